Context: an optimization exercise on an open-source flow, tuned for a short achievable clock period and few clock cycles per item. The choices shown serve that exercise and are no tape-out recipe.
At most, simulation tests tie the RTL to the original design; equivalence was not proved.
Runs are listed by start time; runs that overlapped did not see each other's results, and the first one shown may already differ from the original design.
The series may have gaps, and a smaller design here may also do less where the tests do not look.
No functional check of the RTL was part of runs 1 to 11, 14, 17 and 18.

File: design/flow/config.mk
export PLATFORM = sky130hd
export DESIGN_NAME = meter_poll_retry_sequencer_unit
export DESIGN_NICKNAME = meter_poll_retry_sequencer_unit
export VERILOG_FILES = /design/flow/design.v
export SDC_FILE = /design/flow/constraint.sdc
export NUM_CORES = 4
export LEC_CHECK = 0
export CAP_MARGIN = 20
export CORE_MARGIN = 2
export CORE_UTILIZATION = 40
export SLEW_MARGIN = 20
File: design/flow/constraint.sdc
create_clock -name core_clock -period 5.0 [get_ports {clk}]
set_input_delay 1.0000 -clock core_clock [delete_from_list [all_inputs] [get_ports {clk}]]
set_output_delay 1.0000 -clock core_clock [all_outputs]
set_load 0.01 [all_outputs]
File: design/flow/design.v
`default_nettype none
package mprs_pkg;
  localparam int RX_DEPTH = 64;
  localparam int RX_AW    = $clog2(RX_DEPTH);
  localparam int RX_CW    = $clog2(RX_DEPTH + 1);
  localparam logic [15:0] POLL_RST  = 16'd1000;
  localparam logic [11:0] WAIT_RST  = 12'd100;
  localparam logic [3:0]  RETRY_RST = 4'd5;
  localparam logic CMD_TICK = 1'b0;
  localparam logic CMD_BYTE = 1'b1;
  localparam logic [1:0] REG_POLL  = 2'd0;
  localparam logic [1:0] REG_WAIT  = 2'd1;
  localparam logic [1:0] REG_RETRY = 2'd2;
  localparam logic [RX_AW-1:0] ADDR_VEXP = RX_AW'(7);
  localparam logic [RX_AW-1:0] ADDR_CEXP = RX_AW'(8);
  localparam logic [RX_AW-1:0] ADDR_PEXP = RX_AW'(9);
  localparam logic [3:0] Q_LAST     = 4'd15;
  localparam logic [3:0] Q_CURRENT  = 4'd3;
  localparam logic [3:0] Q_POWER    = 4'd6;
  localparam logic [3:0] Q_PF       = 4'd12;
  localparam logic signed [7:0] EXP_FIXED = -8'sd2;
  typedef enum logic [2:0] {
    ACT_REQ_SCALE  = 3'd0,
    ACT_REQ_VALUES = 3'd1,
    ACT_VALUE      = 3'd2,
    ACT_ERR_SCALE  = 3'd3,
    ACT_ERR_VALUES = 3'd4
  } act_t;
  typedef enum logic [1:0] {
    PH_IDLE   = 2'd0,
    PH_SCALE  = 2'd1,
    PH_VALUES = 2'd2
  } phase_t;
  typedef enum logic [3:0] {
    DP_NONE,
    DP_ACCEPT,
    DP_EXP0,
    DP_EXP1,
    DP_EXP2,
    DP_EXP3,
    DP_VLO,
    DP_VHI,
    DP_VCAP,
    DP_VEMIT
  } dp_op_t;
  typedef enum logic [3:0] {
    ST_IDLE,
    ST_EXP0,
    ST_EXP1,
    ST_EXP2,
    ST_EXP3,
    ST_VLO,
    ST_VHI,
    ST_VCAP,
    ST_VOUT
  } ctl_state_t;
  typedef struct packed {
    logic       command;
    logic [7:0] rx_byte;
  } in_item_t;
  typedef struct packed {
    logic [2:0]        action;
    logic [3:0]        quantity;
    logic [15:0]       raw_value;
    logic signed [7:0] decimal_exponent;
    logic              last;
  } out_item_t;
  typedef struct packed {
    logic [15:0] poll_period;
    logic [11:0] reply_wait;
    logic [3:0]  retry_limit;
  } cfg_t;
  typedef struct packed {
    logic out_free;
    logic go_exp;
    logic go_values;
    logic last_val;
  } dp_status_t;
endpackage
`default_nettype wire
`default_nettype none
import mprs_pkg::*;
module meter_poll_retry_sequencer_unit
(
  input  wire        clk,
  input  wire        rst_n,
  input  wire        in_valid,
  output logic       in_stall,
  input  mprs_pkg::in_item_t   in_data,
  output logic       out_valid,
  input  wire        out_stall,
  output mprs_pkg::out_item_t  out_data,
  input  wire        psel,
  input  wire        penable,
  input  wire        pwrite,
  input  wire [3:0]  paddr,
  input  wire [31:0] pwdata,
  output logic [31:0] prdata,
  output logic       pready
);
  localparam int CQ_DEPTH = 4;
  logic [15:0] poll_r;
  logic [11:0] wait_r;
  logic [3:0]  retry_r;
  logic        wr_en;
  assign pready = 1'b1;
  assign wr_en  = psel && penable && pwrite;
  always_ff @(posedge clk) begin
    if (!rst_n) begin
      poll_r  <= POLL_RST;
      wait_r  <= WAIT_RST;
      retry_r <= RETRY_RST;
    end else if (wr_en) begin
      case (paddr[3:2])
        REG_POLL:  poll_r  <= pwdata[15:0];
        REG_WAIT:  wait_r  <= pwdata[11:0];
        REG_RETRY: retry_r <= pwdata[3:0];
        default: begin
        end
      endcase
    end
  end
  always_comb begin
    case (paddr[3:2])
      REG_POLL:  prdata = {16'h0000, poll_r};
      REG_WAIT:  prdata = {20'h00000, wait_r};
      REG_RETRY: prdata = {28'h0000000, retry_r};
      default:   prdata = '0;
    endcase
  end
  logic [1:0]       phase_r;
  logic             waiting_r;
  logic [3:0]       attempts_r;
  logic [11:0]      timer_r;
  logic [15:0]      since_r;
  logic [RX_CW-1:0] bcnt_r;
  logic [7:0]       vexp_r, cexp_r, pexp_r;
  logic [7:0]          mem [RX_DEPTH];
  logic [RX_DEPTH-1:0] vld_r;
  logic        in_stall_r;
  logic        take, is_byte, tick, wr_ok;
  logic [15:0] since_inc;
  logic        busy, closed, good;
  logic        tk_poll, tk_resend, tk_count, tk_retry, tk_fail, go_exp, go_values;
  logic        res_any;
  logic [2:0]  res_act;
  function automatic logic [7:0] rd(input int a);
    rd = vld_r[a] ? mem[a] : 8'h00;
  endfunction
  assign take    = in_valid && !in_stall_r;
  assign is_byte = in_data.command == CMD_BYTE;
  assign tick    = take && !is_byte;
  assign wr_ok   = waiting_r && (phase_r != PH_IDLE) && (bcnt_r < RX_CW'(RX_DEPTH));
  assign since_inc = (since_r == 16'hFFFF) ? since_r : since_r + 16'd1;
  assign busy      = phase_r != PH_IDLE;
  assign closed    = busy && waiting_r && !(timer_r < wait_r);
  assign good      = closed && (bcnt_r != '0);
  assign tk_poll   = !busy && (since_inc >= poll_r);
  assign tk_resend = busy && !waiting_r;
  assign tk_count  = busy && waiting_r && (timer_r < wait_r);
  assign go_exp    = good && (phase_r == PH_SCALE);
  assign go_values = good && (phase_r == PH_VALUES);
  assign tk_retry  = closed && !good && (attempts_r < retry_r);
  assign tk_fail   = closed && !good && !(attempts_r < retry_r);
  assign res_any = tk_poll || tk_resend || tk_retry || go_exp || tk_fail;
  always_comb begin
    if (tk_poll) begin
      res_act = ACT_REQ_SCALE;
    end else if (tk_resend || tk_retry) begin
      res_act = (phase_r == PH_SCALE) ? ACT_REQ_SCALE : ACT_REQ_VALUES;
    end else if (go_exp) begin
      res_act = ACT_REQ_VALUES;
    end else begin
      res_act = (phase_r == PH_SCALE) ? ACT_ERR_SCALE : ACT_ERR_VALUES;
    end
  end
  logic [1:0]       phase_nxt;
  logic             waiting_nxt;
  logic [3:0]       attempts_nxt;
  logic [11:0]      timer_nxt;
  logic [15:0]      since_nxt;
  logic [RX_CW-1:0] bcnt_nxt;
  always_comb begin
    phase_nxt    = phase_r;
    waiting_nxt  = waiting_r;
    attempts_nxt = attempts_r;
    timer_nxt    = timer_r;
    since_nxt    = since_r;
    bcnt_nxt     = bcnt_r;
    if (take && is_byte) begin
      if (wr_ok) begin
        bcnt_nxt = bcnt_r + RX_CW'(1);
      end
    end else if (tick) begin
      since_nxt = since_inc;
      if (tk_poll) begin
        phase_nxt    = PH_SCALE;
        attempts_nxt = '0;
        bcnt_nxt     = '0;
        waiting_nxt  = 1'b1;
        timer_nxt    = '0;
      end else if (tk_resend || tk_retry) begin
        if (tk_retry) begin
          attempts_nxt = attempts_r + 4'd1;
        end
        waiting_nxt = 1'b1;
        timer_nxt   = '0;
      end else if (tk_count) begin
        timer_nxt = timer_r + 12'd1;
      end else if (go_exp) begin
        phase_nxt    = PH_VALUES;
        attempts_nxt = '0;
        bcnt_nxt     = '0;
        waiting_nxt  = 1'b1;
        timer_nxt    = '0;
      end else if (go_values) begin
        since_nxt   = '0;
        phase_nxt   = PH_IDLE;
        waiting_nxt = 1'b0;
      end else if (tk_fail) begin
        phase_nxt   = PH_IDLE;
        waiting_nxt = 1'b0;
      end
    end
  end
  always_ff @(posedge clk) begin
    if (!rst_n) begin
      phase_r    <= PH_IDLE;
      waiting_r  <= 1'b0;
      attempts_r <= '0;
      timer_r    <= '0;
      since_r    <= '0;
      bcnt_r     <= '0;
      vexp_r     <= '0;
      cexp_r     <= '0;
      pexp_r     <= '0;
    end else begin
      phase_r    <= phase_nxt;
      waiting_r  <= waiting_nxt;
      attempts_r <= attempts_nxt;
      timer_r    <= timer_nxt;
      since_r    <= since_nxt;
      bcnt_r     <= bcnt_nxt;
      if (tick && go_exp) begin
        vexp_r <= rd(ADDR_VEXP);
        cexp_r <= rd(ADDR_CEXP);
        pexp_r <= rd(ADDR_PEXP);
      end
    end
  end
  always_ff @(posedge clk) begin
    if (take && is_byte && wr_ok) begin
      mem[bcnt_r[RX_AW-1:0]] <= in_data.rx_byte;
    end
  end
  always_ff @(posedge clk) begin
    if (!rst_n) begin
      vld_r <= '0;
    end else if (take && is_byte && wr_ok) begin
      vld_r[bcnt_r[RX_AW-1:0]] <= 1'b1;
    end
  end
  logic [15:0] vq_r [16];
  logic [15:0] vq_ld [16];
  logic [7:0]  ve_r, ce_r, pe_r;
  logic [4:0]  vcnt_r, vcnt_nxt;
  logic [3:0]  vk_r;
  logic        v_avail, v_pop;
  always_comb begin
    for (int k = 0; k < 16; k++) begin
      if (k < 12) begin
        vq_ld[k] = {rd(7 + 2 * k), rd(6 + 2 * k)};
      end else if (k == 15) begin
        vq_ld[k] = {rd(34), rd(33)};
      end else begin
        vq_ld[k] = {8'h00, rd(18 + k)};
      end
    end
  end
  assign v_avail = vcnt_r != '0;
  always_ff @(posedge clk) begin
    if (!v_avail) begin
      for (int k = 0; k < 16; k++) vq_r[k] <= vq_ld[k];
      ve_r <= vexp_r;
      ce_r <= cexp_r;
      pe_r <= pexp_r;
    end else if (v_pop) begin
      for (int k = 0; k < 15; k++) vq_r[k] <= vq_r[k + 1];
    end
  end
  always_comb begin
    vcnt_nxt = vcnt_r;
    if (tick && go_values) begin
      vcnt_nxt = 5'd16;
    end else if (v_pop) begin
      vcnt_nxt = vcnt_r - 5'd1;
    end
  end
  always_ff @(posedge clk) begin
    if (!rst_n) begin
      vcnt_r <= '0;
      vk_r   <= '0;
    end else begin
      vcnt_r <= vcnt_nxt;
      if (!v_avail) begin
        vk_r <= '0;
      end else if (v_pop) begin
        vk_r <= vk_r + 4'd1;
      end
    end
  end
  logic [2:0] cq_r [CQ_DEPTH];
  logic [2:0] cq_cnt_r, cq_cnt_nxt;
  logic       c_avail, c_pop, c_push, bypass;
  assign c_avail = cq_cnt_r != '0;
  always_ff @(posedge clk) begin
    for (int i = 0; i < CQ_DEPTH; i++) begin
      if (c_push && (3'(i) == cq_cnt_r - 3'(c_pop))) begin
        cq_r[i] <= res_act;
      end else if (c_pop && i < CQ_DEPTH - 1) begin
        cq_r[i] <= cq_r[i + 1];
      end
    end
  end
  always_comb begin
    cq_cnt_nxt = cq_cnt_r + 3'(c_push) - 3'(c_pop);
  end
  always_ff @(posedge clk) begin
    if (!rst_n) begin
      cq_cnt_r <= '0;
    end else begin
      cq_cnt_r <= cq_cnt_nxt;
    end
  end
  logic       out_valid_r, out_free;
  mprs_pkg::out_item_t out_data_r, val_item, ctl_item;
  logic [7:0] val_exp;
  assign out_free = !out_valid_r || !out_stall;
  assign v_pop    = out_free && v_avail;
  assign c_pop    = out_free && !v_avail && c_avail;
  assign bypass   = out_free && !v_avail && !c_avail;
  assign c_push   = tick && res_any && !bypass;
  always_comb begin
    if (vk_r < Q_CURRENT) begin
      val_exp = ve_r;
    end else if (vk_r < Q_POWER) begin
      val_exp = ce_r;
    end else if (vk_r < Q_PF) begin
      val_exp = pe_r;
    end else begin
      val_exp = EXP_FIXED;
    end
    val_item                  = '0;
    val_item.action           = ACT_VALUE;
    val_item.quantity         = vk_r;
    val_item.raw_value        = vq_r[0];
    val_item.decimal_exponent = val_exp;
    val_item.last             = vk_r == Q_LAST;
    ctl_item        = '0;
    ctl_item.action = c_avail ? cq_r[0] : res_act;
    ctl_item.last   = 1'b1;
  end
  always_ff @(posedge clk) begin
    if (!rst_n) begin
      out_valid_r <= 1'b0;
    end else if (out_free) begin
      out_valid_r <= v_avail || c_avail || (tick && res_any);
    end
  end
  always_ff @(posedge clk) begin
    if (out_free) begin
      out_data_r <= v_avail ? val_item : ctl_item;
    end
  end
  assign out_valid = out_valid_r;
  assign out_data  = out_data_r;
  always_ff @(posedge clk) begin
    if (!rst_n) begin
      in_stall_r <= 1'b0;
    end else begin
      in_stall_r <= (cq_cnt_nxt == 3'(CQ_DEPTH)) ||
                    ((phase_nxt == PH_VALUES) && ((vcnt_nxt != '0) || (cq_cnt_nxt != '0)));
    end
  end
  assign in_stall = in_stall_r;
endmodule
`default_nettype wire
File: design/flow/run.sh
#!/bin/bash
# synth_recipe.tcl (not shown) runs the flow's synth.tcl, then flattens the netlist and writes it again
# the make line also repeats each setting of config.mk as NAME=value (left out here)
make -C /OpenROAD-flow-scripts/flow DESIGN_CONFIG=/design/flow/config.mk WORK_HOME=/design/flow/orfs CLKGATE_MAP_FILE= SYNTH_SCRIPT=/design/flow/synth_recipe.tcl finish
==> impl_metrics.tcl, run 1 <==
set metrics [dict create \
    track_usage_pct 16.4 \
    period_needed_ps 4780 \
    core_area_um2 69800 \
    min_path_type "reg -> reg" \
    first_pass_iters 6 \
    required_ps 5490 \
    drtIter0Drc 1306 \
    num-nets-final 2621 \
    gp_congestion 0.843 \
    dieArea_um2 72400 \
    drv_slew 0 \
    areaGrowthSynthToFinish_pct 15.2 \
    path_clk_slew_ps 60 \
    cp-start-kind "flip-flop" \
    synthTopCellsByArea "edfxtp_1 57%, dfxtp_1 12%, nand2_1 8.2%, nand3_1 4.8%, a21oi_1 2.2%" \
    antenna_cells 0 \
    status "timing/DRC/antenna clean" \
    ys_seq_elements 697 \
    grt_max_degree 155 \
    vias 18200 \
    fmax_ghz 0.209 \
    start_util_pct 40.3 \
    synth_area_um2 28100 \
    crit_path_end_kind "flip-flop" \
    async_reset_ff_share_pct 0 \
    wirelength_mm 59.8 \
    crit_path_top_delay_cell "fa_1" \
    final_layout_size_suffix_gt1_share_pct 8.25 \
    cts_hold_buf 0 \
    pin_count 119 \
    synth_edf_count 532 \
    r2r_start "since_r[3]$_SDFFE_PN0P_" \
    period_share_pct 95.7 \
    finalSetupViolations 0 \
    reg2reg_depth 23 \
    antenna_found_initial 0 \
    clock_skew_ps 24.9 \
    crit_chain "and4_4, and4_4, and2_4, nand4_1, xnor2_1, ha_1, nand2b_4, a21o_1, a31oi_1, o211ai_1, buf_4, a32o_2, o21ai_2, or2_4, ha_1, inv_1, ha_1, inv_1, fa_1, nand2b_1, a221o_1, and3b_1, o32ai_1" \
    fin_tns_setup_ps 0 \
    r2r_end "in_stall_r$_SDFF_PN0_" \
    synth_cells 2458 \
    ys.warnings.count 4 \
    worst_path_largest_cell_delay_ps 530 \
    placedCellCount 3381 \
    hold_depth 0 \
    layoutNonFillerInstCount 3521 \
    chipHeight_um 269 \
    seq_area_frac_synth_pct 68.6 \
    cts_buffers 75 \
    path_common_cell "ha_1" \
    yosys.cell_types.count 73 \
    drc_errors 0 \
    grt_pass1_vias 17900 \
    cts_buffer_depth 3 \
    cp_max_fo 6 \
    h-tree-depth 3 \
    yosys.cell_count.top_type "nand2_1" \
    die_x_um 269 \
    ff2ff_setup_slack_ps 220 \
    cp_top_family "simple AND/OR/NAND/NOR gates" \
    critical_path_buf_inv_count 3 \
    port_buffers 83 \
    avgSynthCellArea_um2 11.4 \
    worstHoldStart "vexp_r[5]$_SDFFE_PN0P_" \
    synth_top_area_share_pct 56.8 \
    overflow 0 \
    slew_headroom_pct 34.2 \
    maxCapViolations 0 \
    dp_hpwl_mm 36.7 \
    cts_root_buf "clkbuf_16" \
    ys.flop_type "edfxtp_1" \
    worstSetupPathType "reg -> reg" \
    yosysTopAreaCell "edfxtp_1" \
    tritoncts "built" \
    cp.arrival_ps 5280 \
    min_to "ve_r[5]$_DFFE_PP_" \
    worst_slew_pin_slew_ps 988 \
    fillers 6248 \
    synth_common_cells "613 x nand2_1, 532 x edfxtp_1, 267 x nand3_1" \
    clock_sinks 697 \
    grt_first_pass_wirelength_mm 96.1 \
    vias_per_cell 5.16 \
    rows 97 \
    clk_latency_ps 620 \
    hold_viol 0 \
    postRouteAntennaNets 0 \
    wl_per_cell_um 17.0 \
]
[registers in the layout (all words and copies together), names as in the netlist, 5 cells and up]
register	cells
poll_r	16
mem	232
pe_r	8
cexp_r	8
vexp_r	8
vq_r	256
bcnt_r	7
ve_r	8
vld_r	29
ce_r	8
cq_r	12
pexp_r	8
vcnt_r	5
wait_r	12
out_data_r	32
since_r	16
timer_r	12
[through the flow]
| stage | cell area, um^2 | hold slack [ps] | utilization [%] | setup WS (ps) |
|---|---|---|---|---|
| floorplan | 28200 | 408 | - | 251 |
| global placement | 29900 | 414 | 42.9 | 129 |
| CTS | 32300 | 423 | 46.3 | 0.0751 |
| finish | 32400 | 418 | 46.4 | 217 |
| global route | 32400 | 428 | 46.4 | -22.7 |
| detailed placement | 29900 | 415 | 42.9 | 43.8 |
[placed cells by master (no fill, tap or decap), types with 11 or more instances in the layout]
master,instances
edfxtp_1,532
o211ai_1,15
and2_1,44
dfxtp_1,159
a21oi_1,126
nand4_1,16
xnor2_1,14
a31oi_1,12
clkinv_2,12
buf_4,45
nand2b_1,15
ha_1,43
nand2_1,612
inv_1,53
conb_1,17
or3_1,12
mux2_2,11
clkbuf_16,75
nand3_1,267
mux2i_1,29
o21ai_0,28
a22oi_1,11
clkbuf_1,18
nor3_1,28
clkdlybuf4s50_1,82
nor2_1,140
[logic make-up after synthesis]
family / synth area share (%)
fa+ha+maj: 2.03
compound gates: 5.51
xor+xnor: 0.716
buf+inv: 3.19
other cells: 0.0267
mux: 1.51
simple gates: 18.5
flops: 68.6
[repair_timing]
action	in CTS	in global routing
setup buffers	0	5
setup endpoints to repair	1	2
pin swaps	1	15
resized for setup	0	25
endpoints found under the hold margin	0	0
[layer usage]
metal	track usage, %	wire length (um)	part of all wire [%]
met1	22.6	27600	46
met3	2.48	2860	4.8
met5	0	0	0
met2	26.3	27600	46
met4	6.01	1730	2.9
[worst max path at each step]
stage	endpoint	cells past startpoint	slack [ps]	start
2_1_floorplan	vq_r[0][0]$_DFFE_PP_	4	250	out_stall
3_3_place_gp	in_stall_r$_SDFF_PN0_	22	130	since_r[6]$_SDFFE_PN0P_
3_5_place_dp	in_stall_r$_SDFF_PN0_	22	40	since_r[6]$_SDFFE_PN0P_
4_1_cts	in_stall_r$_SDFF_PN0_	21	0.08	since_r[6]$_SDFFE_PN0P_
5_1_grt	in_stall_r$_SDFF_PN0_	23	-20	since_r[3]$_SDFFE_PN0P_
6_report	in_stall_r$_SDFF_PN0_	23	220	since_r[3]$_SDFFE_PN0P_
[final cells by class]
cell class                      count  area, um^2  area share, %
Tap cell                          940        1180           3.63
Timing Repair Buffer              132        1230           3.81
Sequential cell                   697       19300           59.5
Clock buffer                      101        2050           6.34
Multi-Input combinational cell   1561        8100           25.0
Inverter                           57         223          0.687
Clock inverter                     33         320          0.989
Power of run 1 is not shown: the default activity estimate is doubtful for this run.
==> run 2, diff against run 1 <==
--- a/design/flow/config.mk
+++ b/design/flow/config.mk
@@ -5,7 +5,9 @@
 export SDC_FILE = /design/flow/constraint.sdc
 export NUM_CORES = 4
 export LEC_CHECK = 0
+export ABC_CLOCK_PERIOD_IN_PS = 2500
 export CAP_MARGIN = 20
 export CORE_MARGIN = 2
 export CORE_UTILIZATION = 40
+export SETUP_SLACK_MARGIN = 2.5
 export SLEW_MARGIN = 20
==> run 2 against run 1 <==
Still clean. Final cell count rose by 2.4%. Wire length is 11% higher. Design area up 7.4%. Sequential share of layout area is 3.9 points lower. Hold slack better by 29 ps. Non-clock buffer count grew 76. Critical endpoint unchanged.
==> impl_metrics.tcl, run 2 <==
set metrics [dict create \
    status "timing/DRC/antenna clean" \
    hold_viol 0 \
    core_area_um2 69800 \
    synthSimpleGateAreaFrac_pct 18.5 \
    slew_headroom_pct 33.3 \
    track_usage_pct 17.5 \
    async_reset_ff_share_pct 0 \
    port_buffers 83 \
    grt_pass1_vias 18200 \
    cp_max_fo 5 \
    rows 97 \
    postRouteAntennaNets 0 \
    worstSetupPathType "reg -> reg" \
    synth_mux_area_share_pct 1.51 \
    chipHeight_um 269 \
    ys.flop_type "edfxtp_1" \
    synth_area_um2 28100 \
    synth_fa_ha_area_share_pct 2.03 \
    layout_common_cells "583 x nand2_1, 532 x edfxtp_1, 262 x nand3_1" \
    avgSynthCellArea_um2 11.4 \
    period_share_pct 93.4 \
    cp.arrival_ps 5160 \
    drtIter0Drc 1501 \
    antenna_found_initial 1 \
    period_needed_ps 4670 \
    crit_path_end_kind "flip-flop" \
    h-tree-depth 3 \
    wirelength_mm 66.4 \
    fin_tns_setup_ps 0 \
    die_x_um 269 \
    path_clk_slew_ps 60 \
    min_path_type "reg -> reg" \
    fmax_ghz 0.214 \
    gp_congestion 0.820 \
    reg2reg_depth 23 \
    grt_setup_unrepaired "yes" \
    synth_common_cells "613 x nand2_1, 532 x edfxtp_1, 267 x nand3_1" \
    grt_first_pass_wirelength_mm 101 \
    drv_slew 0 \
    ys_seq_elements 697 \
    final_common_cell "nand2_1" \
    synth_top_area_share_pct 56.8 \
    synth-compound-area-share_pct 5.51 \
    synth_edf_count 532 \
    overflow 0 \
    stdcell_area_um2 34800 \
    clock_sinks 697 \
    maxCapViolations 0 \
    dieArea_um2 72400 \
    seq_area_frac_synth_pct 68.6 \
    worst_slew_pin_slew_ps 992 \
    dp_hpwl_mm 36.6 \
    pin_count 119 \
    cts_buffers 75 \
    vias 18800 \
    grt_max_degree 126 \
    clk_latency_ps 620 \
    yosysTopAreaCell "edfxtp_1" \
    required_ps 5490 \
    cts_root_buf "clkbuf_16" \
    yosys.cell_count.top_type "nand2_1" \
    wl_per_cell_um 18.4 \
    placed_cell_area_um2 30300 \
    tritoncts "built" \
    final_layout_size_suffix_gt1_share_pct 18.6 \
    synth_comb_area_leader "simple AND/OR/NAND/NOR gates" \
    drc_errors 0 \
    cts_hold_buf 0 \
    vias_per_cell 5.20 \
    cp-start-kind "flip-flop" \
    start_util_pct 40.3 \
    clock_skew_ps 27.1 \
    yosys.cell_types.count 73 \
    ys.warnings.count 4 \
    finalSetupViolations 0 \
    areaGrowthSynthToFinish_pct 23.7 \
    regMostFlops "vq_r" \
    cts_buffer_depth 3 \
    num-nets-final 2701 \
    first_pass_iters 5 \
    hold_depth 0 \
    synthTopCellsByArea "edfxtp_1 57%, dfxtp_1 12%, nand2_1 8.2%, nand3_1 4.8%, a21oi_1 2.2%" \
    synth-xor-area-share_pct 0.716 \
    synth_cells 2458 \
    largest_reg_flops 256 \
]
-- run 2: cell counts after synthesis --
Identical to the previous run, type by type.
-- run 2: through the flow --
stage / instances / hold WS (ps) / worst slack, ps / utilization [%]
finish: 3607 / 447 / 328 / 49.8
global route: 3607 / 453 / 157 / 49.8
CTS: 3562 / 427 / 422 / 48.2
detailed placement: 3366 / 415 / 124 / 43.4
global placement: 3366 / 415 / 182 / 43.4
floorplan: 2473 / 408 / 548 / -
-- run 2: worst paths after layout --
kind	startpoint	to	slack (ps)
worst max-delay path	since_r[4]$_SDFFE_PN0P_	in_stall_r$_SDFF_PN0_	330
worst min-delay path	cexp_r[3]$_SDFFE_PN0P_	ce_r[3]$_DFFE_PP_	450
worst max register to register	since_r[4]$_SDFFE_PN0P_	in_stall_r$_SDFF_PN0_	330
worst min register to register	cexp_r[3]$_SDFFE_PN0P_	ce_r[3]$_DFFE_PP_	450
-- run 2: logic make-up after synthesis --
logic type               after synthesis
AND/OR/NAND/NOR                     1183
adder cells (fa/ha/maj)               45
multiplexers                          41
buffers and inverters                215
other                                  2
flip-flops                           697
AO/OA/AOI/OAI                        252
XOR/XNOR                              23
-- run 2: area by class of cell --
type,instances,area [um^2]
tap,940,1180
fill,5941,35000
clock buffer,107,2170
timing repair buffer,208,2190
inverter,57,265
sequential,697,19300
antenna,1,2.50
clock inverter,32,367
multi-input combinational,1565,9280
-- run 2: critical path: stages, from the launching register on --
cell      delay [ps]
dfxtp_4          350
and4_4           220
and4_4           250
and2_4           170
nand4_1          160
buf_4            190
mux2_4           310
ha_4             210
a21o_1           190
a31oi_1          130
o211ai_1         120
buf_4            160
a32o_2           250
o21ai_2          150
or2_4            160
ha_4             190
inv_2             60
ha_4             120
inv_2             30
fa_1             490
nand2b_1          80
a221o_1          260
and3b_1          210
o32ai_1           70
-- run 2: timing repair --
item,in CTS,in global routing
pin swaps,28,73
endpoints found under the setup margin,693,425
resized for setup,201,183
cloned,7,6
setup buffers,50,38
-- run 2: layer usage --
metal  global-route usage, %  part of all wire, %
met5                       0                    0
met4                    5.37                  2.5
met3                    2.69                  5.0
met2                    29.0                   47
met1                    23.9                   45
Power of run 2 is not shown: the default activity estimate is doubtful for this run.
==> run 3, diff against run 2 <==
--- a/design/flow/design.v
+++ b/design/flow/design.v
@@ -102,6 +102,8 @@
   logic [15:0] poll_r;
   logic [11:0] wait_r;
   logic [3:0]  retry_r;
+  logic [15:0] pollm1_r;     
+  logic        poll0_r;      
   logic        wr_en;
   assign pready = 1'b1;
   assign wr_en  = psel && penable && pwrite;
@@ -110,9 +112,15 @@
       poll_r  <= POLL_RST;
       wait_r  <= WAIT_RST;
       retry_r <= RETRY_RST;
+      pollm1_r <= POLL_RST - 16'd1;
+      poll0_r  <= 1'b0;
     end else if (wr_en) begin
       case (paddr[3:2])
-        REG_POLL:  poll_r  <= pwdata[15:0];
+        REG_POLL: begin
+          poll_r   <= pwdata[15:0];
+          pollm1_r <= pwdata[15:0] - 16'd1;
+          poll0_r  <= pwdata[15:0] == 16'd0;
+        end
         REG_WAIT:  wait_r  <= pwdata[11:0];
         REG_RETRY: retry_r <= pwdata[3:0];
         default: begin
@@ -155,7 +163,7 @@
   assign busy      = phase_r != PH_IDLE;
   assign closed    = busy && waiting_r && !(timer_r < wait_r);
   assign good      = closed && (bcnt_r != '0);
-  assign tk_poll   = !busy && (since_inc >= poll_r);
+  assign tk_poll   = !busy && (poll0_r || (since_r >= pollm1_r));
   assign tk_resend = busy && !waiting_r;
   assign tk_count  = busy && waiting_r && (timer_r < wait_r);
   assign go_exp    = good && (phase_r == PH_SCALE);
@@ -374,12 +382,15 @@
   end
   assign out_valid = out_valid_r;
   assign out_data  = out_data_r;
+  logic phase_values_nxt;
+  assign phase_values_nxt = (phase_r == PH_VALUES) ? !(tick && (go_values || tk_fail))
+                                                   : (tick && go_exp);
   always_ff @(posedge clk) begin
     if (!rst_n) begin
       in_stall_r <= 1'b0;
     end else begin
-      in_stall_r <= (cq_cnt_nxt == 3'(CQ_DEPTH)) ||
-                    ((phase_nxt == PH_VALUES) && ((vcnt_nxt != '0) || (cq_cnt_nxt != '0)));
+      in_stall_r <= (cq_cnt_r == 3'(CQ_DEPTH)) || ((cq_cnt_r == 3'(CQ_DEPTH - 1)) && c_push) ||
+                    (phase_values_nxt && (v_avail || c_avail || c_push));
     end
   end
   assign in_stall = in_stall_r;
==> run 3 against run 2 <==
Area after synthesis increased by 2.1%. Worst setup slack improved by 1500 ps. Hold slack got worse by 22 ps. First-iteration DRC count increased by 11%. Register-to-register slack improved by 1500 ps. Largest cell class unchanged.
==> impl_metrics.tcl, run 3 <==
set metrics [dict create \
    status "timing/DRC/antenna clean" \
    grt_use_met3_pct 3.02 \
    period_needed_ps 3210 \
    largest_reg_flops 256 \
    synth_cells 2511 \
    grt_first_pass_wirelength_mm 102 \
    port_buffers 83 \
    vias_per_cell 5.15 \
    yosys.cell_count.top_type "nand2_1" \
    cp.arrival_ps 3710 \
    dieArea_um2 73900 \
    overflow 0 \
    slew_headroom_pct 34.3 \
    first_pass_iters 6 \
    min_path_type "reg -> reg" \
    cp_top_family "adder cells" \
    use_met2_pct 28.9 \
    ys.warnings.count 4 \
    gp_congestion 0.812 \
    seq_area_frac_synth_pct 68.3 \
    postRouteAntennaNets 0 \
    worst_path_largest_cell_delay_ps 390 \
    met1_usage_pct 24.1 \
    cts_buffers 76 \
    finalSetupViolations 0 \
    stdcell_area_um2 34500 \
    multiInputGateArea_um2 9130 \
    clock_skew_ps 21.2 \
    path_clk_slew_ps 60 \
    regMostFlops "vq_r" \
    yosys.cell_types.count 69 \
    required_ps 5500 \
    seq_area_um2 19700 \
    areaGrowthSynthToFinish_pct 20.1 \
    h-tree-depth 3 \
    grt_pass1_vias 18500 \
    final_layout_size_suffix_gt1_share_pct 15.5 \
    fin_tns_setup_ps 0 \
    placedCellCount 3423 \
    drv_slew 0 \
    drc_errors 0 \
    synth_top_area_share_pct 55.6 \
    final_common_cell "nand2_1" \
    whs_ps 426 \
    cts_root_buf "clkbuf_16" \
    period_share_pct 64.2 \
    antenna_found_initial 2 \
    dp_hpwl_mm 37.4 \
    grt_max_degree 119 \
    layoutNonFillerInstCount 3634 \
    vias 18700 \
    cts_buffer_depth 3 \
    synthTopCellsByArea "edfxtp_1 56%, dfxtp_1 13%, nand2_1 8.2%, nand3_1 4.8%, ha_1 2.0%" \
    drtIter0Drc 1665 \
    placed_cell_area_um2 30700 \
    crit_path_end_kind "flip-flop" \
    clock_sinks 714 \
    wirelength_mm 65.7 \
    layout_common_cells "614 x nand2_1, 532 x edfxtp_1, 276 x nand3_1" \
    crit_path_top_delay_cell "or3_1" \
    track_usage_pct 17.6 \
    ys_seq_elements 714 \
    worstSetupPathType "reg -> reg" \
    clk_latency_ps 630 \
    hold_viol 0 \
    chipHeight_um 272 \
    crit_chain "inv_1, ha_1, nand4_1, or3_1, o41a_1, a31oi_4, a21o_4, nand2_4, ha_4, inv_2, ha_4, inv_2, fa_2, xnor2_2, xnor2_1, nor2_1" \
    fillers 6256 \
    synth_common_cells "624 x nand2_1, 532 x edfxtp_1, 276 x nand3_1" \
    synth_edf_count 532 \
    cp-start-kind "flip-flop" \
    die_x_um 272 \
    cts_hold_buf 0 \
    busiest_layer "met2" \
    core_area_um2 71200 \
    start_util_pct 40.3 \
    cp_max_fo 2 \
    fmax_ghz 0.312 \
    tritoncts "built" \
    ys.flop_type "edfxtp_1" \
    worst_slew_pin_slew_ps 983 \
    yosysTopAreaCell "edfxtp_1" \
    avgSynthCellArea_um2 11.4 \
    wl_per_cell_um 18.1 \
    pin_count 119 \
    critical_path_buf_inv_count 3 \
    rows 98 \
    grt_setup_unrepaired "yes" \
    synth_area_um2 28700 \
    async_reset_ff_share_pct 0 \
    maxCapViolations 0 \
    num-nets-final 2716 \
]
-- run 3: cell count changes after synthesis, moves of 10 or more --
cell     delta
dfxtp_1    +17
xor2_1     +10
nand2_1    +11
o21a_1     +18
a21oi_1    -25
-- run 3: what timing repair did --
action                                  4_1_cts  5_1_grt
resized for setup                           181      104
setup buffers                                29       30
gates cloned                                  7        1
pin swaps                                    24       22
endpoints found under the setup margin      707      396
-- run 3: worst paths after layout --
| path | startpoint | end | slack, ps | cells after the start |
|---|---|---|---|---|
| setup / recovery | pollm1_r[12]$_SDFFE_PN0P_ | cq_cnt_r[2]$_SDFF_PN0_ | 1790 | 16 |
| hold / removal | vexp_r[7]$_SDFFE_PN0P_ | ve_r[7]$_DFFE_PP_ | 430 | 0 |
| setup reg to reg | pollm1_r[12]$_SDFFE_PN0P_ | cq_cnt_r[2]$_SDFF_PN0_ | 1790 | 16 |
| hold reg to reg | vexp_r[7]$_SDFFE_PN0P_ | ve_r[7]$_DFFE_PP_ | 430 | 0 |
-- run 3: per-stage QoR --
stage               utilization, %  setup WS, ps
floorplan                        -          1730
global placement              43.1           978
detailed placement            43.1           924
CTS                           47.5          1750
global route                  48.4          1650
finish                        48.4          1790
-- run 3: per-layer routing --
layer / routed length [um] / vias to the layer above / part of all wire (%)
met5: 0 / - / 0
met4: 1320 / 0 / 2.0
met3: 3650 / 101 / 5.5
met2: 31400 / 498 / 48
met1: 29400 / 9135 / 45
li1: - / 8995 / -
-- run 3: area by class of cell --
| type | instances | share of cell area (%) |
|---|---|---|
| Clock inverter | 35 | 1.18 |
| Inverter | 56 | 0.646 |
| Tap cell | 950 | 3.45 |
| Multi-Input combinational cell | 1599 | 26.5 |
| Clock buffer | 107 | 6.15 |
| Antenna cell | 2 | 0.0145 |
| Timing Repair Buffer | 171 | 5.04 |
| Sequential cell | 714 | 57.0 |
-- run 3: worst register-to-register path, stage by stage, from the launching register on --
cell and delay (ps):
dfxtp_2 330, inv_1 50, ha_1 280, nand4_1 130, or3_1 390, o41a_1 390, a31oi_4 210, a21o_4 130
nand2_4 60, ha_4 220, inv_2 60, ha_4 120, inv_2 30, fa_2 340, xnor2_2 140, xnor2_1 160
nor2_1 50
-- run 3: cells by family (layout without fill, tap and decap cells) --
group,Yosys count,count (layout),share of synthesized area [%]
fa+ha+maj,46,46,2.03
mux,37,37,1.33
simple gates,1216,1221,18.7
xor+xnor,40,40,1.22
buf+inv,218,369,3.12
compound gates,238,238,5.28
flops,714,714,68.3
other cells,2,19,0.0262
Power of run 3 is not shown: the default activity estimate is doubtful for this run.
==> run 4, diff against run 3 <==
--- a/design/flow/design.v
+++ b/design/flow/design.v
@@ -271,9 +271,9 @@
   logic [15:0] vq_r [16];
   logic [15:0] vq_ld [16];
   logic [7:0]  ve_r, ce_r, pe_r;
-  logic [4:0]  vcnt_r, vcnt_nxt;
   logic [3:0]  vk_r;
-  logic        v_avail, v_pop;
+  logic        vact_r;
+  logic        v_pop;
   always_comb begin
     for (int k = 0; k < 16; k++) begin
       if (k < 12) begin
@@ -285,9 +285,8 @@
       end
     end
   end
-  assign v_avail = vcnt_r != '0;
   always_ff @(posedge clk) begin
-    if (!v_avail) begin
+    if (!vact_r) begin
       for (int k = 0; k < 16; k++) vq_r[k] <= vq_ld[k];
       ve_r <= vexp_r;
       ce_r <= cexp_r;
@@ -296,57 +295,54 @@
       for (int k = 0; k < 15; k++) vq_r[k] <= vq_r[k + 1];
     end
   end
-  always_comb begin
-    vcnt_nxt = vcnt_r;
-    if (tick && go_values) begin
-      vcnt_nxt = 5'd16;
-    end else if (v_pop) begin
-      vcnt_nxt = vcnt_r - 5'd1;
-    end
-  end
   always_ff @(posedge clk) begin
     if (!rst_n) begin
-      vcnt_r <= '0;
+      vact_r <= 1'b0;
       vk_r   <= '0;
     end else begin
-      vcnt_r <= vcnt_nxt;
-      if (!v_avail) begin
-        vk_r <= '0;
-      end else if (v_pop) begin
+      if (tick && go_values) begin
+        vact_r <= 1'b1;
+      end else if (v_pop && (vk_r == Q_LAST)) begin
+        vact_r <= 1'b0;
+      end
+      if (v_pop) begin
         vk_r <= vk_r + 4'd1;
       end
     end
   end
-  logic [2:0] cq_r [CQ_DEPTH];
-  logic [2:0] cq_cnt_r, cq_cnt_nxt;
-  logic       c_avail, c_pop, c_push, bypass;
-  assign c_avail = cq_cnt_r != '0;
+  logic [2:0]          cq_r [CQ_DEPTH];
+  logic [CQ_DEPTH-1:0] cq_v, cq_vs, cq_we;
+  logic                c_avail, c_pop, c_push, bypass;
+  assign c_avail = cq_v[0];
+  assign cq_vs   = c_pop ? {1'b0, cq_v[CQ_DEPTH-1:1]} : cq_v;
+  always_comb begin
+    for (int i = 0; i < CQ_DEPTH; i++) begin
+      cq_we[i] = c_push && !cq_vs[i] && ((i == 0) || cq_vs[(i == 0) ? 0 : i - 1]);
+    end
+  end
   always_ff @(posedge clk) begin
     for (int i = 0; i < CQ_DEPTH; i++) begin
-      if (c_push && (3'(i) == cq_cnt_r - 3'(c_pop))) begin
+      if (cq_we[i]) begin
         cq_r[i] <= res_act;
       end else if (c_pop && i < CQ_DEPTH - 1) begin
-        cq_r[i] <= cq_r[i + 1];
+        cq_r[i] <= cq_r[(i < CQ_DEPTH - 1) ? i + 1 : i];
       end
     end
   end
-  always_comb begin
-    cq_cnt_nxt = cq_cnt_r + 3'(c_push) - 3'(c_pop);
-  end
   always_ff @(posedge clk) begin
     if (!rst_n) begin
-      cq_cnt_r <= '0;
+      cq_v <= '0;
     end else begin
-      cq_cnt_r <= cq_cnt_nxt;
+      cq_v <= cq_vs | cq_we;
     end
   end
   logic       out_valid_r, out_free;
   mprs_pkg::out_item_t out_data_r, val_item, ctl_item;
   logic [7:0] val_exp;
   assign out_free = !out_valid_r || !out_stall;
-  assign v_pop    = out_free && v_avail;
-  assign c_pop    = out_free && !v_avail && c_avail;
-  assign bypass   = out_free && !v_avail && !c_avail;
+  assign v_pop    = out_free && vact_r;
+  assign c_pop    = out_free && !vact_r && c_avail;
+  assign bypass   = out_free && !vact_r && !c_avail;
   assign c_push   = tick && res_any && !bypass;
   always_comb begin
     if (vk_r < Q_CURRENT) begin
@@ -372,12 +368,12 @@
     if (!rst_n) begin
       out_valid_r <= 1'b0;
     end else if (out_free) begin
-      out_valid_r <= v_avail || c_avail || (tick && res_any);
+      out_valid_r <= vact_r || c_avail || (tick && res_any);
     end
   end
   always_ff @(posedge clk) begin
     if (out_free) begin
-      out_data_r <= v_avail ? val_item : ctl_item;
+      out_data_r <= vact_r ? val_item : ctl_item;
     end
   end
   assign out_valid = out_valid_r;
@@ -389,8 +385,8 @@
     if (!rst_n) begin
       in_stall_r <= 1'b0;
     end else begin
-      in_stall_r <= (cq_cnt_r == 3'(CQ_DEPTH)) || ((cq_cnt_r == 3'(CQ_DEPTH - 1)) && c_push) ||
-                    (phase_values_nxt && (v_avail || c_avail || c_push));
+      in_stall_r <= cq_v[CQ_DEPTH-1] || (cq_v[CQ_DEPTH-2] && c_push) ||
+                    (phase_values_nxt && (vact_r || c_avail || c_push));
     end
   end
   assign in_stall = in_stall_r;
==> run 4 against run 3 <==
Area after synthesis decreased by 2.7%. Die area fell by 2.6%. Highest routed layer unchanged. Maximum frequency is 14% higher. Worst setup slack better by 400 ps. Critical endpoint is now cq_r[2][2]$_DFFE_PP_. Sequential share of layout area is 0.78 points higher. Still clean. Synthesized cell count decreased by 16%.
==> impl_metrics.tcl, run 4 <==
set metrics [dict create \
    status "timing/DRC/antenna clean" \
    path_clk_slew_ps 60 \
    r2r_end "cq_r[2][2]$_DFFE_PP_" \
    grt_first_pass_wirelength_mm 92.4 \
    wl_per_cell_um 18.4 \
    ys_seq_elements 711 \
    port_buffers 83 \
    dieArea_um2 72000 \
    pin_count 119 \
    clock_sinks 711 \
    antenna_found_initial 0 \
    dp_hpwl_mm 35.5 \
    synthTopCellsByArea "edfxtp_1 57%, dfxtp_1 13%, a22o_1 6.0%, nand2_1 2.9%, nor2_1 1.9%" \
    rows 96 \
    crit_path_end_kind "flip-flop" \
    seq_area_um2 19600 \
    fin_tns_setup_ps 0 \
    cts_hold_buf 0 \
    grt_setup_unrepaired "yes" \
    postRouteAntennaNets 0 \
    fmax_ghz 0.356 \
    grt_max_degree 110 \
    slew_headroom_pct 26.1 \
    critical_path_buf_inv_count 4 \
    cts_root_buf "clkbuf_16" \
    synth_cells 2118 \
    min_path_type "reg -> reg" \
    areaGrowthSynthToFinish_pct 21.5 \
    overflow 0 \
    final_layout_size_suffix_gt1_share_pct 19.7 \
    die_x_um 268 \
    first_pass_iters 5 \
    ff2ff_setup_slack_ps 2190 \
    vias_per_cell 5.25 \
    crit_path_top_delay_cell "a211oi_4" \
    chipHeight_um 268 \
    yosys.cell_count.top_type "edfxtp_1" \
    synth_common_cells "532 x edfxtp_1, 219 x nand2_1, 193 x a22o_1" \
    fillers 5850 \
    min_to "ce_r[2]$_DFFE_PN_" \
    vias 17100 \
    worst_slew_pin_slew_ps 1110 \
    cp-start-kind "flip-flop" \
    cp_max_fo 6 \
    yosys.cell_types.count 68 \
    start_util_pct 40.6 \
    r2r_start "wait_r[11]$_SDFFE_PN0P_" \
    drc_errors 0 \
    worstHoldStart "cexp_r[2]$_SDFFE_PN0P_" \
    clock_skew_ps 28.6 \
    ys.warnings.count 4 \
    drtIter0Drc 1293 \
    synth_edf_count 532 \
    hold_viol 0 \
    layout_common_cells "532 x edfxtp_1, 207 x nand2_1, 193 x a22o_1" \
    maxCapViolations 0 \
    reg2reg_depth 12 \
    drv_slew 0 \
    synth_top_area_share_pct 57.2 \
    path_common_cell "buf_4" \
    finalSetupViolations 0 \
    crit_chain "inv_2, ha_4, buf_4, nand2_1, o21ai_2, nand2b_4, a211oi_4, buf_4, buf_6, o41ai_4, or2_4, mux2_4" \
    track_usage_pct 16.4 \
    wirelength_mm 59.9 \
    ys.flop_type "edfxtp_1" \
    core_area_um2 68800 \
    grt_pass1_vias 16800 \
    tritoncts "built" \
    period_needed_ps 2810 \
    cts_buffer_depth 3 \
    yosysTopAreaCell "edfxtp_1" \
    largest_reg_flops 256 \
    h-tree-depth 3 \
    regMostFlops "vq_r" \
    clk_latency_ps 620 \
    worstSetupPathType "reg -> reg" \
    synth_area_um2 27900 \
    async_reset_ff_share_pct 0 \
    multiInputGateArea_um2 8740 \
    worst_path_largest_cell_delay_ps 340 \
    cp.arrival_ps 3170 \
    num-nets-final 2353 \
    required_ps 5370 \
    seq_area_frac_synth_pct 70.0 \
    gp_congestion 0.792 \
    cts_buffers 75 \
    final_common_cell "edfxtp_1" \
    avgSynthCellArea_um2 13.2 \
    antenna_cells 0 \
    hold_depth 0 \
    cp_top_family "compound AO/OA/AOI/OAI gates" \
    period_share_pct 56.1 \
]
run 4: cell count changes after synthesis, sizes merged, moves of 22 or more:
cell / delta
clkbuf: -27
nand2: -405
o21ai: +42
nand3: -209
a22o: +193
nor2b: +22
run 4: cell type report:
cell class,instances,area share (%)
Sequential cell,711,57.8
Clock inverter,42,1.12
Clock buffer,97,6.01
Inverter,50,0.553
Multi-Input combinational cell,1233,25.8
Tap cell,931,3.43
Timing Repair Buffer,190,5.31
run 4: worst max path at each step:
stage / from / end / slack (ps) / cells after the start
after floorplan: wait_r[6]$_SDFFE_PN1P_ / cq_r[1][1]$_DFFE_PP_ / 2320 / 9
after global routing: timer_r[8]$_SDFFE_PN0P_ / cq_r[0][2]$_DFFE_PP_ / 2110 / 10
after detailed placement: paddr[2] / prdata[2] / 940 / 4
after global placement: paddr[2] / prdata[2] / 970 / 4
final: wait_r[11]$_SDFFE_PN0P_ / cq_r[2][2]$_DFFE_PP_ / 2190 / 12
after CTS: paddr[2] / prdata[2] / 2170 / 5
run 4: routing by layer:
layer	up-vias	wire (um)	track usage, %
met5	-	0	0
met4	0	1580	6.22
met3	112	2520	2.67
met2	370	28900	27.3
met1	8440	26800	21.6
li1	8172	-	-
run 4: stage by stage:
step           utilization, %  area (um^2)  hold slack [ps]  setup slack (ps)  instances
2_1_floorplan               -        28500              408              2320       2133
3_3_place_gp             43.6        30000              414               967       3026
3_5_place_dp             43.6        30000              419               935       3026
4_1_cts                  48.5        33400              425              2170       3235
5_1_grt                  49.3        33900              438              2110       3254
6_report                 49.3        33900              427              2190       3254
run 4: kinds of logic (layout without fill, tap and decap cells):
group / count (synthesis) / count (layout) / synth area share, %
AOI/OAI and AO/OA: 487 / 487 / 12.6
xor gates and xnor gates: 32 / 32 / 1.00
adders and majority gates: 40 / 40 / 1.79
buffers and inverters: 195 / 379 / 2.87
DFF: 711 / 711 / 70.0
muxes: 41 / 41 / 1.51
other: 2 / 17 / 0.0269
and+or+nand+nor: 610 / 616 / 10.2
run 4: what timing repair did:
action                                  in CTS  in global routing
endpoints found under the hold margin        0                  0
gates cloned                                 6                  0
pin swaps                                   47                 40
endpoints found under the setup margin     465                275
setup buffers                               64                 19
gates resized for setup                    262                 92
Power of run 4 is not shown: the default activity estimate is doubtful for this run.
==> run 5, diff against run 4 <==
--- a/design/flow/config.mk
+++ b/design/flow/config.mk
@@ -9,5 +9,5 @@
 export CAP_MARGIN = 20
 export CORE_MARGIN = 2
 export CORE_UTILIZATION = 40
-export SETUP_SLACK_MARGIN = 2.5
+export SETUP_SLACK_MARGIN = 2.2
 export SLEW_MARGIN = 20
==> run 5 against run 4 <==
Worst setup slack got worse by 24 ps. Critical path depth decreased by 2. Design area decreased by 2.7%. Die area unchanged. Utilization decreased by 1.3 points. Hold slack improved by 4.5 ps. Wire length decreased by 3.9%. First-iteration DRC count decreased by 4.1%. Non-clock buffer count decreased by 30. Clock skew about the same. Register-to-register slack got worse by 20 ps. Largest cell class unchanged. Highest routed layer is now met5.
==> impl_metrics.tcl, run 5 <==
set metrics [dict create \
    status "timing/DRC/antenna clean" \
    ys.warnings.count 4 \
    first_pass_iters 5 \
    port_buffers 83 \
    dp_hpwl_mm 35.1 \
    tritoncts "built" \
    seq_area_um2 19600 \
    dieArea_um2 72000 \
    cp.arrival_ps 3200 \
    worst_slew_pin_slew_ps 945 \
    ys_seq_elements 711 \
    cp_max_fo 6 \
    vias_per_cell 5.19 \
    h-tree-depth 3 \
    postRouteAntennaNets 0 \
    period_share_pct 56.6 \
    slew_headroom_pct 36.9 \
    hold_depth 0 \
    multiInputGateArea_um2 8190 \
    fillers 5969 \
    min_to "ce_r[3]$_DFFE_PN_" \
    avgSynthCellArea_um2 13.2 \
    cts_hold_buf 0 \
    track_usage_pct 16.1 \
    path_clk_slew_ps 60 \
    cp-start-kind "flip-flop" \
    seq_area_frac_synth_pct 70.0 \
    r2r_end "cq_r[1][0]$_DFFE_PP_" \
    fmax_ghz 0.353 \
    grt_max_degree 164 \
    final_common_cell "edfxtp_1" \
    synth_cells 2118 \
    worstHoldStart "cexp_r[3]$_SDFFE_PN0P_" \
    die_x_um 268 \
    period_needed_ps 2830 \
    vias 16700 \
    gp_congestion 0.809 \
    fin_util_pct 48.0 \
    rows 96 \
    areaGrowthSynthToFinish_pct 18.2 \
    critPathLaunch "timer_r[5]$_SDFFE_PN0P_" \
    worstSetupPathType "reg -> reg" \
    antenna_found_initial 2 \
    yosys.cell_types.count 68 \
    reg2reg_depth 10 \
    clk_latency_ps 620 \
    drc_errors 0 \
    start_util_pct 40.6 \
    r2r_start "timer_r[5]$_SDFFE_PN0P_" \
    grt_pass1_vias 16600 \
    drtIter0Drc 1240 \
    yosysTopAreaCell "edfxtp_1" \
    min_path_type "reg -> reg" \
    async_reset_ff_share_pct 0 \
    synth_edf_count 532 \
    ys.flop_type "edfxtp_1" \
    cts_root_buf "clkbuf_16" \
    clock_skew_ps 28.5 \
    largest_reg_flops 256 \
    finalSetupViolations 0 \
    grt_first_pass_wirelength_mm 91.3 \
    pin_count 119 \
    chipHeight_um 268 \
    maxCapViolations 0 \
    hold_viol 0 \
    grt_setup_unrepaired "yes" \
    drv_slew 0 \
    ff2ff_setup_slack_ps 2170 \
    cts_buffers 73 \
    clock_sinks 711 \
    yosys.cell_count.top_type "edfxtp_1" \
    synth_common_cells "532 x edfxtp_1, 219 x nand2_1, 193 x a22o_1" \
    synthTopCellsByArea "edfxtp_1 57%, dfxtp_1 13%, a22o_1 6.0%, nand2_1 2.9%, nor2_1 1.9%" \
    cts_buffer_depth 3 \
    layout_common_cells "532 x edfxtp_1, 211 x nand2_1, 193 x a22o_1" \
    overflow 0 \
    regMostFlops "vq_r" \
    fin_tns_setup_ps 0 \
    synth_area_um2 27900 \
    synth_top_area_share_pct 57.2 \
    core_area_um2 68800 \
    required_ps 5370 \
    wirelength_mm 57.5 \
    crit_path_end_kind "flip-flop" \
    wl_per_cell_um 17.9 \
    final_layout_size_suffix_gt1_share_pct 14.7 \
    num-nets-final 2316 \
]
-- run 5: cell types whose count changed in the layout (fill, tap and decap cells not counted), sizes merged, moves of 3 or more --
cell,before,now
dlygate4sd2,30,15
clkinv,32,29
nand2,222,219
clkdlybuf4s50,25,58
bufinv,4,7
buf,127,80
-- run 5: critical path: stages (launching register included) --
cell and delay (ps):
dfxtp_4 370, ha_4 240, a21oi_2 160, o21ai_2 100, a22oi_2 350, a211oi_4 120, buf_12 160, o41ai_4 560
a2111oi_4 80, buf_4 180, mux2_4 290
-- run 5: layer usage --
metal,vias up,global-route usage (%),wire (um)
met1,8205,21.7,26300
met3,64,2.67,2450
met5,-,0,13
li1,8090,-,-
met2,345,26.7,27800
met4,2,4.44,970
-- run 5: area by class of cell --
class                           instances  area share (%)
Sequential cell                       711            59.4
Multi-Input combinational cell       1228            24.8
Clock buffer                           95            6.03
Timing Repair Buffer                  160            4.33
Tap cell                              931            3.53
Clock inverter                         40            1.38
Inverter                               50           0.568
Antenna cell                            1         0.00758
-- run 5: logic make-up after synthesis --
kind of cell,share of synthesized area [%]
flops,70.0
simple gates,10.2
compound gates,12.6
buf+inv,2.87
mux,1.51
fa+ha+maj,1.79
xor+xnor,1.00
other cells,0.0269
-- run 5: metrics by stage --
step,instance area (um^2),hold slack (ps),instances,setup slack (ps)
floorplan,28000,408,2133,1770
global placement,29700,412,3030,893
detailed placement,29700,419,3030,856
CTS,32500,434,3182,2050
global route,33000,446,3216,1990
finish,33000,432,3216,2170
-- run 5: how the worst max path moves through the flow --
stage | to | cells after the start | slack (ps)
after floorplan | vq_r[0][0]$_DFFE_PP_ | 3 | 1770
after global placement | prdata[3] | 5 | 890
after detailed placement | mem[6][3]$_DFFE_PP_ | 5 | 860
after CTS | cq_r[1][0]$_DFFE_PP_ | 6 | 2050
after global routing | cq_r[1][0]$_DFFE_PP_ | 10 | 1990
final | cq_r[1][0]$_DFFE_PP_ | 10 | 2170
-- run 5: repair_timing --
action	in CTS	in global routing
setup endpoints to repair	319	250
resized for setup	100	95
setup buffers	17	32
pin swaps	9	28
cloned	0	1
Power of run 5 is not shown: the default activity estimate is doubtful for this run.
==> run 6, diff against run 5 <==
--- a/design/flow/config.mk
+++ b/design/flow/config.mk
@@ -9,5 +9,5 @@
 export CAP_MARGIN = 20
 export CORE_MARGIN = 2
 export CORE_UTILIZATION = 40
-export SETUP_SLACK_MARGIN = 2.2
+export SETUP_SLACK_MARGIN = 3.0
 export SLEW_MARGIN = 20
==> run 6 against run 5 <==
Critical path depth increased by 2. First-iteration DRC count rose by 8.5%. Largest cell class unchanged. Still clean on timing, DRC and antenna. Wire length increased by 8.7%. Die area unchanged. Register-to-register slack about the same. Sequential share of layout area fell by 3.1 points.
==> impl_metrics.tcl, run 6 <==
set metrics [dict create \
    fillers 5657 \
    grt_first_pass_wirelength_mm 96.3 \
    slew_headroom_pct 35.5 \
    final_layout_size_suffix_gt1_share_pct 25.9 \
    whs_ps 418 \
    grt_max_degree 101 \
    final_common_cell "edfxtp_1" \
    path_clk_slew_ps 60 \
    tritoncts "built" \
    postRouteAntennaNets 0 \
    synth_edf_count 532 \
    num-nets-final 2408 \
    rows 96 \
    async_reset_ff_share_pct 0 \
    antenna_cells 0 \
    layout_common_cells "532 x edfxtp_1, 203 x nand2_1, 193 x a22o_1" \
    drc_errors 0 \
    min_path_type "reg -> reg" \
    synth_top_area_share_pct 57.2 \
    synthTopCellsByArea "edfxtp_1 57%, dfxtp_1 13%, a22o_1 6.0%, nand2_1 2.9%, nor2_1 1.9%" \
    placedCellCount 3023 \
    cts_root_buf "clkbuf_16" \
    avgSynthCellArea_um2 13.2 \
    cp_max_fo 5 \
    grt_pass1_vias 17100 \
    h-tree-depth 3 \
    wirelength_mm 62.5 \
    clock_sinks 711 \
    pin_count 119 \
    synth_cells 2118 \
    clk_latency_ps 630 \
    required_ps 5370 \
    cts_buffers 75 \
    synth_area_um2 27900 \
    seq_area_frac_synth_pct 70.0 \
    dieArea_um2 72000 \
    cts_buffer_depth 3 \
    grt_use_met3_pct 2.77 \
    busiest_layer "met2" \
    cp-start-kind "flip-flop" \
    hold_viol 0 \
    fin_tns_setup_ps 0 \
    layoutNonFillerInstCount 3305 \
    status "timing/DRC/antenna clean" \
    areaGrowthSynthToFinish_pct 25.0 \
    clock_skew_ps 33.4 \
    yosys.cell_types.count 68 \
    drv_slew 0 \
    antenna_found_initial 1 \
    drtIter0Drc 1346 \
    yosysTopAreaCell "edfxtp_1" \
    dp_hpwl_mm 35.9 \
    gp_congestion 0.784 \
    cp.arrival_ps 3200 \
    ys.flop_type "edfxtp_1" \
    chipHeight_um 268 \
    first_pass_iters 7 \
    track_usage_pct 17.2 \
    vias 17400 \
    worst_slew_pin_slew_ps 967 \
    synth_common_cells "532 x edfxtp_1, 219 x nand2_1, 193 x a22o_1" \
    yosys.cell_count.top_type "edfxtp_1" \
    wl_per_cell_um 18.9 \
    ys.warnings.count 4 \
    die_x_um 268 \
    setup_slack_ps 2170 \
    regMostFlops "vq_r" \
    crit_path_end_kind "flip-flop" \
    start_util_pct 40.6 \
    maxCapViolations 0 \
    vias_per_cell 5.28 \
    grt_setup_unrepaired "yes" \
    cts_hold_buf 0 \
    core_area_um2 68800 \
    period_needed_ps 2840 \
    use_met2_pct 29.2 \
    worstSetupPathType "reg -> reg" \
    finalSetupViolations 0 \
    preCtsSetupSlack_ps 951 \
    ys_seq_elements 711 \
    period_share_pct 56.7 \
    overflow 0 \
    largest_reg_flops 256 \
    fmax_ghz 0.353 \
    met1_usage_pct 22.9 \
    port_buffers 83 \
]
-- run 6: cell counts after synthesis --
No cell type changed its count.
-- run 6: critical path, stage by stage (launching register included) --
cell,delay [ps]
dfxtp_2,340
inv_2,50
ha_4,270
nand4_1,140
nor4_2,330
a22oi_2,140
buf_6,160
buf_6,110
a21oi_4,200
buf_6,140
o41ai_4,100
or2_4,320
mux2_4,300
-- run 6: through the flow --
stage / util (%) / cell area [um^2]
final: 50.8 / 34900
after global routing: 50.8 / 34900
after CTS: 49.5 / 34100
after detailed placement: 43.8 / 30100
after global placement: 43.8 / 30100
after floorplan: - / 28800
-- run 6: cell type report --
cell class,count,area (um^2),share of cell area [%]
well taps,931,1160,3.33
repair buffers,243,2360,6.76
inverters,50,203,0.580
multi-input cells,1235,9160,26.2
clock inverters,25,251,0.720
flip-flops and latches,711,19600,56.2
clock buffers,110,2150,6.16
-- run 6: routing by layer --
metal / up-vias / share of wire (%)
met5: - / 0
met4: 0 / 1.6
met3: 80 / 5.0
met2: 442 / 49
met1: 8633 / 44
li1: 8283 / -
-- run 6: timing repair --
action                                  4_1_cts  5_1_grt
setup buffers                                95       40
resized for setup                           457      125
pin swaps                                    98       75
endpoints found under the setup margin      930      501
cloned                                       12        0
-- run 6: path summary, 6_finish.rpt --
| path | from | end | slack [ps] | cells past startpoint |
|---|---|---|---|---|
| hold reg to reg | vexp_r[6]$_SDFFE_PN0P_ | ve_r[6]$_DFFE_PN_ | 420 | 0 |
| hold / removal | vexp_r[6]$_SDFFE_PN0P_ | ve_r[6]$_DFFE_PN_ | 420 | 0 |
| setup / recovery | wait_r[7]$_SDFFE_PN0P_ | cq_r[2][2]$_DFFE_PP_ | 2170 | 12 |
| setup reg to reg | wait_r[7]$_SDFFE_PN0P_ | cq_r[2][2]$_DFFE_PP_ | 2170 | 12 |
-- run 6: cells by family (layout without fill, tap and decap cells) --
family          count (synthesis)  after routing  synth area share, %
compound gates                487            487                 12.6
fa+ha+maj                      40             40                 1.79
simple gates                  610            618                 10.2
mux                            41             41                 1.51
xor+xnor                       32             32                 1.00
other cells                     2             17               0.0269
flops                         711            711                 70.0
buf+inv                       195            428                 2.87
Power of run 6 is not shown: the default activity estimate is doubtful for this run.
==> run 7, diff against run 6 <==
--- a/design/flow/design.v
+++ b/design/flow/design.v
@@ -99,33 +99,35 @@
   output logic       pready
 );
   localparam int CQ_DEPTH = 4;
-  logic [15:0] poll_r;
-  logic [11:0] wait_r;
-  logic [3:0]  retry_r;
-  logic [15:0] pollm1_r;     
-  logic        poll0_r;      
+  logic [15:0] poll_r, poll_nxt;
+  logic [11:0] wait_r, wait_nxt;
+  logic [3:0]  retry_r, retry_nxt;
   logic        wr_en;
   assign pready = 1'b1;
   assign wr_en  = psel && penable && pwrite;
+  always_comb begin
+    poll_nxt  = poll_r;
+    wait_nxt  = wait_r;
+    retry_nxt = retry_r;
+    if (wr_en) begin
+      case (paddr[3:2])
+        REG_POLL:  poll_nxt  = pwdata[15:0];
+        REG_WAIT:  wait_nxt  = pwdata[11:0];
+        REG_RETRY: retry_nxt = pwdata[3:0];
+        default: begin
+        end
+      endcase
+    end
+  end
   always_ff @(posedge clk) begin
     if (!rst_n) begin
       poll_r  <= POLL_RST;
       wait_r  <= WAIT_RST;
       retry_r <= RETRY_RST;
-      pollm1_r <= POLL_RST - 16'd1;
-      poll0_r  <= 1'b0;
-    end else if (wr_en) begin
-      case (paddr[3:2])
-        REG_POLL: begin
-          poll_r   <= pwdata[15:0];
-          pollm1_r <= pwdata[15:0] - 16'd1;
-          poll0_r  <= pwdata[15:0] == 16'd0;
-        end
-        REG_WAIT:  wait_r  <= pwdata[11:0];
-        REG_RETRY: retry_r <= pwdata[3:0];
-        default: begin
-        end
-      endcase
+    end else begin
+      poll_r  <= poll_nxt;
+      wait_r  <= wait_nxt;
+      retry_r <= retry_nxt;
     end
   end
   always_comb begin
@@ -147,29 +149,31 @@
   logic [RX_DEPTH-1:0] vld_r;
   logic        in_stall_r;
   logic        take, is_byte, tick, wr_ok;
-  logic [15:0] since_inc;
+  logic [15:0] since_inc, since_inc2;
   logic        busy, closed, good;
   logic        tk_poll, tk_resend, tk_count, tk_retry, tk_fail, go_exp, go_values;
   logic        res_any;
   logic [2:0]  res_act;
+  logic        tlt_r, bnz_r, alt_r, sge_r;
   function automatic logic [7:0] rd(input int a);
     rd = vld_r[a] ? mem[a] : 8'h00;
   endfunction
   assign take    = in_valid && !in_stall_r;
   assign is_byte = in_data.command == CMD_BYTE;
   assign tick    = take && !is_byte;
-  assign wr_ok   = waiting_r && (phase_r != PH_IDLE) && (bcnt_r < RX_CW'(RX_DEPTH));
-  assign since_inc = (since_r == 16'hFFFF) ? since_r : since_r + 16'd1;
+  assign wr_ok   = waiting_r && (phase_r != PH_IDLE) && !bcnt_r[RX_CW-1];
+  assign since_inc  = (since_r == 16'hFFFF) ? since_r : since_r + 16'd1;
+  assign since_inc2 = (since_inc == 16'hFFFF) ? since_inc : since_inc + 16'd1;
   assign busy      = phase_r != PH_IDLE;
-  assign closed    = busy && waiting_r && !(timer_r < wait_r);
-  assign good      = closed && (bcnt_r != '0);
-  assign tk_poll   = !busy && (poll0_r || (since_r >= pollm1_r));
+  assign closed    = busy && waiting_r && !tlt_r;
+  assign good      = closed && bnz_r;
+  assign tk_poll   = !busy && sge_r;
   assign tk_resend = busy && !waiting_r;
-  assign tk_count  = busy && waiting_r && (timer_r < wait_r);
+  assign tk_count  = busy && waiting_r && tlt_r;
   assign go_exp    = good && (phase_r == PH_SCALE);
   assign go_values = good && (phase_r == PH_VALUES);
-  assign tk_retry  = closed && !good && (attempts_r < retry_r);
-  assign tk_fail   = closed && !good && !(attempts_r < retry_r);
+  assign tk_retry  = closed && !bnz_r && alt_r;
+  assign tk_fail   = closed && !bnz_r && !alt_r;
   assign res_any = tk_poll || tk_resend || tk_retry || go_exp || tk_fail;
   always_comb begin
     if (tk_poll) begin
@@ -231,6 +235,46 @@
       end
     end
   end
+  logic tlt_nxt, bnz_nxt, alt_nxt, sge_nxt;
+  logic tmr_clr, tmr_inc, att_clr, att_inc, bc_clr, bc_inc, sn_inc, sn_clr;
+  assign tmr_clr = tick && (tk_poll || tk_resend || tk_retry || go_exp);
+  assign tmr_inc = tick && tk_count;
+  assign att_clr = tick && (tk_poll || go_exp);
+  assign att_inc = tick && tk_retry;
+  assign bc_clr  = tick && (tk_poll || go_exp);
+  assign bc_inc  = take && is_byte && wr_ok;
+  assign sn_clr  = tick && go_values;
+  assign sn_inc  = tick && !go_values;
+  always_comb begin
+    if (tmr_clr) begin
+      tlt_nxt = wait_nxt != 12'd0;
+    end else if (tmr_inc) begin
+      tlt_nxt = (timer_r + 12'd1) < wait_nxt;
+    end else begin
+      tlt_nxt = timer_r < wait_nxt;
+    end
+    if (att_clr) begin
+      alt_nxt = retry_nxt != 4'd0;
+    end else if (att_inc) begin
+      alt_nxt = (attempts_r + 4'd1) < retry_nxt;
+    end else begin
+      alt_nxt = attempts_r < retry_nxt;
+    end
+    if (bc_clr) begin
+      bnz_nxt = 1'b0;
+    end else if (bc_inc) begin
+      bnz_nxt = 1'b1;
+    end else begin
+      bnz_nxt = bnz_r;
+    end
+    if (sn_clr) begin
+      sge_nxt = poll_nxt <= 16'd1;
+    end else if (sn_inc) begin
+      sge_nxt = since_inc2 >= poll_nxt;
+    end else begin
+      sge_nxt = since_inc >= poll_nxt;
+    end
+  end
   always_ff @(posedge clk) begin
     if (!rst_n) begin
       phase_r    <= PH_IDLE;
@@ -242,7 +286,15 @@
       vexp_r     <= '0;
       cexp_r     <= '0;
       pexp_r     <= '0;
+      tlt_r      <= 1'b1;           
+      bnz_r      <= 1'b0;
+      alt_r      <= 1'b1;           
+      sge_r      <= 1'b0;           
     end else begin
+      tlt_r      <= tlt_nxt;
+      bnz_r      <= bnz_nxt;
+      alt_r      <= alt_nxt;
+      sge_r      <= sge_nxt;
       phase_r    <= phase_nxt;
       waiting_r  <= waiting_nxt;
       attempts_r <= attempts_nxt;
--- a/design/flow/config.mk
+++ b/design/flow/config.mk
@@ -9,5 +9,5 @@
 export CAP_MARGIN = 20
 export CORE_MARGIN = 2
 export CORE_UTILIZATION = 40
-export SETUP_SLACK_MARGIN = 3.0
+export SETUP_SLACK_MARGIN = 2.5
 export SLEW_MARGIN = 20
==> run 7 against run 6 <==
Synthesized cell count is 4.1% higher. First-iteration DRC count is 1.8% lower. Sequential cell count is 13 lower. Non-clock buffer count is 57 lower. Clock-buffer cell count is 4 lower. Area after synthesis is 2.6% higher. Register-to-register slack worse by 1100 ps. Critical path type unchanged. Highest routed layer unchanged.
==> impl_metrics.tcl, run 7 <==
set metrics [dict create \
    status "timing/DRC/antenna clean" \
    synth_common_cells "532 x edfxtp_1, 210 x nand2_1, 192 x a22o_1" \
    crit_path_top_delay_cell "or4_4" \
    postRouteAntennaNets 0 \
    pin_count 119 \
    path_clk_slew_ps 60 \
    ys.flop_type "edfxtp_1" \
    grt_max_degree 96 \
    yosys.cell_count.top_type "edfxtp_1" \
    fmax_ghz 0.253 \
    synth_area_um2 28700 \
    yosysTopAreaCell "edfxtp_1" \
    clk_latency_ps 620 \
    synth_top_area_share_pct 55.7 \
    min_path_type "reg -> reg" \
    cts_buffer_depth 3 \
    start_util_pct 40.2 \
    clock_skew_ps 24.7 \
    regMostFlops "vq_r" \
    period_needed_ps 3950 \
    slew_headroom_pct 30.5 \
    async_reset_ff_share_pct 0 \
    num-nets-final 2450 \
    cp.arrival_ps 4430 \
    ys_seq_elements 698 \
    dp_hpwl_mm 39.1 \
    clock_sinks 698 \
    worst_path_largest_cell_delay_ps 610 \
    overflow 0 \
    drv_slew 0 \
    crit_chain "ha_4, nand3_4, or4_4, mux2i_4, nand3_1, or4_4, a21oi_4, xnor2_1, ha_1, a21o_1, a21o_1, a211o_1, o211ai_1, a21oi_2, o41ai_2, a31oi_1" \
    cp-start-kind "flip-flop" \
    worstSetupPathType "reg -> reg" \
    synth_cells 2204 \
    hold_viol 0 \
    reg2reg_depth 16 \
    areaGrowthSynthToFinish_pct 20.2 \
    core_area_um2 71200 \
    vias_per_cell 5.40 \
    r2r_start "since_r[1]$_SDFFE_PN0P_" \
    layout_common_cells "532 x edfxtp_1, 201 x nand2_1, 192 x a22o_1" \
    wirelength_mm 63.6 \
    synth_edf_count 532 \
    die_x_um 272 \
    h-tree-depth 3 \
    preCtsSetupSlack_ps 585 \
    ys.warnings.count 4 \
    drtIter0Drc 1322 \
    wl_per_cell_um 19.1 \
    cp_max_fo 5 \
    critical_path_buf_inv_count 0 \
    yosys.cell_types.count 78 \
    ff2ff_setup_slack_ps 1050 \
    r2r_end "sge_r$_SDFF_PN0_" \
    avgSynthCellArea_um2 13.0 \
    largest_reg_flops 256 \
    hold_depth 0 \
    crit_path_end_kind "flip-flop" \
    grt_pass1_vias 17700 \
    tritoncts "built" \
    track_usage_pct 16.9 \
    cts_buffers 74 \
    final_common_cell "edfxtp_1" \
    finalSetupViolations 0 \
    final_layout_size_suffix_gt1_share_pct 17.5 \
    cp_top_family "simple AND/OR/NAND/NOR gates" \
    vias 18000 \
    antenna_cells 0 \
    grt_setup_unrepaired "yes" \
    setup_slack_ps 1050 \
    period_share_pct 79.0 \
    port_buffers 83 \
    required_ps 5480 \
    gp_congestion 0.792 \
    cts_root_buf "clkbuf_16" \
    antenna_found_initial 0 \
    rows 98 \
    worst_slew_pin_slew_ps 1040 \
    seq_area_frac_synth_pct 67.3 \
    first_pass_iters 8 \
    min_to "ce_r[0]$_DFFE_PN_" \
    maxCapViolations 0 \
    worstHoldStart "cexp_r[0]$_SDFFE_PN0P_" \
    synthTopCellsByArea "edfxtp_1 56%, dfxtp_1 12%, a22o_1 5.9%, ha_1 3.1%, nand2_1 2.8%" \
    dieArea_um2 73800 \
    grt_first_pass_wirelength_mm 98.7 \
    chipHeight_um 272 \
    drc_errors 0 \
    fin_tns_setup_ps 0 \
]
==> run 7: cell count changes in the layout (fill, tap and decap cells not counted), moves of 18 or more <==
cell,previous run,this run
ha_1,29,66
nand3_1,44,62
buf_6,43,23
buf_4,99,70
buf_2,46,13
clkdlybuf4s50_1,14,38
a21oi_1,81,106
a21oi_2,21,2
nor2_1,98,129
==> run 7: worst max-delay path by stage <==
stage                                  startpoint          endpoint  slack (ps)  cells after the start
final                     since_r[1]$_SDFFE_PN0P_  sge_r$_SDFF_PN0_        1050                     16
after detailed placement  since_r[0]$_SDFFE_PN0P_  sge_r$_SDFF_PN0_         580                     17
after CTS                 since_r[1]$_SDFFE_PN0P_  sge_r$_SDFF_PN0_        1020                     16
after floorplan           since_r[1]$_SDFFE_PN0P_  sge_r$_SDFF_PN0_        1210                     18
after global placement    since_r[0]$_SDFFE_PN0P_  sge_r$_SDFF_PN0_         620                     17
after global routing      since_r[1]$_SDFFE_PN0P_  sge_r$_SDFF_PN0_         900                     16
==> run 7: cells by family (layout without fill, tap and decap cells) <==
group	count (synthesis)	count (layout)	synth area share, %
mux	64	64	2.31
compound gates	514	514	12.7
other cells	2	17	0.0262
fa+ha+maj	70	70	3.06
flops	698	698	67.3
buf+inv	179	346	2.65
simple gates	640	642	10.8
xor+xnor	37	37	1.13
==> run 7: layout make-up <==
cell class	count	area [um^2]
multi-input cells	1344	9550
clock buffers	106	2110
clock inverters	30	318
inverters	24	98.8
fillers	6084	36800
repair buffers	186	1850
well taps	950	1190
flip-flops and latches	698	19300
==> run 7: timing repair <==
item | in CTS | in global routing
resized for setup | 195 | 76
setup buffers | 46 | 23
cloned | 3 | 1
hold buffers | 0 | 0
endpoints found under the setup margin | 311 | 177
pin swaps | 30 | 30
==> run 7: metrics by stage <==
stage	util (%)	instances	area [um^2]	hold slack, ps
2_1_floorplan	-	2219	29300	408
3_3_place_gp	43.3	3129	30800	412
3_5_place_dp	43.3	3129	30800	416
4_1_cts	47.7	3314	34000	419
5_1_grt	48.4	3338	34500	426
6_report	48.4	3338	34500	412
==> run 7: worst register-to-register path, cell delays in order, from the launching register on <==
cell and delay, ps:
dfxtp_4 370, ha_4 160, nand3_4 110, or4_4 600, mux2i_4 210, nand3_1 90
or4_4 610, a21oi_4 160, xnor2_1 130, ha_1 260, a21o_1 190, a21o_1 160
a211o_1 250, o211ai_1 100, a21oi_2 90, o41ai_2 210, a31oi_1 120
==> run 7: per-layer routing <==
layer	vias up	GRT usage, %	part of all wire [%]
met5	-	0	0
met2	499	27.7	48
li1	8511	-	-
met3	102	2.64	4.8
met1	8904	22.9	45
met4	0	5.73	2.3
Power of run 7 is not shown: the default activity estimate is doubtful for this run.
==> run 8, diff against run 7 <==
--- a/design/flow/config.mk
+++ b/design/flow/config.mk
@@ -8,6 +8,6 @@
 export ABC_CLOCK_PERIOD_IN_PS = 2500
 export CAP_MARGIN = 20
 export CORE_MARGIN = 2
-export CORE_UTILIZATION = 40
+export CORE_UTILIZATION = 65
 export SETUP_SLACK_MARGIN = 2.5
 export SLEW_MARGIN = 20
==> run 8 against run 7 <==
Critical path depth down 1. Non-clock buffer count down 7. Clock-buffer cell count down 13. Clock skew down 13 ps. Hold slack better by 17 ps. Maximum frequency about the same. Die area down 38%. Critical path type unchanged. Still clean.
==> impl_metrics.tcl, run 8 <==
set metrics [dict create \
    seq_area_um2 19300 \
    vias_per_cell 6.11 \
    slew_headroom_pct 35.3 \
    yosys.cell_count.top_type "edfxtp_1" \
    overflow 0 \
    ys.flop_type "edfxtp_1" \
    pin_count 119 \
    cts_buffer_depth 3 \
    cp_max_fo 7 \
    core_area_um2 43300 \
    areaGrowthSynthToFinish_pct 17.5 \
    chipHeight_um 214 \
    fillers 2590 \
    whs_ps 429 \
    wl_per_cell_um 20.6 \
    cts_hold_buf 0 \
    yosys.cell_types.count 78 \
    worstSetupPathType "reg -> reg" \
    synth_cells 2204 \
    synthTopCellsByArea "edfxtp_1 56%, dfxtp_1 12%, a22o_1 5.9%, ha_1 3.1%, nand2_1 2.8%" \
    cp.arrival_ps 4390 \
    multiInputGateArea_um2 9520 \
    drc_errors 0 \
    tritoncts "built" \
    postRouteAntennaNets 0 \
    layout_common_cells "532 x edfxtp_1, 200 x nand2_1, 192 x a22o_1" \
    final_common_cell "edfxtp_1" \
    grt_max_degree 154 \
    rows 76 \
    regMostFlops "vq_r" \
    worst_slew_pin_slew_ps 971 \
    clk_latency_ps 580 \
    synth_area_um2 28700 \
    cts_buffers 69 \
    drv_slew 0 \
    crit_path_end_kind "flip-flop" \
    cts_root_buf "clkbuf_16" \
    crit_path_top_delay_cell "or4_4" \
    dp_hpwl_mm 37.4 \
    largest_reg_flops 256 \
    drtIter0Drc 1460 \
    maxCapViolations 0 \
    synth_top_area_share_pct 55.7 \
    async_reset_ff_share_pct 0 \
    num-nets-final 2437 \
    synth_edf_count 532 \
    dieArea_um2 45800 \
    ys_seq_elements 698 \
    worst_path_largest_cell_delay_ps 570 \
    grt_setup_unrepaired "yes" \
    period_share_pct 79.0 \
    h-tree-depth 3 \
    clock_skew_ps 11.7 \
    fin_tns_setup_ps 0 \
    start_util_pct 66.2 \
    first_pass_iters 5 \
    hold_viol 0 \
    antenna_cells 0 \
    seq_area_frac_synth_pct 67.3 \
    crit_chain "nand4_1, or4_4, a21oi_4, nand3_4, or4_4, a21oi_4, xnor2_2, ha_1, a21o_1, a21o_1, a211o_1, o211ai_1, a21oi_1, o41ai_2, a31oi_1" \
    avgSynthCellArea_um2 13.0 \
    clock_sinks 698 \
    port_buffers 83 \
    vias 18000 \
    yosysTopAreaCell "edfxtp_1" \
    final_layout_size_suffix_gt1_share_pct 16.6 \
    finalSetupViolations 0 \
    wirelength_mm 60.8 \
    path_clk_slew_ps 50 \
    antenna_found_initial 0 \
    gp_congestion 0.858 \
    grt_first_pass_wirelength_mm 95.7 \
    required_ps 5440 \
    synth_common_cells "532 x edfxtp_1, 210 x nand2_1, 192 x a22o_1" \
    die_x_um 214 \
    track_usage_pct 26.4 \
    status "timing/DRC/antenna clean" \
    ys.warnings.count 4 \
    grt_pass1_vias 17900 \
    fmax_ghz 0.253 \
    period_needed_ps 3950 \
    min_path_type "reg -> reg" \
    cp-start-kind "flip-flop" \
]
==> run 8: cell types whose count changed in the layout (fill, tap and decap cells not counted), moves of 4 or more <==
cell | previous run | this run
buf_8 | 7 | 1
buf_4 | 70 | 65
buf_12 | 9 | 14
mux2i_4 | 9 | 5
dlygate4sd2_1 | 13 | 3
clkinv_1 | 4 | 11
clkinv_2 | 13 | 7
o21ai_1 | 4 | 8
clkbuf_1 | 22 | 16
mux2i_2 | 6 | 10
clkbuf_16 | 77 | 72
clkdlybuf4s50_1 | 38 | 51
==> run 8: timing repair <==
item                                    CTS  global route
pin swaps                                32            20
setup buffers                            49            14
gates cloned                              1             0
resized for setup                       177            67
endpoints found under the setup margin  416            94
==> run 8: layout make-up <==
| cell class | instances | area share [%] |
|---|---|---|
| tap | 585 | 2.17 |
| clock inverter | 29 | 0.873 |
| clock buffer | 93 | 5.73 |
| sequential | 698 | 57.4 |
| multi-input combinational | 1343 | 28.3 |
| timing repair buffer | 179 | 5.20 |
| inverter | 24 | 0.290 |
==> run 8: per-stage QoR <==
stage	setup slack (ps)	instances	area, um^2	utilization, %
after CTS	1020	2937	33300	76.9
after detailed placement	546	2765	30400	70.2
after global routing	872	2951	33700	77.8
after global placement	682	2765	30400	70.2
after floorplan	1210	2219	29300	-
final	1050	2951	33700	77.8
==> run 8: cells by family (layout without fill, tap and decap cells) <==
| logic type | after synthesis | count (layout) | synth area share [%] |
|---|---|---|---|
| flip-flops | 698 | 698 | 67.3 |
| AND/OR/NAND/NOR | 640 | 641 | 10.8 |
| AO/OA/AOI/OAI | 514 | 514 | 12.7 |
| buffers and inverters | 179 | 325 | 2.65 |
| adder cells (fa/ha/maj) | 70 | 70 | 3.06 |
| multiplexers | 64 | 64 | 2.31 |
| XOR/XNOR | 37 | 37 | 1.13 |
| other | 2 | 17 | 0.0262 |
==> run 8: worst max-delay path: cells and delay by family (launching register included) <==
family                   cells  cell delay [ps]
AO/OA/AOI/OAI                9             1480
AND/OR/NAND/NOR              4             1440
flip-flops                   1              460
adder cells (fa/ha/maj)      1              340
XOR/XNOR                     1               90
==> run 8: path summary, 6_finish.rpt <==
path,to,from,slack (ps),depth (start not counted)
setup reg to reg,sge_r$_SDFF_PN0_,since_r[8]$_SDFFE_PN0P_,1050,15
setup / recovery,sge_r$_SDFF_PN0_,since_r[8]$_SDFFE_PN0P_,1050,15
hold / removal,ce_r[0]$_DFFE_PN_,cexp_r[0]$_SDFFE_PN0P_,430,0
hold reg to reg,ce_r[0]$_DFFE_PN_,cexp_r[0]$_SDFFE_PN0P_,430,0
==> run 8: layer usage <==
metal	part of all wire, %	GRT usage [%]	vias to the layer above
met1	41	34.4	8893
met4	2.3	8.83	0
met2	50	45.4	558
met5	0	0	-
li1	-	-	8476
met3	5.8	4.53	103
Power of run 8 is not shown: the default activity estimate is doubtful for this run.
==> run 9, diff against run 8 <==
--- a/design/flow/design.v
+++ b/design/flow/design.v
@@ -103,6 +103,13 @@
   logic [11:0] wait_r, wait_nxt;
   logic [3:0]  retry_r, retry_nxt;
   logic        wr_en;
+  logic        wr_poll, wr_wait, wr_retry;
+  logic [15:0] pollm2_r;      
+  logic        pollle1_r;     
+  logic [11:0] waitm1_r;      
+  logic        waitnz_r;      
+  logic [3:0]  retrym1_r;     
+  logic        retrynz_r;     
   assign pready = 1'b1;
   assign wr_en  = psel && penable && pwrite;
   always_comb begin
@@ -119,15 +126,30 @@
       endcase
     end
   end
+  assign wr_poll  = wr_en && (paddr[3:2] == REG_POLL);
+  assign wr_wait  = wr_en && (paddr[3:2] == REG_WAIT);
+  assign wr_retry = wr_en && (paddr[3:2] == REG_RETRY);
   always_ff @(posedge clk) begin
     if (!rst_n) begin
-      poll_r  <= POLL_RST;
-      wait_r  <= WAIT_RST;
-      retry_r <= RETRY_RST;
-    end else begin
-      poll_r  <= poll_nxt;
-      wait_r  <= wait_nxt;
-      retry_r <= retry_nxt;
+      poll_r    <= POLL_RST;
+      wait_r    <= WAIT_RST;
+      retry_r   <= RETRY_RST;
+      pollm2_r  <= POLL_RST - 16'd2;
+      pollle1_r <= 1'b0;
+      waitm1_r  <= WAIT_RST - 12'd1;
+      waitnz_r  <= 1'b1;
+      retrym1_r <= RETRY_RST - 4'd1;
+      retrynz_r <= 1'b1;
+    end else begin
+      poll_r    <= poll_nxt;
+      wait_r    <= wait_nxt;
+      retry_r   <= retry_nxt;
+      pollm2_r  <= poll_nxt - 16'd2;
+      pollle1_r <= poll_nxt <= 16'd1;
+      waitm1_r  <= wait_nxt - 12'd1;
+      waitnz_r  <= wait_nxt != 12'd0;
+      retrym1_r <= retry_nxt - 4'd1;
+      retrynz_r <= retry_nxt != 4'd0;
     end
   end
   always_comb begin
@@ -149,7 +171,7 @@
   logic [RX_DEPTH-1:0] vld_r;
   logic        in_stall_r;
   logic        take, is_byte, tick, wr_ok;
-  logic [15:0] since_inc, since_inc2;
+  logic [15:0] since_inc;
   logic        busy, closed, good;
   logic        tk_poll, tk_resend, tk_count, tk_retry, tk_fail, go_exp, go_values;
   logic        res_any;
@@ -163,7 +185,6 @@
   assign tick    = take && !is_byte;
   assign wr_ok   = waiting_r && (phase_r != PH_IDLE) && !bcnt_r[RX_CW-1];
   assign since_inc  = (since_r == 16'hFFFF) ? since_r : since_r + 16'd1;
-  assign since_inc2 = (since_inc == 16'hFFFF) ? since_inc : since_inc + 16'd1;
   assign busy      = phase_r != PH_IDLE;
   assign closed    = busy && waiting_r && !tlt_r;
   assign good      = closed && bnz_r;
@@ -246,19 +267,23 @@
   assign sn_clr  = tick && go_values;
   assign sn_inc  = tick && !go_values;
   always_comb begin
-    if (tmr_clr) begin
-      tlt_nxt = wait_nxt != 12'd0;
+    if (wr_wait) begin
+      tlt_nxt = timer_r < pwdata[11:0];
+    end else if (tmr_clr) begin
+      tlt_nxt = waitnz_r;
     end else if (tmr_inc) begin
-      tlt_nxt = (timer_r + 12'd1) < wait_nxt;
+      tlt_nxt = tlt_r && (timer_r != waitm1_r);
     end else begin
-      tlt_nxt = timer_r < wait_nxt;
+      tlt_nxt = tlt_r;
     end
-    if (att_clr) begin
-      alt_nxt = retry_nxt != 4'd0;
+    if (wr_retry) begin
+      alt_nxt = attempts_r < pwdata[3:0];
+    end else if (att_clr) begin
+      alt_nxt = retrynz_r;
     end else if (att_inc) begin
-      alt_nxt = (attempts_r + 4'd1) < retry_nxt;
+      alt_nxt = alt_r && (attempts_r != retrym1_r);
     end else begin
-      alt_nxt = attempts_r < retry_nxt;
+      alt_nxt = alt_r;
     end
     if (bc_clr) begin
       bnz_nxt = 1'b0;
@@ -267,12 +292,14 @@
     end else begin
       bnz_nxt = bnz_r;
     end
-    if (sn_clr) begin
-      sge_nxt = poll_nxt <= 16'd1;
+    if (wr_poll) begin
+      sge_nxt = since_inc >= pwdata[15:0];
+    end else if (sn_clr) begin
+      sge_nxt = pollle1_r;
     end else if (sn_inc) begin
-      sge_nxt = since_inc2 >= poll_nxt;
+      sge_nxt = sge_r || (since_r == pollm2_r) || (since_r == 16'hFFFE);
     end else begin
-      sge_nxt = since_inc >= poll_nxt;
+      sge_nxt = sge_r;
     end
   end
   always_ff @(posedge clk) begin
==> run 9 against run 8 <==
Maximum frequency grew 41%. Worst setup slack gained 1200 ps. Still clean. Die area grew 3.8%. Via count grew 7.9%. Final cell count grew 5.2%. Critical path type is now in -> out. Critical endpoint is now prdata[0].
==> impl_metrics.tcl, run 9 <==
set metrics [dict create \
    status "timing/DRC/antenna clean" \
    rows 78 \
    yosysTopAreaCell "edfxtp_1" \
    cp-start-kind "input pin" \
    worstHoldStart "vexp_r[5]$_SDFFE_PN0P_" \
    drv_slew 0 \
    synth_common_cells "532 x edfxtp_1, 248 x nand2_1, 200 x dfxtp_1" \
    preCtsSetupSlack_ps 919 \
    die_x_um 218 \
    clock_sinks 732 \
    ys.warnings.count 4 \
    crit_path_end_kind "primary output" \
    cts_buffers 73 \
    pin_count 119 \
    slew_headroom_pct 35.8 \
    drtIter0Drc 1884 \
    final_layout_size_suffix_gt1_share_pct 15.8 \
    grt_first_pass_wirelength_mm 105 \
    period_needed_ps 2790 \
    synthSimpleGateAreaFrac_pct 11.9 \
    fin_tns_setup_ps 0 \
    dieArea_um2 47600 \
    synth_fa_ha_area_share_pct 1.85 \
    finalSetupViolations 0 \
    cts_root_buf "clkbuf_16" \
    r2r_end "sge_r$_SDFFE_PN0P_" \
    start_util_pct 65.8 \
    wirelength_mm 68.8 \
    worstSetupPathType "in -> out" \
    synth_mux_area_share_pct 1.54 \
    drc_errors 0 \
    yosys.cell_count.top_type "edfxtp_1" \
    synth_cells 2357 \
    final_common_cell "edfxtp_1" \
    tritoncts "built" \
    reg2reg_depth 10 \
    seq_area_um2 20000 \
    critPathLaunch "paddr[3]" \
    gp_congestion 0.902 \
    ff2ff_setup_slack_ps 2510 \
    hold_viol 0 \
    cts_buffer_depth 3 \
    period_share_pct 55.9 \
    vias 19500 \
    multiInputGateArea_um2 9740 \
    port_buffers 83 \
    setup_slack_ps 2210 \
    first_pass_iters 6 \
    largest_reg_flops 256 \
    synth_edf_count 532 \
    synth_top_area_share_pct 53.6 \
    layout_common_cells "532 x edfxtp_1, 241 x nand2_1, 192 x a22o_1" \
    ys_seq_elements 732 \
    yosys.cell_types.count 80 \
    clk_latency_ps 610 \
    min_path_type "reg -> reg" \
    cts_hold_buf 0 \
    h-tree-depth 3 \
    synth-compound-area-share_pct 12.6 \
    chipHeight_um 218 \
    synth_comb_area_leader "compound AO/OA/AOI/OAI gates" \
    min_to "ve_r[5]$_DFFE_PN_" \
    postRouteAntennaNets 0 \
    synth-xor-area-share_pct 2.06 \
    regMostFlops "vq_r" \
    grt_setup_unrepaired "yes" \
    num-nets-final 2543 \
    track_usage_pct 28.9 \
    required_ps 4000 \
    overflow 0 \
    worst_slew_pin_slew_ps 963 \
    vias_per_cell 6.26 \
    clock_skew_ps 25.2 \
    cp_max_fo 6 \
    async_reset_ff_share_pct 0 \
    dp_hpwl_mm 41.3 \
    synth_area_um2 29800 \
    synthTopCellsByArea "edfxtp_1 54%, dfxtp_1 13%, a22o_1 5.6%, nand2_1 3.1%, a21oi_1 2.3%" \
    path_clk_slew_ps 60 \
    areaGrowthSynthToFinish_pct 16.4 \
    core_area_um2 45300 \
    maxCapViolations 0 \
    fillers 2771 \
    wl_per_cell_um 22.1 \
    ys.flop_type "edfxtp_1" \
    antenna_found_initial 0 \
    avgSynthCellArea_um2 12.6 \
    grt_pass1_vias 18700 \
    seq_area_frac_synth_pct 67.1 \
    antenna_cells 0 \
    grt_max_degree 217 \
    cp.arrival_ps 1790 \
    hold_depth 0 \
    r2r_start "since_r[2]$_SDFFE_PN0P_" \
    fmax_ghz 0.358 \
]
run 9: cell types whose count changed after synthesis, moves of 17 or more:
cell / change
nand2_1: +38
dfxtp_1: +34
a21oi_1: +27
nor3_1: +27
ha_1: -26
mux2i_1: -19
buf_2: +18
o21a_1: -17
xor2_1: +17
run 9: worst max path at each step:
stage | end | slack, ps | cells past startpoint
2_1_floorplan | waitm1_r[8]$_SDFF_PN0_ | 1710 | 13
3_3_place_gp | waitm1_r[8]$_SDFF_PN0_ | 960 | 9
3_5_place_dp | waitm1_r[8]$_SDFF_PN0_ | 920 | 9
4_1_cts | prdata[0] | 2210 | 6
5_1_grt | prdata[0] | 2210 | 6
6_report | prdata[0] | 2210 | 6
run 9: through the flow:
step,utilization [%],hold WS (ps),area [um^2],std cells
floorplan,-,408,30200,2372
global route,76.5,441,34700,3105
finish,76.5,430,34700,3105
detailed placement,68.9,415,31200,2910
CTS,75.7,430,34300,3092
global placement,68.9,413,31200,2910
run 9: kinds of logic (layout without fill, tap and decap cells):
kind of cell             count (synthesis)  in the layout
AO/OA/AOI/OAI                          535            535
XOR/XNOR                                70             70
AND/OR/NAND/NOR                        725            728
multiplexers                            44             44
other                                    2             17
buffers and inverters                  205            335
flip-flops                             732            732
adder cells (fa/ha/maj)                 44             44
run 9: area by class of cell:
type,count,share of cell area (%)
Clock buffer,100,6.03
Clock inverter,33,0.913
Inverter,34,0.383
Multi-Input combinational cell,1438,28.1
Sequential cell,732,57.8
Tap cell,600,2.17
Timing Repair Buffer,168,4.58
run 9: what timing repair did:
action | 4_1_cts | 5_1_grt
gates resized for setup | 204 | 62
setup buffers | 45 | 11
setup endpoints to repair | 486 | 242
gates cloned | 4 | 2
pin swaps | 34 | 21
run 9: critical path, stage by stage:
cell,delay (ps)
buf_8,100
buf_12,130
buf_6,110
mux2i_2,140
o21ai_2,140
buf_2,160
run 9: per-layer routing:
layer  vias to the layer above  GRT usage [%]  share of wire (%)
li1                       8957              -                  -
met1                      9588           40.7                 42
met2                       772           47.4                 49
met3                       133           4.24                6.3
met4                         0           7.98                2.6
met5                         -              0                  0
Power of run 9 is not shown: the default activity estimate is doubtful for this run.
==> run 10, diff against run 9 <==
--- a/design/flow/config.mk
+++ b/design/flow/config.mk
@@ -8,6 +8,6 @@
 export ABC_CLOCK_PERIOD_IN_PS = 2500
 export CAP_MARGIN = 20
 export CORE_MARGIN = 2
-export CORE_UTILIZATION = 65
+export CORE_UTILIZATION = 40
 export SETUP_SLACK_MARGIN = 2.5
 export SLEW_MARGIN = 20
==> run 10 against run 9 <==
Still clean on timing, DRC and antenna. Clock-buffer cell count shrank 6. Register-to-register slack lost 80 ps. Critical path depth grew 1. Non-clock buffer count is the same. First-iteration DRC count shrank 18%. Wire length shrank 0.13%. Utilization shrank 29 points. Sequential share of layout area shrank 0.84 points. Synthesized cell count is the same. Worst setup slack lost 42 ps. Final cell count grew 12%. Clock skew shrank 3.0 ps. Largest cell class unchanged. Highest routed layer unchanged.
==> impl_metrics.tcl, run 10 <==
set metrics [dict create \
    status "timing/DRC/antenna clean" \
    yosysTopAreaCell "edfxtp_1" \
    rows 100 \
    required_ps 4000 \
    layout_common_cells "532 x edfxtp_1, 241 x nand2_1, 192 x a22o_1" \
    period_share_pct 56.7 \
    synth_area_um2 29800 \
    preCtsSetupSlack_ps 839 \
    port_buffers 83 \
    finalSetupViolations 0 \
    worst_slew_pin_slew_ps 973 \
    reg2reg_depth 10 \
    drc_errors 0 \
    clk_latency_ps 620 \
    tritoncts "built" \
    synthTopCellsByArea "edfxtp_1 54%, dfxtp_1 13%, a22o_1 5.6%, nand2_1 3.1%, a21oi_1 2.3%" \
    chipHeight_um 277 \
    synth-compound-area-share_pct 12.6 \
    vias 19100 \
    worstHoldStart "cexp_r[6]$_SDFFE_PN0P_" \
    cts_buffer_depth 3 \
    yosys.cell_types.count 80 \
    ys.warnings.count 4 \
    antenna_found_initial 1 \
    largest_reg_flops 256 \
    min_path_type "reg -> reg" \
    cp-start-kind "input pin" \
    use_met2_pct 29.5 \
    first_pass_iters 7 \
    grt_use_met3_pct 2.57 \
    synth_comb_area_leader "compound AO/OA/AOI/OAI gates" \
    met1_usage_pct 23.8 \
    track_usage_pct 17.7 \
    placed_cell_area_um2 31600 \
    areaGrowthSynthToFinish_pct 18.1 \
    num-nets-final 2545 \
    clock_skew_ps 22.2 \
    path_clk_slew_ps 60 \
    async_reset_ff_share_pct 0 \
    cts_hold_buf 0 \
    seq_area_frac_synth_pct 67.1 \
    avgSynthCellArea_um2 12.6 \
    fin_util_pct 47.5 \
    die_x_um 277 \
    r2r_start "since_r[5]$_SDFFE_PN0P_" \
    dp_hpwl_mm 41.9 \
    synthSimpleGateAreaFrac_pct 11.9 \
    wl_per_cell_um 19.7 \
    synth_fa_ha_area_share_pct 1.85 \
    final_common_cell "edfxtp_1" \
    setup_slack_ps 2160 \
    busiest_layer "met2" \
    vias_per_cell 5.48 \
    crit_path_end_kind "primary output" \
    drtIter0Drc 1540 \
    synth-xor-area-share_pct 2.06 \
    worstSetupPathType "in -> out" \
    cp.arrival_ps 1840 \
    r2r_end "sge_r$_SDFFE_PN0P_" \
    period_needed_ps 2840 \
    synth_top_area_share_pct 53.6 \
    h-tree-depth 3 \
    grt_max_degree 146 \
    stdcell_area_um2 35200 \
    synth_mux_area_share_pct 1.54 \
    slew_headroom_pct 35.0 \
    gp_congestion 0.860 \
    cts_buffers 75 \
    cp_max_fo 4 \
    maxCapViolations 0 \
    wirelength_mm 68.7 \
    min_to "ce_r[6]$_DFFE_PN_" \
    grt_first_pass_wirelength_mm 108 \
    start_util_pct 40.2 \
    synth_cells 2357 \
    grt_pass1_vias 19100 \
    fmax_ghz 0.353 \
    drv_slew 0 \
    clock_sinks 732 \
    grt_setup_unrepaired "yes" \
    dieArea_um2 76700 \
    synth_edf_count 532 \
    fin_tns_setup_ps 0 \
    postRouteAntennaNets 0 \
    core_area_um2 74100 \
    pin_count 119 \
    regMostFlops "vq_r" \
    overflow 0 \
    hold_depth 0 \
    final_layout_size_suffix_gt1_share_pct 15.3 \
    hold_viol 0 \
    ff2ff_setup_slack_ps 2430 \
    ys_seq_elements 732 \
    synth_common_cells "532 x edfxtp_1, 248 x nand2_1, 200 x dfxtp_1" \
    ys.flop_type "edfxtp_1" \
    cts_root_buf "clkbuf_16" \
    yosys.cell_count.top_type "edfxtp_1" \
]
-- run 10: changes by cell type in the layout (fill, tap and decap cells not counted), moves of 4 or more --
cell,before,now
clkdlybuf4s50_1,38,24
clkinv_1,4,18
dlygate4sd2_1,20,33
clkinv_2,19,8
clkbuf_8,12,3
buf_4,63,70
buf_6,14,9
bufinv_16,5,9
-- run 10: per-layer routing --
layer  share of wire, %  up-vias  wire length (um)
li1                   -     8957                 -
met1                 44     9465             30400
met2                 49      531             33300
met3                4.8      132              3300
met4                2.4        0              1630
met5                  0        -                 0
-- run 10: timing repair --
item,in CTS,in global routing
resized for setup,220,55
cloned,4,0
setup buffers,36,24
pin swaps,30,21
setup endpoints to repair,628,139
-- run 10: critical path: stages --
cell and delay, ps:
buf_8 100, buf_12 130, buf_12 130, buf_6 110, mux2i_1 180, nor2_1 60, buf_2 140
-- run 10: how the worst max path moves through the flow --
stage	slack (ps)	start	end
floorplan	1710	paddr[2]	waitm1_r[8]$_SDFF_PN0_
global placement	880	paddr[2]	waitm1_r[8]$_SDFF_PN0_
detailed placement	840	paddr[3]	waitm1_r[8]$_SDFF_PN0_
CTS	2160	paddr[2]	prdata[11]
global route	2160	paddr[2]	prdata[11]
finish	2160	paddr[2]	prdata[11]
-- run 10: layout make-up --
| type | count | area (um^2) |
|---|---|---|
| Antenna cell | 1 | 2.50 |
| Multi-Input combinational cell | 1438 | 9770 |
| Tap cell | 969 | 1210 |
| Clock buffer | 94 | 1980 |
| Clock inverter | 45 | 523 |
| Sequential cell | 732 | 20000 |
| Timing Repair Buffer | 168 | 1520 |
| Inverter | 34 | 130 |
| Fill cell | 6456 | 38900 |
-- run 10: cell families after synthesis --
kind of cell	Yosys count
AOI/OAI and AO/OA	535
muxes	44
buffers and inverters	205
xor gates and xnor gates	70
other	2
and+or+nand+nor	725
adders and majority gates	44
DFF	732
-- run 10: through the flow --
step	hold slack (ps)	instances
final	427	3481
after detailed placement	415	3277
after CTS	428	3456
after global placement	414	3277
after global routing	433	3480
after floorplan	408	2372
Power of run 10 is not shown: the default activity estimate is doubtful for this run.
==> run 11, diff against run 10 <==
==> design/flow/flow/run.sh (new file) <==
#!/bin/bash
# Own layout flow: the standard synthesis and ORFS flow, with the port buffers
# inserted as real buffers (buf_4) instead of the smallest delay cell, and the
# timing repair allowed to resize across cell footprints.
set -euo pipefail
cd "$(dirname "${BASH_SOURCE[0]}")/.."
bash standard.sh synth > flow_synth.log 2>&1
export BUFFER_PORTS_ARGS="-buffer_cell sky130_fd_sc_hd__buf_4"
bash standard.sh MATCH_CELL_FOOTPRINT=0 finish > flow_layout.log 2>&1
==> design/flow/standard.sh (new file) <==
#!/bin/bash
# synth_recipe.tcl (not shown) runs the flow's synth.tcl, then flattens the netlist and writes it again
# the make line also repeats each setting of config.mk as NAME=value (left out here)
make -C /OpenROAD-flow-scripts/flow DESIGN_CONFIG=/design/flow/config.mk WORK_HOME=/design/flow/orfs CLKGATE_MAP_FILE= SYNTH_SCRIPT=/design/flow/synth_recipe.tcl "${@:-finish}"
--- a/design/flow/config.mk
+++ b/design/flow/config.mk
@@ -8,6 +8,6 @@
 export ABC_CLOCK_PERIOD_IN_PS = 2500
 export CAP_MARGIN = 20
 export CORE_MARGIN = 2
-export CORE_UTILIZATION = 40
+export CORE_UTILIZATION = 65
 export SETUP_SLACK_MARGIN = 2.5
 export SLEW_MARGIN = 20
removed: design/flow/run.sh
==> run 11 against run 10 <==
Sequential share of layout area is 1.8 points higher. Non-clock buffer count is 22 lower. Area after synthesis stayed put. Worst setup slack better by 160 ps. Largest cell class unchanged. Clock-buffer cell count is 2 lower. Maximum frequency is 5.9% higher. Utilization is 28 points higher. Hold slack better by 5.4 ps. Design area is 3.0% lower. Wire length is 2.6% lower. Die area is 38% lower.
==> impl_metrics.tcl, run 11 <==
set metrics [dict create \
    final_common_cell "edfxtp_1" \
    track_usage_pct 28.3 \
    drt-met1-wl_mm 28.8 \
    period_share_pct 53.6 \
    path_clk_slew_ps 50 \
    fin_tns_setup_ps 0 \
    critical_path_buf_inv_count 3 \
    first_pass_iters 5 \
    synthTopCellsByArea "edfxtp_1 54%, dfxtp_1 13%, a22o_1 5.6%, nand2_1 3.1%, a21oi_1 2.3%" \
    crit_path_top_delay_cell "and2_4" \
    met2RoutedLength_mm 32.3 \
    clk_latency_ps 620 \
    h-tree-depth 3 \
    start_util_pct 65.8 \
    synth_common_cells "532 x edfxtp_1, 248 x nand2_1, 200 x dfxtp_1" \
    port_buffers 83 \
    ys.flop_type "edfxtp_1" \
    synth_edf_count 532 \
    yosys.cell_count.top_type "edfxtp_1" \
    maxCapViolations 0 \
    die_x_um 218 \
    cts_root_buf "clkbuf_16" \
    grt_pass1_vias 18500 \
    wl_per_cell_um 21.7 \
    cp_top_family "buffers and inverters" \
    cp-start-kind "input pin" \
    worst_slew_pin_slew_ps 879 \
    layout_common_cells "532 x edfxtp_1, 243 x nand2_1, 192 x a22o_1" \
    hold_viol 0 \
    largest_reg_flops 256 \
    worstSetupPathType "in -> out" \
    avgSynthCellArea_um2 12.6 \
    slew_headroom_pct 41.2 \
    fillers 2844 \
    num-nets-final 2518 \
    synth_top_area_share_pct 53.6 \
    yosys.cell_types.count 80 \
    finalSetupViolations 0 \
    dp_hpwl_mm 41.1 \
    grt_max_degree 145 \
    grt_setup_unrepaired "yes" \
    core_area_um2 45300 \
    worst_path_largest_cell_delay_ps 170 \
    ys_seq_elements 732 \
    cp.arrival_ps 1680 \
    overflow 0 \
    ys.warnings.count 4 \
    cts_buffers 71 \
    required_ps 4000 \
    gp_congestion 0.885 \
    grt_first_pass_wirelength_mm 103 \
    postRouteAntennaNets 0 \
    vias_per_cell 6.21 \
    tritoncts "built" \
    async_reset_ff_share_pct 0 \
    clock_sinks 732 \
    drtIter0Drc 1612 \
    wirelength_mm 66.9 \
    cp_max_fo 7 \
    regMostFlops "vq_r" \
    final_layout_size_suffix_gt1_share_pct 16.5 \
    rows 78 \
    dieArea_um2 47600 \
    synth_area_um2 29800 \
    min_path_type "reg -> reg" \
    top_layer "met4" \
    pin_count 119 \
    crit_chain "buf_16, buf_4, nor2_4, and2_4, buf_6" \
    cts_hold_buf 0 \
    route.met3.wl_mm 3.89 \
    yosysTopAreaCell "edfxtp_1" \
    chipHeight_um 218 \
    cts_buffer_depth 3 \
    period_needed_ps 2680 \
    fmax_ghz 0.373 \
    vias 19100 \
    crit_path_end_kind "primary output" \
    whs_ps 433 \
    clock_skew_ps 23.5 \
    antenna_found_initial 0 \
    drc_errors 0 \
    status "timing/DRC/antenna clean" \
    synth_cells 2357 \
    drv_slew 0 \
    seq_area_frac_synth_pct 67.1 \
    areaGrowthSynthToFinish_pct 14.5 \
]
==> run 11: changes by cell type in the layout (fill, tap and decap cells not counted), sizes merged <==
cell | previous run | this run
dlymetal6s2s | 5 | 0
clkinv | 31 | 30
clkdlybuf4s15 | 1 | 0
nand2 | 255 | 254
bufinv | 9 | 6
inv | 37 | 34
dlygate4sd2 | 33 | 0
clkdlybuf4s50 | 24 | 0
buf | 105 | 145
clkbuf | 94 | 93
==> run 11: what timing repair did <==
action / CTS / global route
resized for setup: 87 / 28
gates cloned: 2 / 1
pin swaps: 28 / 14
setup buffers: 38 / 9
endpoints found under the setup margin: 337 / 144
==> run 11: layout make-up <==
| type | count | area [um^2] | area share (%) |
|---|---|---|---|
| Clock buffer | 92 | 1980 | 5.81 |
| Timing Repair Buffer | 146 | 1230 | 3.62 |
| Sequential cell | 732 | 20000 | 58.7 |
| Clock inverter | 38 | 364 | 1.07 |
| Multi-Input combinational cell | 1437 | 9610 | 28.2 |
| Inverter | 34 | 128 | 0.374 |
| Tap cell | 600 | 751 | 2.20 |
| Antenna cell | 1 | 2.50 | 0.00734 |
==> run 11: logic make-up after synthesis <==
kind of cell             count (synthesis)  share of synthesized area (%)
AND/OR/NAND/NOR                        725                           11.9
multiplexers                            44                           1.54
other                                    2                         0.0252
adder cells (fa/ha/maj)                 44                           1.85
buffers and inverters                  205                           2.94
XOR/XNOR                                70                           2.06
AO/OA/AOI/OAI                          535                           12.6
flip-flops                             732                           67.1
==> run 11: path summary, 6_finish.rpt <==
check / slack, ps / endpoint / start / cells past startpoint
setup reg to reg: 2450 / sge_r$_SDFFE_PN0P_ / since_r[1]$_SDFFE_PN0P_ / 10
setup / recovery: 2320 / prdata[14] / paddr[2] / 5
hold reg to reg: 430 / ve_r[2]$_DFFE_PN_ / vexp_r[2]$_SDFFE_PN0P_ / 0
hold / removal: 430 / ve_r[2]$_DFFE_PN_ / vexp_r[2]$_SDFFE_PN0P_ / 0
==> run 11: per-layer routing <==
layer	vias up	GRT usage [%]
li1	8888	-
met4	0	10.7
met2	628	45.0
met3	131	4.97
met5	-	0
met1	9481	39.4
==> run 11: metrics by stage <==
stage	instance area (um^2)	setup slack (ps)	std cells	util, %
after floorplan	30200	1710	2372	-
after global placement	30900	1150	2899	68.2
after detailed placement	30900	1100	2899	68.2
after CTS	33900	2350	3069	74.8
after global routing	34100	2290	3079	75.3
final	34100	2320	3080	75.3
==> run 11: worst register-to-register path: cells and delay by family (launching register included) <==
kind                     cells  cell delay [ps]
AND/OR/NAND/NOR              4              800
AO/OA/AOI/OAI                3              440
XOR/XNOR                     1              380
flip-flops                   1              360
adder cells (fa/ha/maj)      1              320
buffers and inverters        1              150
Power of run 11 is not shown: the default activity estimate is doubtful for this run.
==> run 12, diff against run 11 <==
--- a/design/flow/design.v
+++ b/design/flow/design.v
@@ -99,57 +99,52 @@
   output logic       pready
 );
   localparam int CQ_DEPTH = 4;
-  logic [15:0] poll_r, poll_nxt;
-  logic [11:0] wait_r, wait_nxt;
-  logic [3:0]  retry_r, retry_nxt;
-  logic        wr_en;
-  logic        wr_poll, wr_wait, wr_retry;
+  logic [15:0] poll_r;
+  logic [11:0] wait_r;
+  logic [3:0]  retry_r;
+  logic        wr_en, wr_poll, wr_wait, wr_retry;
   logic [15:0] pollm2_r;      
   logic        pollle1_r;     
   logic [11:0] waitm1_r;      
   logic        waitnz_r;      
   logic [3:0]  retrym1_r;     
   logic        retrynz_r;     
-  assign pready = 1'b1;
-  assign wr_en  = psel && penable && pwrite;
-  always_comb begin
-    poll_nxt  = poll_r;
-    wait_nxt  = wait_r;
-    retry_nxt = retry_r;
-    if (wr_en) begin
-      case (paddr[3:2])
-        REG_POLL:  poll_nxt  = pwdata[15:0];
-        REG_WAIT:  wait_nxt  = pwdata[11:0];
-        REG_RETRY: retry_nxt = pwdata[3:0];
-        default: begin
-        end
-      endcase
-    end
-  end
+  assign pready   = 1'b1;
+  assign wr_en    = psel && penable && pwrite;
   assign wr_poll  = wr_en && (paddr[3:2] == REG_POLL);
   assign wr_wait  = wr_en && (paddr[3:2] == REG_WAIT);
   assign wr_retry = wr_en && (paddr[3:2] == REG_RETRY);
   always_ff @(posedge clk) begin
     if (!rst_n) begin
       poll_r    <= POLL_RST;
-      wait_r    <= WAIT_RST;
-      retry_r   <= RETRY_RST;
       pollm2_r  <= POLL_RST - 16'd2;
       pollle1_r <= 1'b0;
-      waitm1_r  <= WAIT_RST - 12'd1;
-      waitnz_r  <= 1'b1;
+    end else if (wr_poll) begin
+      poll_r    <= pwdata[15:0];
+      pollm2_r  <= pwdata[15:0] - 16'd2;
+      pollle1_r <= pwdata[15:1] == 15'd0;
+    end
+  end
+  always_ff @(posedge clk) begin
+    if (!rst_n) begin
+      wait_r   <= WAIT_RST;
+      waitm1_r <= WAIT_RST - 12'd1;
+      waitnz_r <= 1'b1;
+    end else if (wr_wait) begin
+      wait_r   <= pwdata[11:0];
+      waitm1_r <= pwdata[11:0] - 12'd1;
+      waitnz_r <= pwdata[11:0] != 12'd0;
+    end
+  end
+  always_ff @(posedge clk) begin
+    if (!rst_n) begin
+      retry_r   <= RETRY_RST;
       retrym1_r <= RETRY_RST - 4'd1;
       retrynz_r <= 1'b1;
-    end else begin
-      poll_r    <= poll_nxt;
-      wait_r    <= wait_nxt;
-      retry_r   <= retry_nxt;
-      pollm2_r  <= poll_nxt - 16'd2;
-      pollle1_r <= poll_nxt <= 16'd1;
-      waitm1_r  <= wait_nxt - 12'd1;
-      waitnz_r  <= wait_nxt != 12'd0;
-      retrym1_r <= retry_nxt - 4'd1;
-      retrynz_r <= retry_nxt != 4'd0;
+    end else if (wr_retry) begin
+      retry_r   <= pwdata[3:0];
+      retrym1_r <= pwdata[3:0] - 4'd1;
+      retrynz_r <= pwdata[3:0] != 4'd0;
     end
   end
   always_comb begin
@@ -160,13 +155,14 @@
       default:   prdata = '0;
     endcase
   end
-  logic [1:0]       phase_r;
-  logic             waiting_r;
-  logic [3:0]       attempts_r;
-  logic [11:0]      timer_r;
-  logic [15:0]      since_r;
-  logic [RX_CW-1:0] bcnt_r;
-  logic [7:0]       vexp_r, cexp_r, pexp_r;
+  logic [1:0]        phase_r;
+  logic              waiting_r;
+  logic [3:0]        attempts_r;
+  logic [11:0]       timer_r;
+  logic [15:0]       since_r;
+  logic [RX_DEPTH:0] wptr_r;      
+  logic [7:0]        vexp_r, cexp_r, pexp_r;
+  logic              tlt_r, bnz_r, alt_r, sge_r;
   logic [7:0]          mem [RX_DEPTH];
   logic [RX_DEPTH-1:0] vld_r;
   logic        in_stall_r;
@@ -176,15 +172,14 @@
   logic        tk_poll, tk_resend, tk_count, tk_retry, tk_fail, go_exp, go_values;
   logic        res_any;
   logic [2:0]  res_act;
-  logic        tlt_r, bnz_r, alt_r, sge_r;
   function automatic logic [7:0] rd(input int a);
     rd = vld_r[a] ? mem[a] : 8'h00;
   endfunction
   assign take    = in_valid && !in_stall_r;
   assign is_byte = in_data.command == CMD_BYTE;
   assign tick    = take && !is_byte;
-  assign wr_ok   = waiting_r && (phase_r != PH_IDLE) && !bcnt_r[RX_CW-1];
-  assign since_inc  = (since_r == 16'hFFFF) ? since_r : since_r + 16'd1;
+  assign wr_ok   = waiting_r && (phase_r != PH_IDLE) && !wptr_r[RX_DEPTH];
+  assign since_inc = (since_r == 16'hFFFF) ? since_r : since_r + 16'd1;
   assign busy      = phase_r != PH_IDLE;
   assign closed    = busy && waiting_r && !tlt_r;
   assign good      = closed && bnz_r;
@@ -207,65 +202,19 @@
       res_act = (phase_r == PH_SCALE) ? ACT_ERR_SCALE : ACT_ERR_VALUES;
     end
   end
-  logic [1:0]       phase_nxt;
-  logic             waiting_nxt;
-  logic [3:0]       attempts_nxt;
-  logic [11:0]      timer_nxt;
-  logic [15:0]      since_nxt;
-  logic [RX_CW-1:0] bcnt_nxt;
-  always_comb begin
-    phase_nxt    = phase_r;
-    waiting_nxt  = waiting_r;
-    attempts_nxt = attempts_r;
-    timer_nxt    = timer_r;
-    since_nxt    = since_r;
-    bcnt_nxt     = bcnt_r;
-    if (take && is_byte) begin
-      if (wr_ok) begin
-        bcnt_nxt = bcnt_r + RX_CW'(1);
-      end
-    end else if (tick) begin
-      since_nxt = since_inc;
-      if (tk_poll) begin
-        phase_nxt    = PH_SCALE;
-        attempts_nxt = '0;
-        bcnt_nxt     = '0;
-        waiting_nxt  = 1'b1;
-        timer_nxt    = '0;
-      end else if (tk_resend || tk_retry) begin
-        if (tk_retry) begin
-          attempts_nxt = attempts_r + 4'd1;
-        end
-        waiting_nxt = 1'b1;
-        timer_nxt   = '0;
-      end else if (tk_count) begin
-        timer_nxt = timer_r + 12'd1;
-      end else if (go_exp) begin
-        phase_nxt    = PH_VALUES;
-        attempts_nxt = '0;
-        bcnt_nxt     = '0;
-        waiting_nxt  = 1'b1;
-        timer_nxt    = '0;
-      end else if (go_values) begin
-        since_nxt   = '0;
-        phase_nxt   = PH_IDLE;
-        waiting_nxt = 1'b0;
-      end else if (tk_fail) begin
-        phase_nxt   = PH_IDLE;
-        waiting_nxt = 1'b0;
-      end
-    end
-  end
-  logic tlt_nxt, bnz_nxt, alt_nxt, sge_nxt;
   logic tmr_clr, tmr_inc, att_clr, att_inc, bc_clr, bc_inc, sn_inc, sn_clr;
-  assign tmr_clr = tick && (tk_poll || tk_resend || tk_retry || go_exp);
-  assign tmr_inc = tick && tk_count;
-  assign att_clr = tick && (tk_poll || go_exp);
-  assign att_inc = tick && tk_retry;
-  assign bc_clr  = tick && (tk_poll || go_exp);
-  assign bc_inc  = take && is_byte && wr_ok;
-  assign sn_clr  = tick && go_values;
-  assign sn_inc  = tick && !go_values;
+  logic win_open, win_end;
+  assign win_open = tick && (tk_poll || tk_resend || tk_retry || go_exp);
+  assign win_end  = tick && (go_values || tk_fail);
+  assign tmr_clr  = win_open;
+  assign tmr_inc  = tick && tk_count;
+  assign att_clr  = tick && (tk_poll || go_exp);
+  assign att_inc  = tick && tk_retry;
+  assign bc_clr   = tick && (tk_poll || go_exp);
+  assign bc_inc   = take && is_byte && wr_ok;
+  assign sn_clr   = tick && go_values;
+  assign sn_inc   = tick && !go_values;
+  logic tlt_nxt, bnz_nxt, alt_nxt, sge_nxt;
   always_comb begin
     if (wr_wait) begin
       tlt_nxt = timer_r < pwdata[11:0];
@@ -309,7 +258,7 @@
       attempts_r <= '0;
       timer_r    <= '0;
       since_r    <= '0;
-      bcnt_r     <= '0;
+      wptr_r     <= (RX_DEPTH + 1)'(1);
       vexp_r     <= '0;
       cexp_r     <= '0;
       pexp_r     <= '0;
@@ -318,16 +267,42 @@
       alt_r      <= 1'b1;           
       sge_r      <= 1'b0;           
     end else begin
-      tlt_r      <= tlt_nxt;
-      bnz_r      <= bnz_nxt;
-      alt_r      <= alt_nxt;
-      sge_r      <= sge_nxt;
-      phase_r    <= phase_nxt;
-      waiting_r  <= waiting_nxt;
-      attempts_r <= attempts_nxt;
-      timer_r    <= timer_nxt;
-      since_r    <= since_nxt;
-      bcnt_r     <= bcnt_nxt;
+      tlt_r <= tlt_nxt;
+      bnz_r <= bnz_nxt;
+      alt_r <= alt_nxt;
+      sge_r <= sge_nxt;
+      if (tick && tk_poll) begin
+        phase_r <= PH_SCALE;
+      end else if (tick && go_exp) begin
+        phase_r <= PH_VALUES;
+      end else if (win_end) begin
+        phase_r <= PH_IDLE;
+      end
+      if (win_open) begin
+        waiting_r <= 1'b1;
+      end else if (win_end) begin
+        waiting_r <= 1'b0;
+      end
+      if (att_clr) begin
+        attempts_r <= '0;
+      end else if (att_inc) begin
+        attempts_r <= attempts_r + 4'd1;
+      end
+      if (tmr_clr) begin
+        timer_r <= '0;
+      end else if (tmr_inc) begin
+        timer_r <= timer_r + 12'd1;
+      end
+      if (sn_clr) begin
+        since_r <= '0;
+      end else if (sn_inc) begin
+        since_r <= since_inc;
+      end
+      if (bc_clr) begin
+        wptr_r <= (RX_DEPTH + 1)'(1);
+      end else if (bc_inc) begin
+        wptr_r <= {wptr_r[RX_DEPTH-1:0], 1'b0};
+      end
       if (tick && go_exp) begin
         vexp_r <= rd(ADDR_VEXP);
         cexp_r <= rd(ADDR_CEXP);
@@ -336,15 +311,21 @@
     end
   end
   always_ff @(posedge clk) begin
-    if (take && is_byte && wr_ok) begin
-      mem[bcnt_r[RX_AW-1:0]] <= in_data.rx_byte;
+    for (int i = 0; i < RX_DEPTH; i++) begin
+      if (bc_inc && wptr_r[i]) begin
+        mem[i] <= in_data.rx_byte;
+      end
     end
   end
   always_ff @(posedge clk) begin
     if (!rst_n) begin
       vld_r <= '0;
-    end else if (take && is_byte && wr_ok) begin
-      vld_r[bcnt_r[RX_AW-1:0]] <= 1'b1;
+    end else begin
+      for (int i = 0; i < RX_DEPTH; i++) begin
+        if (bc_inc && wptr_r[i]) begin
+          vld_r[i] <= 1'b1;
+        end
+      end
     end
   end
   logic [15:0] vq_r [16];
@@ -458,8 +439,7 @@
   assign out_valid = out_valid_r;
   assign out_data  = out_data_r;
   logic phase_values_nxt;
-  assign phase_values_nxt = (phase_r == PH_VALUES) ? !(tick && (go_values || tk_fail))
-                                                   : (tick && go_exp);
+  assign phase_values_nxt = (phase_r == PH_VALUES) ? !win_end : (tick && go_exp);
   always_ff @(posedge clk) begin
     if (!rst_n) begin
       in_stall_r <= 1'b0;
==> run 12 against run 11 <==
Register-to-register slack worse by 40 ps. First-iteration DRC count is 1.7% lower. Sequential cell count is 58 higher. Final cell count is 2.1% higher. Non-clock buffer count is 12 lower.
==> impl_metrics.tcl, run 12 <==
set metrics [dict create \
    critPathLaunch "paddr[2]" \
    postRouteAntennaNets 0 \
    tritoncts "built" \
    h-tree-depth 3 \
    ys_seq_elements 790 \
    hold_depth 0 \
    dieArea_um2 49200 \
    antenna_cells 0 \
    vias 18900 \
    wirelength_mm 61.4 \
    synthTopCellsByArea "edfxtp_1 52%, dfxtp_1 17%, a22o_1 5.5%, nand2_1 3.8%, a21oi_1 2.9%" \
    vias_per_cell 6.00 \
    first_pass_iters 17 \
    track_usage_pct 25.0 \
    maxCapViolations 0 \
    cts_buffers 77 \
    synth_area_um2 30800 \
    synth_top_area_share_pct 51.8 \
    final_common_cell "edfxtp_1" \
    worst_slew_pin_slew_ps 1060 \
    start_util_pct 66.1 \
    ys.warnings.count 5 \
    regMostFlops "vq_r" \
    core_area_um2 46700 \
    cp-start-kind "input pin" \
    clk_latency_ps 610 \
    clock_skew_ps 15.8 \
    synth_cells 2427 \
    synth_edf_count 532 \
    period_needed_ps 2620 \
    fillers 3023 \
    crit_path_end_kind "primary output" \
    grt_pass1_vias 18600 \
    wl_per_cell_um 19.5 \
    hold_viol 0 \
    drc_errors 0 \
    yosys.cell_types.count 74 \
    cts_root_buf "clkbuf_16" \
    grt_max_degree 108 \
    clock_sinks 790 \
    yosysTopAreaCell "edfxtp_1" \
    drtIter0Drc 1584 \
    num-nets-final 2563 \
    min_path_type "reg -> reg" \
    worstHoldStart "vexp_r[5]$_SDFFE_PN0P_" \
    layout_common_cells "532 x edfxtp_1, 309 x nand2_1, 241 x dfxtp_1" \
    grt_setup_unrepaired "yes" \
    synth_common_cells "532 x edfxtp_1, 312 x nand2_1, 258 x dfxtp_1" \
    required_ps 4000 \
    ff2ff_setup_slack_ps 2410 \
    worstSetupPathType "in -> out" \
    ys.flop_type "edfxtp_1" \
    die_x_um 222 \
    fin_tns_setup_ps 0 \
    final_layout_size_suffix_gt1_share_pct 12.9 \
    reg2reg_depth 10 \
    overflow 0 \
    slew_headroom_pct 29.3 \
    min_to "ve_r[5]$_DFFE_PN_" \
    fmax_ghz 0.381 \
    drv_slew 0 \
    r2r_end "sge_r$_SDFFE_PN0P_" \
    cp.arrival_ps 1620 \
    gp_congestion 0.906 \
    largest_reg_flops 256 \
    seq_area_frac_synth_pct 68.6 \
    areaGrowthSynthToFinish_pct 12.8 \
    pin_count 119 \
    finalSetupViolations 0 \
    async_reset_ff_share_pct 0 \
    cts_buffer_depth 3 \
    cp_max_fo 6 \
    chipHeight_um 222 \
    period_share_pct 52.4 \
    rows 79 \
    dp_hpwl_mm 37.1 \
    port_buffers 83 \
    r2r_start "since_r[9]$_SDFFE_PP0P_" \
    grt_first_pass_wirelength_mm 98.3 \
    status "timing/DRC/antenna clean" \
    avgSynthCellArea_um2 12.7 \
    antenna_found_initial 1 \
    yosys.cell_count.top_type "edfxtp_1" \
    path_clk_slew_ps 60 \
]
==> run 12: changes by cell type after synthesis, moves of 23 or more <==
cell	change
nor3_1	-30
o21a_1	+23
nand2_1	+64
a21oi_1	+39
and3_1	+26
xnor2_1	+36
xor2_1	-23
clkbuf_1	-23
dfxtp_1	+58
==> run 12: timing repair <==
item	CTS	global route
resized for setup	41	45
hold buffers	0	0
setup endpoints to repair	105	110
pin swaps	11	22
setup buffers	13	16
cloned	2	1
==> run 12: per-layer routing <==
| layer | wire length [um] | GRT usage (%) |
|---|---|---|
| met5 | 0 | 0 |
| met4 | 1180 | 7.48 |
| met3 | 2770 | 4.02 |
| met2 | 30900 | 43.0 |
| met1 | 26600 | 33.1 |
==> run 12: kinds of logic (layout without fill, tap and decap cells) <==
logic type	after synthesis	count (layout)	synth area share, %
muxes	24	24	0.803
xor gates and xnor gates	84	84	2.41
adders and majority gates	38	38	1.54
and+or+nand+nor	703	704	10.8
AOI/OAI and AO/OA	575	575	12.8
other	2	17	0.0244
DFF	790	790	68.6
buffers and inverters	211	306	3.01
==> run 12: cell type report <==
type	count	area, um^2	area share, %
repair buffers	134	1140	3.27
flip-flops and latches	790	21200	61.0
inverters	28	109	0.313
multi-input cells	1442	9070	26.1
clock inverters	26	250	0.720
clock buffers	118	2240	6.45
well taps	607	759	2.18
==> run 12: how the worst max path moves through the flow <==
stage               slack, ps  cells after the start                   end
finish                   2380                      5            prdata[10]
global route             2320                     11    sge_r$_SDFFE_PN0P_
CTS                      2270                     10    sge_r$_SDFFE_PN0P_
detailed placement       1390                      6  cq_r[1][0]$_DFFE_PP_
global placement         1500                      6  cq_r[1][1]$_DFFE_PP_
floorplan                2440                      4             prdata[0]
==> run 12: per-stage QoR <==
stage | instance area (um^2) | util [%] | std cells | hold slack, ps | setup slack [ps]
2_1_floorplan | 31000 | - | 2442 | 408 | 2440
3_3_place_gp | 31700 | 67.9 | 2969 | 414 | 1500
3_5_place_dp | 31700 | 67.9 | 2969 | 415 | 1390
4_1_cts | 34500 | 73.9 | 3128 | 431 | 2270
5_1_grt | 34800 | 74.5 | 3145 | 448 | 2320
6_report | 34800 | 74.5 | 3145 | 426 | 2380
==> run 12: worst max-delay path: stages <==
cell	delay [ps]
buf_16	120
buf_4	130
mux2i_1	110
nor2_1	120
buf_4	150
Testbench counts for the RTL of run 12, summed over its fixed seeds: cycles 24,013, items 24,000.
Power of run 12 is not shown: the default activity estimate is doubtful for this run.
==> run 13, diff against run 12 <==
==> design/flow/run.sh (new file) <==
#!/bin/bash
# synth_recipe.tcl (not shown) runs the flow's synth.tcl, then flattens the netlist and writes it again
# the make line also repeats each setting of config.mk as NAME=value (left out here)
make -C /OpenROAD-flow-scripts/flow DESIGN_CONFIG=/design/flow/config.mk WORK_HOME=/design/flow/orfs CLKGATE_MAP_FILE= SYNTH_SCRIPT=/design/flow/synth_recipe.tcl finish
removed: design/flow/flow/run.sh
removed: design/flow/standard.sh
==> run 13 against run 12 <==
Critical path depth grew 1. Wire length increased by 1.7%. Sequential share of layout area fell by 0.89 points. Die area unchanged. Sequential cell count unchanged. Global-route usage about the same. Critical endpoint is now prdata[2].
==> impl_metrics.tcl, run 13 <==
set metrics [dict create \
    start_util_pct 66.1 \
    maxCapViolations 0 \
    final_common_cell "edfxtp_1" \
    final_layout_size_suffix_gt1_share_pct 12.4 \
    cp_top_family "buffers and inverters" \
    antenna_found_initial 0 \
    seq_area_frac_synth_pct 68.6 \
    vias_per_cell 5.99 \
    worstSetupPathType "in -> out" \
    crit_chain "buf_16, nor2b_4, buf_6, nand2_2, o21ai_2, buf_2" \
    grt_first_pass_wirelength_mm 97.9 \
    min_path_type "reg -> reg" \
    synth_top_area_share_pct 51.8 \
    cp.arrival_ps 1670 \
    port_buffers 83 \
    drc_errors 0 \
    grt_setup_unrepaired "yes" \
    track_usage_pct 25.0 \
    period_share_pct 53.3 \
    status "timing/DRC/antenna clean" \
    overflow 0 \
    finalSetupViolations 0 \
    cp_max_fo 6 \
    hold_depth 0 \
    crit_path_top_delay_cell "buf_2" \
    drtIter0Drc 1576 \
    slew_headroom_pct 44.2 \
    synth_edf_count 532 \
    cts_buffers 78 \
    ff2ff_setup_slack_ps 2460 \
    whs_ps 429 \
    ys.warnings.count 5 \
    worst_slew_pin_slew_ps 835 \
    tritoncts "built" \
    rows 79 \
    ys.flop_type "edfxtp_1" \
    fmax_ghz 0.375 \
    yosys.cell_types.count 74 \
    path_clk_slew_ps 60 \
    worstHoldStart "cexp_r[6]$_SDFFE_PN0P_" \
    r2r_end "sge_r$_SDFFE_PN0P_" \
    worst_path_largest_cell_delay_ps 160 \
    wl_per_cell_um 19.6 \
    required_ps 4000 \
    grt_max_degree 89 \
    synth_cells 2427 \
    synthTopCellsByArea "edfxtp_1 52%, dfxtp_1 17%, a22o_1 5.5%, nand2_1 3.8%, a21oi_1 2.9%" \
    reg2reg_depth 10 \
    postRouteAntennaNets 0 \
    num-nets-final 2596 \
    critical_path_buf_inv_count 3 \
    grt_pass1_vias 18600 \
    die_x_um 222 \
    cts_hold_buf 0 \
    pin_count 119 \
    clock_sinks 790 \
    crit_path_end_kind "primary output" \
    gp_congestion 0.872 \
    synth_common_cells "532 x edfxtp_1, 312 x nand2_1, 258 x dfxtp_1" \
    clk_latency_ps 610 \
    regMostFlops "vq_r" \
    vias 19000 \
    ys_seq_elements 790 \
    period_needed_ps 2670 \
    synth_area_um2 30800 \
    largest_reg_flops 256 \
    cts_root_buf "clkbuf_16" \
    drv_slew 0 \
    fin_tns_setup_ps 0 \
    clock_skew_ps 19.8 \
    cp-start-kind "input pin" \
    dp_hpwl_mm 36.6 \
    areaGrowthSynthToFinish_pct 14.4 \
    core_area_um2 46700 \
    min_to "ce_r[6]$_DFFE_PN_" \
    yosysTopAreaCell "edfxtp_1" \
    first_pass_iters 18 \
    layout_common_cells "532 x edfxtp_1, 305 x nand2_1, 240 x dfxtp_1" \
    yosys.cell_count.top_type "edfxtp_1" \
    dieArea_um2 49200 \
    wirelength_mm 62.4 \
    avgSynthCellArea_um2 12.7 \
    hold_viol 0 \
    r2r_start "since_r[0]$_SDFFE_PP0P_" \
    chipHeight_um 222 \
    cts_buffer_depth 3 \
    async_reset_ff_share_pct 0 \
    h-tree-depth 3 \
]
[run 13: layer usage]
layer  track usage (%)  part of all wire, %
met1              33.7                   43
met2              42.5                   49
met4              7.21                  2.3
met5                 0                    0
met3              3.96                  5.0
[run 13: layout make-up]
| cell class | instances | area (um^2) |
|---|---|---|
| clock buffer | 119 | 2300 |
| fill | 3009 | 11400 |
| timing repair buffer | 164 | 1500 |
| inverter | 28 | 108 |
| clock inverter | 25 | 200 |
| sequential | 790 | 21200 |
| tap | 607 | 759 |
| multi-input combinational | 1444 | 9210 |
| antenna | 2 | 5.00 |
[run 13: cell families (layout without fill, tap and decap cells)]
group	after synthesis	count (layout)	synth area share, %
flops	790	790	68.6
xor+xnor	84	84	2.41
fa+ha+maj	38	38	1.54
simple gates	703	706	10.8
other cells	2	19	0.0244
mux	24	24	0.803
buf+inv	211	336	3.01
compound gates	575	575	12.8
[run 13: repair_timing]
action                                 in CTS  in global routing
pin swaps                                  19                 21
cloned                                      2                  2
setup endpoints to repair                 299                134
endpoints found under the hold margin       0                  0
setup buffers                              23                 21
gates resized for setup                   174                 67
[run 13: worst max path at each step]
stage | from | end | slack (ps) | cells after the start
after global placement | paddr[3] | prdata[14] | 1060 | 4
after CTS | paddr[2] | prdata[6] | 2340 | 5
after detailed placement | paddr[3] | prdata[3] | 1070 | 4
final | paddr[3] | prdata[2] | 2330 | 6
after global routing | paddr[3] | prdata[2] | 2320 | 6
after floorplan | paddr[3] | prdata[0] | 2350 | 4
[run 13: stage by stage]
stage                     util, %  setup slack, ps  instances  area (um^2)
after global routing         75.6             2320       3177        35300
after global placement       68.6             1060       2985        32000
after detailed placement     68.6             1070       2985        32000
final                        75.6             2330       3179        35300
after floorplan                 -             2350       2442        31000
after CTS                    74.7             2340       3154        34900
Power of run 13 is not shown: the default activity estimate is doubtful for this run.
==> run 14, diff against run 13 <==
--- a/design/flow/design.v
+++ b/design/flow/design.v
@@ -147,14 +147,18 @@
       retrynz_r <= pwdata[3:0] != 4'd0;
     end
   end
-  always_comb begin
-    case (paddr[3:2])
-      REG_POLL:  prdata = {16'h0000, poll_r};
-      REG_WAIT:  prdata = {20'h00000, wait_r};
-      REG_RETRY: prdata = {28'h0000000, retry_r};
-      default:   prdata = '0;
-    endcase
+  logic [31:0] prdata_r;
+  always_ff @(posedge clk) begin
+    if (!(psel && penable)) begin
+      case (paddr[3:2])
+        REG_POLL:  prdata_r <= {16'h0000, poll_r};
+        REG_WAIT:  prdata_r <= {20'h00000, wait_r};
+        REG_RETRY: prdata_r <= {28'h0000000, retry_r};
+        default:   prdata_r <= '0;
+      endcase
+    end
   end
+  assign prdata = prdata_r;
   logic [1:0]        phase_r;
   logic              waiting_r;
   logic [3:0]        attempts_r;
==> design/flow/flow/run.sh (new file) <==
#!/bin/bash
# Own layout flow: the standard synthesis and ORFS flow, with the port buffers
# inserted as real buffers (buf_4) instead of the smallest delay cell, and the
# timing repair allowed to resize across cell footprints.
set -euo pipefail
cd "$(dirname "${BASH_SOURCE[0]}")/.."
bash standard.sh synth > flow_synth.log 2>&1
export BUFFER_PORTS_ARGS="-buffer_cell sky130_fd_sc_hd__buf_4"
bash standard.sh MATCH_CELL_FOOTPRINT=0 finish > flow_layout.log 2>&1
==> design/flow/standard.sh (new file) <==
#!/bin/bash
# synth_recipe.tcl (not shown) runs the flow's synth.tcl, then flattens the netlist and writes it again
# the make line also repeats each setting of config.mk as NAME=value (left out here)
make -C /OpenROAD-flow-scripts/flow DESIGN_CONFIG=/design/flow/config.mk WORK_HOME=/design/flow/orfs CLKGATE_MAP_FILE= SYNTH_SCRIPT=/design/flow/synth_recipe.tcl "${@:-finish}"
removed: design/flow/run.sh
==> run 14 against run 13 <==
Final cell count fell by 1.9%. Still clean. Critical path depth rose by 5. Largest cell class unchanged. Worst setup slack better by 55 ps. Wire length down 7.6%. Hold slack got worse by 6.1 ps. Critical endpoint is now sge_r$_SDFFE_PN0P_. Register-to-register slack got worse by 70 ps. Non-clock buffer count fell by 52. Clock-buffer cell count shrank 6. Design area decreased by 1.7%.
==> impl_metrics.tcl, run 14 <==
set metrics [dict create \
    min_path_type "reg -> reg" \
    cts_root_buf "clkbuf_16" \
    drtIter0Drc 1328 \
    postRouteAntennaNets 0 \
    period_needed_ps 2610 \
    crit_chain "ha_4, and3_4, nand3_4, nor2_4, mux2i_2, ha_1, a21o_1, a211oi_2, nor3_2, o31ai_1, a31oi_1" \
    cts_buffer_depth 3 \
    core_area_um2 47400 \
    clock_skew_ps 19.4 \
    hold_depth 0 \
    finalSetupViolations 0 \
    slew_headroom_pct 34.9 \
    drc_errors 0 \
    pin_count 119 \
    ys_seq_elements 806 \
    avgSynthCellArea_um2 12.9 \
    fmax_ghz 0.383 \
    path_clk_slew_ps 60 \
    worst_slew_pin_slew_ps 977 \
    cts_buffers 78 \
    cp.arrival_ps 3090 \
    synth_top_area_share_pct 52.9 \
    vias_per_cell 5.84 \
    h-tree-depth 3 \
    gp_congestion 0.854 \
    yosysTopAreaCell "edfxtp_1" \
    chipHeight_um 223 \
    rows 80 \
    die_x_um 223 \
    grt_first_pass_wirelength_mm 92.4 \
    start_util_pct 65.6 \
    synthTopCellsByArea "edfxtp_1 53%, dfxtp_1 17%, a22o_1 5.4%, nand2_1 3.7%, a21oi_1 2.8%" \
    async_reset_ff_share_pct 0 \
    dp_hpwl_mm 35.6 \
    antenna_found_initial 0 \
    grt_max_degree 135 \
    clock_sinks 806 \
    grt_pass1_vias 17900 \
    clk_latency_ps 600 \
    grt_setup_unrepaired "yes" \
    areaGrowthSynthToFinish_pct 11.5 \
    yosys.cell_types.count 66 \
    largest_reg_flops 256 \
    yosys.cell_count.top_type "edfxtp_1" \
    synth_cells 2410 \
    overflow 0 \
    ys.flop_type "edfxtp_1" \
    final_layout_size_suffix_gt1_share_pct 11.6 \
    worst_path_largest_cell_delay_ps 370 \
    period_share_pct 52.2 \
    synth_area_um2 31100 \
    whs_ps 423 \
    reg2reg_depth 11 \
    status "timing/DRC/antenna clean" \
    tritoncts "built" \
    fin_tns_setup_ps 0 \
    num-nets-final 2531 \
    ys.warnings.count 5 \
    worstSetupPathType "reg -> reg" \
    synth_edf_count 548 \
    cts_hold_buf 0 \
    cp_max_fo 6 \
    required_ps 5480 \
    cp-start-kind "flip-flop" \
    maxCapViolations 0 \
    synth_common_cells "548 x edfxtp_1, 310 x nand2_1, 258 x dfxtp_1" \
    hold_viol 0 \
    wirelength_mm 57.7 \
    wl_per_cell_um 18.5 \
    final_common_cell "edfxtp_1" \
    vias 18200 \
    regMostFlops "vq_r" \
    dieArea_um2 49600 \
    track_usage_pct 23.6 \
    layout_common_cells "548 x edfxtp_1, 306 x nand2_1, 243 x dfxtp_1" \
    antenna_cells 0 \
    crit_path_top_delay_cell "dfxtp_4" \
    crit_path_end_kind "flip-flop" \
    drv_slew 0 \
    first_pass_iters 6 \
    port_buffers 83 \
    seq_area_frac_synth_pct 69.5 \
]
run 14: changes by cell type in the layout (fill, tap and decap cells not counted), moves of 17 or more:
| cell | change |
|---|---|
| and2_1 | +25 |
| and3_1 | -25 |
| clkdlybuf4s50_1 | -34 |
| xor2_1 | +17 |
| buf_4 | +43 |
| dlygate4sd2_1 | -19 |
run 14: final cells by class:
cell class,instances,area [um^2]
inverters,29,119
multi-input cells,1414,8760
clock inverters,31,309
well taps,615,769
flip-flops and latches,806,21600
repair buffers,112,878
clock buffers,113,2200
fillers,3097,12800
run 14: routing by layer:
| layer | routed length (um) | track usage (%) | vias up |
|---|---|---|---|
| met4 | 1430 | 8.12 | 0 |
| met5 | 0 | 0 | - |
| met1 | 25100 | 31.4 | 8822 |
| met2 | 28100 | 39.5 | 424 |
| met3 | 3000 | 4.32 | 109 |
| li1 | - | - | 8874 |
run 14: critical path: cells and delay by family (launching register included):
family	cells	cell delay, ps
AO/OA/AOI/OAI	4	780
adder cells (fa/ha/maj)	2	420
flip-flops	1	370
AND/OR/NAND/NOR	4	650
multiplexers	1	270
run 14: cell families (layout without fill, tap and decap cells):
family / count (synthesis) / in the layout / share of synthesized area [%]
mux: 30 / 30 / 1.01
xor+xnor: 84 / 84 / 2.36
compound gates: 557 / 557 / 12.3
fa+ha+maj: 38 / 38 / 1.53
simple gates: 688 / 688 / 10.4
buf+inv: 205 / 285 / 2.85
other cells: 2 / 17 / 0.0241
flops: 806 / 806 / 69.5
run 14: timing repair:
| action | in CTS | in global routing |
|---|---|---|
| gates resized for setup | 17 | 12 |
| setup endpoints to repair | 224 | 15 |
| setup buffers | 4 | 5 |
| pin swaps | 3 | 10 |
run 14: path summary, 6_finish.rpt:
kind / start / to / slack, ps
max: since_r[0]$_SDFFE_PP0P_ / sge_r$_SDFFE_PN0P_ / 2390
min reg2reg: cexp_r[5]$_SDFFE_PN0P_ / ce_r[5]$_DFFE_PN_ / 420
max reg2reg: since_r[0]$_SDFFE_PP0P_ / sge_r$_SDFFE_PN0P_ / 2390
min: cexp_r[5]$_SDFFE_PN0P_ / ce_r[5]$_DFFE_PN_ / 420
run 14: through the flow:
step	cells	util, %	setup slack, ps	area [um^2]
floorplan	2425	-	2480	31200
global placement	2967	67.5	1800	32000
detailed placement	2967	67.5	1790	32000
CTS	3115	72.9	2410	34600
global route	3120	73.1	2270	34700
finish	3120	73.1	2390	34700
Power of run 14 is not shown: the default activity estimate is doubtful for this run.
==> run 15, diff against run 14 <==
--- a/design/flow/design.v
+++ b/design/flow/design.v
@@ -103,7 +103,7 @@
   logic [11:0] wait_r;
   logic [3:0]  retry_r;
   logic        wr_en, wr_poll, wr_wait, wr_retry;
-  logic [15:0] pollm2_r;      
+  logic [15:0] pollm1_r;      
   logic        pollle1_r;     
   logic [11:0] waitm1_r;      
   logic        waitnz_r;      
@@ -117,11 +117,11 @@
   always_ff @(posedge clk) begin
     if (!rst_n) begin
       poll_r    <= POLL_RST;
-      pollm2_r  <= POLL_RST - 16'd2;
+      pollm1_r  <= POLL_RST - 16'd1;
       pollle1_r <= 1'b0;
     end else if (wr_poll) begin
       poll_r    <= pwdata[15:0];
-      pollm2_r  <= pwdata[15:0] - 16'd2;
+      pollm1_r  <= pwdata[15:0] - 16'd1;
       pollle1_r <= pwdata[15:1] == 15'd0;
     end
   end
@@ -147,23 +147,19 @@
       retrynz_r <= pwdata[3:0] != 4'd0;
     end
   end
-  logic [31:0] prdata_r;
-  always_ff @(posedge clk) begin
-    if (!(psel && penable)) begin
-      case (paddr[3:2])
-        REG_POLL:  prdata_r <= {16'h0000, poll_r};
-        REG_WAIT:  prdata_r <= {20'h00000, wait_r};
-        REG_RETRY: prdata_r <= {28'h0000000, retry_r};
-        default:   prdata_r <= '0;
-      endcase
-    end
+  always_comb begin
+    case (paddr[3:2])
+      REG_POLL:  prdata = {16'h0000, poll_r};
+      REG_WAIT:  prdata = {20'h00000, wait_r};
+      REG_RETRY: prdata = {28'h0000000, retry_r};
+      default:   prdata = '0;
+    endcase
   end
-  assign prdata = prdata_r;
   logic [1:0]        phase_r;
   logic              waiting_r;
   logic [3:0]        attempts_r;
   logic [11:0]       timer_r;
-  logic [15:0]       since_r;
+  logic [15:0]       sp1_r;       
   logic [RX_DEPTH:0] wptr_r;      
   logic [7:0]        vexp_r, cexp_r, pexp_r;
   logic              tlt_r, bnz_r, alt_r, sge_r;
@@ -171,7 +167,7 @@
   logic [RX_DEPTH-1:0] vld_r;
   logic        in_stall_r;
   logic        take, is_byte, tick, wr_ok;
-  logic [15:0] since_inc;
+  logic [15:0] sp1_inc;
   logic        busy, closed, good;
   logic        tk_poll, tk_resend, tk_count, tk_retry, tk_fail, go_exp, go_values;
   logic        res_any;
@@ -183,7 +179,7 @@
   assign is_byte = in_data.command == CMD_BYTE;
   assign tick    = take && !is_byte;
   assign wr_ok   = waiting_r && (phase_r != PH_IDLE) && !wptr_r[RX_DEPTH];
-  assign since_inc = (since_r == 16'hFFFF) ? since_r : since_r + 16'd1;
+  assign sp1_inc   = (sp1_r == 16'hFFFF) ? sp1_r : sp1_r + 16'd1;
   assign busy      = phase_r != PH_IDLE;
   assign closed    = busy && waiting_r && !tlt_r;
   assign good      = closed && bnz_r;
@@ -246,11 +242,11 @@
       bnz_nxt = bnz_r;
     end
     if (wr_poll) begin
-      sge_nxt = since_inc >= pwdata[15:0];
+      sge_nxt = sp1_r >= pwdata[15:0];
     end else if (sn_clr) begin
       sge_nxt = pollle1_r;
     end else if (sn_inc) begin
-      sge_nxt = sge_r || (since_r == pollm2_r) || (since_r == 16'hFFFE);
+      sge_nxt = sge_r || (sp1_r == pollm1_r) || (sp1_r == 16'hFFFF);
     end else begin
       sge_nxt = sge_r;
     end
@@ -261,7 +257,7 @@
       waiting_r  <= 1'b0;
       attempts_r <= '0;
       timer_r    <= '0;
-      since_r    <= '0;
+      sp1_r      <= 16'd1;
       wptr_r     <= (RX_DEPTH + 1)'(1);
       vexp_r     <= '0;
       cexp_r     <= '0;
@@ -298,9 +294,9 @@
         timer_r <= timer_r + 12'd1;
       end
       if (sn_clr) begin
-        since_r <= '0;
+        sp1_r <= 16'd1;
       end else if (sn_inc) begin
-        since_r <= since_inc;
+        sp1_r <= sp1_inc;
       end
       if (bc_clr) begin
         wptr_r <= (RX_DEPTH + 1)'(1);
--- a/design/flow/config.mk
+++ b/design/flow/config.mk
@@ -5,7 +5,7 @@
 export SDC_FILE = /design/flow/constraint.sdc
 export NUM_CORES = 4
 export LEC_CHECK = 0
-export ABC_CLOCK_PERIOD_IN_PS = 2500
+export ABC_CLOCK_PERIOD_IN_PS = 1500
 export CAP_MARGIN = 20
 export CORE_MARGIN = 2
 export CORE_UTILIZATION = 65
==> run 15 against run 14 <==
Still clean. First-iteration DRC count rose by 18%. Wire length rose by 6.4%. Critical path depth is 6 lower. Via count fell by 0.43%. Utilization is essentially flat. Register-to-register slack gained 250 ps. Sequential cell count shrank 15. Area after synthesis decreased by 2.5%. Clock skew increased by 6.8 ps. Critical path type is now in -> out. Critical endpoint is now prdata[1]. Largest cell class unchanged.
==> impl_metrics.tcl, run 15 <==
set metrics [dict create \
    met1_usage_pct 35.7 \
    vias_per_cell 5.99 \
    synth-xor-area-share_pct 2.08 \
    synth_mux_area_share_pct 0.969 \
    synthSimpleGateAreaFrac_pct 10.2 \
    fillers 3029 \
    fmax_ghz 0.379 \
    ff2ff_setup_slack_ps 2640 \
    grt_first_pass_wirelength_mm 96.0 \
    slew_headroom_pct 32.4 \
    tritoncts "built" \
    antenna_cells 0 \
    worstSetupPathType "in -> out" \
    synth_edf_count 532 \
    gp_congestion 0.858 \
    async_reset_ff_share_pct 0 \
    antenna_found_initial 1 \
    grt_use_met3_pct 4.24 \
    drc_errors 0 \
    min_path_type "reg -> reg" \
    postRouteAntennaNets 0 \
    ys.warnings.count 5 \
    finalSetupViolations 0 \
    crit_path_top_delay_cell "nor2b_4" \
    first_pass_iters 5 \
    die_x_um 220 \
    synth-compound-area-share_pct 12.7 \
    clock_sinks 791 \
    h-tree-depth 3 \
    final_layout_size_suffix_gt1_share_pct 10.8 \
    chipHeight_um 220 \
    placed_cell_area_um2 31300 \
    core_area_um2 46400 \
    hold_depth 0 \
    stdcell_area_um2 33900 \
    cp.depth 5 \
    yosysTopAreaCell "edfxtp_1" \
    synth_cells 2326 \
    yosys.cell_types.count 70 \
    final_common_cell "edfxtp_1" \
    drv_slew 0 \
    cts_buffers 76 \
    worst_slew_pin_slew_ps 1010 \
    synth_comb_area_leader "compound AO/OA/AOI/OAI gates" \
    whs_ps 436 \
    hold_viol 0 \
    num-nets-final 2449 \
    pin_count 119 \
    path_clk_slew_ps 60 \
    maxCapViolations 0 \
    period_needed_ps 2640 \
    status "timing/DRC/antenna clean" \
    vias 18200 \
    cts_hold_buf 0 \
    grt_setup_unrepaired "yes" \
    fin_util_pct 73.1 \
    cp.arrival_ps 1640 \
    yosys.cell_count.top_type "edfxtp_1" \
    busiest_layer "met2" \
    synth_common_cells "532 x edfxtp_1, 296 x nand2_1, 259 x dfxtp_1" \
    ys.flop_type "edfxtp_1" \
    areaGrowthSynthToFinish_pct 11.7 \
    fin_tns_setup_ps 0 \
    avgSynthCellArea_um2 13.0 \
    period_share_pct 52.8 \
    grt_max_degree 150 \
    clk_latency_ps 610 \
    grt_pass1_vias 17700 \
    layout_common_cells "532 x edfxtp_1, 294 x nand2_1, 258 x dfxtp_1" \
    drtIter0Drc 1567 \
    largest_reg_flops 256 \
    cts_buffer_depth 3 \
    critical_path_buf_inv_count 2 \
    cp-start-kind "input pin" \
    reg2reg_depth 3 \
    cts_root_buf "clkbuf_16" \
    start_util_pct 65.4 \
    seq_area_frac_synth_pct 69.7 \
    rows 79 \
    synth_area_um2 30300 \
    cp_top_family "simple AND/OR/NAND/NOR gates" \
    use_met2_pct 41.6 \
    synth_fa_ha_area_share_pct 1.44 \
    cp_max_fo 6 \
    clock_skew_ps 26.2 \
    crit_path_end_kind "primary output" \
    crit_chain "buf_16, nor2b_4, nand2_1, o21ai_1, buf_4" \
    synth_top_area_share_pct 52.7 \
    wl_per_cell_um 20.2 \
    regMostFlops "vq_r" \
    wirelength_mm 61.4 \
    worst_path_largest_cell_delay_ps 200 \
    overflow 0 \
    ys_seq_elements 791 \
    track_usage_pct 25.7 \
    required_ps 4000 \
    synthTopCellsByArea "edfxtp_1 53%, dfxtp_1 17%, a22o_1 5.5%, nand2_1 3.7%, a21oi_1 2.7%" \
    port_buffers 83 \
    dieArea_um2 48400 \
    dp_hpwl_mm 36.7 \
]
run 15: cells by family (layout without fill, tap and decap cells):
group | count (synthesis) | in the layout
other cells | 2 | 17
mux | 28 | 28
fa+ha+maj | 35 | 35
compound gates | 546 | 546
flops | 791 | 791
buf+inv | 196 | 279
simple gates | 656 | 657
xor+xnor | 72 | 72
run 15: layer usage:
| layer | share of wire, % | vias up |
|---|---|---|
| met2 | 48 | 446 |
| li1 | - | 8631 |
| met5 | 0.021 | - |
| met4 | 2.3 | 2 |
| met1 | 45 | 8965 |
| met3 | 5.2 | 107 |
run 15: metrics by stage:
| step | setup WS (ps) | std cells |
|---|---|---|
| after floorplan | 2430 | 2341 |
| after global placement | 1760 | 2885 |
| after detailed placement | 1780 | 2886 |
| after CTS | 2390 | 3031 |
| after global routing | 2350 | 3032 |
| final | 2360 | 3032 |
run 15: path summary, 6_finish.rpt:
kind                          startpoint                           end
setup / recovery                paddr[2]                     prdata[1]
hold / removal    vexp_r[6]$_SDFFE_PN0P_             ve_r[6]$_DFFE_PN_
setup reg to reg     vact_r$_SDFFE_PN0P_  out_data_r[30]$_SDFFCE_PP1N_
hold reg to reg   vexp_r[6]$_SDFFE_PN0P_             ve_r[6]$_DFFE_PN_
run 15: final cells by class:
class	instances	area, um^2	share of cell area [%]
multi-input combinational	1355	8480	25.0
inverter	34	135	0.399
tap	607	759	2.24
sequential	791	21200	62.5
clock buffer	124	2280	6.72
clock inverter	17	146	0.432
timing repair buffer	104	915	2.70
run 15: repair_timing:
| action | in CTS | in global routing |
|---|---|---|
| pin swaps | 9 | 6 |
| endpoints found under the setup margin | 142 | 210 |
| setup buffers | 2 | 0 |
| resized for setup | 20 | 9 |
| cloned | 2 | 1 |
run 15: worst reg2reg max path: stages, from the launching register on:
cell and delay, ps:
dfxtp_4 510, inv_2 640, buf_4 590, nand3_1 300
Testbench counts for the RTL of run 15, summed over its fixed seeds: cycles 24,013, items 24,000.
Power of run 15 is not shown: the default activity estimate is doubtful for this run.
==> run 16, diff against run 15 <==
--- a/design/flow/config.mk
+++ b/design/flow/config.mk
@@ -5,7 +5,7 @@
 export SDC_FILE = /design/flow/constraint.sdc
 export NUM_CORES = 4
 export LEC_CHECK = 0
-export ABC_CLOCK_PERIOD_IN_PS = 1500
+export ABC_CLOCK_PERIOD_IN_PS = 2500
 export CAP_MARGIN = 20
 export CORE_MARGIN = 2
 export CORE_UTILIZATION = 65
==> run 16 against run 15 <==
Wire length stayed put. Design area stayed put. Synthesized cell count stayed put. Clock skew stayed put. Register-to-register slack hardly changed. Sequential cell count stayed put.
==> impl_metrics.tcl, run 16 <==
set metrics [dict create \
    status "timing/DRC/antenna clean" \
    clock_skew_ps 26.2 \
    r2r_end "out_data_r[30]$_SDFFCE_PP1N_" \
    crit_path_end_kind "primary output" \
    finalSetupViolations 0 \
    cp.arrival_ps 1640 \
    synth_cells 2326 \
    synth_common_cells "532 x edfxtp_1, 296 x nand2_1, 259 x dfxtp_1" \
    yosys.cell_types.count 70 \
    critPathLaunch "paddr[2]" \
    cts_buffers 76 \
    slew_headroom_pct 32.4 \
    yosys.cell_count.top_type "edfxtp_1" \
    yosysTopAreaCell "edfxtp_1" \
    rows 79 \
    grt_pass1_vias 17700 \
    port_buffers 83 \
    vias_per_cell 5.99 \
    grt_max_degree 150 \
    grt_setup_unrepaired "yes" \
    die_x_um 220 \
    clock_sinks 791 \
    r2r_start "vact_r$_SDFFE_PN0P_" \
    path_clk_slew_ps 60 \
    dieArea_um2 48400 \
    worstSetupPathType "in -> out" \
    antenna_cells 0 \
    grt_first_pass_wirelength_mm 96.0 \
    ff2ff_setup_slack_ps 2640 \
    met1_usage_pct 35.7 \
    layout_common_cells "532 x edfxtp_1, 294 x nand2_1, 258 x dfxtp_1" \
    synth_area_um2 30300 \
    drtIter0Drc 1567 \
    chipHeight_um 220 \
    tritoncts "built" \
    synth_top_area_share_pct 52.7 \
    dp_hpwl_mm 36.7 \
    postRouteAntennaNets 0 \
    overflow 0 \
    drc_errors 0 \
    synth_edf_count 532 \
    synthTopCellsByArea "edfxtp_1 53%, dfxtp_1 17%, a22o_1 5.5%, nand2_1 3.7%, a21oi_1 2.7%" \
    stdcell_area_um2 33900 \
    ys.flop_type "edfxtp_1" \
    areaGrowthSynthToFinish_pct 11.7 \
    use_met2_pct 41.6 \
    hold_viol 0 \
    final_layout_size_suffix_gt1_share_pct 10.8 \
    min_path_type "reg -> reg" \
    regMostFlops "vq_r" \
    wl_per_cell_um 20.2 \
    reg2reg_depth 3 \
    h-tree-depth 3 \
    fillers 3029 \
    fin_tns_setup_ps 0 \
    async_reset_ff_share_pct 0 \
    num-nets-final 2449 \
    seq_area_frac_synth_pct 69.7 \
    placed_cell_area_um2 31300 \
    vias 18200 \
    cts_hold_buf 0 \
    gp_congestion 0.858 \
    final_common_cell "edfxtp_1" \
    period_needed_ps 2640 \
    largest_reg_flops 256 \
    cts_buffer_depth 3 \
    maxCapViolations 0 \
    ys.warnings.count 5 \
    cp-start-kind "input pin" \
    start_util_pct 65.4 \
    cp_max_fo 6 \
    period_share_pct 52.8 \
    pin_count 119 \
    first_pass_iters 5 \
    cp-endpoint "prdata[1]" \
    drv_slew 0 \
    worst_slew_pin_slew_ps 1010 \
    busiest_layer "met2" \
    wirelength_mm 61.4 \
    clk_latency_ps 610 \
    grt_use_met3_pct 4.24 \
    ys_seq_elements 791 \
    fmax_ghz 0.379 \
    core_area_um2 46400 \
    antenna_found_initial 1 \
    avgSynthCellArea_um2 13.0 \
    track_usage_pct 25.7 \
    fin_util_pct 73.1 \
    cts_root_buf "clkbuf_16" \
    required_ps 4000 \
]
==> run 16: worst min path at each step <==
stage                                       from                 to  slack, ps  cells after the start
final                     vexp_r[6]$_SDFFE_PN0P_  ve_r[6]$_DFFE_PN_        440                      0
after global placement    cexp_r[3]$_SDFFE_PN0P_  ce_r[3]$_DFFE_PN_        420                      0
after global routing      cexp_r[3]$_SDFFE_PN0P_  ce_r[3]$_DFFE_PN_        450                      0
after CTS                 vexp_r[6]$_SDFFE_PN0P_  ve_r[6]$_DFFE_PN_        440                      0
after detailed placement  vexp_r[6]$_SDFFE_PN0P_  ve_r[6]$_DFFE_PN_        420                      0
after floorplan           cexp_r[0]$_SDFFE_PN0P_  ce_r[0]$_DFFE_PN_        410                      0
==> run 16: layout make-up <==
type,instances,area [um^2],share of cell area [%]
clock buffers,124,2280,6.72
clock inverters,17,146,0.432
inverters,34,135,0.399
multi-input cells,1355,8480,25.0
flip-flops and latches,791,21200,62.5
well taps,607,759,2.24
repair buffers,104,915,2.70
==> run 16: stage by stage <==
stage / setup slack, ps / hold WS [ps] / instances
floorplan: 2430 / 408 / 2341
global placement: 1760 / 415 / 2885
detailed placement: 1780 / 419 / 2886
CTS: 2390 / 438 / 3031
global route: 2350 / 452 / 3032
finish: 2360 / 436 / 3032
==> run 16: kinds of logic (layout without fill, tap and decap cells) <==
| logic type | Yosys count | after routing | synth area share (%) |
|---|---|---|---|
| adder cells (fa/ha/maj) | 35 | 35 | 1.44 |
| multiplexers | 28 | 28 | 0.969 |
| AO/OA/AOI/OAI | 546 | 546 | 12.7 |
| flip-flops | 791 | 791 | 69.7 |
| other | 2 | 17 | 0.0248 |
| AND/OR/NAND/NOR | 656 | 657 | 10.2 |
| buffers and inverters | 196 | 279 | 2.84 |
| XOR/XNOR | 72 | 72 | 2.08 |
==> run 16: repair_timing <==
action	CTS	global route
pin swaps	9	6
setup buffers	2	0
cloned	2	1
resized for setup	20	9
endpoints found under the setup margin	142	210
==> run 16: worst max-delay path: stages <==
cell and delay, ps:
buf_16 110, nor2b_4 200, nand2_1 80, o21ai_1 100, buf_4 150
==> run 16: per-layer routing <==
layer	vias up	wire [um]
met1	8965	27400
met2	446	29500
met5	-	13
met4	2	1380
li1	8631	-
met3	107	3180
Power of run 16 is not shown: the default activity estimate is doubtful for this run.
==> run 17, diff against run 16 <==
--- a/design/flow/design.v
+++ b/design/flow/design.v
@@ -147,14 +147,18 @@
       retrynz_r <= pwdata[3:0] != 4'd0;
     end
   end
-  always_comb begin
-    case (paddr[3:2])
-      REG_POLL:  prdata = {16'h0000, poll_r};
-      REG_WAIT:  prdata = {20'h00000, wait_r};
-      REG_RETRY: prdata = {28'h0000000, retry_r};
-      default:   prdata = '0;
-    endcase
+  logic [31:0] prdata_r;
+  always_ff @(posedge clk) begin
+    if (!(psel && penable)) begin
+      case (paddr[3:2])
+        REG_POLL:  prdata_r <= {16'h0000, poll_r};
+        REG_WAIT:  prdata_r <= {20'h00000, wait_r};
+        REG_RETRY: prdata_r <= {28'h0000000, retry_r};
+        default:   prdata_r <= '0;
+      endcase
+    end
   end
+  assign prdata = prdata_r;
   logic [1:0]        phase_r;
   logic              waiting_r;
   logic [3:0]        attempts_r;
--- a/design/flow/config.mk
+++ b/design/flow/config.mk
@@ -5,9 +5,9 @@
 export SDC_FILE = /design/flow/constraint.sdc
 export NUM_CORES = 4
 export LEC_CHECK = 0
-export ABC_CLOCK_PERIOD_IN_PS = 2500
+export ABC_CLOCK_PERIOD_IN_PS = 2000
 export CAP_MARGIN = 20
 export CORE_MARGIN = 2
 export CORE_UTILIZATION = 65
-export SETUP_SLACK_MARGIN = 2.5
+export SETUP_SLACK_MARGIN = 3.0
 export SLEW_MARGIN = 20
==> run 17 against run 16 <==
Final cell count up 2.8%. Wire length grew 8.6%. Sequential share of layout area down 2.4 points. Area after synthesis is 1.3% higher. Worst setup slack gained 450 ps. Register-to-register slack improved by 350 ps. Clock skew is essentially flat. Die area is 1.3% higher. Clock-buffer cell count down 15. Synthesized cell count grew 0.99%. Design area up 6.4%.
==> impl_metrics.tcl, run 17 <==
set metrics [dict create \
    overflow 0 \
    slew_headroom_pct 56.0 \
    avgSynthCellArea_um2 13.1 \
    ys.warnings.count 5 \
    grt_pass1_vias 18300 \
    cts_buffers 77 \
    postRouteAntennaNets 0 \
    crit_path_end_kind "primary output" \
    port_buffers 83 \
    clk_latency_ps 620 \
    vias 18900 \
    ys_seq_elements 807 \
    synth_common_cells "548 x edfxtp_1, 294 x nand2_1, 259 x dfxtp_1" \
    critical_path_buf_inv_count 1 \
    worstSetupPathType "reg -> out" \
    vias_per_cell 6.06 \
    grt_max_degree 145 \
    rows 79 \
    largest_reg_flops 256 \
    fin_tns_setup_ps 0 \
    cp-start-kind "flip-flop" \
    drc_errors 0 \
    final_common_cell "edfxtp_1" \
    yosys.cell_types.count 62 \
    cts_buffer_depth 3 \
    ff2ff_setup_slack_ps 2990 \
    track_usage_pct 26.3 \
    yosysTopAreaCell "edfxtp_1" \
    chipHeight_um 221 \
    yosys.cell_count.top_type "edfxtp_1" \
    crit_path_top_delay_cell "edfxtp_1" \
    die_x_um 221 \
    synth_cells 2349 \
    synth_area_um2 30700 \
    period_share_pct 43.7 \
    gp_congestion 0.891 \
    synth_edf_count 548 \
    cts_root_buf "clkbuf_16" \
    finalSetupViolations 0 \
    worstHoldStart "vexp_r[7]$_SDFFE_PN0P_" \
    h-tree-depth 3 \
    synthTopCellsByArea "edfxtp_1 54%, dfxtp_1 17%, a22o_1 5.5%, nand2_1 3.6%, a21oi_1 2.6%" \
    antenna_cells 0 \
    tritoncts "built" \
    fmax_ghz 0.457 \
    hold_depth 0 \
    drv_slew 0 \
    num-nets-final 2532 \
    areaGrowthSynthToFinish_pct 17.2 \
    min_path_type "reg -> reg" \
    maxCapViolations 0 \
    antenna_found_initial 0 \
    cts_hold_buf 0 \
    cp_max_fo 1 \
    cp_top_family "flip-flops" \
    reg2reg_depth 6 \
    start_util_pct 65.9 \
    first_pass_iters 17 \
    grt_first_pass_wirelength_mm 101 \
    path_clk_slew_ps 60 \
    required_ps 4000 \
    final_layout_size_suffix_gt1_share_pct 18.4 \
    dieArea_um2 49100 \
    async_reset_ff_share_pct 0 \
    dp_hpwl_mm 37.8 \
    grt_setup_unrepaired "yes" \
    clock_skew_ps 25.9 \
    wirelength_mm 66.7 \
    period_needed_ps 2190 \
    layout_common_cells "548 x edfxtp_1, 287 x nand2_1, 250 x dfxtp_1" \
    pin_count 119 \
    cp.arrival_ps 1190 \
    synth_top_area_share_pct 53.5 \
    seq_area_frac_synth_pct 70.4 \
    min_to "ve_r[7]$_DFFE_PN_" \
    status "timing/DRC/antenna clean" \
    hold_viol 0 \
    r2r_start "in_stall_r$_SDFF_PN0_" \
    worst_slew_pin_slew_ps 659 \
    crit_chain "buf_6" \
    clock_sinks 807 \
    core_area_um2 46700 \
    regMostFlops "vq_r" \
    worst_path_largest_cell_delay_ps 420 \
    ys.flop_type "edfxtp_1" \
    drtIter0Drc 1457 \
    wl_per_cell_um 21.4 \
    r2r_end "sp1_r[15]$_SDFFE_PP0P_" \
]
[run 17: cell count changes after synthesis, sizes merged, moves of 7 or more]
cell / change
edfxtp: +16
xnor2: -26
clkbuf: +16
xor2: +25
buf: -14
nor4: +7
o21ai: +14
[run 17: cells by family (layout without fill, tap and decap cells)]
logic type	count (synthesis)	in the layout	share of synthesized area, %
simple gates	654	674	9.86
xor+xnor	71	71	2.02
fa+ha+maj	35	35	1.42
flops	807	807	70.4
other cells	2	17	0.0244
mux	30	30	1.01
compound gates	553	554	12.6
buf+inv	197	321	2.71
[run 17: final cells by class]
class	instances	area (um^2)
multi-input combinational	1381	9490
fill	2833	10600
clock inverter	34	312
inverter	33	204
clock buffer	109	2180
timing repair buffer	145	1450
sequential	807	21700
tap	607	759
[run 17: repair_timing]
item | in CTS | in global routing
gates resized for setup | 73 | 86
setup buffers | 22 | 21
cloned | 3 | 19
setup endpoints to repair | 943 | 433
pin swaps | 16 | 41
[run 17: stage by stage]
step	instance area, um^2	worst slack, ps	cells	utilization [%]	hold slack, ps
after CTS	35400	2790	3076	75.8	431
after floorplan	31700	2490	2364	-	408
after detailed placement	32400	1780	2908	69.4	417
after global placement	32400	1830	2908	69.4	412
after global routing	36000	2780	3116	77.3	445
final	36000	2810	3116	77.3	431
[run 17: routing by layer]
| metal | part of all wire, % | vias to the layer above | wire length, um | GRT usage (%) |
|---|---|---|---|---|
| met5 | 0 | - | 0 | 0 |
| met4 | 2.2 | 0 | 1450 | 8.37 |
| met3 | 5.1 | 104 | 3410 | 4.08 |
| met2 | 49 | 543 | 32700 | 43.2 |
| met1 | 44 | 9372 | 29100 | 36.7 |
| li1 | - | 8878 | - | - |
[run 17: worst max path at each step]
stage,startpoint,to,cells after the start
6_report,out_data_r[22]$_SDFFCE_PN0N_,out_data[22],1
5_1_grt,out_data_r[22]$_SDFFCE_PN0N_,out_data[22],1
4_1_cts,out_data_r[22]$_SDFFCE_PN0N_,out_data[22],1
3_5_place_dp,in_valid,wptr_r[0]$_SDFFE_PP1P_,8
3_3_place_gp,in_valid,wptr_r[0]$_SDFFE_PP1P_,8
2_1_floorplan,out_stall,vq_r[0][0]$_DFFE_PP_,3
Power of run 17 is not shown: the default activity estimate is doubtful for this run.
==> run 18, diff against run 17 <==
--- a/design/flow/design.v
+++ b/design/flow/design.v
@@ -79,6 +79,18 @@
 endpackage
 `default_nettype wire
 `default_nettype none
+module mprs_rd_bit
+(
+  input  wire [1:0] sel,
+  input  wire       poll_b,
+  input  wire       wait_b,
+  input  wire       retry_b,
+  output logic      y
+);
+  assign y = sel[1] ? (retry_b && !sel[0]) : (sel[0] ? wait_b : poll_b);
+endmodule
+`default_nettype wire
+`default_nettype none
 import mprs_pkg::*;
 module meter_poll_retry_sequencer_unit
 (
@@ -147,18 +159,19 @@
       retrynz_r <= pwdata[3:0] != 4'd0;
     end
   end
-  logic [31:0] prdata_r;
-  always_ff @(posedge clk) begin
-    if (!(psel && penable)) begin
-      case (paddr[3:2])
-        REG_POLL:  prdata_r <= {16'h0000, poll_r};
-        REG_WAIT:  prdata_r <= {20'h00000, wait_r};
-        REG_RETRY: prdata_r <= {28'h0000000, retry_r};
-        default:   prdata_r <= '0;
-      endcase
-    end
+  logic [15:0] wait_x, retry_x;
+  assign wait_x  = {4'h0, wait_r};
+  assign retry_x = {12'h000, retry_r};
+  assign prdata[31:16] = '0;
+  for (genvar b = 0; b < 16; b++) begin : g_rd
+    mprs_rd_bit u_rd (
+      .sel     (paddr[3:2]),
+      .poll_b  (poll_r[b]),
+      .wait_b  (wait_x[b]),
+      .retry_b (retry_x[b]),
+      .y       (prdata[b])
+    );
   end
-  assign prdata = prdata_r;
   logic [1:0]        phase_r;
   logic              waiting_r;
   logic [3:0]        attempts_r;
--- a/design/flow/config.mk
+++ b/design/flow/config.mk
@@ -5,9 +5,11 @@
 export SDC_FILE = /design/flow/constraint.sdc
 export NUM_CORES = 4
 export LEC_CHECK = 0
-export ABC_CLOCK_PERIOD_IN_PS = 2000
+export ABC_CLOCK_PERIOD_IN_PS = 2500
 export CAP_MARGIN = 20
 export CORE_MARGIN = 2
 export CORE_UTILIZATION = 65
-export SETUP_SLACK_MARGIN = 3.0
+export SETUP_SLACK_MARGIN = 2.5
 export SLEW_MARGIN = 20
+export SYNTH_HIERARCHICAL = 1
+export SYNTH_MINIMUM_KEEP_SIZE = 0
==> run 18 against run 17 <==
Still clean. Non-clock buffer count is 33 lower. Sequential cell count is 16 lower. Utilization is 3.4 points lower. Critical path depth is 3 higher. Wire length is 6.4% lower. Die area is 1.1% lower. Area after synthesis is 1.2% lower. Worst setup slack worse by 470 ps. Clock skew is 2.3 ps lower. Clock-buffer cell count is 6 lower. Design area is 5.1% lower. Hold slack worse by 3.0 ps.
==> impl_metrics.tcl, run 18 <==
set metrics [dict create \
    status "timing/DRC/antenna clean" \
    fillers 3012 \
    postRouteAntennaNets 0 \
    synth_area_um2 30400 \
    path_clk_slew_ps 60 \
    grt_pass1_vias 17900 \
    clk_latency_ps 610 \
    slew_headroom_pct 39.3 \
    crit_path_top_delay_cell "o22ai_4" \
    cts_root_buf "clkbuf_16" \
    clock_sinks 791 \
    dp_hpwl_mm 37.2 \
    synth_top_area_share_pct 52.6 \
    fin_tns_setup_ps 0 \
    grt_setup_unrepaired "yes" \
    synthTopCellsByArea "edfxtp_1 53%, dfxtp_1 17%, a22o_1 5.5%, nand2_1 3.9%, a21oi_1 2.7%" \
    yosysTopAreaCell "edfxtp_1" \
    clock_skew_ps 23.7 \
    drc_errors 0 \
    seq_area_frac_synth_pct 69.6 \
    cp.arrival_ps 1660 \
    wirelength_mm 62.4 \
    seq_area_um2 21200 \
    tritoncts "built" \
    port_buffers 83 \
    rows 79 \
    synth_common_cells "532 x edfxtp_1, 313 x nand2_1, 259 x dfxtp_1" \
    avgSynthCellArea_um2 13.0 \
    drtIter0Drc 1488 \
    ys.flop_type "edfxtp_1" \
    required_ps 4000 \
    areaGrowthSynthToFinish_pct 12.6 \
    multiInputGateArea_um2 8660 \
    layout_common_cells "532 x edfxtp_1, 311 x nand2_1, 258 x dfxtp_1" \
    min_path_type "reg -> reg" \
    hold_viol 0 \
    reg2reg_depth 5 \
    chipHeight_um 220 \
    pin_count 119 \
    ys.warnings.count 11 \
    yosys.cell_types.count 72 \
    start_util_pct 65.5 \
    cts_buffer_depth 3 \
    worst_slew_pin_slew_ps 906 \
    h-tree-depth 3 \
    track_usage_pct 26.0 \
    fmax_ghz 0.376 \
    cp-start-kind "input pin" \
    cts_hold_buf 0 \
    gp_congestion 0.840 \
    dieArea_um2 48500 \
    final_common_cell "edfxtp_1" \
    antenna_cells 0 \
    min_to "pe_r[0]$_DFFE_PN_" \
    wl_per_cell_um 20.3 \
    maxCapViolations 0 \
    drv_slew 0 \
    cp_max_fo 5 \
    r2r_end "cq_r[2][1]$_DFFE_PP_" \
    worst_path_largest_cell_delay_ps 220 \
    grt_max_degree 140 \
    yosys.cell_count.top_type "edfxtp_1" \
    critical_path_buf_inv_count 2 \
    grt_first_pass_wirelength_mm 97.0 \
    vias_per_cell 5.96 \
    core_area_um2 46400 \
    crit_chain "buf_16, mux2i_2, o22ai_4, buf_6" \
    cts_buffers 78 \
    hold_depth 0 \
    die_x_um 220 \
    worstHoldStart "pexp_r[0]$_SDFFE_PN0P_" \
    synth_edf_count 532 \
    num-nets-final 2491 \
    r2r_start "tlt_r$_SDFFE_PN1P_" \
    largest_reg_flops 256 \
    crit_path_end_kind "primary output" \
    period_share_pct 53.2 \
    ff2ff_setup_slack_ps 2670 \
    ys_seq_elements 791 \
    synth_cells 2341 \
    worstSetupPathType "in -> out" \
    overflow 0 \
    first_pass_iters 6 \
    finalSetupViolations 0 \
    regMostFlops "vq_r" \
    antenna_found_initial 0 \
    cp_top_family "buffers and inverters" \
    async_reset_ff_share_pct 0 \
    final_layout_size_suffix_gt1_share_pct 11.1 \
    period_needed_ps 2660 \
    vias 18300 \
]
## run 18: cell types whose count changed after synthesis, moves of 13 or more
cell	before	now
xnor2_1	35	60
clkbuf_1	99	86
edfxtp_1	548	532
nand2_1	294	313
o21ai_0	65	52
xor2_1	36	15
o22ai_1	9	24
## run 18: final cells by class
cell class              count  share of cell area (%)
multi-input cells        1388                    25.3
flip-flops and latches    791                    61.8
clock inverters            40                    1.14
repair buffers            112                    2.92
well taps                 607                    2.22
clock buffers             103                    6.21
inverters                  33                   0.377
## run 18: worst max-delay path by stage
| stage | startpoint | to | cells after the start |
|---|---|---|---|
| 6_report | paddr[3] | prdata[0] | 4 |
| 3_3_place_gp | in_data[8] | wptr_r[64]$_SDFFE_PP0P_ | 6 |
| 3_5_place_dp | in_data[8] | wptr_r[44]$_SDFFE_PP0P_ | 6 |
| 2_1_floorplan | pwdata[0] | pollm1_r[14]$_SDFFE_PN0P_ | 8 |
| 5_1_grt | paddr[3] | prdata[0] | 4 |
| 4_1_cts | paddr[3] | prdata[0] | 4 |
## run 18: per-module statistics from Yosys, one instance, submodules excluded
module / times used / flip-flops and latches / cell area, um^2
mprs_rd_bit: 16 / 0 / 20.0
meter_poll_retry_sequencer_unit: 1 / 791 / 30100
## run 18: cells by family after synthesis
| kind of cell | count (synthesis) | synth area share (%) |
|---|---|---|
| buffers and inverters | 194 | 2.76 |
| multiplexers | 30 | 1.03 |
| AND/OR/NAND/NOR | 659 | 10.1 |
| flip-flops | 791 | 69.6 |
| other | 2 | 0.0247 |
| adder cells (fa/ha/maj) | 35 | 1.44 |
| XOR/XNOR | 75 | 2.16 |
| AO/OA/AOI/OAI | 555 | 12.8 |
## run 18: metal layers
layer | GRT usage, % | routed length, um | vias up
met5 | 0 | 0 | -
met4 | 8.55 | 1520 | 0
met3 | 4.07 | 3340 | 113
met2 | 42.0 | 29900 | 524
met1 | 36.6 | 27600 | 8952
li1 | - | - | 8727
## run 18: metrics by stage
step / hold slack, ps / cell area, um^2 / setup WS [ps] / utilization [%] / std cells
after CTS: 429 / 34200 / 2320 / 73.7 / 3073
final: 428 / 34200 / 2340 / 73.8 / 3074
after global placement: 413 / 31400 / 1610 / 67.7 / 2921
after detailed placement: 415 / 31400 / 1490 / 67.7 / 2921
after floorplan: 408 / 30600 / 2420 / - / 2372
after global routing: 433 / 34200 / 2340 / 73.8 / 3074
## run 18: timing repair
item,CTS,global route
setup buffers,3,1
endpoints found under the setup margin,265,79
pin swaps,4,4
gates resized for setup,25,4
gates cloned,6,0
Power of run 18 is not shown: the default activity estimate is doubtful for this run.
==> run 19, diff against run 18 <==
--- a/design/flow/design.v
+++ b/design/flow/design.v
@@ -79,18 +79,6 @@
 endpackage
 `default_nettype wire
 `default_nettype none
-module mprs_rd_bit
-(
-  input  wire [1:0] sel,
-  input  wire       poll_b,
-  input  wire       wait_b,
-  input  wire       retry_b,
-  output logic      y
-);
-  assign y = sel[1] ? (retry_b && !sel[0]) : (sel[0] ? wait_b : poll_b);
-endmodule
-`default_nettype wire
-`default_nettype none
 import mprs_pkg::*;
 module meter_poll_retry_sequencer_unit
 (
@@ -159,18 +147,13 @@
       retrynz_r <= pwdata[3:0] != 4'd0;
     end
   end
-  logic [15:0] wait_x, retry_x;
-  assign wait_x  = {4'h0, wait_r};
-  assign retry_x = {12'h000, retry_r};
-  assign prdata[31:16] = '0;
-  for (genvar b = 0; b < 16; b++) begin : g_rd
-    mprs_rd_bit u_rd (
-      .sel     (paddr[3:2]),
-      .poll_b  (poll_r[b]),
-      .wait_b  (wait_x[b]),
-      .retry_b (retry_x[b]),
-      .y       (prdata[b])
-    );
+  always_comb begin
+    case (paddr[3:2])
+      REG_POLL:  prdata = {16'h0000, poll_r};
+      REG_WAIT:  prdata = {20'h00000, wait_r};
+      REG_RETRY: prdata = {28'h0000000, retry_r};
+      default:   prdata = '0;
+    endcase
   end
   logic [1:0]        phase_r;
   logic              waiting_r;
--- a/design/flow/config.mk
+++ b/design/flow/config.mk
@@ -8,8 +8,7 @@
 export ABC_CLOCK_PERIOD_IN_PS = 2500
 export CAP_MARGIN = 20
 export CORE_MARGIN = 2
-export CORE_UTILIZATION = 65
+export CORE_UTILIZATION = 70
+export PLACE_DENSITY = 0.75
 export SETUP_SLACK_MARGIN = 2.5
 export SLEW_MARGIN = 20
-export SYNTH_HIERARCHICAL = 1
-export SYNTH_MINIMUM_KEEP_SIZE = 0
==> run 19 against run 18 <==
Clock-buffer cell count fell by 3. Critical path depth rose by 1. Final cell count fell by 1.8%. Design area down 0.34%. Via count hardly changed. First-iteration DRC count up 4.6%. Maximum frequency up 0.58%. Clock skew shrank 9.2 ps. Register-to-register slack lost 40 ps. Wire length down 1.3%. Still clean.
==> impl_metrics.tcl, run 19 <==
set metrics [dict create \
    status "timing/DRC/antenna clean" \
    synth_cells 2326 \
    reg2reg_depth 5 \
    num-nets-final 2457 \
    final_layout_size_suffix_gt1_share_pct 11.8 \
    path_clk_slew_ps 60 \
    min_to "ve_r[0]$_DFFE_PN_" \
    finalSetupViolations 0 \
    hold_depth 0 \
    synth_common_cells "532 x edfxtp_1, 296 x nand2_1, 259 x dfxtp_1" \
    cts_root_buf "clkbuf_16" \
    cts_hold_buf 0 \
    gp_congestion 0.893 \
    wl_per_cell_um 20.4 \
    final_common_cell "edfxtp_1" \
    cp-start-kind "input pin" \
    grt_first_pass_wirelength_mm 95.8 \
    track_usage_pct 27.7 \
    port_buffers 83 \
    maxCapViolations 0 \
    clk_latency_ps 610 \
    antenna_found_initial 0 \
    period_needed_ps 2640 \
    overflow 0 \
    ys_seq_elements 791 \
    core_area_um2 42900 \
    r2r_end "cq_r[2][0]$_DFFE_PP_" \
    stdcell_area_um2 34100 \
    yosysTopAreaCell "edfxtp_1" \
    synthTopCellsByArea "edfxtp_1 53%, dfxtp_1 17%, a22o_1 5.5%, nand2_1 3.7%, a21oi_1 2.7%" \
    avgSynthCellArea_um2 13.0 \
    worst_path_largest_cell_delay_ps 210 \
    synth_top_area_share_pct 52.7 \
    hold_viol 0 \
    pin_count 119 \
    postRouteAntennaNets 0 \
    period_share_pct 52.9 \
    fin_tns_setup_ps 0 \
    worstHoldStart "vexp_r[0]$_SDFFE_PN0P_" \
    layoutNonFillerInstCount 3019 \
    fmax_ghz 0.378 \
    cts_buffer_depth 3 \
    vias 18300 \
    rows 76 \
    ys.flop_type "edfxtp_1" \
    chipHeight_um 212 \
    yosys.cell_count.top_type "edfxtp_1" \
    placed_cell_area_um2 31200 \
    crit_chain "buf_16, nor2b_4, nand2_1, o21ai_1, buf_4" \
    vias_per_cell 6.06 \
    ff2ff_setup_slack_ps 2630 \
    worstSetupPathType "in -> out" \
    tritoncts "built" \
    r2r_start "tlt_r$_SDFFE_PN1P_" \
    cp.arrival_ps 1640 \
    fin_util_pct 79.5 \
    ys.warnings.count 5 \
    h-tree-depth 3 \
    yosys.cell_types.count 70 \
    dieArea_um2 45000 \
    crit_path_top_delay_cell "nor2b_4" \
    dp_hpwl_mm 36.4 \
    start_util_pct 70.7 \
    fillers 2463 \
    seq_area_frac_synth_pct 69.7 \
    grt_max_degree 165 \
    synth_area_um2 30300 \
    cts_buffers 76 \
    required_ps 4000 \
    clock_sinks 791 \
    slew_headroom_pct 34.5 \
    drtIter0Drc 1557 \
    areaGrowthSynthToFinish_pct 12.4 \
    regMostFlops "vq_r" \
    synth_edf_count 532 \
    placedCellCount 2864 \
    worst_slew_pin_slew_ps 982 \
    drc_errors 0 \
    layout_common_cells "532 x edfxtp_1, 294 x nand2_1, 258 x dfxtp_1" \
    grt_setup_unrepaired "yes" \
    antenna_cells 0 \
    die_x_um 212 \
    drv_slew 0 \
    clock_skew_ps 14.5 \
    wirelength_mm 61.6 \
    largest_reg_flops 256 \
    cp_max_fo 7 \
    first_pass_iters 5 \
    min_path_type "reg -> reg" \
    crit_path_end_kind "primary output" \
    async_reset_ff_share_pct 0 \
    grt_pass1_vias 17800 \
]
-- run 19: cell types whose count changed after synthesis, sizes merged, moves of 4 or more --
cell / change
a211oi: +4
a21o: +4
and2: +5
buf: +5
clkbuf: -4
mux2i: -4
nand2: -17
nor2: +8
o22ai: -16
or3: -4
xor2: -4
-- run 19: metrics by stage --
| stage | hold slack, ps | setup WS, ps |
|---|---|---|
| after detailed placement | 417 | 1650 |
| after global placement | 413 | 1790 |
| final | 430 | 2360 |
| after CTS | 432 | 2370 |
| after floorplan | 408 | 2430 |
| after global routing | 437 | 2340 |
-- run 19: repair_timing --
item,4_1_cts,5_1_grt
gates cloned,2,1
pin swaps,9,8
resized for setup,22,5
setup buffers,5,5
endpoints found under the setup margin,77,133
-- run 19: final cells by class --
cell class                 instances  area (um^2)  area share [%]
inverter                          34          136           0.400
multi-input combinational       1355         8470            24.8
tap                              585          732            2.15
clock inverter                    42          493            1.45
sequential                       791        21200            62.1
timing repair buffer             112          960            2.81
clock buffer                     100         2150            6.30
-- run 19: cell families (layout without fill, tap and decap cells) --
| family | Yosys count | count (layout) | synth area share, % |
|---|---|---|---|
| flip-flops | 791 | 791 | 69.7 |
| AND/OR/NAND/NOR | 656 | 657 | 10.2 |
| AO/OA/AOI/OAI | 546 | 546 | 12.7 |
| buffers and inverters | 196 | 288 | 2.84 |
| XOR/XNOR | 72 | 72 | 2.08 |
| adder cells (fa/ha/maj) | 35 | 35 | 1.44 |
| multiplexers | 28 | 28 | 0.969 |
| other | 2 | 17 | 0.0248 |
-- run 19: worst max-delay path, delay by kind of cell --
family,cells,cell delay (ps)
compound gates,1,90
buf+inv,2,250
simple gates,2,300
-- run 19: worst max-delay path by stage --
stage | from | end | slack (ps) | depth (start not counted)
6_report | paddr[2] | prdata[0] | 2360 | 5
5_1_grt | paddr[2] | prdata[2] | 2340 | 5
4_1_cts | paddr[2] | prdata[1] | 2370 | 5
3_5_place_dp | in_data[8] | wptr_r[46]$_SDFFE_PP0P_ | 1650 | 5
3_3_place_gp | in_data[8] | wptr_r[4]$_SDFFE_PP0P_ | 1790 | 5
2_1_floorplan | pwdata[0] | pollm1_r[14]$_SDFFE_PN0P_ | 2430 | 8
-- run 19: layer usage --
metal | share of wire (%) | wire length [um] | global-route usage (%) | up-vias
li1 | - | - | - | 8625
met3 | 5.9 | 3650 | 3.56 | 99
met5 | 0 | 0 | 0 | -
met1 | 43 | 26500 | 39.2 | 9022
met2 | 48 | 29900 | 45.2 | 552
met4 | 2.5 | 1550 | 8.98 | 0
Testbench counts for the RTL of run 19, summed over its fixed seeds: cycles 24,013, items 24,000.
Power of run 19 is not shown: the default activity estimate is doubtful for this run.

## re-timing with driven ports
The results above use ideal ports. As a check the final layouts listed here were re-extracted and re-timed, cells and wires unchanged.
Step 1 (the two cells are an assumption about what drives the block):
set clk [get_ports {clk}]
set_driving_cell -lib_cell sky130_fd_sc_hd__clkbuf_16 $clk
set_driving_cell -lib_cell sky130_fd_sc_hd__buf_2 [delete_from_list [all_inputs] $clk]
Step 2 times the ports against the registers' clock, not the clock port: input delays grow and output delays shrink by t, the midpoint of the rising clock arrivals with the driver on.
a / b / c = ideal / step 1 / step 2; a / b = the first two.
run	shift t [ns]	setup WS [ns]	slew at the worst register clock pin (ns)	worst data-port slew with drivers (ns)
run 1	0.674	0.217 / 0.217 / 0.217	0.06 / 0.06	0.08
run 2	0.675	0.328 / 0.328 / 0.328	0.07 / 0.07	0.19
run 3	0.684	1.790 / 1.790 / 1.247	0.07 / 0.07	0.17
run 4	0.671	2.194 / 2.157 / 1.573	0.06 / 0.06	0.08
run 5	0.659	2.170 / 2.170 / 1.656	0.06 / 0.06	0.09
run 6	0.671	2.165 / 2.136 / 1.715	0.06 / 0.06	0.24
run 7	0.663	1.050 / 1.050 / 1.050	0.06 / 0.06	0.08
run 8	0.634	1.051 / 1.051 / 1.051	0.06 / 0.06	0.06
run 9	0.657	2.207 / 2.169 / 1.695	0.07 / 0.07	0.05
run 10	0.673	2.165 / 2.124 / 1.567	0.07 / 0.07	0.10
run 11	0.658	2.322 / 2.239 / 1.687	0.07 / 0.07	0.10
run 12	0.663	2.379 / 2.242 / 1.954	0.06 / 0.06	0.14
run 13	0.664	2.335 / 2.231 / 1.738	0.06 / 0.06	0.16
run 14	0.649	2.390 / 2.390 / 1.933	0.06 / 0.06	0.05
run 15	0.652	2.360 / 2.222 / 1.986	0.06 / 0.06	0.14
run 16	0.652	2.360 / 2.222 / 1.986	0.06 / 0.06	0.14
run 17	0.667	2.813 / 2.753 / 2.194	0.06 / 0.06	0.07
run 18	0.657	2.340 / 2.085 / 1.933	0.07 / 0.07	0.29
run 19	0.659	2.355 / 2.213 / 1.977	0.07 / 0.07	0.14
After both steps setup and hold are still met in every run listed. For run 11, which loses most, drivers alone change the setup slack by -0.083 ns; drivers and shift together by -0.635 ns.
